From an optimization exercise on the open Yosys and OpenROAD flow, aimed at small area, a short achievable clock period and few clock cycles per item; shortcuts taken in it are not production practice.
RTL that was checked went through simulation tests only; none was proved equivalent to the original.
Runs are listed by start time; runs that overlapped did not see each other's results, and the first one shown may already differ from the original design.
Some runs may be left out. An edit can pass the tests and still lose a function that they never use.
Function not checked in runs 5 to 9, 11, 12, 23 and 24: the RTL went through the layout flow alone.
Power is estimated from default activity; no workload was simulated.

==> design/flow/run.sh <==
#!/bin/bash
# synth_recipe.tcl (not shown) runs the flow's synth.tcl, then flattens the netlist and writes it again
# the make line also repeats each setting of config.mk as NAME=value (left out here)
make -C /OpenROAD-flow-scripts/flow DESIGN_CONFIG=/design/flow/config.mk WORK_HOME=/design/flow/orfs CLKGATE_MAP_FILE= SYNTH_SCRIPT=/design/flow/synth_recipe.tcl finish
==> design/flow/config.mk <==
export PLATFORM = sky130hd
export DESIGN_NAME = lru_ordered_history_set
export DESIGN_NICKNAME = lru_ordered_history_set
export VERILOG_FILES = /design/flow/design.v
export SDC_FILE = /design/flow/constraint.sdc
export NUM_CORES = 8
export LEC_CHECK = 0
export CAP_MARGIN = 20
export CORE_MARGIN = 2
export CORE_UTILIZATION = 25
export SLEW_MARGIN = 20
==> design/flow/constraint.sdc <==
create_clock -name core_clock -period 9.0 [get_ports {clk}]
set_input_delay 1.8000 -clock core_clock [delete_from_list [all_inputs] [get_ports {clk}]]
set_output_delay 1.8000 -clock core_clock [all_outputs]
set_load 0.01 [all_outputs]
==> design/flow/design.v <==
`timescale 1ns / 1ps
package lohs_pkg;
    localparam int KEY_W       = 64;
    localparam int FP_PORT_W   = 64;
    localparam int SLOT_PORT_W = 4;
    localparam int FILL_PORT_W = 5;
    typedef enum logic [1:0] {
        CMD_LOOKUP_OFFSET = 2'd0,
        CMD_LOOKUP_ADDR   = 2'd1,
        CMD_INSERT        = 2'd2,
        CMD_TOUCH         = 2'd3
    } lohs_cmd_t;
    typedef enum logic {
        ST_IDLE    = 1'b0,
        ST_RESOLVE = 1'b1
    } lohs_state_t;
    typedef struct packed {
        logic shift;     
        logic cmp_en;    
        logic by_addr;   
    } lohs_cell_ctl_t;
endpackage
`timescale 1ns / 1ps
module lohs_cell #(
    parameter int FOOTPRINT_BITS = 64,
    parameter int SLOT_W         = 4
) (
    input  logic                          clk,
    input  logic                          rst_n,
    input  logic                          ctl_shift,
    input  logic                          ctl_cmp_en,
    input  logic                          ctl_by_addr,
    input  logic [lohs_pkg::KEY_W-1:0]    offset_key,
    input  logic [lohs_pkg::KEY_W-1:0]    address_key,
    input  logic [lohs_pkg::KEY_W-1:0]    prev_offset_key,
    input  logic [lohs_pkg::KEY_W-1:0]    prev_address_key,
    input  logic [FOOTPRINT_BITS-1:0]     prev_footprint,
    input  logic [SLOT_W-1:0]             prev_slot,
    output logic [lohs_pkg::KEY_W-1:0]    cell_offset_key,
    output logic [lohs_pkg::KEY_W-1:0]    cell_address_key,
    output logic [FOOTPRINT_BITS-1:0]     cell_footprint,
    output logic [SLOT_W-1:0]             cell_slot,
    output logic                          match
);
    logic [lohs_pkg::KEY_W-1:0]          okey_reg;
    logic [lohs_pkg::KEY_W-1:0]          akey_reg;
    logic [FOOTPRINT_BITS-1:0] fp_reg;
    logic [SLOT_W-1:0]         slot_reg;
    logic                      match_reg;
    logic                      match_next;
    always_comb
    begin
        if (ctl_by_addr)
        begin
            match_next = (akey_reg == address_key);
        end
        else
        begin
            match_next = (okey_reg == offset_key);
        end
    end
    always_ff @(posedge clk or negedge rst_n)
    begin
        if (!rst_n)
        begin
            match_reg <= 1'b0;
        end
        else if (ctl_cmp_en)
        begin
            match_reg <= match_next;
        end
    end
    always_ff @(posedge clk)
    begin
        if (ctl_shift)
        begin
            okey_reg <= prev_offset_key;
            akey_reg <= prev_address_key;
            fp_reg   <= prev_footprint;
            slot_reg <= prev_slot;
        end
    end
    assign cell_offset_key  = okey_reg;
    assign cell_address_key = akey_reg;
    assign cell_footprint   = fp_reg;
    assign cell_slot        = slot_reg;
    assign match            = match_reg;
endmodule
`timescale 1ns / 1ps
module lohs_ctrl #(
    parameter int ENTRIES        = 16,
    parameter int FOOTPRINT_BITS = 64,
    parameter int SLOT_W         = 4,
    parameter int COUNT_W        = 5
) (
    input  logic                                         clk,
    input  logic                                         rst_n,
    input  logic                                         in_valid,
    output logic                                         in_stall,
    input  lohs_pkg::lohs_cmd_t                          cmd,
    input  logic [lohs_pkg::KEY_W-1:0]                   offset_key,
    input  logic [lohs_pkg::KEY_W-1:0]                   address_key,
    input  logic [lohs_pkg::FP_PORT_W-1:0]               entry_footprint,
    input  logic [ENTRIES-1:0]                           cell_match,
    input  logic [ENTRIES-1:0][lohs_pkg::KEY_W-1:0]      cell_offset_key,
    input  logic [ENTRIES-1:0][lohs_pkg::KEY_W-1:0]      cell_address_key,
    input  logic [ENTRIES-1:0][FOOTPRINT_BITS-1:0]       cell_footprint,
    input  logic [ENTRIES-1:0][SLOT_W-1:0]               cell_slot,
    output logic [ENTRIES-1:0]                           cell_shift,
    output logic                                         cell_cmp_en,
    output logic                                         cell_by_addr,
    output logic [lohs_pkg::KEY_W-1:0]                   head_offset_key,
    output logic [lohs_pkg::KEY_W-1:0]                   head_address_key,
    output logic [FOOTPRINT_BITS-1:0]                    head_footprint,
    output logic [SLOT_W-1:0]                            head_slot,
    output logic                                         out_valid,
    input  logic                                         out_stall,
    output logic                                         hit,
    output logic [lohs_pkg::SLOT_PORT_W-1:0]             slot,
    output logic [lohs_pkg::FP_PORT_W-1:0]               found_footprint,
    output logic [lohs_pkg::FILL_PORT_W-1:0]             fill_count
);
    lohs_pkg::lohs_state_t               state_reg;
    lohs_pkg::lohs_state_t               state_next;
    lohs_pkg::lohs_cmd_t                 cmd_reg;
    logic [lohs_pkg::KEY_W-1:0]          okey_reg;
    logic [lohs_pkg::KEY_W-1:0]          akey_reg;
    logic [FOOTPRINT_BITS-1:0] fp_reg;
    logic [COUNT_W-1:0]        count_reg;
    logic [COUNT_W-1:0]        count_next;
    logic                      out_valid_reg;
    logic                      hit_reg;
    logic [lohs_pkg::SLOT_PORT_W-1:0]    slot_reg;
    logic [lohs_pkg::FP_PORT_W-1:0]      fp_out_reg;
    logic [lohs_pkg::FILL_PORT_W-1:0]    fill_reg;
    logic                      accept;
    logic                      fire;
    logic                      full;
    logic [SLOT_W-1:0]         victim;
    logic [ENTRIES-1:0]        lane_match;
    logic                      look_hit;
    logic [SLOT_W-1:0]         look_pos;
    logic [ENTRIES-1:0]        slot_match;
    logic                      touch_hit;
    logic [SLOT_W-1:0]         touch_slot;
    logic [SLOT_W-1:0]         touch_pos;
    logic                      res_hit;
    logic [SLOT_W-1:0]         res_slot;
    logic [FOOTPRINT_BITS-1:0] res_fp;
    always_comb
    begin
        state_next = state_reg;
        unique case (state_reg)
            lohs_pkg::ST_IDLE:
            begin
                if (in_valid)
                begin
                    state_next = lohs_pkg::ST_RESOLVE;
                end
            end
            lohs_pkg::ST_RESOLVE:
            begin
                if (!out_valid_reg || !out_stall)
                begin
                    state_next = lohs_pkg::ST_IDLE;
                end
            end
            default:
            begin
                state_next = lohs_pkg::ST_IDLE;
            end
        endcase
    end
    always_comb
    begin
        in_stall = 1'b1;
        fire     = 1'b0;
        unique case (state_reg)
            lohs_pkg::ST_IDLE:
            begin
                in_stall = 1'b0;
            end
            lohs_pkg::ST_RESOLVE:
            begin
                fire = !out_valid_reg || !out_stall;
            end
            default:
            begin
                in_stall = 1'b1;
            end
        endcase
    end
    assign accept = in_valid && !in_stall;
    always_ff @(posedge clk or negedge rst_n)
    begin
        if (!rst_n)
        begin
            state_reg <= lohs_pkg::ST_IDLE;
        end
        else
        begin
            state_reg <= state_next;
        end
    end
    always_ff @(posedge clk)
    begin
        if (accept)
        begin
            cmd_reg  <= cmd;
            okey_reg <= offset_key;
            akey_reg <= address_key;
            fp_reg   <= entry_footprint[FOOTPRINT_BITS-1:0];
        end
    end
    always_comb
    begin
        for (int c = 0; c < ENTRIES; c++)
        begin
            lane_match[c] = cell_match[c] && (COUNT_W'(c) < count_reg);
        end
        look_hit = |lane_match;
        look_pos = '0;
        for (int c = ENTRIES - 1; c >= 0; c--)
        begin
            if (lane_match[c])
            begin
                look_pos = SLOT_W'(c);
            end
        end
        for (int s = 0; s < ENTRIES; s++)
        begin
            slot_match[s] = 1'b0;
            for (int c = 0; c < ENTRIES; c++)
            begin
                if (lane_match[c] && (cell_slot[c] == SLOT_W'(s)))
                begin
                    slot_match[s] = 1'b1;
                end
            end
        end
        touch_hit  = |slot_match;
        touch_slot = '0;
        for (int s = ENTRIES - 1; s >= 0; s--)
        begin
            if (slot_match[s])
            begin
                touch_slot = SLOT_W'(s);
            end
        end
        touch_pos = '0;
        for (int c = 0; c < ENTRIES; c++)
        begin
            if (lane_match[c] && (cell_slot[c] == touch_slot))
            begin
                touch_pos = SLOT_W'(c);
            end
        end
    end
    assign full   = (count_reg == COUNT_W'(ENTRIES));
    assign victim = full ? cell_slot[ENTRIES-1] : SLOT_W'(count_reg);
    always_comb
    begin
        res_hit    = 1'b0;
        res_slot   = '0;
        res_fp     = '0;
        count_next = count_reg;
        unique case (cmd_reg)
            lohs_pkg::CMD_LOOKUP_OFFSET, lohs_pkg::CMD_LOOKUP_ADDR:
            begin
                res_hit = look_hit;
                if (look_hit)
                begin
                    res_slot = cell_slot[look_pos];
                    res_fp   = cell_footprint[look_pos];
                end
            end
            lohs_pkg::CMD_INSERT:
            begin
                res_slot = victim;
                if (!full)
                begin
                    count_next = count_reg + COUNT_W'(1);
                end
            end
            lohs_pkg::CMD_TOUCH:
            begin
                res_hit = touch_hit;
                if (touch_hit)
                begin
                    res_slot = touch_slot;
                    res_fp   = cell_footprint[touch_pos];
                end
            end
            default:
            begin
                res_hit = 1'b0;
            end
        endcase
    end
    always_comb
    begin
        if (cmd_reg == lohs_pkg::CMD_INSERT)
        begin
            head_offset_key  = okey_reg;
            head_address_key = akey_reg;
            head_footprint   = fp_reg;
            head_slot        = victim;
        end
        else
        begin
            head_offset_key  = cell_offset_key[touch_pos];
            head_address_key = cell_address_key[touch_pos];
            head_footprint   = cell_footprint[touch_pos];
            head_slot        = cell_slot[touch_pos];
        end
    end
    assign cell_cmp_en  = accept;
    assign cell_by_addr = (cmd != lohs_pkg::CMD_LOOKUP_OFFSET);
    always_comb
    begin
        for (int c = 0; c < ENTRIES; c++)
        begin
            cell_shift[c] = fire &&
                ((cmd_reg == lohs_pkg::CMD_INSERT) ||
                 ((cmd_reg == lohs_pkg::CMD_TOUCH) && touch_hit && (SLOT_W'(c) <= touch_pos)));
        end
    end
    always_ff @(posedge clk or negedge rst_n)
    begin
        if (!rst_n)
        begin
            count_reg <= '0;
        end
        else if (fire)
        begin
            count_reg <= count_next;
        end
    end
    always_ff @(posedge clk or negedge rst_n)
    begin
        if (!rst_n)
        begin
            out_valid_reg <= 1'b0;
        end
        else if (fire)
        begin
            out_valid_reg <= 1'b1;
        end
        else if (!out_stall)
        begin
            out_valid_reg <= 1'b0;
        end
    end
    always_ff @(posedge clk)
    begin
        if (fire)
        begin
            hit_reg    <= res_hit;
            slot_reg   <= lohs_pkg::SLOT_PORT_W'(res_slot);
            fp_out_reg <= lohs_pkg::FP_PORT_W'(res_fp);
            fill_reg   <= lohs_pkg::FILL_PORT_W'(count_next);
        end
    end
    assign out_valid       = out_valid_reg;
    assign hit             = hit_reg;
    assign slot            = slot_reg;
    assign found_footprint = fp_out_reg;
    assign fill_count      = fill_reg;
endmodule
`timescale 1ns / 1ps
module lru_ordered_history_set #(
    parameter int ENTRIES        = 16,
    parameter int FOOTPRINT_BITS = 64
) (
    input  logic                                 clk,
    input  logic                                 rst_n,
    input  logic                                 in_valid,
    output logic                                 in_stall,
    input  logic [1:0]                           cmd,
    input  logic [lohs_pkg::KEY_W-1:0]           offset_key,
    input  logic [lohs_pkg::KEY_W-1:0]           address_key,
    input  logic [lohs_pkg::FP_PORT_W-1:0]       entry_footprint,
    output logic                                 out_valid,
    input  logic                                 out_stall,
    output logic                                 hit,
    output logic [lohs_pkg::SLOT_PORT_W-1:0]     slot,
    output logic [lohs_pkg::FP_PORT_W-1:0]       found_footprint,
    output logic [lohs_pkg::FILL_PORT_W-1:0]     fill_count
);
    localparam int SLOT_W  = (ENTRIES > 1) ? $clog2(ENTRIES) : 1;
    localparam int COUNT_W = $clog2(ENTRIES + 1);
    logic [ENTRIES-1:0]                      cell_shift;
    logic                                    cell_cmp_en;
    logic                                    cell_by_addr;
    logic [ENTRIES-1:0]                      cell_match;
    logic [ENTRIES-1:0][lohs_pkg::KEY_W-1:0]           cell_okey;
    logic [ENTRIES-1:0][lohs_pkg::KEY_W-1:0]           cell_akey;
    logic [ENTRIES-1:0][FOOTPRINT_BITS-1:0]  cell_fp;
    logic [ENTRIES-1:0][SLOT_W-1:0]          cell_slot;
    logic [ENTRIES-1:0][lohs_pkg::KEY_W-1:0]           chain_okey;
    logic [ENTRIES-1:0][lohs_pkg::KEY_W-1:0]           chain_akey;
    logic [ENTRIES-1:0][FOOTPRINT_BITS-1:0]  chain_fp;
    logic [ENTRIES-1:0][SLOT_W-1:0]          chain_slot;
    logic [lohs_pkg::KEY_W-1:0]                        head_okey;
    logic [lohs_pkg::KEY_W-1:0]                        head_akey;
    logic [FOOTPRINT_BITS-1:0]               head_fp;
    logic [SLOT_W-1:0]                       head_slot;
    lohs_ctrl #(
        .ENTRIES        (ENTRIES),
        .FOOTPRINT_BITS (FOOTPRINT_BITS),
        .SLOT_W         (SLOT_W),
        .COUNT_W        (COUNT_W)
    ) u_ctrl (
        .clk              (clk),
        .rst_n            (rst_n),
        .in_valid         (in_valid),
        .in_stall         (in_stall),
        .cmd              (lohs_pkg::lohs_cmd_t'(cmd)),
        .offset_key       (offset_key),
        .address_key      (address_key),
        .entry_footprint  (entry_footprint),
        .cell_match       (cell_match),
        .cell_offset_key  (cell_okey),
        .cell_address_key (cell_akey),
        .cell_footprint   (cell_fp),
        .cell_slot        (cell_slot),
        .cell_shift       (cell_shift),
        .cell_cmp_en      (cell_cmp_en),
        .cell_by_addr     (cell_by_addr),
        .head_offset_key  (head_okey),
        .head_address_key (head_akey),
        .head_footprint   (head_fp),
        .head_slot        (head_slot),
        .out_valid        (out_valid),
        .out_stall        (out_stall),
        .hit              (hit),
        .slot             (slot),
        .found_footprint  (found_footprint),
        .fill_count       (fill_count)
    );
    for (genvar c = 0; c < ENTRIES; c++)
    begin : g_cell
        if (c == 0)
        begin : g_head
            assign chain_okey[c] = head_okey;
            assign chain_akey[c] = head_akey;
            assign chain_fp[c]   = head_fp;
            assign chain_slot[c] = head_slot;
        end
        else
        begin : g_link
            assign chain_okey[c] = cell_okey[c-1];
            assign chain_akey[c] = cell_akey[c-1];
            assign chain_fp[c]   = cell_fp[c-1];
            assign chain_slot[c] = cell_slot[c-1];
        end
        lohs_cell #(
            .FOOTPRINT_BITS (FOOTPRINT_BITS),
            .SLOT_W         (SLOT_W)
        ) u_cell (
            .clk              (clk),
            .rst_n            (rst_n),
            .ctl_shift        (cell_shift[c]),
            .ctl_cmp_en       (cell_cmp_en),
            .ctl_by_addr      (cell_by_addr),
            .offset_key       (offset_key),
            .address_key      (address_key),
            .prev_offset_key  (chain_okey[c]),
            .prev_address_key (chain_akey[c]),
            .prev_footprint   (chain_fp[c]),
            .prev_slot        (chain_slot[c]),
            .cell_offset_key  (cell_okey[c]),
            .cell_address_key (cell_akey[c]),
            .cell_footprint   (cell_fp[c]),
            .cell_slot        (cell_slot[c]),
            .match            (cell_match[c])
        );
    end
endmodule
==> results of run 1 <==
## area by class of cell
cell class | instances | area, um^2
timing repair buffer | 1001 | 10200
tap | 8909 | 11100
clock inverter | 234 | 2490
antenna | 61 | 153
inverter | 283 | 1090
clock buffer | 480 | 10200
multi-input combinational | 8505 | 60900
sequential | 3427 | 103000
fill | 67484 | 469000
## kinds of logic (layout without fill, tap and decap cells)
family,count (synthesis),in the layout,synth area share
AOI/OAI and AO/OA,2399,2399,0.100
DFF,3427,3427,0.613
other,0,61,0
xor gates and xnor gates,1522,1522,0.0795
buffers and inverters,1259,1998,0.0302
muxes,835,835,0.0707
adders and majority gates,2,2,0.000149
and+or+nand+nor,3747,3747,0.106
## cells in the final DEF, fill, tap and decap left out, types with 236 or more instances in the layout
| cell | Yosys | layout |
|---|---|---|
| a21oi_1 | 435 | 429 |
| a221oi_1 | 244 | 243 |
| a31oi_1 | 400 | 400 |
| buf_4 | 21 | 566 |
| clkbuf_16 | 0 | 394 |
| clkdlybuf4s50_1 | 0 | 268 |
| edfxtp_1 | 3404 | 3404 |
| inv_1 | 267 | 257 |
| mux2i_1 | 490 | 490 |
| mux4_2 | 272 | 272 |
| nand2_1 | 1839 | 1834 |
| nand3_1 | 496 | 493 |
| nand4_1 | 372 | 372 |
| nor2_1 | 240 | 236 |
| nor4_1 | 330 | 275 |
| o21ai_0 | 325 | 323 |
| xnor2_1 | 706 | 678 |
| xor2_1 | 816 | 798 |
## power by group
| part | switching, W | total [W] | internal (W) | leakage (nW) |
|---|---|---|---|---|
| Sequential | 0.00195 | 0.0218 | 0.0198 | 31.4 |
| Combinational | 0.00565 | 0.00741 | 0.00176 | 27.6 |
| Clock | 0.00749 | 0.0166 | 0.00913 | 6.11 |
| Total | 0.0151 | 0.0458 | 0.0307 | 65.1 |
## worst max path at each step
stage	startpoint	endpoint	depth (start not counted)
floorplan	u_ctrl.count_reg[2]	g_cell[15].u_cell.akey_reg[0]	17
global placement	u_ctrl.count_reg[1]	g_cell[1].u_cell.akey_reg[3]	19
detailed placement	u_ctrl.count_reg[1]	g_cell[1].u_cell.akey_reg[53]	19
CTS	u_ctrl.count_reg[1]	g_cell[1].u_cell.fp_reg[42]	19
global route	u_ctrl.count_reg[1]	g_cell[1].u_cell.fp_reg[42]	19
finish	u_ctrl.count_reg[1]	g_cell[1].u_cell.fp_reg[42]	19
## routing by layer
metal	GRT usage	wire (um)	vias up
li1	-	-	51644
met1	0.395	414000	70981
met2	0.425	431000	11186
met3	0.0990	133000	2189
met4	0.174	76900	126
met5	0	905	-
## critical path, stage by stage (launching register included)
cell	delay, ns
dfrtp_1	0.64
o41ai_4	0.83
nor3_1	0.10
a2111oi_0	0.44
buf_4	0.21
nand3_1	0.17
nor4_1	0.89
nand3_1	0.14
a31oi_1	0.27
o21a_1	0.72
xnor2_1	0.22
a2111oi_0	0.10
buf_4	0.17
or4_1	0.58
nor3_4	0.37
nor2_1	0.10
o21ai_0	0.71
o31ai_4	0.25
a21o_4	0.47
buf_12	0.29
## metrics by stage
stage	hold slack, ns	utilization	instance area (um^2)
after global routing	0.446	0.298	199000
after global placement	0.427	0.278	186000
final	0.433	0.298	199000
after CTS	0.420	0.298	199000
after detailed placement	0.432	0.279	186000
after floorplan	0.421	-	168000
==> run_results.csv, run 1 <==
group,metric,value,unit
global_routing,antenna_found_initial,176,
logic_synthesis,synth.distinct_cells,106,
clock_tree,htree_levels,5,
clock_tree,cts.sinks,3427,
setup_path,rr_endpoint,"g_cell[1].u_cell.fp_reg[42]",
worst_hold_path,hold_path.class,"flip-flop to flip-flop",
die,dieArea,0.677,mm^2
clock_tree,clkTransAtPathRegs,0.06,ns
route,dr.pass1.iters,9,
setup_path,start_kind,"flip-flop",
clock_tree,cts_resized,0,
setup_path,crit_required,9.70,ns
timing,slew_headroom,0.117,
cells_and_area,fin_cells,22900,
route,vias,136126,
route,postRouteAntennaNets,0,
power_and_ir_drop,ir_drop,0.182,mV
logic_synthesis,yosys_warnings,2,
clock_tree,cts_max_path_buffers,4,
timing,hold_viol,0,
timing,timing.final.crit_period,8.21,ns
logic_synthesis,syn_nets,13391,
timing,fin_ws,0.792,ns
logic_synthesis,synth_ff_type,"edfxtp_1",
timing,tightest_slew,1.32,ns
setup_path,ff2ff_path_depth,19,
logic_synthesis,avgSynthCellArea,12.7,um^2
logic_synthesis,yosys-top-cells-count,"3404 x edfxtp_1, 1839 x nand2_1, 816 x xor2_1, 706 x xnor2_1, 610 x clkbuf_1",
logic_synthesis,syn_inst,13191,
power_and_ir_drop,p_leak,65.1,nW
power_and_ir_drop,power_density,230,mW/mm^2
setup_path,crit_arrival,8.90,ns
logic_synthesis,yosys.area.top_type,"edfxtp_1",
clock_tree,holdBufCountCts,0,
place,dp_hpwl,783000,um
setup_path,critPathKind,"flip-flop to flip-flop",
outcome,status,"finished clean",
place,placed_cells,22124,
clock_tree,cts_root_buffer,"clkbuf_16",
logic_synthesis,synthTopCellsByArea,"edfxtp_1 61%, xor2_1 4.3%, nand2_1 4.1%, xnor2_1 3.7%, mux4_2 3.7%",
timing,setup_viol,0,
setup_path,worstReg2RegStart,"u_ctrl.count_reg[1]",
place,port_buffers,273,
timing,max_freq,122,MHz
logic_synthesis,synth.yosys.seq_area_share,0.613,
clock_tree,postCtsSetupBuffers,0,
route,drt_iter0_markers,24166,
timing,skew,0.144,ns
route,via_per_inst,5.94,
logic_synthesis,synth_edf_count,3404,
die,die_w,823,um
clock_tree,cts_tree,"built",
timing,setup_tns,0,ns
place,gp_congestion,1.10,
cells_and_area,drive_gt1_frac,0.134,
die,coreArea,0.668,mm^2
timing,fin_crit_sh,0.912,
clock_tree,numCtsBuffers,390,
die,die_height,823,um
worst_hold_path,hp-start,"g_cell[7].u_cell.fp_reg[44]",
place,place_ws,1.02,ns
timing,rsz0062_at_grt,"false",
global_routing,grt_remaining_overflow,0,
route,route.detailed.drc,0,
worst_hold_path,hold_depth,0,
logic_synthesis,yosysMostFrequentCell,"edfxtp_1",
clock_tree,clk_latency,1.16,ns
global_routing,grtUsageTotal,0.299,
global_routing,grt_max_degree,137,
global_routing,grt_first_pass_wirelength,1340000,um
setup_path,r2r_setup_slack,0.79,ns
setup_path,crit_fanout,39,
route,wirelength,1060000,um
cells_and_area,syn_to_final_growth,18.7,%
job,drv_cap,0,
logic_synthesis,ys_seq_elements,3427,
cells_and_area,nNetsFinal,13808,
timing,slew_violations,0,
power_and_ir_drop,power,0.0458,W
die,rows,300,
global_routing,first_global_vias,124337,
logic_synthesis,synth_top_area_frac,0.610,
die,floorplan.initialDensity,0.251,
die,ios,274,
logic_synthesis,synth-async-reset-ratio,0.00671,
route,wl_per_cell,46.1,um
worst_hold_path,holdPathEnd,"g_cell[8].u_cell.fp_reg[44]",
setup_path,critPathCaptureType,"flip-flop",
logic_synthesis,syn_area,0.168,mm^2
Testbench counts, summed over its fixed seeds: cycles 64,008, items 32,000.
==> run 2, diff against run 1 <==
==> design/flow/design.v (replaced) <==
`timescale 1ns / 1ps
package lohs_pkg;
    localparam int KEY_W       = 64;
    localparam int FP_PORT_W   = 64;
    localparam int SLOT_PORT_W = 4;
    localparam int FILL_PORT_W = 5;
    typedef enum logic [1:0] {
        CMD_LOOKUP_OFFSET = 2'd0,
        CMD_LOOKUP_ADDR   = 2'd1,
        CMD_INSERT        = 2'd2,
        CMD_TOUCH         = 2'd3
    } lohs_cmd_t;
endpackage
`timescale 1ns / 1ps
module lohs_cell #(
    parameter int FOOTPRINT_BITS = 64
) (
    input  logic                          clk,
    input  logic                          wr,
    input  logic [lohs_pkg::KEY_W-1:0]    offset_key,
    input  logic [lohs_pkg::KEY_W-1:0]    address_key,
    input  logic [FOOTPRINT_BITS-1:0]     footprint,
    output logic                          eq_offset,
    output logic                          eq_address,
    output logic [FOOTPRINT_BITS-1:0]     cell_footprint
);
    logic [lohs_pkg::KEY_W-1:0] okey_reg;
    logic [lohs_pkg::KEY_W-1:0] akey_reg;
    logic [FOOTPRINT_BITS-1:0]  fp_reg;
    always_ff @(posedge clk)
    begin
        if (wr)
        begin
            okey_reg <= offset_key;
            akey_reg <= address_key;
            fp_reg   <= footprint;
        end
    end
    assign eq_offset      = (okey_reg == offset_key);
    assign eq_address     = (akey_reg == address_key);
    assign cell_footprint = fp_reg;
endmodule
`timescale 1ns / 1ps
module lohs_ctrl #(
    parameter int ENTRIES        = 16,
    parameter int FOOTPRINT_BITS = 64,
    parameter int SLOT_W         = 4,
    parameter int COUNT_W        = 5
) (
    input  logic                                         clk,
    input  logic                                         rst_n,
    input  logic                                         in_valid,
    output logic                                         in_stall,
    input  lohs_pkg::lohs_cmd_t                          cmd,
    input  logic [ENTRIES-1:0]                           cell_eq_o,
    input  logic [ENTRIES-1:0]                           cell_eq_a,
    input  logic [ENTRIES-1:0][FOOTPRINT_BITS-1:0]       cell_footprint,
    output logic [ENTRIES-1:0]                           cell_wr,
    output logic                                         out_valid,
    input  logic                                         out_stall,
    output logic                                         hit,
    output logic [lohs_pkg::SLOT_PORT_W-1:0]             slot,
    output logic [lohs_pkg::FP_PORT_W-1:0]               found_footprint,
    output logic [lohs_pkg::FILL_PORT_W-1:0]             fill_count
);
    localparam int RES_W = 1 + SLOT_W + FOOTPRINT_BITS + COUNT_W;
    logic [COUNT_W-1:0]            count_reg;
    logic [COUNT_W-1:0]            count_next;
    logic [ENTRIES-1:0]            valid;
    logic                          full;
    logic [ENTRIES-1:0][ENTRIES-1:0] rec_reg;
    logic [ENTRIES-1:0][ENTRIES-1:0] newer;
    logic                          b_valid;
    lohs_pkg::lohs_cmd_t           b_cmd;
    logic [ENTRIES-1:0]            b_match;
    logic [SLOT_W-1:0]             b_slot;
    logic [COUNT_W-1:0]            b_fill;
    logic                          o_valid;
    logic [RES_W-1:0]              o_res;
    logic                          s_valid;
    logic [RES_W-1:0]              s_res;
    logic                          stall_reg;
    logic                          accept;
    logic                          insert;
    logic [ENTRIES-1:0]            free_slot;
    logic [ENTRIES-1:0]            promote;
    logic [ENTRIES-1:0]            lru;
    logic [ENTRIES-1:0]            victim;
    logic [SLOT_W-1:0]             victim_num;
    logic                          b_insert;
    logic                          b_touch;
    logic [ENTRIES-1:0]            sel_look;
    logic [ENTRIES-1:0]            sel_touch;
    logic [ENTRIES-1:0]            sel;
    logic                          res_hit;
    logic [SLOT_W-1:0]             res_slot;
    logic [FOOTPRINT_BITS-1:0]     res_fp;
    logic [RES_W-1:0]              res;
    logic                          out_free;
    logic                          fire;
    logic                          o_valid_next;
    logic                          s_valid_next;
    logic                          b_valid_next;
    always_comb
    begin
        for (int s = 0; s < ENTRIES; s++)
        begin
            valid[s]     = (COUNT_W'(s) < count_reg);
            free_slot[s] = (COUNT_W'(s) == count_reg);
        end
        for (int i = 0; i < ENTRIES; i++)
        begin
            for (int j = 0; j < ENTRIES; j++)
            begin
                if (i < j)
                    newer[i][j] = rec_reg[i][j];
                else if (i > j)
                    newer[i][j] = !rec_reg[j][i];
                else
                    newer[i][j] = 1'b0;
            end
        end
    end
    assign full = count_reg[COUNT_W-1];
    assign b_insert = (b_cmd == lohs_pkg::CMD_INSERT);
    assign b_touch  = (b_cmd == lohs_pkg::CMD_TOUCH);
    always_comb
    begin
        for (int s = 0; s < ENTRIES; s++)
        begin
            sel_look[s] = b_match[s];
            for (int t = 0; t < ENTRIES; t++)
            begin
                if (t != s)
                    sel_look[s] = sel_look[s] && (!b_match[t] || newer[s][t]);
            end
            sel_touch[s] = b_match[s];
            for (int t = 0; t < s; t++)
            begin
                sel_touch[s] = sel_touch[s] && !b_match[t];
            end
        end
        if (b_insert)
            sel = '0;
        else if (b_touch)
            sel = sel_touch;
        else
            sel = sel_look;
        res_hit = !b_insert && (|b_match);
        res_slot = b_insert ? b_slot : '0;
        res_fp   = '0;
        for (int s = 0; s < ENTRIES; s++)
        begin
            if (sel[s])
                res_slot = res_slot | SLOT_W'(s);
            res_fp = res_fp | (cell_footprint[s] & {FOOTPRINT_BITS{sel[s]}});
        end
        promote = (b_valid && b_touch) ? sel_touch : '0;
    end
    assign res = {res_hit, res_slot, res_fp, b_fill};
    assign accept = in_valid && !stall_reg;
    assign insert = accept && (cmd == lohs_pkg::CMD_INSERT);
    always_comb
    begin
        for (int s = 0; s < ENTRIES; s++)
        begin
            lru[s] = !promote[s];
            for (int t = 0; t < ENTRIES; t++)
            begin
                if (t != s)
                    lru[s] = lru[s] && (promote[t] || newer[t][s]);
            end
        end
        victim     = full ? lru : free_slot;
        victim_num = '0;
        for (int s = 0; s < ENTRIES; s++)
        begin
            if (victim[s])
                victim_num = victim_num | SLOT_W'(s);
        end
        cell_wr    = insert ? victim : '0;
        count_next = (insert && !full) ? count_reg + COUNT_W'(1) : count_reg;
    end
    always_ff @(posedge clk or negedge rst_n)
    begin
        if (!rst_n)
        begin
            count_reg <= '0;
        end
        else
        begin
            count_reg <= count_next;
        end
    end
    for (genvar i = 0; i < ENTRIES; i++)
    begin : g_rec_row
        for (genvar j = i + 1; j < ENTRIES; j++)
        begin : g_rec_col
            always_ff @(posedge clk)
            begin
                if (cell_wr[i])
                    rec_reg[i][j] <= 1'b1;
                else if (cell_wr[j])
                    rec_reg[i][j] <= 1'b0;
                else if (promote[i])
                    rec_reg[i][j] <= 1'b1;
                else if (promote[j])
                    rec_reg[i][j] <= 1'b0;
            end
        end
    end
    assign out_free     = !o_valid || !out_stall;
    assign fire         = b_valid && (out_free || !s_valid);
    assign o_valid_next = out_free ? (s_valid || b_valid) : 1'b1;
    assign s_valid_next = out_free ? (s_valid && b_valid) : (s_valid || b_valid);
    assign b_valid_next = accept || (b_valid && !fire);
    always_ff @(posedge clk or negedge rst_n)
    begin
        if (!rst_n)
        begin
            b_valid   <= 1'b0;
            o_valid   <= 1'b0;
            s_valid   <= 1'b0;
            stall_reg <= 1'b0;
        end
        else
        begin
            b_valid   <= b_valid_next;
            o_valid   <= o_valid_next;
            s_valid   <= s_valid_next;
            stall_reg <= b_valid_next && o_valid_next && s_valid_next;
        end
    end
    always_ff @(posedge clk)
    begin
        if (accept)
        begin
            b_cmd   <= cmd;
            b_match <= ((cmd == lohs_pkg::CMD_LOOKUP_OFFSET) ? cell_eq_o : cell_eq_a) & valid;
            b_slot  <= victim_num;
            b_fill  <= count_next;
        end
        if (out_free && (s_valid || b_valid))
        begin
            o_res <= s_valid ? s_res : res;
        end
        if (b_valid && (s_valid ? out_free : !out_free))
        begin
            s_res <= res;
        end
    end
    assign in_stall = stall_reg;
    assign out_valid = o_valid;
    assign {hit, slot, found_footprint, fill_count} = o_res;
endmodule
`timescale 1ns / 1ps
module lru_ordered_history_set #(
    parameter int ENTRIES        = 16,
    parameter int FOOTPRINT_BITS = 64
) (
    input  logic                                 clk,
    input  logic                                 rst_n,
    input  logic                                 in_valid,
    output logic                                 in_stall,
    input  logic [1:0]                           cmd,
    input  logic [lohs_pkg::KEY_W-1:0]           offset_key,
    input  logic [lohs_pkg::KEY_W-1:0]           address_key,
    input  logic [lohs_pkg::FP_PORT_W-1:0]       entry_footprint,
    output logic                                 out_valid,
    input  logic                                 out_stall,
    output logic                                 hit,
    output logic [lohs_pkg::SLOT_PORT_W-1:0]     slot,
    output logic [lohs_pkg::FP_PORT_W-1:0]       found_footprint,
    output logic [lohs_pkg::FILL_PORT_W-1:0]     fill_count
);
    localparam int SLOT_W  = (ENTRIES > 1) ? $clog2(ENTRIES) : 1;
    localparam int COUNT_W = $clog2(ENTRIES + 1);
    logic [ENTRIES-1:0]                      cell_wr;
    logic [ENTRIES-1:0]                      cell_eq_o;
    logic [ENTRIES-1:0]                      cell_eq_a;
    logic [ENTRIES-1:0][FOOTPRINT_BITS-1:0]  cell_fp;
    lohs_ctrl #(
        .ENTRIES        (ENTRIES),
        .FOOTPRINT_BITS (FOOTPRINT_BITS),
        .SLOT_W         (SLOT_W),
        .COUNT_W        (COUNT_W)
    ) u_ctrl (
        .clk              (clk),
        .rst_n            (rst_n),
        .in_valid         (in_valid),
        .in_stall         (in_stall),
        .cmd              (lohs_pkg::lohs_cmd_t'(cmd)),
        .cell_eq_o        (cell_eq_o),
        .cell_eq_a        (cell_eq_a),
        .cell_footprint   (cell_fp),
        .cell_wr          (cell_wr),
        .out_valid        (out_valid),
        .out_stall        (out_stall),
        .hit              (hit),
        .slot             (slot),
        .found_footprint  (found_footprint),
        .fill_count       (fill_count)
    );
    for (genvar c = 0; c < ENTRIES; c++)
    begin : g_cell
        lohs_cell #(
            .FOOTPRINT_BITS (FOOTPRINT_BITS)
        ) u_cell (
            .clk            (clk),
            .wr             (cell_wr[c]),
            .offset_key     (offset_key),
            .address_key    (address_key),
            .footprint      (entry_footprint[FOOTPRINT_BITS-1:0]),
            .eq_offset      (cell_eq_o[c]),
            .eq_address     (cell_eq_a[c]),
            .cell_footprint (cell_fp[c])
        );
    end
endmodule
==> run_results.csv, run 2 <==
group,metric,value,unit
setup_path,ff2ff_path_depth,11,
die,ios,274,
clock_tree,cts_max_path_buffers,4,
logic_synthesis,yosys.area.top_type,"edfxtp_1",
setup_path,crit_path_start,"u_ctrl.b_match[2]",
die,die_height,745,um
die,rows,272,
outcome,status,"finished clean",
logic_synthesis,synth_edf_count,3247,
die,coreArea,0.548,mm^2
logic_synthesis,yosys_warnings,2,
logic_synthesis,synth.distinct_cells,91,
power_and_ir_drop,switching_share,0.268,
clock_tree,postCtsSetupBuffers,0,
power_and_ir_drop,p_seq_frac,0.503,
die,dieArea,0.556,mm^2
timing,fin_ws,2.89,ns
place,dp_hpwl,291000,um
die,die_w,745,um
place,gp_congestion,0.939,
global_routing,grt_max_degree,122,
timing,setup_tns,0,ns
cells_and_area,nNetsFinal,9444,
place,port_buffers,273,
cells_and_area,final_cell_mix,"3247 x edfxtp_1, 869 x xor2_1, 762 x xnor2_1",
logic_synthesis,syn_nets,8987,
route,drt_iter0_markers,11058,
timing,tightest_slew,1.19,ns
timing,rsz0062_at_grt,"false",
timing,max_freq,164,MHz
setup_path,r2r_setup_slack,2.89,ns
route,wl_per_cell,27.7,um
clock_tree,holdBufCountCts,0,
setup_path,start_kind,"flip-flop",
global_routing,grtUsageTotal,0.160,
setup_path,worstReg2RegStart,"u_ctrl.b_match[2]",
logic_synthesis,synth-async-reset-ratio,0.00267,
logic_synthesis,ys_seq_elements,3376,
clock_tree,cts_resized,0,
route,wirelength,466000,um
timing,skew,0.131,ns
cells_and_area,drive_gt1_frac,0.115,
logic_synthesis,synth_ff_type,"edfxtp_1",
logic_synthesis,syn_area,0.137,mm^2
cells_and_area,design_area,0.161,mm^2
clock_tree,clk_latency,1.03,ns
place,place_area,0.149,mm^2
timing,setup_viol,0,
power_and_ir_drop,p_leak,51.1,nW
setup_path,crit_arrival,6.65,ns
logic_synthesis,avgSynthCellArea,15.6,um^2
timing,slew_headroom,0.204,
cells_and_area,syn_to_final_growth,17.1,%
power_and_ir_drop,p_comb_frac,0.117,
power_and_ir_drop,ir_drop,0.190,mV
route,route.detailed.drc,0,
power_and_ir_drop,clockPowerShare,0.380,
route,dr.pass1.iters,8,
global_routing,grt_remaining_overflow,0,
timing,hold_viol,0,
global_routing,first_global_vias,79025,
clock_tree,cts_root_buffer,"clkbuf_16",
logic_synthesis,yosysMostFrequentCell,"edfxtp_1",
setup_path,rr_endpoint,"g_cell[1].u_cell.fp_reg[51]",
route,vias,83103,
cells_and_area,final_common_cell,"edfxtp_1",
setup_path,critPathKind,"flip-flop to flip-flop",
clock_tree,clkTransAtPathRegs,0.06,ns
power_and_ir_drop,power_switching,0.0102,W
setup_path,crit_end,"g_cell[1].u_cell.fp_reg[51]",
setup_path,crit_required,9.54,ns
logic_synthesis,synthTopCellsByArea,"edfxtp_1 71%, xor2_1 5.5%, xnor2_1 4.9%, dfxtp_1 1.7%, nor4_1 1.6%",
route,postRouteAntennaNets,0,
setup_path,critPathCaptureType,"flip-flop",
route,via_per_inst,4.94,
logic_synthesis,syn_inst,8785,
clock_tree,cts.sinks,3376,
clock_tree,cts_tree,"built",
clock_tree,numCtsBuffers,349,
logic_synthesis,synth.yosys.seq_area_share,0.729,
place,place_ws,2.74,ns
power_and_ir_drop,p_int,0.0281,W
die,floorplan.initialDensity,0.251,
worst_hold_path,hold_path.class,"flip-flop to flip-flop",
setup_path,crit_fanout,108,
power_and_ir_drop,power_density,238,mW/mm^2
clock_tree,htree_levels,5,
job,drv_cap,0,
global_routing,antenna_found_initial,78,
timing,fin_crit_sh,0.679,
logic_synthesis,synth_top_area_frac,0.710,
logic_synthesis,yosys-top-cells-count,"3247 x edfxtp_1, 869 x xor2_1, 762 x xnor2_1, 357 x nor4_1, 338 x clkbuf_1",
timing,slew_violations,0,
timing,timing.final.crit_period,6.11,ns
global_routing,grt_first_pass_wirelength,641000,um
[run 2: through the flow]
step           std cells  hold slack [ns]  utilization  power, W
4_1_cts            16788            0.459        0.293    0.0385
3_5_place_dp       16149            0.445        0.273    0.0240
2_1_floorplan       8785            0.422            -    0.0214
3_3_place_gp       16149            0.435        0.273    0.0240
5_1_grt            16793            0.474        0.294    0.0394
6_report           16807            0.462        0.294    0.0383
[run 2: worst min path at each step]
stage	startpoint	endpoint	slack, ns	cells after the start
3_3_place_gp	u_ctrl.b_fill[1]	u_ctrl.s_res[1]	0.44	0
4_1_cts	u_ctrl.b_fill[1]	u_ctrl.s_res[1]	0.46	0
6_report	u_ctrl.b_fill[1]	u_ctrl.s_res[1]	0.46	0
2_1_floorplan	u_ctrl.b_fill[0]	u_ctrl.s_res[0]	0.42	0
3_5_place_dp	u_ctrl.b_fill[1]	u_ctrl.s_res[1]	0.45	0
5_1_grt	u_ctrl.b_fill[1]	u_ctrl.s_res[1]	0.47	0
[run 2: cells by family (layout without fill, tap and decap cells)]
logic type               Yosys count  after routing  synth area share
buffers and inverters            809           1554            0.0233
AO/OA/AOI/OAI                   1604           1604            0.0845
AND/OR/NAND/NOR                 1314           1314            0.0552
adder cells (fa/ha/maj)            5              5          0.000437
multiplexers                      46             46           0.00377
flip-flops                      3376           3376             0.729
XOR/XNOR                        1631           1631             0.104
other                              0             16                 0
[run 2: power by group through the flow]
stage / Clock, W / Sequential [W] / Combinational (W)
after global placement: 0 / 0.0196 / 0.00443
after floorplan: 0 / 0.0190 / 0.00235
final: 0.0145 / 0.0193 / 0.00447
after CTS: 0.0148 / 0.0192 / 0.00446
after detailed placement: 0 / 0.0196 / 0.00444
after global routing: 0.0153 / 0.0193 / 0.00476
[run 2: area by class of cell]
class,instances,area (um^2)
flip-flops and latches,3376,100000
multi-input cells,4600,34300
fillers,54350,387000
clock buffers,437,9220
well taps,7261,9080
clock inverters,202,2120
diodes,16,40.0
repair buffers,608,4820
inverters,307,1230
[run 2: routing by layer]
| metal | global-route usage | part of all wire |
|---|---|---|
| met5 | 0 | 0.00029 |
| met4 | 0.0480 | 0.035 |
| met3 | 0.0266 | 0.082 |
| met2 | 0.263 | 0.47 |
| met1 | 0.216 | 0.41 |
[run 2: critical path, cell delays in order (launching register included)]
cell       delay (ns)
edfxtp_1         0.36
buf_4            0.25
nor4_4           0.78
nand4_1          0.71
or2_0            0.44
buf_4            0.20
a2111oi_0        0.58
and4_1           0.33
a21oi_1          0.17
nand2b_4         0.29
inv_8            0.72
buf_4            0.70
Testbench counts for the RTL of run 2, summed over its fixed seeds: cycles 32,016, items 32,000.
==> run 3, diff against run 2 <==
--- a/design/flow/config.mk
+++ b/design/flow/config.mk
@@ -5,7 +5,9 @@
 export SDC_FILE = /design/flow/constraint.sdc
 export NUM_CORES = 8
 export LEC_CHECK = 0
+export ABC_CLOCK_PERIOD_IN_PS = 3000
 export CAP_MARGIN = 20
 export CORE_MARGIN = 2
-export CORE_UTILIZATION = 25
+export CORE_UTILIZATION = 55
+export SETUP_SLACK_MARGIN = 5
 export SLEW_MARGIN = 20
==> run_results.csv, run 3 <==
group,metric,value,unit
timing,fin_ws,4.89,ns
job,drv_cap,0,
die,die_w,504,um
die,die_height,504,um
setup_path,crit_buf_inv,1,
logic_synthesis,synth.distinct_cells,91,
die,coreArea,0.248,mm^2
clock_tree,cts.sinks,3376,
logic_synthesis,yosys_warnings,2,
route,wirelength,476000,um
cells_and_area,nNetsFinal,9624,
clock_tree,clk_latency,1.01,ns
global_routing,antenna_found_initial,30,
outcome,status,"finished clean",
route,dr.pass1.iters,9,
logic_synthesis,syn_inst,8785,
logic_synthesis,yosys-top-cells-count,"3247 x edfxtp_1, 869 x xor2_1, 762 x xnor2_1, 357 x nor4_1, 338 x clkbuf_1",
route,route.detailed.drc,0,
setup_path,crit_path_max_incr_delay,0.93,ns
place,port_buffers,273,
setup_path,crit_arrival,4.92,ns
cells_and_area,drive_gt1_frac,0.139,
setup_path,critPathCaptureType,"flip-flop",
setup_path,crit_required,9.81,ns
clock_tree,cts_root_buffer,"clkbuf_16",
cells_and_area,fillers,17786,
timing,setup_tns,0,ns
cells_and_area,final_cell_mix,"3247 x edfxtp_1, 869 x xor2_1, 762 x xnor2_1",
die,rows,183,
setup_path,crit_slowest_cell,"nor4_1",
clock_tree,clkTransAtPathRegs,0.06,ns
logic_synthesis,syn_area,0.137,mm^2
global_routing,grtUsageTotal,0.365,
power_and_ir_drop,p_leak,52.7,nW
logic_synthesis,synth-async-reset-ratio,0.00267,
logic_synthesis,synth_edf_count,3247,
route,vias,87088,
logic_synthesis,synth_ff_type,"edfxtp_1",
worst_hold_path,hold_path.class,"flip-flop to flip-flop",
setup_path,start_kind,"input pin",
logic_synthesis,avgSynthCellArea,15.6,um^2
route,drt_iter0_markers,14030,
logic_synthesis,synth.yosys.seq_area_share,0.729,
die,dieArea,0.254,mm^2
timing,hold_ws,0.419,ns
clock_tree,cts_tree,"built",
global_routing,first_global_vias,82891,
logic_synthesis,synth_top_area_frac,0.710,
logic_synthesis,yosysMostFrequentCell,"edfxtp_1",
logic_synthesis,syn_nets,8987,
die,floorplan.initialDensity,0.553,
clock_tree,numCtsBuffers,361,
cells_and_area,final_util,0.645,
cells_and_area,final_common_cell,"edfxtp_1",
place,gp_congestion,0.994,
setup_path,crit_family,"simple AND/OR/NAND/NOR gates",
setup_path,crit_fanout,23,
timing,slew_headroom,0.182,
timing,max_freq,243,MHz
global_routing,grt_remaining_overflow,0,
timing,tightest_slew,1.22,ns
clock_tree,cts_max_path_buffers,4,
timing,timing.final.crit_period,4.11,ns
cells_and_area,syn_to_final_growth,16.5,%
timing,hold_viol,0,
power_and_ir_drop,power_density,238,mW/mm^2
timing,skew,0.0954,ns
power_and_ir_drop,ir_drop,0.204,mV
place,dp_hpwl,276000,um
timing,fin_crit_sh,0.457,
logic_synthesis,synthTopCellsByArea,"edfxtp_1 71%, xor2_1 5.5%, xnor2_1 4.9%, dfxtp_1 1.7%, nor4_1 1.6%",
timing,rsz0062_at_grt,"true",
setup_path,path_cells,"buf_2, xor2_1, nor4_1, nand4_1, nor4_1, nand3_1, a21oi_1",
clock_tree,htree_levels,5,
timing,setup_viol,0,
setup_path,critPathKind,"input pin to flip-flop",
route,via_per_inst,6.69,
logic_synthesis,yosys.area.top_type,"edfxtp_1",
route,postRouteAntennaNets,0,
logic_synthesis,ys_seq_elements,3376,
setup_path,cp_common_cell,"nor4_1",
place,place_ws,2.91,ns
die,ios,274,
global_routing,grt_first_pass_wirelength,652000,um
timing,slew_violations,0,
global_routing,grt_max_degree,90,
route,wl_per_cell,36.5,um
run 3: changes by cell type in the layout (fill, tap and decap cells not counted), sizes merged, moves of 9 or more:
cell / before / now
clkbuf: 437 / 470
clkinv: 164 / 154
inv: 300 / 291
bufbuf: 0 / 9
buf: 463 / 585
clkinvlp: 13 / 23
run 3: where the power goes:
group	switching [W]	internal [W]
combinational	0.00306	0.00173
sequential	0.000862	0.0182
clock	0.00603	0.00826
run 3: area by class of cell:
type | count | area, um^2 | share of cell area
Clock inverter | 176 | 1540 | 0.00964
Inverter | 307 | 1270 | 0.00796
Clock buffer | 448 | 9600 | 0.0600
Timing Repair inverter | 11 | 190 | 0.00119
Tap cell | 3330 | 4170 | 0.0260
Sequential cell | 3376 | 100000 | 0.625
Multi-Input combinational cell | 4604 | 34900 | 0.218
Antenna cell | 10 | 25.0 | 0.000156
Timing Repair Buffer | 761 | 8260 | 0.0516
run 3: cells by family after synthesis:
group                      share of synthesized area
DFF                                            0.729
xor gates and xnor gates                       0.104
AOI/OAI and AO/OA                             0.0845
and+or+nand+nor                               0.0552
buffers and inverters                         0.0233
muxes                                        0.00377
adders and majority gates                   0.000437
run 3: path summary, 6_finish.rpt:
kind                                    from                            to  slack [ns]  cells past startpoint
setup / recovery              address_key[8]            u_ctrl.b_match[10]        4.89                      7
hold / removal              u_ctrl.b_fill[4]               u_ctrl.s_res[4]        0.42                      0
setup reg to reg           u_ctrl.b_match[3]  g_cell[1].u_cell.akey_reg[3]        4.95                     11
hold reg to reg             u_ctrl.b_fill[4]               u_ctrl.s_res[4]        0.42                      0
max in group asynchronous              rst_n                u_ctrl.s_valid        7.16                      1
min in group asynchronous              rst_n           u_ctrl.count_reg[4]        1.28                      1
run 3: metrics by stage:
step / cell area [um^2] / total power, W / cells
global placement: 145000 / 0.0237 / 12218
global route: 160000 / 0.0392 / 13017
finish: 160000 / 0.0382 / 13023
detailed placement: 145000 / 0.0238 / 12218
CTS: 159000 / 0.0381 / 12964
floorplan: 138000 / 0.0214 / 8785
run 3: per-layer routing:
layer,share of wire,up-vias,global-route usage
met5,0.00018,-,0
met4,0.045,12,0.140
met3,0.12,1032,0.0803
met2,0.44,5788,0.545
met1,0.40,44799,0.525
li1,-,35457,-
run 3: timing repair:
| action | 4_1_cts | 5_1_grt |
|---|---|---|
| endpoints found under the setup margin | 3297 | 2096 |
| gates resized for setup | 249 | 99 |
| cloned | 51 | 21 |
| hold buffers | 0 | 0 |
| pin swaps | 23 | 22 |
| setup buffers | 71 | 27 |
==> run 4, diff against run 3 <==
--- a/design/flow/config.mk
+++ b/design/flow/config.mk
@@ -8,6 +8,6 @@
 export ABC_CLOCK_PERIOD_IN_PS = 3000
 export CAP_MARGIN = 20
 export CORE_MARGIN = 2
-export CORE_UTILIZATION = 55
+export CORE_UTILIZATION = 25
 export SETUP_SLACK_MARGIN = 5
 export SLEW_MARGIN = 20
==> run_results.csv, run 4 <==
group,metric,value,unit
worst_hold_path,hold_path.class,"flip-flop to flip-flop",
logic_synthesis,synthTopCellsByArea,"edfxtp_1 71%, xor2_1 5.5%, xnor2_1 4.9%, dfxtp_1 1.7%, nor4_1 1.6%",
setup_path,cp_common_cell,"buf_4",
logic_synthesis,synth.yosys.seq_area_share,0.729,
route,via_per_inst,5.01,
setup_path,crit_required,9.68,ns
die,ios,274,
place,dp_hpwl,290000,um
cells_and_area,final_common_cell,"edfxtp_1",
logic_synthesis,synth.area.mux_share,0.00377,
place,place_ws,2.82,ns
timing,slew_violations,0,
die,die_height,745,um
route,routed.top_layer,"met5",
logic_synthesis,synth-async-reset-ratio,0.00267,
route,wl_met3,45600,um
logic_synthesis,yosys_warnings,2,
global_routing,first_global_vias,79976,
die,dieArea,0.556,mm^2
logic_synthesis,syn_area,0.137,mm^2
setup_path,critPathCaptureType,"flip-flop",
clock_tree,cts_max_path_buffers,4,
route,wl_met2,227000,um
outcome,status,"finished clean",
setup_path,path_cells,"buf_4, clkinvlp_4, o2111ai_1, nor4_4, buf_4, or2_4, a221o_1, nor4_1, nand2_1, mux2_2",
die,rows,272,
route,wl_met1,199000,um
setup_path,critPathKind,"flip-flop to flip-flop",
logic_synthesis,ys_seq_elements,3376,
route,wl_per_cell,29.1,um
clock_tree,cts.sinks,3376,
timing,hold_viol,0,
place,place_area,0.149,mm^2
setup_path,ff2ff_path_depth,10,
logic_synthesis,synth_top_area_frac,0.710,
setup_path,r2r_setup_slack,4.86,ns
logic_synthesis,yosysMostFrequentCell,"edfxtp_1",
cells_and_area,final_util,0.301,
global_routing,grt_first_pass_wirelength,662000,um
route,drt_iter0_markers,11750,
route,postRouteAntennaNets,0,
cells_and_area,syn_to_final_growth,20.1,%
timing,tightest_slew,1.22,ns
logic_synthesis,avgSynthCellArea,15.6,um^2
logic_synthesis,synth_ff_type,"edfxtp_1",
timing,rsz0062_at_grt,"true",
logic_synthesis,synthAdderAreaFrac,0.000437,
timing,slew_headroom,0.179,
setup_path,crit_arrival,4.82,ns
logic_synthesis,synth_compound_area_frac,0.0845,
worst_hold_path,hp-start,"u_ctrl.b_fill[1]",
global_routing,grtUsageTotal,0.166,
power_and_ir_drop,power_density,232,mW/mm^2
logic_synthesis,syn_inst,8785,
global_routing,grt_max_degree,86,
setup_path,crit_buf_inv,3,
timing,max_freq,242,MHz
timing,fin_ws,4.86,ns
logic_synthesis,synth_comb_area_leader,"XOR/XNOR gates",
cells_and_area,design_area,0.165,mm^2
clock_tree,clkTransAtPathRegs,0.06,ns
setup_path,rr_endpoint,"u_ctrl.o_res[67]",
logic_synthesis,syn_nets,8987,
timing,timing.final.crit_period,4.14,ns
worst_hold_path,hold_depth,0,
timing,setup_tns,0,ns
job,drv_cap,0,
die,floorplan.initialDensity,0.251,
die,coreArea,0.548,mm^2
setup_path,crit_fanout,37,
logic_synthesis,yosys.area.top_type,"edfxtp_1",
route,vias,85088,
place,port_buffers,273,
timing,fin_crit_sh,0.460,
setup_path,worstReg2RegStart,"u_ctrl.b_match[13]",
global_routing,antenna_found_initial,105,
route,wirelength,494000,um
cells_and_area,nNetsFinal,9612,
clock_tree,cts_root_buffer,"clkbuf_16",
worst_hold_path,holdPathEnd,"u_ctrl.s_res[1]",
route,route.detailed.drc,0,
setup_path,start_kind,"flip-flop",
cells_and_area,drive_gt1_frac,0.141,
logic_synthesis,synth_simple_gate_area_share,0.0552,
timing,skew,0.0898,ns
global_routing,grt_remaining_overflow,0,
place,gp_congestion,0.943,
clock_tree,numCtsBuffers,358,
logic_synthesis,synth.distinct_cells,91,
setup_path,crit_path_max_incr_delay,0.57,ns
logic_synthesis,synth_xor_area_frac,0.104,
clock_tree,htree_levels,5,
die,die_w,745,um
timing,setup_viol,0,
cells_and_area,final_cell_mix,"3247 x edfxtp_1, 869 x xor2_1, 762 x xnor2_1",
clock_tree,clk_latency,1.00,ns
power_and_ir_drop,ir_drop,0.161,mV
setup_path,crit_family,"simple AND/OR/NAND/NOR gates",
setup_path,crit_slowest_cell,"o2111ai_1",
logic_synthesis,yosys-top-cells-count,"3247 x edfxtp_1, 869 x xor2_1, 762 x xnor2_1, 357 x nor4_1, 338 x clkbuf_1",
route,dr.pass1.iters,9,
clock_tree,cts_tree,"built",
power_and_ir_drop,p_leak,52.7,nW
logic_synthesis,synth_edf_count,3247,
## run 4: cell counts after synthesis
No cell type changed its count.
## run 4: routing by layer
layer / vias to the layer above / global-route usage
met5: - / 0
met4: 58 / 0.0580
met3: 1102 / 0.0297
met2: 4831 / 0.270
met1: 43639 / 0.223
li1: 35458 / -
## run 4: worst max-delay path by stage
stage / from / end / cells after the start
6_report: u_ctrl.b_match[13] / u_ctrl.o_res[67] / 10
3_5_place_dp: in_valid / g_cell[5].u_cell.akey_reg[15] / 6
4_1_cts: u_ctrl.b_match[2] / g_cell[10].u_cell.akey_reg[26] / 9
5_1_grt: u_ctrl.b_match[3] / g_cell[2].u_cell.akey_reg[60] / 15
2_1_floorplan: in_valid / g_cell[9].u_cell.akey_reg[0] / 4
3_3_place_gp: in_valid / g_cell[4].u_cell.fp_reg[38] / 6
## run 4: logic make-up (layout without fill, tap and decap cells)
| group | count (synthesis) | count (layout) |
|---|---|---|
| flip-flops | 3376 | 3376 |
| XOR/XNOR | 1631 | 1631 |
| AO/OA/AOI/OAI | 1604 | 1604 |
| AND/OR/NAND/NOR | 1314 | 1319 |
| buffers and inverters | 809 | 1724 |
| multiplexers | 46 | 46 |
| adder cells (fa/ha/maj) | 5 | 5 |
| other | 0 | 14 |
## run 4: final cells by class
cell class	instances	area, um^2
inverter	307	1270
multi-input combinational	4605	35000
tap	7261	9080
clock buffer	434	9390
sequential	3376	100000
timing repair inverter	9	111
clock inverter	221	1740
fill	54021	383000
timing repair buffer	753	8200
antenna	14	35.0
## run 4: repair_timing
action,4_1_cts,5_1_grt
hold buffers,0,0
gates resized for setup,265,133
setup buffers,75,17
pin swaps,22,18
setup endpoints to repair,3320,2610
cloned,36,45
## run 4: where the power goes
part,switching (W),total (W),internal (W)
combinational,0.00307,0.00477,0.00171
clock,0.00630,0.0143,0.00798
sequential,0.000936,0.0192,0.0182
## run 4: worst reg2reg max path, stage by stage (launching register included)
cell	delay [ns]
edfxtp_1	0.34
buf_4	0.26
clkinvlp_4	0.41
o2111ai_1	0.57
nor4_4	0.10
buf_4	0.32
or2_4	0.47
a221o_1	0.34
nor4_1	0.41
nand2_1	0.29
mux2_2	0.34
## run 4: metrics by stage
| stage | power, W | instances | hold slack (ns) |
|---|---|---|---|
| 2_1_floorplan | 0.0214 | 8785 | 0.422 |
| 3_3_place_gp | 0.0239 | 16138 | 0.467 |
| 3_5_place_dp | 0.0239 | 16138 | 0.473 |
| 4_1_cts | 0.0383 | 16904 | 0.487 |
| 5_1_grt | 0.0393 | 16967 | 0.509 |
| 6_report | 0.0382 | 16980 | 0.476 |
==> run 5, diff against run 4 <==
--- a/design/flow/design.v
+++ b/design/flow/design.v
@@ -17,9 +17,11 @@
 ) (
     input  logic                          clk,
     input  logic                          wr,
+    input  logic [lohs_pkg::KEY_W-1:0]    wr_offset_key,
+    input  logic [lohs_pkg::KEY_W-1:0]    wr_address_key,
+    input  logic [FOOTPRINT_BITS-1:0]     wr_footprint,
     input  logic [lohs_pkg::KEY_W-1:0]    offset_key,
     input  logic [lohs_pkg::KEY_W-1:0]    address_key,
-    input  logic [FOOTPRINT_BITS-1:0]     footprint,
     output logic                          eq_offset,
     output logic                          eq_address,
     output logic [FOOTPRINT_BITS-1:0]     cell_footprint
@@ -31,9 +33,9 @@
     begin
         if (wr)
         begin
-            okey_reg <= offset_key;
-            akey_reg <= address_key;
-            fp_reg   <= footprint;
+            okey_reg <= wr_offset_key;
+            akey_reg <= wr_address_key;
+            fp_reg   <= wr_footprint;
         end
     end
     assign eq_offset      = (okey_reg == offset_key);
@@ -52,10 +54,16 @@
     input  logic                                         in_valid,
     output logic                                         in_stall,
     input  lohs_pkg::lohs_cmd_t                          cmd,
+    input  logic [lohs_pkg::KEY_W-1:0]                   offset_key,
+    input  logic [lohs_pkg::KEY_W-1:0]                   address_key,
+    input  logic [FOOTPRINT_BITS-1:0]                    entry_footprint,
     input  logic [ENTRIES-1:0]                           cell_eq_o,
     input  logic [ENTRIES-1:0]                           cell_eq_a,
     input  logic [ENTRIES-1:0][FOOTPRINT_BITS-1:0]       cell_footprint,
     output logic [ENTRIES-1:0]                           cell_wr,
+    output logic [lohs_pkg::KEY_W-1:0]                   wr_offset_key,
+    output logic [lohs_pkg::KEY_W-1:0]                   wr_address_key,
+    output logic [FOOTPRINT_BITS-1:0]                    wr_footprint,
     output logic                                         out_valid,
     input  logic                                         out_stall,
     output logic                                         hit,
@@ -71,24 +79,29 @@
     logic [ENTRIES-1:0][ENTRIES-1:0] rec_reg;
     logic [ENTRIES-1:0][ENTRIES-1:0] newer;
     logic                          b_valid;
+    logic                          b_new;       
     lohs_pkg::lohs_cmd_t           b_cmd;
     logic [ENTRIES-1:0]            b_match;
     logic [SLOT_W-1:0]             b_slot;
-    logic [COUNT_W-1:0]            b_fill;
+    logic [lohs_pkg::KEY_W-1:0]    b_okey;
+    logic [lohs_pkg::KEY_W-1:0]    b_akey;
+    logic [FOOTPRINT_BITS-1:0]     b_fp;
     logic                          o_valid;
     logic [RES_W-1:0]              o_res;
     logic                          s_valid;
     logic [RES_W-1:0]              s_res;
     logic                          stall_reg;
     logic                          accept;
-    logic                          insert;
+    logic                          fwd_match;
+    logic [ENTRIES-1:0]            match_next;
+    logic                          b_insert;
+    logic                          b_touch;
+    logic                          do_insert;
     logic [ENTRIES-1:0]            free_slot;
-    logic [ENTRIES-1:0]            promote;
     logic [ENTRIES-1:0]            lru;
     logic [ENTRIES-1:0]            victim;
     logic [SLOT_W-1:0]             victim_num;
-    logic                          b_insert;
-    logic                          b_touch;
+    logic [ENTRIES-1:0]            promote;
     logic [ENTRIES-1:0]            sel_look;
     logic [ENTRIES-1:0]            sel_touch;
     logic [ENTRIES-1:0]            sel;
@@ -122,8 +135,33 @@
         end
     end
     assign full = count_reg[COUNT_W-1];
-    assign b_insert = (b_cmd == lohs_pkg::CMD_INSERT);
-    assign b_touch  = (b_cmd == lohs_pkg::CMD_TOUCH);
+    assign b_insert  = (b_cmd == lohs_pkg::CMD_INSERT);
+    assign b_touch   = (b_cmd == lohs_pkg::CMD_TOUCH);
+    assign do_insert = b_new && b_insert;
+    always_comb
+    begin
+        for (int s = 0; s < ENTRIES; s++)
+        begin
+            lru[s] = 1'b1;
+            for (int t = 0; t < ENTRIES; t++)
+            begin
+                if (t != s)
+                    lru[s] = lru[s] && newer[t][s];
+            end
+        end
+        victim     = full ? lru : free_slot;
+        victim_num = '0;
+        for (int s = 0; s < ENTRIES; s++)
+        begin
+            if (victim[s])
+                victim_num = victim_num | SLOT_W'(s);
+        end
+        cell_wr    = do_insert ? victim : '0;
+        count_next = (do_insert && !full) ? count_reg + COUNT_W'(1) : count_reg;
+    end
+    assign wr_offset_key  = b_okey;
+    assign wr_address_key = b_akey;
+    assign wr_footprint   = b_fp;
     always_comb
     begin
         for (int s = 0; s < ENTRIES; s++)
@@ -146,8 +184,8 @@
             sel = sel_touch;
         else
             sel = sel_look;
-        res_hit = !b_insert && (|b_match);
-        res_slot = b_insert ? b_slot : '0;
+        res_hit  = !b_insert && (|b_match);
+        res_slot = b_insert ? (b_new ? victim_num : b_slot) : '0;
         res_fp   = '0;
         for (int s = 0; s < ENTRIES; s++)
         begin
@@ -155,32 +193,9 @@
                 res_slot = res_slot | SLOT_W'(s);
             res_fp = res_fp | (cell_footprint[s] & {FOOTPRINT_BITS{sel[s]}});
         end
-        promote = (b_valid && b_touch) ? sel_touch : '0;
-    end
-    assign res = {res_hit, res_slot, res_fp, b_fill};
-    assign accept = in_valid && !stall_reg;
-    assign insert = accept && (cmd == lohs_pkg::CMD_INSERT);
-    always_comb
-    begin
-        for (int s = 0; s < ENTRIES; s++)
-        begin
-            lru[s] = !promote[s];
-            for (int t = 0; t < ENTRIES; t++)
-            begin
-                if (t != s)
-                    lru[s] = lru[s] && (promote[t] || newer[t][s]);
-            end
-        end
-        victim     = full ? lru : free_slot;
-        victim_num = '0;
-        for (int s = 0; s < ENTRIES; s++)
-        begin
-            if (victim[s])
-                victim_num = victim_num | SLOT_W'(s);
-        end
-        cell_wr    = insert ? victim : '0;
-        count_next = (insert && !full) ? count_reg + COUNT_W'(1) : count_reg;
+        promote = cell_wr | ((b_new && b_touch) ? sel_touch : '0);
     end
+    assign res = {res_hit, res_slot, res_fp, count_next};
     always_ff @(posedge clk or negedge rst_n)
     begin
         if (!rst_n)
@@ -198,17 +213,27 @@
         begin : g_rec_col
             always_ff @(posedge clk)
             begin
-                if (cell_wr[i])
-                    rec_reg[i][j] <= 1'b1;
-                else if (cell_wr[j])
-                    rec_reg[i][j] <= 1'b0;
-                else if (promote[i])
+                if (promote[i])
                     rec_reg[i][j] <= 1'b1;
                 else if (promote[j])
                     rec_reg[i][j] <= 1'b0;
             end
         end
     end
+    assign accept = in_valid && !stall_reg;
+    assign fwd_match = (cmd == lohs_pkg::CMD_LOOKUP_OFFSET) ? (b_okey == offset_key)
+                                                            : (b_akey == address_key);
+    always_comb
+    begin
+        for (int s = 0; s < ENTRIES; s++)
+        begin
+            if (cell_wr[s])
+                match_next[s] = fwd_match;
+            else
+                match_next[s] = valid[s] &&
+                    ((cmd == lohs_pkg::CMD_LOOKUP_OFFSET) ? cell_eq_o[s] : cell_eq_a[s]);
+        end
+    end
     assign out_free     = !o_valid || !out_stall;
     assign fire         = b_valid && (out_free || !s_valid);
     assign o_valid_next = out_free ? (s_valid || b_valid) : 1'b1;
@@ -219,6 +244,7 @@
         if (!rst_n)
         begin
             b_valid   <= 1'b0;
+            b_new     <= 1'b0;
             o_valid   <= 1'b0;
             s_valid   <= 1'b0;
             stall_reg <= 1'b0;
@@ -226,6 +252,7 @@
         else
         begin
             b_valid   <= b_valid_next;
+            b_new     <= accept;
             o_valid   <= o_valid_next;
             s_valid   <= s_valid_next;
             stall_reg <= b_valid_next && o_valid_next && s_valid_next;
@@ -233,12 +260,20 @@
     end
     always_ff @(posedge clk)
     begin
+        b_okey <= offset_key;
+        b_akey <= address_key;
+        b_fp   <= entry_footprint;
+    end
+    always_ff @(posedge clk)
+    begin
         if (accept)
         begin
             b_cmd   <= cmd;
-            b_match <= ((cmd == lohs_pkg::CMD_LOOKUP_OFFSET) ? cell_eq_o : cell_eq_a) & valid;
-            b_slot  <= victim_num;
-            b_fill  <= count_next;
+            b_match <= match_next;
+        end
+        if (b_new)
+        begin
+            b_slot <= victim_num;
         end
         if (out_free && (s_valid || b_valid))
         begin
@@ -279,6 +314,9 @@
     logic [ENTRIES-1:0]                      cell_eq_o;
     logic [ENTRIES-1:0]                      cell_eq_a;
     logic [ENTRIES-1:0][FOOTPRINT_BITS-1:0]  cell_fp;
+    logic [lohs_pkg::KEY_W-1:0]              wr_okey;
+    logic [lohs_pkg::KEY_W-1:0]              wr_akey;
+    logic [FOOTPRINT_BITS-1:0]               wr_fp;
     lohs_ctrl #(
         .ENTRIES        (ENTRIES),
         .FOOTPRINT_BITS (FOOTPRINT_BITS),
@@ -290,10 +328,16 @@
         .in_valid         (in_valid),
         .in_stall         (in_stall),
         .cmd              (lohs_pkg::lohs_cmd_t'(cmd)),
+        .offset_key       (offset_key),
+        .address_key      (address_key),
+        .entry_footprint  (entry_footprint[FOOTPRINT_BITS-1:0]),
         .cell_eq_o        (cell_eq_o),
         .cell_eq_a        (cell_eq_a),
         .cell_footprint   (cell_fp),
         .cell_wr          (cell_wr),
+        .wr_offset_key    (wr_okey),
+        .wr_address_key   (wr_akey),
+        .wr_footprint     (wr_fp),
         .out_valid        (out_valid),
         .out_stall        (out_stall),
         .hit              (hit),
@@ -308,9 +352,11 @@
         ) u_cell (
             .clk            (clk),
             .wr             (cell_wr[c]),
+            .wr_offset_key  (wr_okey),
+            .wr_address_key (wr_akey),
+            .wr_footprint   (wr_fp),
             .offset_key     (offset_key),
             .address_key    (address_key),
-            .footprint      (entry_footprint[FOOTPRINT_BITS-1:0]),
             .eq_offset      (cell_eq_o[c]),
             .eq_address     (cell_eq_a[c]),
             .cell_footprint (cell_fp[c])
--- a/design/flow/config.mk
+++ b/design/flow/config.mk
@@ -5,9 +5,8 @@
 export SDC_FILE = /design/flow/constraint.sdc
 export NUM_CORES = 8
 export LEC_CHECK = 0
-export ABC_CLOCK_PERIOD_IN_PS = 3000
 export CAP_MARGIN = 20
 export CORE_MARGIN = 2
-export CORE_UTILIZATION = 25
+export CORE_UTILIZATION = 55
 export SETUP_SLACK_MARGIN = 5
 export SLEW_MARGIN = 20
==> run_results.csv, run 5 <==
group,metric,value,unit
setup_path,crit_arrival,4.87,ns
setup_path,critPathCaptureType,"flip-flop",
worst_hold_path,holdPathEnd,"g_cell[3].u_cell.akey_reg[24]",
place,dp_hpwl,307000,um
logic_synthesis,synthTopCellsByArea,"edfxtp_1 69%, xnor2_1 9.0%, dfxtp_1 4.5%, xor2_1 4.0%, nand4_1 2.3%",
route,vias,89512,
global_routing,met1_usage,0.572,
route,dr.pass1.iters,6,
global_routing,grtUsageTotal,0.398,
logic_synthesis,synth.distinct_cells,77,
logic_synthesis,yosys.area.top_type,"edfxtp_1",
timing,timing.final.crit_period,4.07,ns
place,place_area,0.151,mm^2
timing,hold_viol,0,
clock_tree,numCtsBuffers,376,
timing,rsz0062_at_grt,"true",
global_routing,met2_usage,0.594,
worst_hold_path,hold_depth,0,
timing,tightest_slew,1.31,ns
cells_and_area,syn_to_final_growth,15.9,%
cells_and_area,final_common_cell,"edfxtp_1",
route,wl_per_cell,39.8,um
outcome,status,"finished clean",
setup_path,critPathKind,"input pin to flip-flop",
die,die_w,512,um
global_routing,top_usage_layer,"met2",
logic_synthesis,synth-async-reset-ratio,0.00281,
setup_path,worstReg2RegStart,"u_ctrl.b_match[11]",
logic_synthesis,yosys_warnings,2,
power_and_ir_drop,power_density,242,mW/mm^2
clock_tree,clkTransAtPathRegs,0.06,ns
timing,slew_violations,0,
die,floorplan.initialDensity,0.552,
setup_path,r2r_setup_slack,4.98,ns
job,drv_cap,0,
timing,max_freq,246,MHz
setup_path,start_kind,"input pin",
cells_and_area,drive_gt1_frac,0.130,
die,coreArea,0.257,mm^2
worst_hold_path,hold_path.class,"flip-flop to flip-flop",
clock_tree,cts_max_path_buffers,4,
logic_synthesis,syn_nets,9170,
clock_tree,holdBufCountCts,0,
place,place_ws,3.07,ns
power_and_ir_drop,ir_drop,0.229,mV
timing,setup_tns,0,ns
logic_synthesis,yosys-top-cells-count,"3238 x edfxtp_1, 1451 x xnor2_1, 653 x xor2_1, 520 x nand4_1, 376 x clkbuf_1",
route,drt_iter0_markers,16325,
clock_tree,cts_root_buffer,"clkbuf_16",
place,gp_congestion,0.956,
cells_and_area,final_cell_mix,"3238 x edfxtp_1, 1446 x xnor2_1, 652 x xor2_1",
logic_synthesis,synth.yosys.seq_area_share,0.732,
route,wirelength,530000,um
power_and_ir_drop,p_leak,52.8,nW
die,die_height,512,um
logic_synthesis,syn_area,0.142,mm^2
clock_tree,cts.sinks,3564,
clock_tree,cts_tree,"built",
logic_synthesis,yosysMostFrequentCell,"edfxtp_1",
timing,setup_viol,0,
worst_hold_path,hp-start,"u_ctrl.b_akey[24]",
cells_and_area,nNetsFinal,9804,
logic_synthesis,synth_edf_count,3238,
global_routing,first_global_vias,82762,
route,via_per_inst,6.73,
timing,fin_ws,4.93,ns
clock_tree,htree_levels,5,
global_routing,met3_usage,0.0889,
timing,fin_crit_sh,0.452,
cells_and_area,fillers,18411,
place,port_buffers,273,
die,ios,274,
route,postRouteAntennaNets,0,
logic_synthesis,syn_inst,8968,
cells_and_area,design_area,0.164,mm^2
die,dieArea,0.262,mm^2
clock_tree,clk_latency,1.00,ns
global_routing,antenna_found_initial,54,
setup_path,crit_required,9.80,ns
global_routing,grt_max_degree,130,
setup_path,crit_fanout,19,
route,route.detailed.drc,0,
global_routing,grt_first_pass_wirelength,710000,um
timing,slew_headroom,0.124,
timing,skew,0.0922,ns
die,rows,186,
global_routing,grt_remaining_overflow,0,
setup_path,rr_endpoint,"u_ctrl.o_res[35]",
logic_synthesis,avgSynthCellArea,15.8,um^2
logic_synthesis,synth_top_area_frac,0.686,
logic_synthesis,ys_seq_elements,3564,
setup_path,ff2ff_path_depth,10,
logic_synthesis,synth_ff_type,"edfxtp_1",
==> run 5: cell count changes after synthesis, sizes merged, moves of 156 or more <==
| cell | delta |
|---|---|
| xnor2 | +689 |
| xor2 | -216 |
| inv | -203 |
| nand4 | +200 |
| dfxtp | +196 |
| nand2 | +156 |
==> run 5: area by class of cell <==
class                           count  area, um^2  share of cell area
Clock buffer                      529       10500              0.0637
Timing Repair Buffer              733        6700              0.0407
Sequential cell                  3564      104000               0.632
Clock inverter                    150        1560             0.00947
Multi-Input combinational cell   4841       37200               0.226
Tap cell                         3384        4230              0.0258
Antenna cell                       20        50.0            0.000304
Inverter                           86         353             0.00215
==> run 5: timing repair <==
item,CTS,global route
pin swaps,16,28
gates resized for setup,189,130
setup buffers,16,34
setup endpoints to repair,581,511
cloned,2,2
==> run 5: how the worst max path moves through the flow <==
stage / startpoint / end / cells past startpoint
finish: address_key[16] / u_ctrl.b_match[7] / 9
global route: offset_key[10] / u_ctrl.b_match[11] / 9
CTS: offset_key[26] / u_ctrl.b_match[7] / 9
detailed placement: address_key[59] / u_ctrl.b_match[3] / 9
global placement: address_key[53] / u_ctrl.b_match[0] / 8
floorplan: u_ctrl.rec_reg[190] / u_ctrl.rec_reg[59] / 8
==> run 5: power breakdown <==
part | internal [W] | switching (W)
Clock | 0.00890 | 0.00642
Combinational | 0.00153 | 0.00291
Sequential | 0.0191 | 0.000917
==> run 5: cell families (layout without fill, tap and decap cells) <==
kind of cell,Yosys count,after routing,share of synthesized area
DFF,3564,3564,0.732
xor gates and xnor gates,2104,2104,0.130
and+or+nand+nor,1699,1700,0.0680
AOI/OAI and AO/OA,1010,1011,0.0516
buffers and inverters,565,1498,0.0163
muxes,21,21,0.00154
adders and majority gates,5,5,0.000424
other,0,20,0
==> run 5: stage by stage <==
step                hold slack (ns)  power [W]  instances   util
floorplan                     0.436     0.0222       8968      -
global placement              0.416     0.0245      12547  0.586
detailed placement            0.416     0.0245      12552  0.586
CTS                           0.430     0.0396      13249  0.637
global route                  0.439     0.0406      13290  0.640
finish                        0.429     0.0397      13307  0.640
==> run 5: routing by layer <==
metal	vias up	share of wire
met5	-	0.00028
met4	22	0.048
met1	46020	0.38
met2	6945	0.44
met3	1147	0.13
li1	35378	-
==> run 5: worst max-delay path, cell delays in order <==
cell             delay [ns]
clkdlybuf4s50_1        0.46
buf_4                  0.45
xnor2_1                0.19
nand4_1                0.31
nor4_2                 0.42
nand4_1                0.45
nor4_4                 0.54
o21ai_1                0.09
mux2i_1                0.15
==> run 6, diff against run 5 <==
==> design/flow/flow/run.sh (new file) <==
#!/bin/bash
set -euo pipefail
MARGIN=$(cat flow/margin.txt)
bash standard.sh SETUP_SLACK_MARGIN=$MARGIN finish > make_finish.log 2>&1
==> design/flow/flow/margin.txt (new file) <==
5.7
==> design/flow/standard.sh (new file) <==
#!/bin/bash
# synth_recipe.tcl (not shown) runs the flow's synth.tcl, then flattens the netlist and writes it again
# the make line also repeats each setting of config.mk as NAME=value (left out here)
make -C /OpenROAD-flow-scripts/flow DESIGN_CONFIG=/design/flow/config.mk WORK_HOME=/design/flow/orfs CLKGATE_MAP_FILE= SYNTH_SCRIPT=/design/flow/synth_recipe.tcl "${@:-finish}"
removed: design/flow/run.sh
==> run_results.csv, run 6 <==
group,metric,value,unit
setup_path,crit_arrival,4.45,ns
die,die_height,512,um
worst_hold_path,hold_path.class,"flip-flop to flip-flop",
place,placed_cells,12552,
setup_path,crit_required,9.81,ns
clock_tree,clk_latency,1.00,ns
clock_tree,cts_tree,"built",
logic_synthesis,synth_top_area_frac,0.686,
route,wirelength,578000,um
power_and_ir_drop,ir_drop,0.230,mV
setup_path,cp_common_cell,"nand4_1",
logic_synthesis,ys_seq_elements,3564,
logic_synthesis,yosysMostFrequentCell,"edfxtp_1",
setup_path,rr_endpoint,"u_ctrl.o_res[27]",
clock_tree,cts_root_buffer,"clkbuf_16",
cells_and_area,final_common_cell,"edfxtp_1",
route,drt_iter0_markers,18143,
die,coreArea,0.257,mm^2
die,dieArea,0.262,mm^2
global_routing,grtUsageTotal,0.430,
logic_synthesis,synthTopCellsByArea,"edfxtp_1 69%, xnor2_1 9.0%, dfxtp_1 4.5%, xor2_1 4.0%, nand4_1 2.3%",
clock_tree,htree_levels,5,
power_and_ir_drop,p_leak,59.7,nW
timing,fin_crit_sh,0.405,
die,die_w,512,um
die,floorplan.initialDensity,0.552,
setup_path,ff2ff_path_depth,14,
die,rows,186,
logic_synthesis,syn_nets,9170,
worst_hold_path,holdPathEnd,"g_cell[3].u_cell.akey_reg[24]",
route,vias,95173,
route,via_per_inst,6.77,
timing,max_freq,274,MHz
logic_synthesis,synth.distinct_cells,77,
place,dp_hpwl,307000,um
place,place_area,0.151,mm^2
logic_synthesis,synth_edf_count,3238,
setup_path,crit_slowest_cell,"nor3_4",
timing,setup_viol,0,
setup_path,crit_fanout,7,
route,dr.pass1.iters,8,
cells_and_area,fin_cells,14054,
cells_and_area,nNetsFinal,10547,
worst_hold_path,hold_depth,0,
route,postRouteAntennaNets,0,
setup_path,path_cells,"buf_6, buf_12, xnor2_1, nand4_1, nor4_1, nand4_1, nor3_4, o21ai_1, mux2i_1",
logic_synthesis,syn_inst,8968,
setup_path,critPathCaptureType,"flip-flop",
place,gp_congestion,0.956,
cells_and_area,syn_to_final_growth,25.5,%
setup_path,start_kind,"input pin",
timing,setup_tns,0,ns
logic_synthesis,syn_area,0.142,mm^2
logic_synthesis,yosys.area.top_type,"edfxtp_1",
timing,hold_ws,0.429,ns
cells_and_area,final_cell_mix,"3238 x edfxtp_1, 1359 x xnor2_1, 696 x buf_4",
global_routing,grt_max_degree,122,
route,wl_per_cell,41.2,um
logic_synthesis,synth_ff_type,"edfxtp_1",
power_and_ir_drop,power_density,229,mW/mm^2
clock_tree,numCtsBuffers,376,
cells_and_area,drive_gt1_frac,0.237,
logic_synthesis,synth-async-reset-ratio,0.00281,
timing,hold_viol,0,
logic_synthesis,synth.yosys.seq_area_share,0.732,
setup_path,crit_path_max_incr_delay,0.57,ns
clock_tree,cts_max_path_buffers,4,
timing,timing.final.crit_period,3.64,ns
clock_tree,clkTransAtPathRegs,0.06,ns
cells_and_area,design_area,0.178,mm^2
timing,skew,0.0836,ns
route,route.detailed.drc,0,
setup_path,critPathKind,"input pin to flip-flop",
place,port_buffers,273,
timing,rsz0062_at_grt,"true",
timing,slew_violations,0,
job,drv_cap,0,
clock_tree,cts.sinks,3564,
global_routing,grt_first_pass_wirelength,761000,um
global_routing,first_global_vias,87041,
setup_path,worstReg2RegStart,"u_ctrl.b_match[3]",
setup_path,r2r_setup_slack,5.50,ns
timing,slew_headroom,0.180,
power_and_ir_drop,power,0.0408,W
logic_synthesis,yosys_warnings,2,
timing,tightest_slew,1.23,ns
global_routing,antenna_found_initial,61,
logic_synthesis,yosys-top-cells-count,"3238 x edfxtp_1, 1451 x xnor2_1, 653 x xor2_1, 520 x nand4_1, 376 x clkbuf_1",
clock_tree,holdBufCountCts,0,
die,ios,274,
logic_synthesis,avgSynthCellArea,15.8,um^2
global_routing,grt_remaining_overflow,0,
worst_hold_path,hp-start,"u_ctrl.b_akey[24]",
outcome,status,"finished clean",
-- run 6: cell counts after synthesis --
No cell type changed its count.
-- run 6: logic make-up after synthesis --
logic type	after synthesis	synth area share
AO/OA/AOI/OAI	1010	0.0516
flip-flops	3564	0.732
buffers and inverters	565	0.0163
AND/OR/NAND/NOR	1699	0.0680
multiplexers	21	0.00154
adder cells (fa/ha/maj)	5	0.000424
XOR/XNOR	2104	0.130
-- run 6: cell type report --
class                      instances  area, um^2
tap                             3384        4230
clock inverter                   150        1560
clock buffer                     529       10500
multi-input combinational       4846       40500
fill                           17073       78700
antenna                           24        60.1
inverter                          86         360
sequential                      3564      104000
timing repair buffer            1471       17000
-- run 6: routing by layer --
| layer | wire (um) | track usage | vias to the layer above |
|---|---|---|---|
| met5 | 322 | 0 | - |
| met4 | 35300 | 0.204 | 24 |
| met3 | 83700 | 0.122 | 1560 |
| met2 | 250000 | 0.629 | 8199 |
| met1 | 209000 | 0.598 | 48445 |
| li1 | - | - | 36945 |
-- run 6: critical path: cells and delay by family --
kind / cells / cell delay, ns
compound gates: 1 / 0.10
buf+inv: 2 / 0.27
xor+xnor: 1 / 0.18
simple gates: 4 / 1.92
mux: 1 / 0.16
-- run 6: worst max-delay path by stage --
| stage | start | end | slack (ns) |
|---|---|---|---|
| after detailed placement | address_key[59] | u_ctrl.b_match[3] | 3.07 |
| after CTS | u_ctrl.b_match[3] | u_ctrl.o_res[33] | 5.48 |
| after floorplan | u_ctrl.rec_reg[190] | u_ctrl.rec_reg[59] | 3.91 |
| after global placement | address_key[53] | u_ctrl.b_match[0] | 2.67 |
| final | offset_key[24] | u_ctrl.b_match[7] | 5.36 |
| after global routing | offset_key[61] | u_ctrl.b_match[0] | 5.42 |
-- run 6: power by group --
| group | leakage, nW | total [W] | switching, W | internal, W |
|---|---|---|---|---|
| Combinational | 21.8 | 0.00534 | 0.00333 | 0.00201 |
| Clock | 5.86 | 0.0154 | 0.00650 | 0.00890 |
| Sequential | 32.0 | 0.0200 | 0.000948 | 0.0191 |
-- run 6: what timing repair did --
action                     in CTS  in global routing
setup endpoints to repair    2251                832
pin swaps                     277                234
setup buffers                 601                129
cloned                         53                 14
resized for setup            1716                379
-- run 6: stage by stage --
stage               setup WS, ns   util
global route                5.42  0.693
CTS                         5.48  0.681
floorplan                   3.91      -
detailed placement          3.07  0.586
global placement            2.67  0.586
finish                      5.36  0.693
==> run 7, diff against run 6 <==
==> design/flow/run.sh (new file) <==
#!/bin/bash
# synth_recipe.tcl (not shown) runs the flow's synth.tcl, then flattens the netlist and writes it again
# the make line also repeats each setting of config.mk as NAME=value (left out here)
make -C /OpenROAD-flow-scripts/flow DESIGN_CONFIG=/design/flow/config.mk WORK_HOME=/design/flow/orfs CLKGATE_MAP_FILE= SYNTH_SCRIPT=/design/flow/synth_recipe.tcl finish
--- a/design/flow/config.mk
+++ b/design/flow/config.mk
@@ -8,5 +8,6 @@
 export CAP_MARGIN = 20
 export CORE_MARGIN = 2
 export CORE_UTILIZATION = 55
+export CTS_BUF_LIST = sky130_fd_sc_hd__clkbuf_4 sky130_fd_sc_hd__clkbuf_8
 export SETUP_SLACK_MARGIN = 5
 export SLEW_MARGIN = 20
removed: design/flow/flow/run.sh
removed: design/flow/flow/margin.txt
removed: design/flow/standard.sh
==> run_results.csv, run 7 <==
group,metric,value,unit
outcome,status,"finished clean",
timing,setup_viol,0,
global_routing,grtUsageTotal,0.400,
route,wirelength,533000,um
global_routing,grt_first_pass_wirelength,716000,um
global_routing,grt_remaining_overflow,0,
die,floorplan.initialDensity,0.552,
die,ios,274,
logic_synthesis,synth.yosys.seq_area_share,0.732,
timing,slew_violations,0,
clock_tree,clk_latency,1.21,ns
setup_path,crit_required,10.03,ns
die,dieArea,0.262,mm^2
clock_tree,clkTransAtPathRegs,0.06,ns
power_and_ir_drop,p_leak,52.9,nW
setup_path,crit_slowest_cell,"nor4_1",
logic_synthesis,yosys-top-cells-count,"3238 x edfxtp_1, 1451 x xnor2_1, 653 x xor2_1, 520 x nand4_1, 376 x clkbuf_1",
logic_synthesis,yosys.area.top_type,"edfxtp_1",
power_and_ir_drop,power_density,238,mW/mm^2
cells_and_area,drive_gt1_frac,0.163,
die,die_w,512,um
timing,fin_crit_sh,0.468,
timing,setup_tns,0,ns
clock_tree,numCtsBuffers,590,
timing,timing.final.crit_period,4.21,ns
logic_synthesis,avgSynthCellArea,15.8,um^2
cells_and_area,fillers,18800,
route,vias,90703,
logic_synthesis,synth_edf_count,3238,
global_routing,first_global_vias,85126,
clock_tree,htree_levels,6,
logic_synthesis,synth_top_area_frac,0.686,
setup_path,crit_path_max_incr_delay,0.95,ns
power_and_ir_drop,ir_drop,0.165,mV
route,wl_per_cell,39.0,um
die,coreArea,0.257,mm^2
logic_synthesis,syn_area,0.142,mm^2
die,rows,186,
place,dp_hpwl,307000,um
logic_synthesis,syn_inst,8968,
route,via_per_inst,6.63,
logic_synthesis,yosysMostFrequentCell,"edfxtp_1",
timing,rsz0062_at_grt,"true",
timing,skew,0.0614,ns
worst_hold_path,hold_path.class,"flip-flop to flip-flop",
clock_tree,cts.sinks,3564,
job,drv_cap,0,
logic_synthesis,synthTopCellsByArea,"edfxtp_1 69%, xnor2_1 9.0%, dfxtp_1 4.5%, xor2_1 4.0%, nand4_1 2.3%",
setup_path,start_kind,"input pin",
clock_tree,cts_root_buffer,"clkbuf_8",
place,gp_congestion,0.956,
clock_tree,cts_tree,"built",
logic_synthesis,synth_ff_type,"edfxtp_1",
cells_and_area,syn_to_final_growth,15.3,%
die,die_height,512,um
setup_path,crit_fanout,12,
timing,max_freq,238,MHz
logic_synthesis,yosys_warnings,2,
setup_path,critPathCaptureType,"flip-flop",
route,route.detailed.drc,0,
timing,fin_ws,4.79,ns
cells_and_area,final_cell_mix,"3238 x edfxtp_1, 1449 x xnor2_1, 658 x clkbuf_8",
setup_path,crit_arrival,5.24,ns
logic_synthesis,syn_nets,9170,
clock_tree,cts_max_path_buffers,4,
logic_synthesis,synth-async-reset-ratio,0.00281,
logic_synthesis,synth.distinct_cells,77,
route,drt_iter0_markers,16014,
route,dr.pass1.iters,9,
cells_and_area,final_common_cell,"edfxtp_1",
setup_path,path_cells,"buf_2, buf_4, xor2_1, nor4_1, nand3_1, nor4_2, o21ai_0, mux2i_1",
cells_and_area,nNetsFinal,9990,
place,place_ws,3.07,ns
timing,hold_viol,0,
global_routing,antenna_found_initial,60,
route,postRouteAntennaNets,0,
clock_tree,holdBufCountCts,0,
setup_path,critPathKind,"input pin to flip-flop",
timing,slew_headroom,0.116,
global_routing,grt_max_degree,130,
timing,tightest_slew,1.33,ns
logic_synthesis,ys_seq_elements,3564,
place,port_buffers,273,
[run 7: cell counts after synthesis]
No cell type changed its count.
[run 7: timing repair]
action / 4_1_cts / 5_1_grt
gates resized for setup: 132 / 65
setup buffers: 20 / 3
endpoints found under the hold margin: 0 / 0
pin swaps: 9 / 15
gates cloned: 3 / 0
endpoints found under the setup margin: 642 / 197
[run 7: final cells by class]
class	count	area, um^2	share of cell area
Timing Repair Buffer	704	6240	0.0382
Sequential cell	3564	104000	0.635
Multi-Input combinational cell	4842	36800	0.225
Clock inverter	188	1080	0.00658
Tap cell	3384	4230	0.0259
Clock buffer	898	10900	0.0664
Inverter	86	353	0.00216
Antenna cell	19	47.5	0.000291
[run 7: power by group]
| group | total, W | switching, W | internal [W] | leakage, nW |
|---|---|---|---|---|
| clock network | 0.0145 | 0.00663 | 0.00783 | 6.36 |
| registers | 0.0200 | 0.000918 | 0.0191 | 32.0 |
| logic | 0.00439 | 0.00291 | 0.00148 | 14.5 |
[run 7: final timing paths]
check	start	end	slack, ns	cells past startpoint
max	offset_key[40]	u_ctrl.b_match[2]	4.79	8
min	u_ctrl.b_akey[24]	g_cell[3].u_cell.akey_reg[24]	0.43	0
max reg2reg	u_ctrl.b_match[2]	u_ctrl.o_res[66]	4.95	10
min reg2reg	u_ctrl.b_akey[24]	g_cell[3].u_cell.akey_reg[24]	0.43	0
max in group asynchronous	rst_n	u_ctrl.count_reg[0]	7.40	1
min in group asynchronous	rst_n	u_ctrl.count_reg[4]	1.04	1
[run 7: worst max-delay path, delay by kind of cell]
| family | cells | cell delay, ns |
|---|---|---|
| AO/OA/AOI/OAI | 1 | 0.18 |
| XOR/XNOR | 1 | 0.12 |
| buffers and inverters | 2 | 0.86 |
| multiplexers | 1 | 0.14 |
| AND/OR/NAND/NOR | 3 | 2.07 |
[run 7: metrics by stage]
stage / hold slack (ns) / total power (W) / instances / area [um^2] / util
after floorplan: 0.436 / 0.0222 / 8968 / 142000 / -
after detailed placement: 0.416 / 0.0245 / 12552 / 151000 / 0.586
after CTS: 0.427 / 0.0388 / 13661 / 163000 / 0.635
after global routing: 0.433 / 0.0398 / 13672 / 163000 / 0.637
after global placement: 0.416 / 0.0245 / 12547 / 150000 / 0.586
final: 0.428 / 0.0389 / 13685 / 163000 / 0.637
[run 7: kinds of logic (layout without fill, tap and decap cells)]
| kind of cell | Yosys count | count (layout) | synth area share |
|---|---|---|---|
| mux | 21 | 21 | 0.00154 |
| buf+inv | 565 | 1876 | 0.0163 |
| flops | 3564 | 3564 | 0.732 |
| simple gates | 1699 | 1700 | 0.0680 |
| fa+ha+maj | 5 | 5 | 0.000424 |
| compound gates | 1010 | 1012 | 0.0516 |
| other cells | 0 | 19 | 0 |
| xor+xnor | 2104 | 2104 | 0.130 |
[run 7: layer usage]
layer | global-route usage | up-vias | part of all wire
li1 | - | 35861 | -
met1 | 0.568 | 46457 | 0.38
met2 | 0.596 | 7182 | 0.44
met3 | 0.0966 | 1177 | 0.13
met4 | 0.165 | 26 | 0.049
met5 | 0 | - | 0.00031
==> run 8, diff against run 7 <==
--- a/design/flow/config.mk
+++ b/design/flow/config.mk
@@ -8,6 +8,8 @@
 export CAP_MARGIN = 20
 export CORE_MARGIN = 2
 export CORE_UTILIZATION = 55
-export CTS_BUF_LIST = sky130_fd_sc_hd__clkbuf_4 sky130_fd_sc_hd__clkbuf_8
+export CTS_BUF_LIST = sky130_fd_sc_hd__clkbuf_16
+export CTS_CLUSTER_DIAMETER = 80
+export CTS_CLUSTER_SIZE = 25
 export SETUP_SLACK_MARGIN = 5
 export SLEW_MARGIN = 20
==> run_results.csv, run 8 <==
group,metric,value,unit
global_routing,grt_remaining_overflow,0,
place,dp_hpwl,307000,um
setup_path,crit_slowest_cell,"nor4_2",
clock_tree,cts.sinks,3564,
timing,skew,0.0645,ns
logic_synthesis,ys_seq_elements,3564,
timing,slew_headroom,0.198,
cells_and_area,syn_to_final_growth,11.5,%
clock_tree,clk_latency,0.92,ns
timing,setup_viol,0,
clock_tree,cts_root_buffer,"clkbuf_16",
logic_synthesis,syn_inst,8968,
clock_tree,numCtsBuffers,173,
job,drv_cap,0,
outcome,status,"finished clean",
power_and_ir_drop,p_int,0.0244,W
logic_synthesis,syn_nets,9170,
logic_synthesis,avgSynthCellArea,15.8,um^2
setup_path,crit_path_max_incr_delay,0.76,ns
global_routing,met1_usage,0.571,
setup_path,crit_fanout,6,
logic_synthesis,synth_xor_area_frac,0.130,
cells_and_area,final_cell_mix,"3238 x edfxtp_1, 1446 x xnor2_1, 653 x xor2_1",
die,floorplan.initialDensity,0.552,
timing,setup_tns,0,ns
route,drt_iter0_markers,16251,
clock_tree,cts_tree,"built",
timing,max_freq,235,MHz
cells_and_area,final_common_cell,"edfxtp_1",
setup_path,crit_buf_inv,3,
timing,tightest_slew,1.20,ns
global_routing,met2_usage,0.594,
route,via_per_inst,6.83,
global_routing,grt_max_degree,130,
route,wirelength,527000,um
global_routing,met3_usage,0.0835,
setup_path,cp_common_cell,"nand4_1",
route,vias,88586,
power_and_ir_drop,ir_drop,0.221,mV
logic_synthesis,synth.area.mux_share,0.00154,
power_and_ir_drop,p_comb_frac,0.133,
route,route.detailed.drc,0,
cells_and_area,drive_gt1_frac,0.107,
timing,rsz0062_at_grt,"true",
timing,hold_viol,0,
power_and_ir_drop,clockPowerShare,0.274,
cells_and_area,nNetsFinal,9624,
logic_synthesis,synth_compound_area_frac,0.0516,
logic_synthesis,yosysMostFrequentCell,"edfxtp_1",
global_routing,first_global_vias,80908,
clock_tree,cts_max_path_buffers,3,
logic_synthesis,yosys_warnings,2,
power_and_ir_drop,power_switching,0.00925,W
logic_synthesis,synth_top_area_frac,0.686,
route,wl_per_cell,40.7,um
global_routing,top_usage_layer,"met2",
die,coreArea,0.257,mm^2
logic_synthesis,synth_edf_count,3238,
logic_synthesis,synthAdderAreaFrac,0.000424,
power_and_ir_drop,p_seq_frac,0.593,
logic_synthesis,synth.distinct_cells,77,
die,dieArea,0.262,mm^2
timing,hold_ws,0.442,ns
logic_synthesis,synthTopCellsByArea,"edfxtp_1 69%, xnor2_1 9.0%, dfxtp_1 4.5%, xor2_1 4.0%, nand4_1 2.3%",
place,place_area,0.151,mm^2
setup_path,crit_required,9.72,ns
die,rows,186,
setup_path,path_cells,"clkdlybuf4s50_1, buf_12, buf_4, xnor2_1, nand4_1, nor4_2, nand4_1, nor2_1, o22ai_1, mux2i_1",
die,ios,274,
cells_and_area,fillers,19051,
worst_hold_path,hold_path.class,"flip-flop to flip-flop",
setup_path,critPathKind,"input pin to flip-flop",
die,die_height,512,um
setup_path,start_kind,"input pin",
cells_and_area,final_util,0.616,
cells_and_area,multi_input_area,0.0371,mm^2
power_and_ir_drop,switching_share,0.275,
cells_and_area,final-seq-area,0.104,mm^2
route,postRouteAntennaNets,0,
power_and_ir_drop,power_density,213,mW/mm^2
logic_synthesis,synth.yosys.seq_area_share,0.732,
timing,slew_violations,0,
setup_path,critPathCaptureType,"flip-flop",
global_routing,antenna_found_initial,48,
cells_and_area,design_area,0.158,mm^2
setup_path,crit_arrival,4.98,ns
global_routing,grtUsageTotal,0.395,
timing,fin_crit_sh,0.473,
logic_synthesis,synth_ff_type,"edfxtp_1",
logic_synthesis,synth-async-reset-ratio,0.00281,
power_and_ir_drop,power,0.0336,W
logic_synthesis,yosys.area.top_type,"edfxtp_1",
logic_synthesis,syn_area,0.142,mm^2
clock_tree,htree_levels,4,
die,die_w,512,um
global_routing,grt_first_pass_wirelength,703000,um
setup_path,crit_family,"simple AND/OR/NAND/NOR gates",
clock_tree,clkTransAtPathRegs,0.10,ns
place,port_buffers,273,
power_and_ir_drop,p_leak,50.0,nW
place,gp_congestion,0.956,
route,dr.pass1.iters,6,
logic_synthesis,synth_simple_gate_area_share,0.0680,
logic_synthesis,synth_comb_area_leader,"XOR/XNOR gates",
logic_synthesis,yosys-top-cells-count,"3238 x edfxtp_1, 1451 x xnor2_1, 653 x xor2_1, 520 x nand4_1, 376 x clkbuf_1",
timing,timing.final.crit_period,4.26,ns
==> run 8: cell count changes in the layout (fill, tap and decap cells not counted), sizes merged <==
cell / before / now
dlygate4sd2: 23 / 3
clkinvlp: 21 / 18
clkinv: 150 / 23
dlymetal6s2s: 6 / 3
inv: 99 / 185
clkdlybuf4s50: 214 / 224
bufinv: 4 / 3
clkdlybuf4s15: 5 / 14
buf: 452 / 499
clkbuf: 902 / 191
diode: 19 / 15
==> run 8: area by class of cell <==
cell class                 instances  share of cell area
antenna                           15            0.000238
sequential                      3564               0.657
inverter                          86             0.00223
timing repair buffer             755              0.0443
tap                             3384              0.0268
clock buffer                     179              0.0283
clock inverter                   143             0.00596
multi-input combinational       4842               0.235
==> run 8: what timing repair did <==
action / 4_1_cts / 5_1_grt
gates resized for setup: 230 / 95
gates cloned: 3 / 4
setup endpoints to repair: 604 / 411
pin swaps: 23 / 32
hold buffers: 0 / 0
setup buffers: 22 / 47
==> run 8: power by group through the flow <==
stage | Combinational, W | Clock [W] | Sequential (W)
2_1_floorplan | 0.00219 | 0 | 0.0200
3_3_place_gp | 0.00420 | 0 | 0.0203
3_5_place_dp | 0.00424 | 0 | 0.0203
4_1_cts | 0.00432 | 0.00926 | 0.0199
5_1_grt | 0.00463 | 0.00978 | 0.0200
6_report | 0.00446 | 0.00923 | 0.0200
==> run 8: metrics by stage <==
step	setup slack [ns]	std cells
2_1_floorplan	3.91	8968
3_3_place_gp	2.67	12547
3_5_place_dp	3.07	12552
4_1_cts	4.80	12899
5_1_grt	4.89	12956
6_report	4.74	12968
==> run 8: worst paths after layout <==
check                                   startpoint                            end  slack (ns)  cells after the start
worst min-delay path             u_ctrl.b_akey[24]  g_cell[3].u_cell.akey_reg[24]        0.44                      0
worst min register to register   u_ctrl.b_akey[24]  g_cell[3].u_cell.akey_reg[24]        0.44                      0
min in group asynchronous                    rst_n                 u_ctrl.o_valid        1.36                      1
worst max-delay path                offset_key[26]             u_ctrl.b_match[14]        4.74                     10
worst max register to register  u_ctrl.rec_reg[93]              u_ctrl.b_match[5]        4.93                      7
max in group asynchronous                    rst_n            u_ctrl.count_reg[0]        7.09                      1
==> run 8: cells by family (layout without fill, tap and decap cells) <==
logic type,after synthesis,in the layout
simple gates,1699,1700
buf+inv,565,1163
flops,3564,3564
other cells,0,15
xor+xnor,2104,2104
fa+ha+maj,5,5
compound gates,1010,1012
mux,21,21
==> run 8: metal layers <==
metal  part of all wire  routed length, um  vias up
met1               0.38             201000    45952
li1                   -                  -    34807
met3               0.13              68900     1008
met2               0.44             233000     6811
met4              0.045              23900        8
met5           0.000089                 47        -
==> run 9, diff against run 8 <==
==> design/flow/flow/run.sh (new file) <==
#!/bin/bash
set -euo pipefail
MARGIN=$(cat flow/margin.txt)
bash standard.sh SETUP_SLACK_MARGIN=$MARGIN finish > make_finish.log 2>&1
==> design/flow/flow/margin.txt (new file) <==
5.7
==> design/flow/standard.sh (new file) <==
#!/bin/bash
# synth_recipe.tcl (not shown) runs the flow's synth.tcl, then flattens the netlist and writes it again
# the make line also repeats each setting of config.mk as NAME=value (left out here)
make -C /OpenROAD-flow-scripts/flow DESIGN_CONFIG=/design/flow/config.mk WORK_HOME=/design/flow/orfs CLKGATE_MAP_FILE= SYNTH_SCRIPT=/design/flow/synth_recipe.tcl "${@:-finish}"
removed: design/flow/run.sh
==> run_results.csv, run 9 <==
group,metric,value,unit
outcome,status,"finished clean",
logic_synthesis,yosys.area.top_type,"edfxtp_1",
timing,tightest_slew,1.28,ns
setup_path,path_cells,"dlygate4sd2_1, buf_12, xor2_1, nor4_2, nand4_1, nor4_2, buf_4, a31oi_4, mux2i_1",
logic_synthesis,syn_nets,9170,
cells_and_area,drive_gt1_frac,0.201,
route,postRouteAntennaNets,0,
global_routing,grt_max_degree,130,
logic_synthesis,synth.yosys.seq_area_share,0.732,
timing,slew_headroom,0.143,
place,port_buffers,273,
route,wl_per_cell,42.0,um
timing,fin_ws,5.21,ns
clock_tree,holdBufCountCts,0,
setup_path,cp_common_cell,"nor4_2",
setup_path,crit_fanout,8,
logic_synthesis,synth_top_area_frac,0.686,
logic_synthesis,yosys-top-cells-count,"3238 x edfxtp_1, 1451 x xnor2_1, 653 x xor2_1, 520 x nand4_1, 376 x clkbuf_1",
clock_tree,cts.sinks,3564,
cells_and_area,fillers,18029,
timing,setup_viol,0,
cells_and_area,final_util,0.663,
power_and_ir_drop,ir_drop,0.239,mV
die,die_w,512,um
global_routing,grtUsageTotal,0.424,
route,drt_iter0_markers,18404,
power_and_ir_drop,power,0.0345,W
route,wirelength,571000,um
timing,fin_crit_sh,0.421,
job,drv_cap,0,
global_routing,grt_remaining_overflow,0,
clock_tree,clk_latency,0.92,ns
logic_synthesis,syn_area,0.142,mm^2
global_routing,grt_first_pass_wirelength,749000,um
setup_path,critPathCaptureType,"flip-flop",
logic_synthesis,synth.distinct_cells,77,
place,place_ws,3.07,ns
global_routing,first_global_vias,84767,
cells_and_area,final_common_cell,"edfxtp_1",
clock_tree,cts_max_path_buffers,3,
logic_synthesis,synth_ff_type,"edfxtp_1",
place,gp_congestion,0.956,
timing,max_freq,264,MHz
logic_synthesis,avgSynthCellArea,15.8,um^2
die,ios,274,
setup_path,crit_path_max_incr_delay,0.59,ns
logic_synthesis,synth_edf_count,3238,
power_and_ir_drop,p_leak,56.3,nW
place,dp_hpwl,307000,um
clock_tree,numCtsBuffers,173,
setup_path,crit_required,9.72,ns
logic_synthesis,ys_seq_elements,3564,
clock_tree,clkTransAtPathRegs,0.09,ns
timing,skew,0.0486,ns
timing,timing.final.crit_period,3.79,ns
power_and_ir_drop,p_seq_frac,0.580,
cells_and_area,final_cell_mix,"3238 x edfxtp_1, 1362 x xnor2_1, 645 x xor2_1",
die,dieArea,0.262,mm^2
route,route.detailed.drc,0,
power_and_ir_drop,power_density,203,mW/mm^2
timing,slew_violations,0,
clock_tree,cts_tree,"built",
die,floorplan.initialDensity,0.552,
logic_synthesis,syn_inst,8968,
route,vias,93572,
logic_synthesis,synthTopCellsByArea,"edfxtp_1 69%, xnor2_1 9.0%, dfxtp_1 4.5%, xor2_1 4.0%, nand4_1 2.3%",
global_routing,antenna_found_initial,51,
setup_path,crit_arrival,4.51,ns
logic_synthesis,yosys_warnings,2,
power_and_ir_drop,clockPowerShare,0.269,
setup_path,start_kind,"input pin",
power_and_ir_drop,power_switching,0.00968,W
setup_path,critPathKind,"input pin to flip-flop",
cells_and_area,nNetsFinal,10237,
setup_path,crit_family,"simple AND/OR/NAND/NOR gates",
worst_hold_path,hold_path.class,"flip-flop to flip-flop",
setup_path,crit_buf_inv,3,
clock_tree,htree_levels,4,
power_and_ir_drop,p_int,0.0248,W
cells_and_area,syn_to_final_growth,20.1,%
logic_synthesis,yosysMostFrequentCell,"edfxtp_1",
timing,rsz0062_at_grt,"true",
route,dr.pass1.iters,9,
power_and_ir_drop,p_comb_frac,0.151,
die,rows,186,
timing,hold_viol,0,
timing,hold_ws,0.442,ns
timing,setup_tns,0,ns
setup_path,crit_slowest_cell,"nand4_1",
power_and_ir_drop,switching_share,0.281,
logic_synthesis,synth-async-reset-ratio,0.00281,
clock_tree,cts_root_buffer,"clkbuf_16",
route,via_per_inst,6.89,
die,coreArea,0.257,mm^2
die,die_height,512,um
## run 9: metal layers
metal / up-vias / wire (um) / GRT usage / share of wire
li1: 36158 / - / - / -
met1: 48041 / 208000 / 0.600 / 0.36
met2: 7918 / 248000 / 0.625 / 0.43
met3: 1433 / 81700 / 0.105 / 0.14
met4: 22 / 33500 / 0.188 / 0.059
met5: - / 144 / 0 / 0.00025
## run 9: cell families (layout without fill, tap and decap cells)
| group | Yosys count | in the layout | share of synthesized area |
|---|---|---|---|
| flip-flops | 3564 | 3564 | 0.732 |
| XOR/XNOR | 2104 | 2104 | 0.130 |
| AND/OR/NAND/NOR | 1699 | 1702 | 0.0680 |
| AO/OA/AOI/OAI | 1010 | 1013 | 0.0516 |
| buffers and inverters | 565 | 1773 | 0.0163 |
| multiplexers | 21 | 21 | 0.00154 |
| adder cells (fa/ha/maj) | 5 | 5 | 0.000424 |
| other | 0 | 23 | 0 |
## run 9: through the flow
stage / instance area [um^2] / cells
final: 170000 / 13589
after global routing: 170000 / 13569
after CTS: 168000 / 13486
after detailed placement: 151000 / 12552
after global placement: 150000 / 12547
after floorplan: 142000 / 8968
## run 9: worst paths after layout
| kind | slack [ns] | startpoint | endpoint | depth (start not counted) |
|---|---|---|---|---|
| max in group asynchronous | 7.08 | rst_n | u_ctrl.count_reg[1] | 1 |
| worst max-delay path | 5.21 | offset_key[49] | u_ctrl.b_match[15] | 9 |
| worst min-delay path | 0.44 | u_ctrl.b_akey[24] | g_cell[3].u_cell.akey_reg[24] | 0 |
| worst min register to register | 0.44 | u_ctrl.b_akey[24] | g_cell[3].u_cell.akey_reg[24] | 0 |
| min in group asynchronous | 1.36 | rst_n | u_ctrl.o_valid | 1 |
| worst max register to register | 5.33 | u_ctrl.b_okey[38] | u_ctrl.b_match[15] | 8 |
## run 9: power by group through the flow
stage / Sequential [W] / Combinational, W / Clock [W]
2_1_floorplan: 0.0200 / 0.00219 / 0
3_3_place_gp: 0.0203 / 0.00420 / 0
3_5_place_dp: 0.0203 / 0.00424 / 0
4_1_cts: 0.0199 / 0.00489 / 0.00926
5_1_grt: 0.0200 / 0.00536 / 0.00978
6_report: 0.0200 / 0.00522 / 0.00927
## run 9: repair_timing
action	4_1_cts	5_1_grt
pin swaps	291	81
endpoints found under the setup margin	2272	966
setup buffers	552	57
gates cloned	60	21
gates resized for setup	1745	185
## run 9: cell type report
type | instances | area (um^2) | area share
multi-input combinational | 4845 | 39900 | 0.234
inverter | 86 | 368 | 0.00216
tap | 3384 | 4230 | 0.0249
clock buffer | 179 | 4480 | 0.0263
clock inverter | 143 | 942 | 0.00553
sequential | 3564 | 104000 | 0.610
antenna | 23 | 57.6 | 0.000338
timing repair buffer | 1365 | 16400 | 0.0963
==> run 10, diff against run 9 <==
--- a/design/flow/design.v
+++ b/design/flow/design.v
@@ -79,24 +79,37 @@
     logic [ENTRIES-1:0][ENTRIES-1:0] rec_reg;
     logic [ENTRIES-1:0][ENTRIES-1:0] newer;
     logic                          b_valid;
-    logic                          b_new;       
     lohs_pkg::lohs_cmd_t           b_cmd;
-    logic [ENTRIES-1:0]            b_match;
-    logic [SLOT_W-1:0]             b_slot;
     logic [lohs_pkg::KEY_W-1:0]    b_okey;
     logic [lohs_pkg::KEY_W-1:0]    b_akey;
     logic [FOOTPRINT_BITS-1:0]     b_fp;
+    logic [ENTRIES-1:0]            b_eq_o;
+    logic [ENTRIES-1:0]            b_eq_a;
+    logic [ENTRIES-1:0]            b_wrote;     
+    logic                          b_fwd_o;     
+    logic                          b_fwd_a;
+    logic                          c_valid;
+    logic [ENTRIES-1:0]            c_sel;
+    logic                          c_hit;
+    logic [SLOT_W-1:0]             c_slot;
+    logic [COUNT_W-1:0]            c_fill;
     logic                          o_valid;
     logic [RES_W-1:0]              o_res;
     logic                          s_valid;
     logic [RES_W-1:0]              s_res;
     logic                          stall_reg;
     logic                          accept;
-    logic                          fwd_match;
-    logic [ENTRIES-1:0]            match_next;
+    logic                          out_free;
+    logic                          fire_c;
+    logic                          c_free;
+    logic                          fire_b;
+    logic                          b_valid_next;
+    logic                          c_valid_next;
+    logic                          o_valid_next;
+    logic                          s_valid_next;
     logic                          b_insert;
     logic                          b_touch;
-    logic                          do_insert;
+    logic [ENTRIES-1:0]            match;
     logic [ENTRIES-1:0]            free_slot;
     logic [ENTRIES-1:0]            lru;
     logic [ENTRIES-1:0]            victim;
@@ -105,15 +118,9 @@
     logic [ENTRIES-1:0]            sel_look;
     logic [ENTRIES-1:0]            sel_touch;
     logic [ENTRIES-1:0]            sel;
-    logic                          res_hit;
-    logic [SLOT_W-1:0]             res_slot;
+    logic [SLOT_W-1:0]             sel_num;
     logic [FOOTPRINT_BITS-1:0]     res_fp;
     logic [RES_W-1:0]              res;
-    logic                          out_free;
-    logic                          fire;
-    logic                          o_valid_next;
-    logic                          s_valid_next;
-    logic                          b_valid_next;
     always_comb
     begin
         for (int s = 0; s < ENTRIES; s++)
@@ -135,47 +142,72 @@
         end
     end
     assign full = count_reg[COUNT_W-1];
-    assign b_insert  = (b_cmd == lohs_pkg::CMD_INSERT);
-    assign b_touch   = (b_cmd == lohs_pkg::CMD_TOUCH);
-    assign do_insert = b_new && b_insert;
-    always_comb
+    assign out_free     = !o_valid || !out_stall;
+    assign fire_c       = c_valid && (out_free || !s_valid);
+    assign c_free       = !c_valid || fire_c;
+    assign fire_b       = b_valid && c_free;
+    assign accept       = in_valid && !stall_reg;
+    assign b_valid_next = accept || (b_valid && !fire_b);
+    assign c_valid_next = fire_b || (c_valid && !fire_c);
+    assign o_valid_next = out_free ? (s_valid || c_valid) : 1'b1;
+    assign s_valid_next = out_free ? (s_valid && c_valid) : (s_valid || c_valid);
+    always_ff @(posedge clk or negedge rst_n)
     begin
-        for (int s = 0; s < ENTRIES; s++)
+        if (!rst_n)
         begin
-            lru[s] = 1'b1;
-            for (int t = 0; t < ENTRIES; t++)
-            begin
-                if (t != s)
-                    lru[s] = lru[s] && newer[t][s];
-            end
+            b_valid   <= 1'b0;
+            c_valid   <= 1'b0;
+            o_valid   <= 1'b0;
+            s_valid   <= 1'b0;
+            stall_reg <= 1'b0;
         end
-        victim     = full ? lru : free_slot;
-        victim_num = '0;
-        for (int s = 0; s < ENTRIES; s++)
+        else
         begin
-            if (victim[s])
-                victim_num = victim_num | SLOT_W'(s);
+            b_valid   <= b_valid_next;
+            c_valid   <= c_valid_next;
+            o_valid   <= o_valid_next;
+            s_valid   <= s_valid_next;
+            stall_reg <= b_valid_next && c_valid_next && s_valid_next;
         end
-        cell_wr    = do_insert ? victim : '0;
-        count_next = (do_insert && !full) ? count_reg + COUNT_W'(1) : count_reg;
     end
-    assign wr_offset_key  = b_okey;
-    assign wr_address_key = b_akey;
-    assign wr_footprint   = b_fp;
+    always_ff @(posedge clk)
+    begin
+        if (accept)
+        begin
+            b_cmd   <= cmd;
+            b_okey  <= offset_key;
+            b_akey  <= address_key;
+            b_fp    <= entry_footprint;
+            b_eq_o  <= cell_eq_o;
+            b_eq_a  <= cell_eq_a;
+            b_wrote <= cell_wr;
+            b_fwd_o <= (b_okey == offset_key);
+            b_fwd_a <= (b_akey == address_key);
+        end
+    end
+    assign b_insert = (b_cmd == lohs_pkg::CMD_INSERT);
+    assign b_touch  = (b_cmd == lohs_pkg::CMD_TOUCH);
     always_comb
     begin
         for (int s = 0; s < ENTRIES; s++)
         begin
-            sel_look[s] = b_match[s];
+            if (b_cmd == lohs_pkg::CMD_LOOKUP_OFFSET)
+                match[s] = b_wrote[s] ? b_fwd_o : (valid[s] && b_eq_o[s]);
+            else
+                match[s] = b_wrote[s] ? b_fwd_a : (valid[s] && b_eq_a[s]);
+        end
+        for (int s = 0; s < ENTRIES; s++)
+        begin
+            sel_look[s] = match[s];
             for (int t = 0; t < ENTRIES; t++)
             begin
                 if (t != s)
-                    sel_look[s] = sel_look[s] && (!b_match[t] || newer[s][t]);
+                    sel_look[s] = sel_look[s] && (!match[t] || newer[s][t]);
             end
-            sel_touch[s] = b_match[s];
+            sel_touch[s] = match[s];
             for (int t = 0; t < s; t++)
             begin
-                sel_touch[s] = sel_touch[s] && !b_match[t];
+                sel_touch[s] = sel_touch[s] && !match[t];
             end
         end
         if (b_insert)
@@ -184,18 +216,35 @@
             sel = sel_touch;
         else
             sel = sel_look;
-        res_hit  = !b_insert && (|b_match);
-        res_slot = b_insert ? (b_new ? victim_num : b_slot) : '0;
-        res_fp   = '0;
+        sel_num = '0;
         for (int s = 0; s < ENTRIES; s++)
         begin
             if (sel[s])
-                res_slot = res_slot | SLOT_W'(s);
-            res_fp = res_fp | (cell_footprint[s] & {FOOTPRINT_BITS{sel[s]}});
+                sel_num = sel_num | SLOT_W'(s);
         end
-        promote = cell_wr | ((b_new && b_touch) ? sel_touch : '0);
+        promote = (b_valid && b_touch) ? sel_touch : '0;
+        for (int s = 0; s < ENTRIES; s++)
+        begin
+            lru[s] = 1'b1;
+            for (int t = 0; t < ENTRIES; t++)
+            begin
+                if (t != s)
+                    lru[s] = lru[s] && newer[t][s];
+            end
+        end
+        victim     = full ? lru : free_slot;
+        victim_num = '0;
+        for (int s = 0; s < ENTRIES; s++)
+        begin
+            if (victim[s])
+                victim_num = victim_num | SLOT_W'(s);
+        end
+        cell_wr    = (fire_b && b_insert) ? victim : '0;
+        count_next = (fire_b && b_insert && !full) ? count_reg + COUNT_W'(1) : count_reg;
     end
-    assign res = {res_hit, res_slot, res_fp, count_next};
+    assign wr_offset_key  = b_okey;
+    assign wr_address_key = b_akey;
+    assign wr_footprint   = b_fp;
     always_ff @(posedge clk or negedge rst_n)
     begin
         if (!rst_n)
@@ -213,73 +262,39 @@
         begin : g_rec_col
             always_ff @(posedge clk)
             begin
-                if (promote[i])
+                if (promote[i] || cell_wr[i])
                     rec_reg[i][j] <= 1'b1;
-                else if (promote[j])
+                else if (promote[j] || cell_wr[j])
                     rec_reg[i][j] <= 1'b0;
             end
         end
     end
-    assign accept = in_valid && !stall_reg;
-    assign fwd_match = (cmd == lohs_pkg::CMD_LOOKUP_OFFSET) ? (b_okey == offset_key)
-                                                            : (b_akey == address_key);
-    always_comb
+    always_ff @(posedge clk)
     begin
-        for (int s = 0; s < ENTRIES; s++)
+        if (c_free)
         begin
-            if (cell_wr[s])
-                match_next[s] = fwd_match;
-            else
-                match_next[s] = valid[s] &&
-                    ((cmd == lohs_pkg::CMD_LOOKUP_OFFSET) ? cell_eq_o[s] : cell_eq_a[s]);
+            c_sel  <= sel;
+            c_hit  <= !b_insert && (|match);
+            c_slot <= b_insert ? victim_num : sel_num;
+            c_fill <= count_next;
         end
     end
-    assign out_free     = !o_valid || !out_stall;
-    assign fire         = b_valid && (out_free || !s_valid);
-    assign o_valid_next = out_free ? (s_valid || b_valid) : 1'b1;
-    assign s_valid_next = out_free ? (s_valid && b_valid) : (s_valid || b_valid);
-    assign b_valid_next = accept || (b_valid && !fire);
-    always_ff @(posedge clk or negedge rst_n)
+    always_comb
     begin
-        if (!rst_n)
+        res_fp = '0;
+        for (int s = 0; s < ENTRIES; s++)
         begin
-            b_valid   <= 1'b0;
-            b_new     <= 1'b0;
-            o_valid   <= 1'b0;
-            s_valid   <= 1'b0;
-            stall_reg <= 1'b0;
+            res_fp = res_fp | (cell_footprint[s] & {FOOTPRINT_BITS{c_sel[s]}});
         end
-        else
-        begin
-            b_valid   <= b_valid_next;
-            b_new     <= accept;
-            o_valid   <= o_valid_next;
-            s_valid   <= s_valid_next;
-            stall_reg <= b_valid_next && o_valid_next && s_valid_next;
-        end
-    end
-    always_ff @(posedge clk)
-    begin
-        b_okey <= offset_key;
-        b_akey <= address_key;
-        b_fp   <= entry_footprint;
     end
+    assign res = {c_hit, c_slot, res_fp, c_fill};
     always_ff @(posedge clk)
     begin
-        if (accept)
-        begin
-            b_cmd   <= cmd;
-            b_match <= match_next;
-        end
-        if (b_new)
-        begin
-            b_slot <= victim_num;
-        end
-        if (out_free && (s_valid || b_valid))
+        if (out_free && (s_valid || c_valid))
         begin
             o_res <= s_valid ? s_res : res;
         end
-        if (b_valid && (s_valid ? out_free : !out_free))
+        if (c_valid && (s_valid ? out_free : !out_free))
         begin
             s_res <= res;
         end
==> run_results.csv, run 10 <==
group,metric,value,unit
power_and_ir_drop,power_density,231,mW/mm^2
timing,fin_crit_sh,0.388,
logic_synthesis,synth_ff_type,"edfxtp_1",
timing,max_freq,287,MHz
timing,slew_violations,0,
setup_path,crit_required,7.20,ns
logic_synthesis,ys_seq_elements,3620,
setup_path,critPathCaptureType,"output port",
clock_tree,numCtsBuffers,177,
setup_path,worstReg2RegStart,"u_ctrl.b_cmd[1]",
setup_path,rr_endpoint,"u_ctrl.c_slot[3]",
setup_path,ff2ff_path_depth,12,
logic_synthesis,yosysMostFrequentCell,"edfxtp_1",
die,die_height,515,um
setup_path,critPathKind,"flip-flop to output port",
die,dieArea,0.265,mm^2
die,die_w,515,um
place,port_buffers,273,
route,route.detailed.drc,0,
logic_synthesis,yosys-top-cells-count,"3490 x edfxtp_1, 2177 x xor2_1, 609 x nor4_1, 364 x clkbuf_1, 269 x a221oi_1",
clock_tree,cts_root_buffer,"clkbuf_16",
power_and_ir_drop,p_leak,55.5,nW
setup_path,crit_fanout,1,
setup_path,crit_arrival,1.69,ns
logic_synthesis,synth-async-reset-ratio,0.00276,
route,wirelength,483000,um
logic_synthesis,synth.yosys.seq_area_share,0.748,
timing,setup_viol,0,
setup_path,r2r_setup_slack,5.60,ns
clock_tree,holdBufCountCts,0,
clock_tree,cts.sinks,3620,
timing,skew,0.0813,ns
clock_tree,clkTransAtPathRegs,0.09,ns
worst_hold_path,hold_path.class,"flip-flop to flip-flop",
worst_hold_path,hp-start,"u_ctrl.b_akey[10]",
logic_synthesis,avgSynthCellArea,17.0,um^2
route,vias,84073,
clock_tree,cts_tree,"built",
global_routing,antenna_found_initial,35,
place,gp_congestion,1.02,
cells_and_area,drive_gt1_frac,0.163,
route,drt_iter0_markers,12427,
setup_path,crit_buf_inv,1,
cells_and_area,fillers,18355,
logic_synthesis,synthTopCellsByArea,"edfxtp_1 73%, xor2_1 13%, nor4_1 2.7%, dfxtp_1 1.7%, a221oi_1 1.6%",
clock_tree,htree_levels,4,
route,wl_per_cell,37.9,um
timing,tightest_slew,1.18,ns
cells_and_area,final_common_cell,"edfxtp_1",
logic_synthesis,syn_area,0.144,mm^2
timing,timing.final.crit_period,3.49,ns
worst_hold_path,holdPathEnd,"g_cell[15].u_cell.akey_reg[10]",
timing,setup_tns,0,ns
die,ios,274,
cells_and_area,final_cell_mix,"3490 x edfxtp_1, 2177 x xor2_1, 484 x buf_4",
global_routing,grt_first_pass_wirelength,653000,um
setup_path,crit_family,"flip-flops",
cells_and_area,syn_to_final_growth,15.3,%
timing,fin_ws,5.51,ns
timing,hold_viol,0,
timing,rsz0062_at_grt,"true",
die,coreArea,0.260,mm^2
cells_and_area,nNetsFinal,9432,
cells_and_area,final_util,0.638,
outcome,status,"finished clean",
worst_hold_path,hold_depth,0,
route,postRouteAntennaNets,0,
setup_path,path_cells,"buf_6",
route,dr.pass1.iters,6,
global_routing,first_global_vias,78229,
clock_tree,cts_max_path_buffers,3,
logic_synthesis,synth.distinct_cells,90,
logic_synthesis,syn_inst,8457,
place,place_ws,3.40,ns
logic_synthesis,synth_edf_count,3490,
die,floorplan.initialDensity,0.553,
place,dp_hpwl,276000,um
global_routing,grt_remaining_overflow,0,
power_and_ir_drop,ir_drop,0.241,mV
timing,slew_headroom,0.203,
job,drv_cap,0,
logic_synthesis,yosys_warnings,2,
setup_path,start_kind,"flip-flop",
logic_synthesis,syn_nets,8659,
setup_path,crit_slowest_cell,"edfxtp_1",
global_routing,grtUsageTotal,0.360,
die,rows,187,
route,via_per_inst,6.60,
global_routing,grt_max_degree,106,
clock_tree,clk_latency,0.90,ns
setup_path,crit_path_max_incr_delay,0.60,ns
logic_synthesis,yosys.area.top_type,"edfxtp_1",
logic_synthesis,synth_top_area_frac,0.729,
run 10: changes by cell type after synthesis, moves of 207 or more:
cell      before   now
a221oi_1      40   269
edfxtp_1    3238  3490
nand2_1      360   153
nand4_1      520   243
nor4_1       296   609
o21ai_0      269    46
xnor2_1     1451     2
xor2_1       653  2177
run 10: final cells by class:
type | count | area (um^2) | area share
Sequential cell | 3620 | 107000 | 0.648
Tap cell | 3402 | 4260 | 0.0257
Inverter | 33 | 126 | 0.000763
Clock buffer | 180 | 4500 | 0.0272
Antenna cell | 11 | 27.5 | 0.000166
Clock inverter | 95 | 1020 | 0.00617
Multi-Input combinational cell | 4369 | 36600 | 0.221
Timing Repair Buffer | 1029 | 11700 | 0.0704
run 10: kinds of logic after synthesis:
family                   share of synthesized area
AO/OA/AOI/OAI                               0.0513
XOR/XNOR                                     0.133
adder cells (fa/ha/maj)                   0.000418
buffers and inverters                       0.0127
flip-flops                                   0.748
multiplexers                               0.00588
AND/OR/NAND/NOR                             0.0494
run 10: power by group:
| group | internal, W | switching (W) | leakage (nW) |
|---|---|---|---|
| Combinational | 0.00257 | 0.00478 | 20.0 |
| Clock | 0.00404 | 0.00539 | 2.77 |
| Sequential | 0.0201 | 0.00140 | 32.8 |
| Total | 0.0267 | 0.0116 | 55.5 |
run 10: repair_timing:
item,CTS,global route
resized for setup,816,273
setup buffers,184,160
cloned,55,6
setup endpoints to repair,3540,626
pin swaps,86,105
run 10: worst max-delay path by stage:
stage	start	end	slack [ns]	cells after the start
after floorplan	out_stall	u_ctrl.rec_reg[3]	2.33	8
after global placement	out_stall	g_cell[8].u_cell.akey_reg[31]	3.42	8
after detailed placement	out_stall	g_cell[8].u_cell.akey_reg[61]	3.40	8
after CTS	u_ctrl.o_res[17]	found_footprint[12]	5.55	1
after global routing	u_ctrl.o_res[17]	found_footprint[12]	5.48	1
final	u_ctrl.o_res[17]	found_footprint[12]	5.51	1
run 10: layer usage:
layer | wire length, um | up-vias | global-route usage
li1 | - | 34142 | -
met1 | 194000 | 44248 | 0.523
met2 | 219000 | 4887 | 0.548
met3 | 48300 | 786 | 0.0620
met4 | 21600 | 10 | 0.133
met5 | 57 | - | 0
run 10: worst register-to-register path: stages, from the launching register on:
cell and delay, ns:
edfxtp_1 0.47, buf_12 0.18, buf_12 0.13, buf_8 0.14, buf_4 0.14, nor3b_2 0.38
nor2_4 0.17, o22ai_4 0.37, a222oi_1 0.27, and4_4 0.25, a22o_4 0.26, nor4_4 0.27
a31oi_1 0.13
run 10: per-stage QoR:
stage | power, W | cells | hold WS, ns | cell area, um^2
6_report | 0.0382 | 12739 | 0.455 | 166000
4_1_cts | 0.0378 | 12562 | 0.455 | 163000
5_1_grt | 0.0392 | 12732 | 0.469 | 166000
2_1_floorplan | 0.0247 | 8457 | 0.422 | 144000
3_5_place_dp | 0.0284 | 12048 | 0.433 | 152000
3_3_place_gp | 0.0283 | 12047 | 0.431 | 152000
Testbench counts for the RTL of run 10, summed over its fixed seeds: cycles 32,024, items 32,000.
==> run 11, diff against run 10 <==
--- a/design/flow/design.v
+++ b/design/flow/design.v
@@ -144,7 +144,7 @@
     assign full = count_reg[COUNT_W-1];
     assign out_free     = !o_valid || !out_stall;
     assign fire_c       = c_valid && (out_free || !s_valid);
-    assign c_free       = !c_valid || fire_c;
+    assign c_free       = !c_valid || !s_valid;
     assign fire_b       = b_valid && c_free;
     assign accept       = in_valid && !stall_reg;
     assign b_valid_next = accept || (b_valid && !fire_b);
==> run_results.csv, run 11 <==
group,metric,value,unit
cells_and_area,syn_to_final_growth,14.3,%
cells_and_area,final-seq-area,0.107,mm^2
logic_synthesis,synth_compound_area_frac,0.0499,
die,ios,274,
power_and_ir_drop,power_density,238,mW/mm^2
logic_synthesis,avgSynthCellArea,17.0,um^2
clock_tree,holdBufCountCts,0,
logic_synthesis,yosys_warnings,2,
setup_path,crit_arrival,4.01,ns
die,die_w,515,um
logic_synthesis,synth_comb_area_leader,"XOR/XNOR gates",
timing,skew,0.0409,ns
place,gp_congestion,0.980,
power_and_ir_drop,power,0.0391,W
route,wl_per_cell,39.7,um
route,dr.pass1.iters,6,
die,coreArea,0.260,mm^2
logic_synthesis,syn_area,0.144,mm^2
global_routing,first_global_vias,79862,
logic_synthesis,syn_inst,8473,
setup_path,crit_path_max_incr_delay,0.53,ns
logic_synthesis,synth_ff_type,"edfxtp_1",
route,route.detailed.drc,0,
timing,timing.final.crit_period,3.47,ns
clock_tree,htree_levels,4,
logic_synthesis,ys_seq_elements,3620,
clock_tree,clkTransAtPathRegs,0.09,ns
die,rows,187,
setup_path,critPathCaptureType,"flip-flop",
cells_and_area,multi_input_area,0.0366,mm^2
timing,fin_crit_sh,0.385,
clock_tree,cts.sinks,3620,
timing,hold_viol,0,
logic_synthesis,synthTopCellsByArea,"edfxtp_1 73%, xor2_1 13%, nor4_1 2.7%, dfxtp_1 1.7%, a221oi_1 1.6%",
timing,slew_violations,0,
worst_hold_path,hold_path.class,"flip-flop to flip-flop",
clock_tree,cts_tree,"built",
route,postRouteAntennaNets,0,
logic_synthesis,synth.area.mux_share,0.00602,
setup_path,critPathKind,"flip-flop to flip-flop",
outcome,status,"finished clean",
timing,rsz0062_at_grt,"true",
logic_synthesis,yosys.area.top_type,"edfxtp_1",
setup_path,worstReg2RegStart,"u_ctrl.rec_reg[55]",
logic_synthesis,synth_simple_gate_area_share,0.0507,
global_routing,grtUsageTotal,0.375,
global_routing,grt_first_pass_wirelength,677000,um
logic_synthesis,yosysMostFrequentCell,"edfxtp_1",
place,port_buffers,273,
route,wirelength,506000,um
route,vias,85480,
cells_and_area,final_common_cell,"edfxtp_1",
worst_hold_path,hp-start,"u_ctrl.c_fill[0]",
logic_synthesis,synth.yosys.seq_area_share,0.747,
logic_synthesis,synth_xor_area_frac,0.133,
cells_and_area,fillers,18660,
die,die_height,515,um
global_routing,grt_max_degree,112,
logic_synthesis,synth.distinct_cells,88,
die,floorplan.initialDensity,0.554,
setup_path,crit_buf_inv,2,
logic_synthesis,syn_nets,8675,
power_and_ir_drop,ir_drop,0.239,mV
timing,max_freq,289,MHz
cells_and_area,drive_gt1_frac,0.162,
logic_synthesis,synth_edf_count,3490,
timing,setup_tns,0,ns
setup_path,crit_path_start,"u_ctrl.rec_reg[55]",
logic_synthesis,synth-async-reset-ratio,0.00276,
power_and_ir_drop,p_leak,55.0,nW
route,drt_iter0_markers,13690,
setup_path,crit_family,"simple AND/OR/NAND/NOR gates",
timing,tightest_slew,1.17,ns
setup_path,start_kind,"flip-flop",
setup_path,path_cells,"nor4b_1, nand4_1, nor2_1, a31oi_1, nor2_4, buf_6, buf_12",
timing,slew_headroom,0.221,
cells_and_area,final_cell_mix,"3490 x edfxtp_1, 2176 x xor2_1, 537 x buf_4",
logic_synthesis,synthAdderAreaFrac,0.000418,
global_routing,grt_remaining_overflow,0,
setup_path,crit_slowest_cell,"dfxtp_1",
setup_path,crit_required,9.54,ns
clock_tree,cts_root_buffer,"clkbuf_16",
route,via_per_inst,6.71,
place,dp_hpwl,295000,um
clock_tree,cts_max_path_buffers,3,
cells_and_area,nNetsFinal,9462,
global_routing,antenna_found_initial,36,
job,drv_cap,0,
logic_synthesis,yosys-top-cells-count,"3490 x edfxtp_1, 2177 x xor2_1, 618 x nor4_1, 363 x clkbuf_1, 269 x a221oi_1",
die,dieArea,0.266,mm^2
clock_tree,numCtsBuffers,175,
setup_path,crit_fanout,67,
timing,setup_viol,0,
logic_synthesis,synth_top_area_frac,0.729,
clock_tree,clk_latency,0.91,ns
## run 11: changes by cell type after synthesis, sizes merged, moves of 10 or more
| cell | previous run | this run |
|---|---|---|
| a21bo | 10 | 0 |
| a21o | 57 | 38 |
| or2 | 17 | 6 |
| nand2 | 154 | 208 |
| o21ai | 52 | 39 |
| o2bb2ai | 5 | 15 |
## run 11: layer usage
layer  vias to the layer above  share of wire  track usage
met5                         -        0.00011            0
li1                      34096              -            -
met4                         8          0.045        0.139
met2                      5646           0.46        0.581
met1                     44744           0.39        0.531
met3                       986           0.11       0.0708
## run 11: report_power, final
group | switching, W | internal (W)
clock network | 0.00539 | 0.00382
registers | 0.00139 | 0.0203
logic | 0.00548 | 0.00272
## run 11: what timing repair did
| item | 4_1_cts | 5_1_grt |
|---|---|---|
| endpoints found under the setup margin | 3450 | 704 |
| hold endpoints to repair | 0 | 0 |
| resized for setup | 767 | 274 |
| cloned | 7 | 9 |
| setup buffers | 178 | 186 |
| pin swaps | 76 | 114 |
## run 11: final cells by class
cell class              instances  area share
flip-flops and latches       3620       0.654
multi-input cells            4375       0.223
repair buffers               1046      0.0646
clock buffers                 177      0.0270
well taps                    3402      0.0259
clock inverters                75     0.00470
inverters                      42    0.000974
diodes                          7    0.000107
## run 11: path summary, 6_finish.rpt
path                                                  to  slack [ns]  cells after the start
setup / recovery           g_cell[3].u_cell.akey_reg[40]        5.53                      7
max in group asynchronous            u_ctrl.count_reg[2]        7.39                      1
setup reg to reg           g_cell[3].u_cell.akey_reg[40]        5.53                      7
hold reg to reg                          u_ctrl.s_res[0]        0.46                      0
hold / removal                           u_ctrl.s_res[0]        0.46                      0
min in group asynchronous                 u_ctrl.s_valid        1.24                      1
## run 11: through the flow
step                setup WS (ns)  hold slack, ns  instance area, um^2  cells   util
CTS                          5.52           0.463               161000  12542  0.621
global route                 5.53           0.476               164000  12738  0.633
detailed placement           4.09           0.439               152000  12105  0.587
finish                       5.53           0.462               164000  12744  0.633
floorplan                    3.05           0.422               144000   8473      -
global placement             3.18           0.432               152000  12104  0.587
## run 11: cell families (layout without fill, tap and decap cells)
logic type | count (synthesis) | in the layout
AO/OA/AOI/OAI | 853 | 853
adder cells (fa/ha/maj) | 5 | 5
AND/OR/NAND/NOR | 1257 | 1261
flip-flops | 3620 | 3620
other | 0 | 7
XOR/XNOR | 2179 | 2179
buffers and inverters | 482 | 1340
multiplexers | 77 | 77
==> run 12, diff against run 11 <==
==> design/flow/flow/run.sh (replaced) <==
#!/bin/bash
set -euo pipefail
MARGIN=$(cat flow/margin.txt)
bash standard.sh SETUP_SLACK_MARGIN=$MARGIN "BUFFER_PORTS_ARGS=-buffer_cell sky130_fd_sc_hd__buf_4" finish > make_finish.log 2>&1
==> run_results.csv, run 12 <==
group,metric,value,unit
outcome,status,"finished clean",
logic_synthesis,synthAdderAreaFrac,0.000418,
logic_synthesis,synth.area.mux_share,0.00602,
global_routing,antenna_found_initial,38,
global_routing,grtUsageTotal,0.357,
die,coreArea,0.260,mm^2
timing,fin_crit_sh,0.382,
global_routing,grt_max_degree,103,
logic_synthesis,synth.yosys.seq_area_share,0.747,
clock_tree,numCtsBuffers,179,
logic_synthesis,synth_simple_gate_area_share,0.0507,
logic_synthesis,synth_comb_area_leader,"XOR/XNOR gates",
logic_synthesis,synth_edf_count,3490,
route,route.detailed.drc,0,
setup_path,crit_fanout,1,
logic_synthesis,yosys_warnings,2,
worst_hold_path,hold_depth,0,
setup_path,rr_endpoint,"u_ctrl.c_slot[1]",
logic_synthesis,synth_xor_area_frac,0.133,
timing,hold_viol,0,
cells_and_area,fillers,19024,
logic_synthesis,synthTopCellsByArea,"edfxtp_1 73%, xor2_1 13%, nor4_1 2.7%, dfxtp_1 1.7%, a221oi_1 1.6%",
place,place_ws,4.12,ns
clock_tree,cts_root_buffer,"clkbuf_16",
global_routing,grt_remaining_overflow,0,
place,gp_congestion,0.954,
logic_synthesis,syn_nets,8675,
global_routing,first_global_vias,76217,
setup_path,crit_family,"flip-flops",
power_and_ir_drop,ir_drop,0.241,mV
logic_synthesis,yosys.area.top_type,"edfxtp_1",
logic_synthesis,syn_area,0.144,mm^2
cells_and_area,nNetsFinal,9020,
timing,slew_violations,0,
worst_hold_path,hold_path.class,"flip-flop to flip-flop",
cells_and_area,final_cell_mix,"3490 x edfxtp_1, 2177 x xor2_1, 559 x nor4_1",
clock_tree,cts_tree,"built",
setup_path,critPathCaptureType,"output port",
logic_synthesis,synth_top_area_frac,0.729,
setup_path,crit_buf_inv,1,
setup_path,crit_required,7.20,ns
route,postRouteAntennaNets,0,
setup_path,ff2ff_path_depth,9,
die,die_w,515,um
place,placed_cells,11982,
cells_and_area,final_common_cell,"edfxtp_1",
cells_and_area,syn_to_final_growth,10.3,%
clock_tree,cts_max_path_buffers,3,
logic_synthesis,synth_compound_area_frac,0.0499,
place,port_buffers,273,
logic_synthesis,ys_seq_elements,3620,
timing,rsz0062_at_grt,"true",
route,drt_iter0_markers,11963,
die,ios,274,
cells_and_area,fin_cells,12316,
timing,max_freq,291,MHz
clock_tree,holdBufCountCts,0,
setup_path,critPathKind,"flip-flop to output port",
power_and_ir_drop,power_density,245,mW/mm^2
route,wirelength,479000,um
setup_path,crit_slowest_cell,"edfxtp_1",
timing,tightest_slew,1.16,ns
job,drv_cap,0,
clock_tree,htree_levels,4,
global_routing,grt_first_pass_wirelength,648000,um
clock_tree,clk_latency,0.91,ns
power_and_ir_drop,p_leak,52.5,nW
route,vias,82145,
timing,fin_ws,5.57,ns
setup_path,crit_arrival,1.63,ns
timing,setup_tns,0,ns
die,dieArea,0.266,mm^2
clock_tree,cts.sinks,3620,
setup_path,r2r_setup_slack,5.61,ns
setup_path,cp_num_cells,1,
timing,slew_headroom,0.218,
setup_path,worstReg2RegStart,"u_ctrl.b_cmd[0]",
timing,timing.final.crit_period,3.43,ns
timing,skew,0.0589,ns
logic_synthesis,synth.distinct_cells,88,
clock_tree,clkTransAtPathRegs,0.09,ns
setup_path,start_kind,"flip-flop",
die,rows,187,
logic_synthesis,yosysMostFrequentCell,"edfxtp_1",
logic_synthesis,synth-async-reset-ratio,0.00276,
setup_path,crit_path_start,"u_ctrl.o_res[10]",
timing,hold_ws,0.459,ns
place,dp_hpwl,283000,um
route,wl_per_cell,38.9,um
route,via_per_inst,6.67,
setup_path,crit_end,"found_footprint[5]",
logic_synthesis,syn_inst,8473,
cells_and_area,drive_gt1_frac,0.125,
logic_synthesis,avgSynthCellArea,17.0,um^2
die,die_height,515,um
setup_path,crit_path_max_incr_delay,0.55,ns
timing,setup_viol,0,
die,floorplan.initialDensity,0.554,
logic_synthesis,yosys-top-cells-count,"3490 x edfxtp_1, 2177 x xor2_1, 618 x nor4_1, 363 x clkbuf_1, 269 x a221oi_1",
logic_synthesis,synth_ff_type,"edfxtp_1",
worst_hold_path,hp-start,"u_ctrl.c_fill[2]",
route,dr.pass1.iters,7,
setup_path,path_cells,"buf_6",
## run 12: worst min-delay path by stage
| stage | to | slack (ns) |
|---|---|---|
| floorplan | u_ctrl.s_res[0] | 0.42 |
| detailed placement | u_ctrl.s_res[4] | 0.44 |
| CTS | u_ctrl.s_res[2] | 0.46 |
| global route | u_ctrl.s_res[4] | 0.47 |
| finish | u_ctrl.s_res[2] | 0.46 |
| global placement | g_cell[8].u_cell.akey_reg[63] | 0.43 |
## run 12: metal layers
metal / share of wire / vias to the layer above / routed length (um) / global-route usage
li1: - / 33219 / - / -
met1: 0.40 / 43322 / 193000 / 0.524
met2: 0.46 / 4909 / 222000 / 0.557
met3: 0.10 / 681 / 48200 / 0.0568
met4: 0.032 / 14 / 15400 / 0.101
met5: 0.00019 / - / 90 / 0
## run 12: worst register-to-register path, cell delays in order, from the launching register on
cell and delay [ns]:
edfxtp_1 0.38, buf_6 0.21, or3b_4 0.59, a21boi_2 0.49, nor2_1 0.15, nand2_1 0.33
nor2_4 0.13, a211oi_2 0.32, nand4_1 0.17, o41a_1 0.40
## run 12: repair_timing
action | in CTS | in global routing
setup endpoints to repair | 3242 | 1139
setup buffers | 37 | 6
gates resized for setup | 195 | 56
gates cloned | 12 | 2
pin swaps | 24 | 15
## run 12: cell type report
cell class	instances	area, um^2	area share
Timing Repair Buffer	601	5540	0.0349
Antenna cell	15	37.5	0.000237
Clock inverter	83	1180	0.00746
Inverter	42	161	0.00102
Clock buffer	179	4480	0.0282
Tap cell	3402	4260	0.0268
Multi-Input combinational cell	4374	35500	0.224
Sequential cell	3620	107000	0.677
## run 12: logic make-up after synthesis
family          after synthesis
buf+inv                     482
compound gates              853
flops                      3620
fa+ha+maj                     5
simple gates               1257
mux                          77
xor+xnor                   2179
## run 12: per-stage QoR
step / total power, W / area [um^2] / util
global route: 0.0398 / 159000 / 0.611
detailed placement: 0.0292 / 151000 / 0.581
CTS: 0.0387 / 158000 / 0.609
floorplan: 0.0253 / 144000 / -
global placement: 0.0291 / 151000 / 0.581
finish: 0.0388 / 159000 / 0.611
## run 12: where the power goes
part / total, W / internal, W / switching [W]
clock: 0.00960 / 0.00408 / 0.00552
sequential: 0.0216 / 0.0203 / 0.00135
combinational: 0.00763 / 0.00249 / 0.00514
total: 0.0388 / 0.0268 / 0.0120
==> run 13, diff against run 12 <==
--- a/design/flow/design.v
+++ b/design/flow/design.v
@@ -91,7 +91,7 @@
     logic                          c_valid;
     logic [ENTRIES-1:0]            c_sel;
     logic                          c_hit;
-    logic [SLOT_W-1:0]             c_slot;
+    logic [SLOT_W-1:0]             c_slot;      
     logic [COUNT_W-1:0]            c_fill;
     logic                          o_valid;
     logic [RES_W-1:0]              o_res;
@@ -118,7 +118,7 @@
     logic [ENTRIES-1:0]            sel_look;
     logic [ENTRIES-1:0]            sel_touch;
     logic [ENTRIES-1:0]            sel;
-    logic [SLOT_W-1:0]             sel_num;
+    logic [SLOT_W-1:0]             res_slot;
     logic [FOOTPRINT_BITS-1:0]     res_fp;
     logic [RES_W-1:0]              res;
     always_comb
@@ -216,12 +216,6 @@
             sel = sel_touch;
         else
             sel = sel_look;
-        sel_num = '0;
-        for (int s = 0; s < ENTRIES; s++)
-        begin
-            if (sel[s])
-                sel_num = sel_num | SLOT_W'(s);
-        end
         promote = (b_valid && b_touch) ? sel_touch : '0;
         for (int s = 0; s < ENTRIES; s++)
         begin
@@ -275,19 +269,22 @@
         begin
             c_sel  <= sel;
             c_hit  <= !b_insert && (|match);
-            c_slot <= b_insert ? victim_num : sel_num;
+            c_slot <= b_insert ? victim_num : '0;
             c_fill <= count_next;
         end
     end
     always_comb
     begin
-        res_fp = '0;
+        res_slot = c_slot;
+        res_fp   = '0;
         for (int s = 0; s < ENTRIES; s++)
         begin
+            if (c_sel[s])
+                res_slot = res_slot | SLOT_W'(s);
             res_fp = res_fp | (cell_footprint[s] & {FOOTPRINT_BITS{c_sel[s]}});
         end
     end
-    assign res = {c_hit, c_slot, res_fp, c_fill};
+    assign res = {c_hit, res_slot, res_fp, c_fill};
     always_ff @(posedge clk)
     begin
         if (out_free && (s_valid || c_valid))
--- a/design/flow/config.mk
+++ b/design/flow/config.mk
@@ -9,7 +9,7 @@
 export CORE_MARGIN = 2
 export CORE_UTILIZATION = 55
 export CTS_BUF_LIST = sky130_fd_sc_hd__clkbuf_16
-export CTS_CLUSTER_DIAMETER = 80
-export CTS_CLUSTER_SIZE = 25
+export CTS_CLUSTER_DIAMETER = 90
+export CTS_CLUSTER_SIZE = 30
 export SETUP_SLACK_MARGIN = 5
 export SLEW_MARGIN = 20
==> run_results.csv, run 13 <==
group,metric,value,unit
global_routing,grt_remaining_overflow,0,
route,drt_iter0_markers,15604,
cells_and_area,final_util,0.605,
setup_path,critPathCaptureType,"flip-flop",
logic_synthesis,yosys_warnings,2,
route,wl_per_cell,43.0,um
route,via_per_inst,6.95,
clock_tree,cts_max_path_buffers,3,
power_and_ir_drop,p_leak,51.8,nW
logic_synthesis,synthTopCellsByArea,"edfxtp_1 73%, xor2_1 13%, nor4_1 2.7%, a221oi_1 1.7%, dfxtp_1 1.7%",
global_routing,antenna_found_initial,61,
timing,rsz0062_at_grt,"true",
die,rows,187,
timing,slew_violations,7,
clock_tree,cts.sinks,3620,
logic_synthesis,synth-async-reset-ratio,0.00276,
global_routing,grt_first_pass_wirelength,693000,um
logic_synthesis,yosys-top-cells-count,"3490 x edfxtp_1, 2177 x xor2_1, 610 x nor4_1, 359 x clkbuf_1, 276 x a221oi_1",
outcome,status,"finished with violations",
setup_path,crit_fanout,10,
power_and_ir_drop,ir_drop,0.328,mV
logic_synthesis,synth_top_area_frac,0.732,
clock_tree,cts_root_buffer,"clkbuf_16",
clock_tree,cts_tree,"built",
die,ios,274,
place,gp_congestion,0.945,
die,coreArea,0.259,mm^2
route,postRouteAntennaNets,0,
clock_tree,clkTransAtPathRegs,0.12,ns
logic_synthesis,synth.yosys.seq_area_share,0.750,
timing,timing.final.crit_period,3.44,ns
timing,max_freq,290,MHz
setup_path,critPathKind,"input pin to flip-flop",
timing,setup_viol,0,
cells_and_area,final_cell_mix,"3490 x edfxtp_1, 2177 x xor2_1, 554 x nor4_1",
global_routing,grtUsageTotal,0.391,
route,vias,84517,
timing,slew_headroom,-0.00271,
route,route.detailed.drc,0,
logic_synthesis,ys_seq_elements,3620,
timing,skew,0.0701,ns
logic_synthesis,yosysMostFrequentCell,"edfxtp_1",
cells_and_area,nNetsFinal,8874,
place,dp_hpwl,299000,um
global_routing,grt_max_degree,108,
global_routing,first_global_vias,77467,
die,die_w,514,um
power_and_ir_drop,power,0.0379,W
timing,fin_crit_sh,0.383,
power_and_ir_drop,power_density,242,mW/mm^2
logic_synthesis,syn_nets,8525,
logic_synthesis,yosys.area.top_type,"edfxtp_1",
logic_synthesis,synth_ff_type,"edfxtp_1",
die,dieArea,0.265,mm^2
clock_tree,holdBufCountCts,0,
cells_and_area,final_common_cell,"edfxtp_1",
route,dr.pass1.iters,8,
outcome,failed_checks,"max-slew violations",
route,wirelength,523000,um
setup_path,start_kind,"input pin",
worst_hold_path,hold_depth,0,
die,floorplan.initialDensity,0.553,
timing,hold_viol,0,
timing,setup_tns,0,ns
die,die_height,514,um
clock_tree,htree_levels,4,
clock_tree,numCtsBuffers,149,
timing,tightest_slew,1.50,ns
setup_path,crit_required,9.68,ns
clock_tree,clk_latency,0.88,ns
place,port_buffers,273,
logic_synthesis,synth_edf_count,3490,
cells_and_area,drive_gt1_frac,0.121,
setup_path,ff2ff_path_depth,6,
cells_and_area,syn_to_final_growth,9.56,%
setup_path,crit_arrival,4.12,ns
job,drv_cap,0,
logic_synthesis,synth.distinct_cells,90,
worst_hold_path,hold_path.class,"flip-flop to flip-flop",
logic_synthesis,avgSynthCellArea,17.2,um^2
logic_synthesis,syn_inst,8323,
timing,fin_ws,5.56,ns
logic_synthesis,syn_area,0.143,mm^2
place,place_ws,4.11,ns
-- run 13: changes by cell type in the layout (fill, tap and decap cells not counted), moves of 10 or more --
cell,before,now
o22ai_1,29,46
diode_2,15,25
a21bo_2,0,10
nand3_1,9,21
a21o_1,32,86
buf_6,38,67
nor2_1,54,40
a22oi_1,26,15
nand2_1,206,60
a21oi_2,13,3
clkbuf_16,180,149
o2bb2ai_1,15,3
inv_1,48,69
-- run 13: worst max-delay path, cell delays in order --
cell and delay, ns:
buf_4 0.27, buf_4 0.43, xor2_1 0.12, nor4_1 0.67
nand4_1 0.40, nor4_1 0.40
-- run 13: stage by stage --
step	std cells	instance area, um^2	hold WS, ns
6_report	12165	157000	0.465
5_1_grt	12145	157000	0.473
4_1_cts	12125	156000	0.468
3_5_place_dp	11868	151000	0.441
3_3_place_gp	11864	151000	0.433
2_1_floorplan	8323	143000	0.422
-- run 13: logic make-up (layout without fill, tap and decap cells) --
kind of cell,count (synthesis),in the layout,share of synthesized area
adder cells (fa/ha/maj),5,5,0.000419
buffers and inverters,478,891,0.0132
multiplexers,80,80,0.00628
flip-flops,3620,3620,0.750
AND/OR/NAND/NOR,1070,1072,0.0454
XOR/XNOR,2179,2179,0.133
AO/OA/AOI/OAI,891,891,0.0515
other,0,25,0
-- run 13: area by class of cell --
type / instances / area, um^2
sequential: 3620 / 107000
fill: 19201 / 102000
multi-input combinational: 4227 / 34800
timing repair buffer: 623 / 5650
tap: 3402 / 4260
clock buffer: 149 / 3730
clock inverter: 68 / 836
inverter: 50 / 205
antenna: 25 / 62.6
timing repair inverter: 1 / 7.51
-- run 13: repair_timing --
| action | CTS | global route |
|---|---|---|
| pin swaps | 26 | 15 |
| setup endpoints to repair | 3110 | 769 |
| hold endpoints to repair | 0 | 0 |
| resized for setup | 149 | 76 |
| gates cloned | 8 | 0 |
| setup buffers | 32 | 15 |
-- run 13: path summary, 6_finish.rpt --
path / start / to / slack (ns)
min: u_ctrl.b_okey[9] / g_cell[10].u_cell.okey_reg[9] / 0.47
min in group asynchronous: rst_n / u_ctrl.c_valid / 0.76
min reg2reg: u_ctrl.b_okey[9] / g_cell[10].u_cell.okey_reg[9] / 0.47
max reg2reg: u_ctrl.rec_reg[47] / g_cell[15].u_cell.fp_reg[12] / 5.57
max in group asynchronous: rst_n / u_ctrl.s_valid / 8.07
max: address_key[37] / u_ctrl.b_eq_a[15] / 5.56
-- run 13: report_power, final --
part / internal [W] / switching [W]
combinational: 0.00241 / 0.00539
clock: 0.00337 / 0.00528
sequential: 0.0203 / 0.00121
-- run 13: routing by layer --
metal	global-route usage	part of all wire
met4	0.125	0.038
met3	0.0811	0.13
met1	0.569	0.39
met2	0.593	0.45
met5	0	0.00020
Testbench counts for the RTL of run 13, summed over its fixed seeds: cycles 32,024, items 32,000.
==> run 14, diff against run 13 <==
--- a/design/flow/config.mk
+++ b/design/flow/config.mk
@@ -9,7 +9,7 @@
 export CORE_MARGIN = 2
 export CORE_UTILIZATION = 55
 export CTS_BUF_LIST = sky130_fd_sc_hd__clkbuf_16
-export CTS_CLUSTER_DIAMETER = 90
-export CTS_CLUSTER_SIZE = 30
+export CTS_CLUSTER_DIAMETER = 80
+export CTS_CLUSTER_SIZE = 25
 export SETUP_SLACK_MARGIN = 5
 export SLEW_MARGIN = 20
==> run_results.csv, run 14 <==
group,metric,value,unit
setup_path,crit_path_max_incr_delay,0.59,ns
setup_path,path_cells,"buf_6",
logic_synthesis,synth_ff_type,"edfxtp_1",
die,die_w,514,um
logic_synthesis,synth_top_area_frac,0.732,
die,dieArea,0.265,mm^2
setup_path,critPathCaptureType,"output port",
logic_synthesis,synth-async-reset-ratio,0.00276,
global_routing,grtUsageTotal,0.391,
worst_hold_path,holdPathEnd,"g_cell[10].u_cell.okey_reg[9]",
route,wl_per_cell,42.9,um
setup_path,ff2ff_path_depth,6,
global_routing,met1_usage,0.570,
die,floorplan.initialDensity,0.553,
setup_path,critPathKind,"flip-flop to output port",
logic_synthesis,yosys.area.top_type,"edfxtp_1",
timing,rsz0062_at_grt,"true",
setup_path,r2r_setup_slack,5.64,ns
timing,tightest_slew,1.45,ns
logic_synthesis,yosys-top-cells-count,"3490 x edfxtp_1, 2177 x xor2_1, 610 x nor4_1, 359 x clkbuf_1, 276 x a221oi_1",
place,port_buffers,273,
route,dr.pass1.iters,6,
global_routing,first_global_vias,77895,
timing,slew_violations,0,
clock_tree,clk_latency,0.94,ns
logic_synthesis,synth.yosys.seq_area_share,0.750,
clock_tree,holdBufCountCts,0,
setup_path,crit_family,"flip-flops",
timing,max_freq,286,MHz
logic_synthesis,ys_seq_elements,3620,
logic_synthesis,syn_area,0.143,mm^2
cells_and_area,final-seq-area,0.107,mm^2
setup_path,worstReg2RegStart,"u_ctrl.rec_reg[62]",
power_and_ir_drop,p_leak,52.5,nW
cells_and_area,final_common_cell,"edfxtp_1",
logic_synthesis,yosys_warnings,2,
timing,slew_headroom,0.0327,
place,dp_hpwl,299000,um
global_routing,top_usage_layer,"met2",
route,wirelength,525000,um
timing,timing.final.crit_period,3.50,ns
die,ios,274,
global_routing,grt_remaining_overflow,0,
clock_tree,clkTransAtPathRegs,0.10,ns
logic_synthesis,synth_edf_count,3490,
worst_hold_path,hp-start,"u_ctrl.b_okey[9]",
timing,skew,0.0767,ns
global_routing,grt_first_pass_wirelength,694000,um
logic_synthesis,syn_inst,8323,
timing,hold_viol,0,
cells_and_area,fillers,19107,
global_routing,met3_usage,0.0798,
setup_path,crit_arrival,1.70,ns
setup_path,start_kind,"flip-flop",
clock_tree,cts_tree,"built",
die,coreArea,0.259,mm^2
setup_path,crit_slowest_cell,"edfxtp_1",
cells_and_area,multi_input_area,0.0348,mm^2
clock_tree,cts_max_path_buffers,4,
timing,setup_viol,0,
cells_and_area,final_util,0.610,
global_routing,antenna_found_initial,67,
worst_hold_path,hold_depth,0,
timing,setup_tns,0,ns
route,via_per_inst,6.95,
power_and_ir_drop,power_density,247,mW/mm^2
clock_tree,numCtsBuffers,187,
clock_tree,cts_root_buffer,"clkbuf_16",
route,postRouteAntennaNets,0,
die,die_height,514,um
place,placed_cells,11868,
timing,fin_crit_sh,0.389,
worst_hold_path,hold_path.class,"flip-flop to flip-flop",
global_routing,grt_max_degree,108,
global_routing,met2_usage,0.588,
cells_and_area,nNetsFinal,8913,
place,gp_congestion,0.945,
outcome,status,"finished clean",
logic_synthesis,syn_nets,8525,
logic_synthesis,synthTopCellsByArea,"edfxtp_1 73%, xor2_1 13%, nor4_1 2.7%, a221oi_1 1.7%, dfxtp_1 1.7%",
clock_tree,cts.sinks,3620,
route,drt_iter0_markers,15686,
route,route.detailed.drc,0,
setup_path,crit_fanout,1,
logic_synthesis,avgSynthCellArea,17.2,um^2
setup_path,rr_endpoint,"g_cell[14].u_cell.fp_reg[30]",
setup_path,crit_required,7.20,ns
logic_synthesis,yosysMostFrequentCell,"edfxtp_1",
setup_path,crit_buf_inv,1,
cells_and_area,final_cell_mix,"3490 x edfxtp_1, 2177 x xor2_1, 552 x nor4_1",
cells_and_area,syn_to_final_growth,10.4,%
clock_tree,htree_levels,4,
power_and_ir_drop,ir_drop,0.324,mV
logic_synthesis,synth.distinct_cells,90,
cells_and_area,fin_cells,12245,
job,drv_cap,0,
die,rows,187,
cells_and_area,drive_gt1_frac,0.126,
route,vias,85067,
==> run 14: cell counts after synthesis <==
Identical to the previous run, type by type.
==> run 14: kinds of logic after synthesis <==
family          share of synthesized area
flops                               0.750
xor+xnor                            0.133
simple gates                       0.0454
compound gates                     0.0515
buf+inv                            0.0132
mux                               0.00628
fa+ha+maj                        0.000419
==> run 14: how the worst max path moves through the flow <==
stage	from	endpoint	slack, ns	cells past startpoint
global placement	offset_key[28]	u_ctrl.b_eq_o[14]	3.61	5
CTS	u_ctrl.o_res[17]	found_footprint[12]	5.49	1
global route	u_ctrl.o_res[55]	found_footprint[50]	5.51	1
floorplan	in_valid	u_ctrl.stall_reg	2.99	3
finish	u_ctrl.o_res[17]	found_footprint[12]	5.50	1
detailed placement	offset_key[35]	u_ctrl.b_eq_o[3]	4.11	5
==> run 14: layout make-up <==
cell class / count / area share
Tap cell: 3402 / 0.0269
Timing Repair inverter: 1 / 0.0000475
Multi-Input combinational cell: 4227 / 0.220
Antenna cell: 33 / 0.000522
Sequential cell: 3620 / 0.679
Inverter: 50 / 0.00130
Clock buffer: 191 / 0.0302
Timing Repair Buffer: 624 / 0.0360
Clock inverter: 97 / 0.00590
==> run 14: routing by layer <==
layer	up-vias	part of all wire
met3	965	0.13
met5	-	0.00018
li1	32909	-
met1	44810	0.38
met2	6367	0.45
met4	16	0.043
==> run 14: power by group <==
part / switching, W / total [W] / internal (W)
sequential: 0.00122 / 0.0215 / 0.0203
combinational: 0.00540 / 0.00782 / 0.00242
clock: 0.00553 / 0.00974 / 0.00420
total: 0.0121 / 0.0390 / 0.0269
==> run 14: repair_timing <==
action,4_1_cts,5_1_grt
cloned,7,2
setup buffers,37,10
pin swaps,23,15
gates resized for setup,141,88
endpoints found under the setup margin,3116,1024
==> run 14: metrics by stage <==
stage | setup slack, ns | instance area (um^2) | total power [W] | hold WS [ns]
CTS | 5.49 | 158000 | 0.0388 | 0.464
global route | 5.51 | 158000 | 0.0398 | 0.469
detailed placement | 4.11 | 151000 | 0.0293 | 0.441
global placement | 3.61 | 151000 | 0.0292 | 0.433
finish | 5.50 | 158000 | 0.0390 | 0.463
floorplan | 2.99 | 143000 | 0.0252 | 0.422
==> run 15, diff against run 14 <==
--- a/design/flow/config.mk
+++ b/design/flow/config.mk
@@ -7,9 +7,10 @@
 export LEC_CHECK = 0
 export CAP_MARGIN = 20
 export CORE_MARGIN = 2
-export CORE_UTILIZATION = 55
+export CORE_UTILIZATION = 62
 export CTS_BUF_LIST = sky130_fd_sc_hd__clkbuf_16
 export CTS_CLUSTER_DIAMETER = 80
 export CTS_CLUSTER_SIZE = 25
+export PLACE_DENSITY = 0.66
 export SETUP_SLACK_MARGIN = 5
 export SLEW_MARGIN = 20
==> run_results.csv, run 15 <==
group,metric,value,unit
setup_path,crit_slowest_cell,"nand4_1",
timing,skew,0.0550,ns
setup_path,path_cells,"buf_4, xor2_1, nor4_1, nand4_1, nor4_2",
logic_synthesis,synth_simple_gate_area_share,0.0454,
logic_synthesis,synth.distinct_cells,90,
setup_path,start_kind,"input pin",
cells_and_area,design_area,0.157,mm^2
power_and_ir_drop,power_density,244,mW/mm^2
power_and_ir_drop,p_seq_frac,0.562,
setup_path,crit_fanout,18,
logic_synthesis,ys_seq_elements,3620,
timing,fin_crit_sh,0.387,
clock_tree,clkTransAtPathRegs,0.10,ns
place,port_buffers,273,
logic_synthesis,yosysMostFrequentCell,"edfxtp_1",
route,drt_iter0_markers,16768,
setup_path,crit_required,9.69,ns
timing,hold_ws,0.463,ns
job,drv_cap,0,
route,wirelength,504000,um
clock_tree,cts_root_buffer,"clkbuf_16",
clock_tree,cts_tree,"built",
power_and_ir_drop,p_int,0.0264,W
timing,slew_headroom,0.130,
logic_synthesis,syn_nets,8525,
clock_tree,cts_max_path_buffers,3,
logic_synthesis,yosys-top-cells-count,"3490 x edfxtp_1, 2177 x xor2_1, 610 x nor4_1, 359 x clkbuf_1, 276 x a221oi_1",
die,rows,176,
setup_path,critPathCaptureType,"flip-flop",
cells_and_area,final_cell_mix,"3490 x edfxtp_1, 2177 x xor2_1, 560 x nor4_1",
power_and_ir_drop,ir_drop,0.263,mV
clock_tree,htree_levels,4,
power_and_ir_drop,clockPowerShare,0.234,
route,dr.pass1.iters,6,
route,vias,85158,
logic_synthesis,syn_inst,8323,
timing,timing.final.crit_period,3.49,ns
cells_and_area,final_common_cell,"edfxtp_1",
logic_synthesis,synth_xor_area_frac,0.133,
route,via_per_inst,7.21,
global_routing,grt_first_pass_wirelength,674000,um
logic_synthesis,yosys_warnings,2,
cells_and_area,final-seq-area,0.107,mm^2
timing,max_freq,287,MHz
place,dp_hpwl,286000,um
route,postRouteAntennaNets,0,
logic_synthesis,synth_comb_area_leader,"XOR/XNOR gates",
logic_synthesis,synth.yosys.seq_area_share,0.750,
timing,setup_viol,0,
logic_synthesis,yosys.area.top_type,"edfxtp_1",
clock_tree,numCtsBuffers,172,
die,die_w,485,um
clock_tree,cts.sinks,3620,
setup_path,crit_family,"simple AND/OR/NAND/NOR gates",
logic_synthesis,syn_area,0.143,mm^2
logic_synthesis,synth_ff_type,"edfxtp_1",
logic_synthesis,synth-async-reset-ratio,0.00276,
setup_path,crit_buf_inv,1,
timing,fin_ws,5.51,ns
global_routing,first_global_vias,78512,
logic_synthesis,synth_compound_area_frac,0.0515,
power_and_ir_drop,switching_share,0.309,
logic_synthesis,avgSynthCellArea,17.2,um^2
die,coreArea,0.230,mm^2
place,place_area,0.150,mm^2
setup_path,critPathKind,"input pin to flip-flop",
outcome,status,"finished clean",
clock_tree,clk_latency,0.90,ns
place,place_ws,4.39,ns
worst_hold_path,hold_path.class,"flip-flop to flip-flop",
place,gp_congestion,0.970,
logic_synthesis,synth_edf_count,3490,
power_and_ir_drop,p_comb_frac,0.204,
global_routing,antenna_found_initial,57,
power_and_ir_drop,p_leak,52.0,nW
timing,rsz0062_at_grt,"true",
setup_path,crit_path_max_incr_delay,0.89,ns
clock_tree,holdBufCountCts,0,
global_routing,grtUsageTotal,0.424,
die,die_height,485,um
power_and_ir_drop,power_switching,0.0118,W
cells_and_area,syn_to_final_growth,9.44,%
logic_synthesis,synthTopCellsByArea,"edfxtp_1 73%, xor2_1 13%, nor4_1 2.7%, a221oi_1 1.7%, dfxtp_1 1.7%",
die,ios,274,
cells_and_area,nNetsFinal,8889,
cells_and_area,fillers,15190,
cells_and_area,multi_input_area,0.0347,mm^2
timing,slew_violations,0,
route,wl_per_cell,42.7,um
timing,hold_viol,0,
global_routing,grt_remaining_overflow,0,
route,route.detailed.drc,0,
global_routing,grt_max_degree,113,
timing,tightest_slew,1.30,ns
die,dieArea,0.235,mm^2
timing,setup_tns,0,ns
logic_synthesis,synth_top_area_frac,0.732,
setup_path,crit_arrival,4.18,ns
logic_synthesis,synthAdderAreaFrac,0.000419,
die,floorplan.initialDensity,0.623,
logic_synthesis,synth.area.mux_share,0.00628,
cells_and_area,drive_gt1_frac,0.121,
## run 15: power groups by stage
stage / clock network [W] / registers, W / logic [W]
finish: 0.00895 / 0.0214 / 0.00779
floorplan: 0 / 0.0215 / 0.00372
global route: 0.00948 / 0.0215 / 0.00793
detailed placement: 0 / 0.0218 / 0.00737
global placement: 0 / 0.0217 / 0.00730
CTS: 0.00893 / 0.0214 / 0.00752
## run 15: worst paths after layout
check	start	endpoint	slack, ns	cells past startpoint
setup / recovery	offset_key[57]	u_ctrl.b_eq_o[10]	5.51	5
hold / removal	u_ctrl.b_akey[55]	g_cell[7].u_cell.akey_reg[55]	0.46	0
setup reg to reg	u_ctrl.b_cmd[1]	u_ctrl.c_sel[3]	5.56	9
hold reg to reg	u_ctrl.b_akey[55]	g_cell[7].u_cell.akey_reg[55]	0.46	0
max in group asynchronous	rst_n	u_ctrl.s_valid	8.10	1
min in group asynchronous	rst_n	u_ctrl.o_valid	0.73	1
## run 15: layout make-up
type	count	share of cell area
inverter	50	0.00131
timing repair buffer	617	0.0352
tap	3026	0.0241
multi-input combinational	4226	0.221
clock buffer	175	0.0279
sequential	3620	0.685
antenna	31	0.000495
clock inverter	60	0.00413
## run 15: kinds of logic after synthesis
| family | Yosys count |
|---|---|
| fa+ha+maj | 5 |
| simple gates | 1070 |
| buf+inv | 478 |
| mux | 80 |
| xor+xnor | 2179 |
| compound gates | 891 |
| flops | 3620 |
## run 15: routing by layer
metal | share of wire | wire length (um) | vias up | global-route usage
met5 | 0.00031 | 157 | - | 0
met3 | 0.16 | 78300 | 1115 | 0.114
met1 | 0.36 | 180000 | 43604 | 0.608
met4 | 0.049 | 24700 | 24 | 0.176
li1 | - | - | 32803 | -
met2 | 0.44 | 222000 | 7612 | 0.622
## run 15: through the flow
stage                      util  std cells  total power [W]
after CTS                 0.680      11764           0.0378
final                     0.682      11805           0.0382
after detailed placement  0.652      11480           0.0291
after global placement    0.652      11476           0.0290
after global routing      0.682      11784           0.0389
after floorplan               -       8323           0.0252
## run 15: timing repair
item | CTS | global route
gates resized for setup | 127 | 61
endpoints found under the setup margin | 2626 | 770
pin swaps | 18 | 12
gates cloned | 8 | 2
setup buffers | 41 | 8
==> run 16, diff against run 15 <==
==> design/flow/flow/margin.txt (replaced) <==
5.5
==> run_results.csv, run 16 <==
group,metric,value,unit
die,floorplan.initialDensity,0.623,
route,postRouteAntennaNets,0,
logic_synthesis,yosys.area.top_type,"edfxtp_1",
logic_synthesis,syn_nets,8525,
route,vias,84852,
power_and_ir_drop,ir_drop,0.262,mV
cells_and_area,final-seq-area,0.107,mm^2
job,drv_cap,0,
logic_synthesis,synthTopCellsByArea,"edfxtp_1 73%, xor2_1 13%, nor4_1 2.7%, a221oi_1 1.7%, dfxtp_1 1.7%",
clock_tree,numCtsBuffers,172,
timing,timing.final.crit_period,3.65,ns
route,dr.pass1.iters,6,
logic_synthesis,synth-async-reset-ratio,0.00276,
power_and_ir_drop,p_seq_frac,0.564,
place,placed_cells,11480,
die,dieArea,0.235,mm^2
timing,skew,0.0544,ns
power_and_ir_drop,clockPowerShare,0.235,
power_and_ir_drop,switching_share,0.309,
logic_synthesis,synth_ff_type,"edfxtp_1",
route,wirelength,501000,um
cells_and_area,multi_input_area,0.0344,mm^2
logic_synthesis,yosysMostFrequentCell,"edfxtp_1",
clock_tree,clk_latency,0.90,ns
logic_synthesis,synth.yosys.seq_area_share,0.750,
setup_path,crit_fanout,18,
timing,rsz0062_at_grt,"true",
timing,slew_violations,0,
setup_path,crit_path_max_incr_delay,0.71,ns
clock_tree,cts.sinks,3620,
global_routing,grt_max_degree,113,
logic_synthesis,yosys_warnings,2,
setup_path,cp_common_cell,"nor4_1",
die,die_height,485,um
cells_and_area,drive_gt1_frac,0.114,
timing,tightest_slew,1.36,ns
global_routing,first_global_vias,78351,
place,dp_hpwl,286000,um
cells_and_area,final_cell_mix,"3490 x edfxtp_1, 2177 x xor2_1, 585 x nor4_1",
global_routing,grt_remaining_overflow,0,
setup_path,crit_arrival,4.25,ns
die,ios,274,
cells_and_area,fillers,15265,
route,route.detailed.drc,0,
cells_and_area,nNetsFinal,8866,
timing,setup_tns,0,ns
timing,fin_ws,5.35,ns
logic_synthesis,syn_inst,8323,
logic_synthesis,synth_edf_count,3490,
timing,fin_crit_sh,0.405,
outcome,status,"finished clean",
power_and_ir_drop,power_density,244,mW/mm^2
logic_synthesis,yosys-top-cells-count,"3490 x edfxtp_1, 2177 x xor2_1, 610 x nor4_1, 359 x clkbuf_1, 276 x a221oi_1",
logic_synthesis,syn_area,0.143,mm^2
route,wl_per_cell,42.6,um
place,port_buffers,273,
power_and_ir_drop,power_switching,0.0117,W
global_routing,grtUsageTotal,0.423,
clock_tree,htree_levels,4,
clock_tree,clkTransAtPathRegs,0.10,ns
cells_and_area,fin_cells,11773,
clock_tree,cts_tree,"built",
logic_synthesis,synth.distinct_cells,90,
route,via_per_inst,7.21,
setup_path,crit_required,9.60,ns
setup_path,critPathKind,"input pin to flip-flop",
logic_synthesis,synth_top_area_frac,0.732,
die,coreArea,0.230,mm^2
power_and_ir_drop,p_comb_frac,0.201,
timing,max_freq,274,MHz
cells_and_area,syn_to_final_growth,8.93,%
power_and_ir_drop,p_int,0.0263,W
route,drt_iter0_markers,17012,
setup_path,path_cells,"buf_4, xor2_1, nor4_1, nand4_1, nor4_1",
global_routing,antenna_found_initial,53,
timing,setup_viol,0,
cells_and_area,final_common_cell,"edfxtp_1",
timing,hold_viol,0,
power_and_ir_drop,p_leak,51.8,nW
clock_tree,cts_root_buffer,"clkbuf_16",
timing,slew_headroom,0.0956,
clock_tree,holdBufCountCts,0,
logic_synthesis,avgSynthCellArea,17.2,um^2
logic_synthesis,ys_seq_elements,3620,
place,place_ws,4.39,ns
worst_hold_path,hold_path.class,"flip-flop to flip-flop",
setup_path,start_kind,"input pin",
die,die_w,485,um
clock_tree,cts_max_path_buffers,3,
global_routing,grt_first_pass_wirelength,672000,um
setup_path,crit_buf_inv,1,
setup_path,crit_family,"simple AND/OR/NAND/NOR gates",
setup_path,critPathCaptureType,"flip-flop",
setup_path,crit_slowest_cell,"nor4_1",
die,rows,176,
place,gp_congestion,0.970,
## run 16: final cells by class
cell class	count	area share
clock inverter	60	0.00415
multi-input combinational	4225	0.220
tap	3026	0.0243
sequential	3620	0.689
clock buffer	175	0.0281
timing repair buffer	595	0.0328
antenna	22	0.000353
inverter	50	0.00129
## run 16: worst register-to-register path, cell delays in order (launching register included)
cell       delay [ns]
edfxtp_1         0.41
buf_4            0.24
or2_1            0.45
a2111oi_2        0.71
a21o_1           0.69
a221oi_1         0.26
nand4_1          0.28
o22ai_1          0.24
## run 16: kinds of logic after synthesis
logic type | count (synthesis) | synth area share
xor gates and xnor gates | 2179 | 0.133
muxes | 80 | 0.00628
buffers and inverters | 478 | 0.0132
adders and majority gates | 5 | 0.000419
AOI/OAI and AO/OA | 891 | 0.0515
DFF | 3620 | 0.750
and+or+nand+nor | 1070 | 0.0454
## run 16: path summary, 6_finish.rpt
kind	from	end	slack, ns	cells past startpoint
worst max-delay path	address_key[5]	u_ctrl.b_eq_a[6]	5.35	5
worst min-delay path	u_ctrl.b_akey[55]	g_cell[7].u_cell.akey_reg[55]	0.46	0
worst max register to register	u_ctrl.b_cmd[1]	u_ctrl.c_sel[15]	5.43	7
worst min register to register	u_ctrl.b_akey[55]	g_cell[7].u_cell.akey_reg[55]	0.46	0
max in group asynchronous	rst_n	u_ctrl.s_valid	8.09	1
min in group asynchronous	rst_n	u_ctrl.o_valid	0.74	1
## run 16: timing repair
| action | 4_1_cts | 5_1_grt |
|---|---|---|
| setup buffers | 19 | 11 |
| cloned | 5 | 0 |
| endpoints found under the setup margin | 1938 | 517 |
| pin swaps | 10 | 5 |
| resized for setup | 72 | 27 |
## run 16: power by group through the flow
| stage | Sequential, W | Clock (W) | Combinational, W |
|---|---|---|---|
| global route | 0.0215 | 0.00948 | 0.00782 |
| CTS | 0.0214 | 0.00893 | 0.00746 |
| floorplan | 0.0215 | 0 | 0.00372 |
| detailed placement | 0.0218 | 0 | 0.00737 |
| global placement | 0.0217 | 0 | 0.00730 |
| finish | 0.0215 | 0.00895 | 0.00766 |
## run 16: metrics by stage
step	instance area, um^2	hold slack [ns]	utilization	total power [W]
final	156000	0.462	0.679	0.0381
after CTS	156000	0.466	0.677	0.0378
after detailed placement	150000	0.444	0.652	0.0291
after global routing	156000	0.474	0.679	0.0388
after floorplan	143000	0.422	-	0.0252
after global placement	150000	0.431	0.652	0.0290
## run 16: metal layers
| metal | global-route usage | part of all wire | vias to the layer above | routed length (um) |
|---|---|---|---|---|
| met2 | 0.621 | 0.44 | 7582 | 220000 |
| met3 | 0.113 | 0.15 | 1154 | 76700 |
| met4 | 0.172 | 0.050 | 24 | 24900 |
| met5 | 0 | 0.00028 | - | 141 |
| li1 | - | - | 32724 | - |
| met1 | 0.606 | 0.36 | 43368 | 179000 |
==> run 17, diff against run 16 <==
==> design/flow/flow/margin.txt (replaced) <==
5.9
==> run_results.csv, run 17 <==
group,metric,value,unit
timing,hold_viol,0,
setup_path,start_kind,"flip-flop",
route,dr.pass1.iters,7,
logic_synthesis,synth_top_area_frac,0.732,
setup_path,crit_buf_inv,1,
route,via_per_inst,7.22,
cells_and_area,design_area,0.159,mm^2
route,postRouteAntennaNets,0,
die,rows,176,
die,die_height,485,um
setup_path,crit_required,7.20,ns
die,floorplan.initialDensity,0.623,
route,wl_per_cell,43.0,um
global_routing,grt_max_degree,113,
logic_synthesis,yosys-top-cells-count,"3490 x edfxtp_1, 2177 x xor2_1, 610 x nor4_1, 359 x clkbuf_1, 276 x a221oi_1",
power_and_ir_drop,power_switching,0.0119,W
timing,setup_tns,0,ns
cells_and_area,drive_gt1_frac,0.134,
timing,slew_violations,0,
global_routing,grt_first_pass_wirelength,678000,um
place,port_buffers,273,
power_and_ir_drop,switching_share,0.310,
clock_tree,cts.sinks,3620,
outcome,status,"finished clean",
place,place_area,0.150,mm^2
global_routing,first_global_vias,78868,
logic_synthesis,syn_nets,8525,
global_routing,grtUsageTotal,0.427,
setup_path,path_cells,"buf_6",
logic_synthesis,syn_area,0.143,mm^2
job,drv_cap,0,
route,drt_iter0_markers,16777,
logic_synthesis,ys_seq_elements,3620,
clock_tree,cts_root_buffer,"clkbuf_16",
route,vias,85535,
die,dieArea,0.235,mm^2
timing,rsz0062_at_grt,"true",
timing,setup_viol,0,
logic_synthesis,synthTopCellsByArea,"edfxtp_1 73%, xor2_1 13%, nor4_1 2.7%, a221oi_1 1.7%, dfxtp_1 1.7%",
route,wirelength,510000,um
timing,slew_headroom,0.126,
clock_tree,htree_levels,4,
power_and_ir_drop,ir_drop,0.252,mV
timing,tightest_slew,1.31,ns
die,coreArea,0.230,mm^2
logic_synthesis,synth.distinct_cells,90,
clock_tree,clk_latency,0.91,ns
setup_path,critPathKind,"flip-flop to output port",
power_and_ir_drop,clockPowerShare,0.233,
clock_tree,cts_tree,"built",
timing,timing.final.crit_period,3.48,ns
place,gp_congestion,0.970,
setup_path,crit_family,"flip-flops",
power_and_ir_drop,p_comb_frac,0.208,
die,die_w,485,um
clock_tree,numCtsBuffers,172,
timing,fin_crit_sh,0.387,
cells_and_area,syn_to_final_growth,10.8,%
place,dp_hpwl,286000,um
worst_hold_path,hold_path.class,"flip-flop to flip-flop",
place,place_ws,4.39,ns
timing,max_freq,287,MHz
setup_path,crit_arrival,1.68,ns
setup_path,crit_path_max_incr_delay,0.58,ns
logic_synthesis,yosys.area.top_type,"edfxtp_1",
logic_synthesis,synth-async-reset-ratio,0.00276,
logic_synthesis,yosys_warnings,2,
setup_path,crit_slowest_cell,"edfxtp_1",
clock_tree,cts_max_path_buffers,3,
setup_path,crit_fanout,1,
cells_and_area,final_cell_mix,"3490 x edfxtp_1, 2172 x xor2_1, 519 x nor4_1",
logic_synthesis,syn_inst,8323,
global_routing,grt_remaining_overflow,0,
logic_synthesis,yosysMostFrequentCell,"edfxtp_1",
power_and_ir_drop,p_seq_frac,0.559,
power_and_ir_drop,power_density,242,mW/mm^2
logic_synthesis,synth_ff_type,"edfxtp_1",
power_and_ir_drop,p_int,0.0265,W
clock_tree,clkTransAtPathRegs,0.09,ns
logic_synthesis,avgSynthCellArea,17.2,um^2
cells_and_area,nNetsFinal,8949,
die,ios,274,
global_routing,antenna_found_initial,49,
timing,skew,0.0649,ns
cells_and_area,final_common_cell,"edfxtp_1",
logic_synthesis,synth.yosys.seq_area_share,0.750,
timing,fin_ws,5.52,ns
power_and_ir_drop,p_leak,52.7,nW
setup_path,critPathCaptureType,"output port",
logic_synthesis,synth_edf_count,3490,
route,route.detailed.drc,0,
setup_path,r2r_setup_slack,5.81,ns
## run 17: cell counts after synthesis
Identical to the previous run, type by type.
## run 17: worst paths after layout
path	from	endpoint	cells after the start
worst min-delay path	u_ctrl.b_akey[55]	g_cell[7].u_cell.akey_reg[55]	0
worst max-delay path	u_ctrl.o_res[23]	found_footprint[18]	1
worst max register to register	u_ctrl.count_reg[0]	g_cell[14].u_cell.akey_reg[52]	7
worst min register to register	u_ctrl.b_akey[55]	g_cell[7].u_cell.akey_reg[55]	0
max in group asynchronous	rst_n	u_ctrl.count_reg[3]	1
min in group asynchronous	rst_n	u_ctrl.s_valid	1
## run 17: power groups by stage
| stage | sequential, W | combinational [W] | clock (W) |
|---|---|---|---|
| floorplan | 0.0215 | 0.00372 | 0 |
| global placement | 0.0217 | 0.00730 | 0 |
| detailed placement | 0.0218 | 0.00737 | 0 |
| CTS | 0.0214 | 0.00768 | 0.00893 |
| global route | 0.0216 | 0.00816 | 0.00948 |
| finish | 0.0215 | 0.00801 | 0.00895 |
## run 17: routing by layer
layer,wire [um],global-route usage,up-vias
met5,173,0,-
met4,26900,0.183,22
met3,78600,0.118,1160
met2,222000,0.624,7394
met1,182000,0.609,44022
li1,-,-,32937
## run 17: stage by stage
stage          std cells  power [W]  hold WS (ns)   util
6_report           11855     0.0385         0.463  0.690
5_1_grt            11843     0.0392         0.474  0.690
4_1_cts            11783     0.0380         0.466  0.685
3_5_place_dp       11480     0.0291         0.444  0.652
3_3_place_gp       11476     0.0290         0.431  0.652
2_1_floorplan       8323     0.0252         0.422      -
## run 17: cell families (layout without fill, tap and decap cells)
family | after synthesis | count (layout) | share of synthesized area
flip-flops | 3620 | 3620 | 0.750
XOR/XNOR | 2179 | 2179 | 0.133
AND/OR/NAND/NOR | 1070 | 1071 | 0.0454
AO/OA/AOI/OAI | 891 | 893 | 0.0515
buffers and inverters | 478 | 960 | 0.0132
multiplexers | 80 | 80 | 0.00628
adder cells (fa/ha/maj) | 5 | 5 | 0.000419
other | 0 | 21 | 0
## run 17: area by class of cell
class | instances | area, um^2
inverters | 50 | 205
fillers | 14944 | 71200
diodes | 21 | 52.6
clock buffers | 175 | 4380
multi-input cells | 4228 | 35200
flip-flops and latches | 3620 | 107000
clock inverters | 60 | 648
repair buffers | 675 | 6980
well taps | 3026 | 3790
## run 17: what timing repair did
| action | 4_1_cts | 5_1_grt |
|---|---|---|
| hold buffers | 0 | 0 |
| setup buffers | 55 | 44 |
| endpoints found under the setup margin | 3084 | 1463 |
| resized for setup | 312 | 168 |
| pin swaps | 35 | 41 |
| gates cloned | 13 | 7 |
## run 17: worst reg2reg max path, cell delays in order, from the launching register on
cell        delay, ns
dfrtp_1          0.35
buf_4            0.28
clkinvlp_4       0.27
buf_4            0.19
ha_1             0.27
a31oi_1          0.51
nor2_4           0.10
buf_12           0.20
==> run 18, diff against run 17 <==
==> design/flow/flow/margin.txt (replaced) <==
6.1
==> run_results.csv, run 18 <==
group,metric,value,unit
setup_path,ff2ff_path_depth,10,
route,routed.top_layer,"met5",
global_routing,grt_first_pass_wirelength,690000,um
die,die_height,485,um
timing,rsz0062_at_grt,"true",
setup_path,crit_required,7.20,ns
setup_path,crit_arrival,1.68,ns
cells_and_area,final_cell_mix,"3490 x edfxtp_1, 2157 x xor2_1, 540 x buf_4",
die,dieArea,0.235,mm^2
cells_and_area,drive_gt1_frac,0.172,
timing,setup_viol,0,
route,wirelength,527000,um
timing,slew_violations,0,
outcome,status,"finished clean",
logic_synthesis,yosys-top-cells-count,"3490 x edfxtp_1, 2177 x xor2_1, 610 x nor4_1, 359 x clkbuf_1, 276 x a221oi_1",
clock_tree,clk_latency,0.91,ns
power_and_ir_drop,clockPowerShare,0.229,
setup_path,rr_endpoint,"u_ctrl.c_sel[13]",
worst_hold_path,holdPathEnd,"g_cell[7].u_cell.akey_reg[55]",
global_routing,grtUsageTotal,0.435,
global_routing,grt_max_degree,86,
setup_path,crit_slowest_cell,"edfxtp_1",
setup_path,critPathCaptureType,"output port",
power_and_ir_drop,p_leak,54.8,nW
timing,timing.final.crit_period,3.48,ns
route,via_per_inst,7.23,
route,wl_met1,184000,um
die,die_w,485,um
timing,setup_tns,0,ns
logic_synthesis,synth_edf_count,3490,
job,drv_cap,0,
timing,fin_crit_sh,0.386,
route,wl_met3,83900,um
logic_synthesis,yosysMostFrequentCell,"edfxtp_1",
cells_and_area,final-seq-area,0.107,mm^2
power_and_ir_drop,p_comb_frac,0.221,
logic_synthesis,yosys.area.top_type,"edfxtp_1",
logic_synthesis,synth.distinct_cells,90,
route,postRouteAntennaNets,0,
cells_and_area,syn_to_final_growth,14.3,%
power_and_ir_drop,p_int,0.0269,W
power_and_ir_drop,ir_drop,0.253,mV
die,coreArea,0.230,mm^2
die,floorplan.initialDensity,0.623,
clock_tree,cts.sinks,3620,
logic_synthesis,syn_inst,8323,
logic_synthesis,syn_nets,8525,
timing,hold_viol,0,
timing,max_freq,288,MHz
timing,fin_ws,5.52,ns
clock_tree,numCtsBuffers,172,
clock_tree,cts_tree,"built",
setup_path,crit_path_max_incr_delay,0.57,ns
power_and_ir_drop,switching_share,0.312,
clock_tree,cts_root_buffer,"clkbuf_16",
setup_path,start_kind,"flip-flop",
setup_path,critPathKind,"flip-flop to output port",
die,rows,176,
route,drt_iter0_markers,17153,
cells_and_area,nNetsFinal,9200,
logic_synthesis,avgSynthCellArea,17.2,um^2
route,vias,87620,
power_and_ir_drop,power,0.0391,W
clock_tree,holdBufCountCts,0,
setup_path,crit_buf_inv,1,
global_routing,grt_remaining_overflow,0,
route,dr.pass1.iters,8,
power_and_ir_drop,power_density,239,mW/mm^2
place,port_buffers,273,
place,dp_hpwl,286000,um
route,wl_met2,228000,um
power_and_ir_drop,p_seq_frac,0.550,
setup_path,path_cells,"buf_6",
global_routing,antenna_found_initial,51,
logic_synthesis,synth_top_area_frac,0.732,
logic_synthesis,synth_ff_type,"edfxtp_1",
logic_synthesis,ys_seq_elements,3620,
route,route.detailed.drc,0,
setup_path,crit_fanout,1,
worst_hold_path,hold_path.class,"flip-flop to flip-flop",
die,ios,274,
setup_path,worstReg2RegStart,"u_ctrl.b_cmd[1]",
cells_and_area,fin_cells,12116,
clock_tree,cts_max_path_buffers,3,
cells_and_area,final_common_cell,"edfxtp_1",
worst_hold_path,hold_depth,0,
place,placed_cells,11480,
timing,slew_headroom,0.183,
power_and_ir_drop,power_switching,0.0122,W
setup_path,crit_family,"flip-flops",
logic_synthesis,synth.yosys.seq_area_share,0.750,
logic_synthesis,yosys_warnings,2,
timing,tightest_slew,1.23,ns
timing,skew,0.0613,ns
logic_synthesis,syn_area,0.143,mm^2
logic_synthesis,synthTopCellsByArea,"edfxtp_1 73%, xor2_1 13%, nor4_1 2.7%, a221oi_1 1.7%, dfxtp_1 1.7%",
route,wl_per_cell,43.5,um
cells_and_area,final_util,0.712,
global_routing,first_global_vias,79731,
worst_hold_path,hp-start,"u_ctrl.b_akey[55]",
place,place_ws,4.39,ns
clock_tree,htree_levels,4,
setup_path,r2r_setup_slack,5.96,ns
cells_and_area,multi_input_area,0.0365,mm^2
place,gp_congestion,0.970,
clock_tree,clkTransAtPathRegs,0.09,ns
logic_synthesis,synth-async-reset-ratio,0.00276,
cells_and_area,fillers,14460,
[run 18: cell counts after synthesis]
Identical to the previous run, type by type.
[run 18: stage by stage]
step	cell area (um^2)	hold slack, ns
after floorplan	143000	0.422
after global placement	150000	0.431
after detailed placement	150000	0.444
after CTS	160000	0.466
after global routing	164000	0.491
final	164000	0.470
[run 18: power groups by stage]
stage                     Clock [W]  Sequential, W  Combinational (W)
after floorplan                   0         0.0215            0.00372
after global placement            0         0.0217            0.00730
after detailed placement          0         0.0218            0.00737
after CTS                   0.00893         0.0214            0.00797
after global routing        0.00947         0.0216            0.00877
final                       0.00897         0.0215            0.00864
[run 18: cells by family (layout without fill, tap and decap cells)]
| kind of cell | after synthesis | count (layout) | share of synthesized area |
|---|---|---|---|
| buf+inv | 478 | 1208 | 0.0132 |
| flops | 3620 | 3620 | 0.750 |
| fa+ha+maj | 5 | 5 | 0.000419 |
| simple gates | 1070 | 1074 | 0.0454 |
| mux | 80 | 80 | 0.00628 |
| xor+xnor | 2179 | 2179 | 0.133 |
| other cells | 0 | 31 | 0 |
| compound gates | 891 | 893 | 0.0515 |
[run 18: repair_timing]
item | CTS | global route
resized for setup | 589 | 331
pin swaps | 78 | 136
endpoints found under the setup margin | 3430 | 1853
setup buffers | 165 | 153
gates cloned | 23 | 28
[run 18: final cells by class]
class,count,share of cell area
sequential,3620,0.656
multi-input combinational,4231,0.223
timing repair buffer,923,0.0652
clock buffer,175,0.0267
tap,3026,0.0231
clock inverter,60,0.00396
inverter,50,0.00128
antenna,31,0.000474
[run 18: worst max path at each step]
stage	from	end	slack, ns	cells after the start
5_1_grt	u_ctrl.o_res[23]	found_footprint[18]	5.49	1
4_1_cts	u_ctrl.o_res[23]	found_footprint[18]	5.46	1
3_5_place_dp	address_key[4]	u_ctrl.b_fwd_a	4.39	5
3_3_place_gp	address_key[38]	u_ctrl.b_eq_a[7]	4.16	5
2_1_floorplan	in_valid	u_ctrl.stall_reg	2.99	3
6_report	u_ctrl.o_res[23]	found_footprint[18]	5.52	1
[run 18: routing by layer]
metal  global-route usage  vias up
li1                     -    33454
met1                0.613    44802
met2                0.631     8014
met3                0.132     1318
met4                0.197       32
met5                    0        -
[run 18: worst register-to-register path, delay by kind of cell (launching register included)]
family / cells / cell delay, ns
buf+inv: 3 / 0.59
simple gates: 1 / 0.31
flops: 1 / 0.52
compound gates: 6 / 1.40
==> run 19, diff against run 18 <==
==> design/flow/flow/run.sh (replaced) <==
#!/bin/bash
set -euo pipefail
MARGIN=$(cat flow/margin.txt)
ARGS=(SETUP_SLACK_MARGIN=$MARGIN "BUFFER_PORTS_ARGS=-buffer_cell sky130_fd_sc_hd__buf_4")
bash standard.sh "${ARGS[@]}" place > make_place.log 2>&1
ODB=$PWD/orfs/results/$FLOW_PLATFORM/lru_ordered_history_set/base/3_place.odb openroad -no_init -exit flow/out_regs.tcl > out_regs.log 2>&1
bash standard.sh "${ARGS[@]}" finish > make_finish.log 2>&1
==> design/flow/flow/margin.txt (replaced) <==
5.9
==> design/flow/flow/out_regs.tcl (new file) <==
# For each output port: move its buffer next to the pin and, when the
# buffer's input comes straight from a register with no other load, move that
# register next to it too; then legalize the placement.
read_db $::env(ODB)
set block [ord::get_db_block]
set core [$block getCoreArea]
set cx0 [expr [$core xMin] + 2000]; set cx1 [expr [$core xMax] - 12000]
set cy0 [expr [$core yMin] + 3000]; set cy1 [expr [$core yMax] - 3000]
proc clamp {v lo hi} { expr {$v < $lo ? $lo : ($v > $hi ? $hi : $v)} }
set moved 0
foreach bt [$block getBTerms] {
  if {[$bt getIoType] ne "OUTPUT"} { continue }
  set bb [$bt getBBox]
  set tx [clamp [expr ([$bb xMin] + [$bb xMax]) / 2] $cx0 $cx1]
  set ty [clamp [expr ([$bb yMin] + [$bb yMax]) / 2] $cy0 $cy1]
  set net [$bt getNet]
  foreach it [$net getITerms] {
    if {![$it isOutputSignal]} { continue }
    set buf [$it getInst]
    $buf setLocation $tx $ty
    incr moved
    foreach bi [$buf getITerms] {
      if {![$bi isInputSignal]} { continue }
      set n2 [$bi getNet]
      if {$n2 eq "NULL"} { continue }
      if {[llength [$n2 getITerms]] != 2} { continue }
      foreach it3 [$n2 getITerms] {
        if {![$it3 isOutputSignal]} { continue }
        set ff [$it3 getInst]
        set m [[$ff getMaster] getName]
        if {![string match "*__df*" $m] && ![string match "*__edf*" $m]} { continue }
        $ff setLocation $tx $ty
        incr moved
      }
    }
  }
}
puts "moved $moved cells"
detailed_placement
check_placement -verbose
write_db $::env(ODB)
==> run_results.csv, run 19 <==
group,metric,value,unit
logic_synthesis,synth_ff_type,"edfxtp_1",
die,dieArea,0.235,mm^2
clock_tree,clk_latency,0.91,ns
place,dp_hpwl,286000,um
global_routing,grtUsageTotal,0.428,
global_routing,first_global_vias,78880,
setup_path,cp_common_cell,"nor4_2",
route,postRouteAntennaNets,0,
route,drt_iter0_markers,17425,
clock_tree,htree_levels,4,
timing,setup_viol,0,
clock_tree,numCtsBuffers,170,
logic_synthesis,synth_comb_area_leader,"XOR/XNOR gates",
cells_and_area,fillers,14995,
logic_synthesis,synthAdderAreaFrac,0.000419,
cells_and_area,final_common_cell,"edfxtp_1",
clock_tree,cts.sinks,3620,
route,dr.pass1.iters,6,
cells_and_area,final-seq-area,0.107,mm^2
clock_tree,cts_root_buffer,"clkbuf_16",
route,wirelength,511000,um
logic_synthesis,synth_edf_count,3490,
route,wl_per_cell,43.2,um
setup_path,crit_end,"u_ctrl.b_eq_o[10]",
logic_synthesis,yosys-top-cells-count,"3490 x edfxtp_1, 2177 x xor2_1, 610 x nor4_1, 359 x clkbuf_1, 276 x a221oi_1",
route,route.detailed.drc,0,
clock_tree,cts_tree,"built",
logic_synthesis,synth_compound_area_frac,0.0515,
setup_path,crit_path_start,"offset_key[34]",
setup_path,crit_arrival,3.99,ns
setup_path,ff2ff_path_depth,7,
logic_synthesis,synth-async-reset-ratio,0.00276,
setup_path,crit_slowest_cell,"nand4_1",
timing,max_freq,305,MHz
place,port_buffers,273,
timing,slew_headroom,0.131,
cells_and_area,syn_to_final_growth,10.4,%
setup_path,crit_path_max_incr_delay,0.85,ns
timing,hold_viol,0,
die,die_height,485,um
worst_hold_path,hold_path.class,"flip-flop to flip-flop",
logic_synthesis,synth_xor_area_frac,0.133,
setup_path,crit_required,9.71,ns
setup_path,crit_fanout,17,
job,drv_cap,0,
logic_synthesis,yosys_warnings,2,
route,vias,85354,
timing,timing.final.crit_period,3.28,ns
global_routing,grt_first_pass_wirelength,680000,um
setup_path,rr_endpoint,"g_cell[14].u_cell.akey_reg[53]",
global_routing,antenna_found_initial,55,
logic_synthesis,syn_area,0.143,mm^2
die,coreArea,0.230,mm^2
die,rows,176,
power_and_ir_drop,power_density,244,mW/mm^2
setup_path,critPathCaptureType,"flip-flop",
logic_synthesis,avgSynthCellArea,17.2,um^2
die,ios,274,
logic_synthesis,synth_simple_gate_area_share,0.0454,
power_and_ir_drop,p_leak,52.5,nW
route,via_per_inst,7.23,
logic_synthesis,yosys.area.top_type,"edfxtp_1",
cells_and_area,final_cell_mix,"3490 x edfxtp_1, 2177 x xor2_1, 519 x nor4_1",
setup_path,critPathKind,"input pin to flip-flop",
clock_tree,holdBufCountCts,0,
setup_path,start_kind,"input pin",
clock_tree,cts_max_path_buffers,3,
global_routing,grt_remaining_overflow,0,
logic_synthesis,synth_top_area_frac,0.732,
setup_path,r2r_setup_slack,5.79,ns
logic_synthesis,synth.area.mux_share,0.00628,
timing,skew,0.0594,ns
timing,rsz0062_at_grt,"true",
die,die_w,485,um
logic_synthesis,synthTopCellsByArea,"edfxtp_1 73%, xor2_1 13%, nor4_1 2.7%, a221oi_1 1.7%, dfxtp_1 1.7%",
logic_synthesis,yosysMostFrequentCell,"edfxtp_1",
cells_and_area,nNetsFinal,8912,
cells_and_area,drive_gt1_frac,0.130,
logic_synthesis,syn_inst,8323,
cells_and_area,multi_input_area,0.0352,mm^2
logic_synthesis,syn_nets,8525,
timing,setup_tns,0,ns
timing,fin_crit_sh,0.364,
timing,slew_violations,0,
power_and_ir_drop,ir_drop,0.236,mV
cells_and_area,design_area,0.158,mm^2
timing,tightest_slew,1.30,ns
logic_synthesis,synth.distinct_cells,90,
die,floorplan.initialDensity,0.623,
place,gp_congestion,0.970,
clock_tree,clkTransAtPathRegs,0.10,ns
outcome,status,"finished clean",
setup_path,worstReg2RegStart,"u_ctrl.count_reg[0]",
logic_synthesis,ys_seq_elements,3620,
place,place_area,0.150,mm^2
global_routing,grt_max_degree,113,
setup_path,path_cells,"buf_4, buf_8, xor2_1, nor4_2, nand4_1, nor4_2",
logic_synthesis,synth.yosys.seq_area_share,0.750,
run 19: cell counts after synthesis:
No cell type changed its count.
run 19: per-layer routing:
metal	routed length [um]	part of all wire	vias to the layer above	track usage
met3	78100	0.15	1235	0.114
met5	140	0.00027	-	0
met1	182000	0.36	43711	0.612
met2	223000	0.44	7518	0.629
li1	-	-	32864	-
met4	27200	0.053	26	0.181
run 19: timing repair:
action / CTS / global route
setup buffers: 52 / 13
pin swaps: 29 / 31
endpoints found under the setup margin: 3108 / 1498
gates cloned: 12 / 7
gates resized for setup: 299 / 152
run 19: worst min path at each step:
stage | startpoint | to | slack, ns | cells past startpoint
CTS | u_ctrl.b_akey[55] | g_cell[7].u_cell.akey_reg[55] | 0.47 | 0
global placement | u_ctrl.b_akey[55] | g_cell[7].u_cell.akey_reg[55] | 0.43 | 0
detailed placement | u_ctrl.b_akey[55] | g_cell[7].u_cell.akey_reg[55] | 0.44 | 0
global route | u_ctrl.b_akey[55] | g_cell[7].u_cell.akey_reg[55] | 0.47 | 0
floorplan | u_ctrl.c_fill[0] | u_ctrl.s_res[0] | 0.42 | 0
finish | u_ctrl.b_akey[55] | g_cell[7].u_cell.akey_reg[55] | 0.46 | 0
run 19: metrics by stage:
stage | hold slack (ns) | utilization | worst slack [ns] | total power [W] | instances
2_1_floorplan | 0.422 | - | 2.99 | 0.0252 | 8323
3_3_place_gp | 0.431 | 0.652 | 4.16 | 0.0290 | 11476
3_5_place_dp | 0.444 | 0.652 | 4.39 | 0.0291 | 11480
4_1_cts | 0.467 | 0.684 | 5.69 | 0.0381 | 11774
5_1_grt | 0.474 | 0.688 | 5.70 | 0.0392 | 11804
6_report | 0.460 | 0.688 | 5.72 | 0.0385 | 11813
run 19: logic make-up after synthesis:
group           count (synthesis)
buf+inv                       478
simple gates                 1070
mux                            80
xor+xnor                     2179
flops                        3620
compound gates                891
fa+ha+maj                       5
run 19: critical path, delay by kind of cell:
kind	cells	cell delay, ns
simple gates	3	1.64
buf+inv	2	0.33
xor+xnor	1	0.20
run 19: power by group:
group	internal [W]	switching [W]
combinational	0.00259	0.00559
clock	0.00363	0.00524
sequential	0.0203	0.00122
run 19: cell type report:
class	count	area share
repair buffers	640	0.0415
clock inverters	56	0.00358
clock buffers	174	0.0275
well taps	3026	0.0239
diodes	19	0.000300
flip-flops and latches	3620	0.679
inverters	50	0.00130
multi-input cells	4228	0.223
==> run 20, diff against run 19 <==
--- a/design/flow/config.mk
+++ b/design/flow/config.mk
@@ -5,6 +5,8 @@
 export SDC_FILE = /design/flow/constraint.sdc
 export NUM_CORES = 8
 export LEC_CHECK = 0
+export ABC_AREA = 1
+export ABC_CLOCK_PERIOD_IN_PS = 3000
 export CAP_MARGIN = 20
 export CORE_MARGIN = 2
 export CORE_UTILIZATION = 62
==> run_results.csv, run 20 <==
group,metric,value,unit
route,drt_iter0_markers,13312,
global_routing,grt_max_degree,125,
setup_path,rr_endpoint,"g_cell[14].u_cell.akey_reg[57]",
timing,timing.final.crit_period,3.25,ns
setup_path,crit_arrival,1.45,ns
die,rows,178,
die,die_height,490,um
timing,slew_headroom,0.109,
place,gp_congestion,1.03,
timing,slew_violations,0,
clock_tree,clkTransAtPathRegs,0.09,ns
setup_path,path_cells,"buf_6",
worst_hold_path,holdPathEnd,"g_cell[13].u_cell.akey_reg[32]",
global_routing,grt_first_pass_wirelength,644000,um
worst_hold_path,hold_depth,0,
logic_synthesis,synth-async-reset-ratio,0.00276,
logic_synthesis,synth.distinct_cells,56,
power_and_ir_drop,power_density,241,mW/mm^2
clock_tree,htree_levels,4,
cells_and_area,final_cell_mix,"3490 x edfxtp_1, 1731 x nand2_1, 1618 x xnor2_1",
setup_path,start_kind,"flip-flop",
route,wirelength,466000,um
clock_tree,numCtsBuffers,171,
clock_tree,cts_tree,"built",
setup_path,crit_family,"flip-flops",
logic_synthesis,syn_inst,10053,
clock_tree,clk_latency,0.88,ns
logic_synthesis,yosys-top-cells-count,"3490 x edfxtp_1, 1757 x nand2_1, 1619 x xnor2_1, 593 x nand4_1, 271 x or2_2",
logic_synthesis,synth_top_area_frac,0.716,
power_and_ir_drop,power,0.0386,W
timing,max_freq,308,MHz
timing,fin_crit_sh,0.361,
die,dieArea,0.240,mm^2
route,via_per_inst,6.60,
worst_hold_path,hp-start,"u_ctrl.b_akey[32]",
global_routing,grtUsageTotal,0.385,
timing,setup_viol,0,
cells_and_area,syn_to_final_growth,9.45,%
logic_synthesis,synthTopCellsByArea,"edfxtp_1 72%, xnor2_1 9.7%, nand2_1 4.5%, nand4_1 2.5%, dfxtp_1 1.6%",
route,vias,89755,
clock_tree,cts_max_path_buffers,3,
cells_and_area,drive_gt1_frac,0.124,
job,drv_cap,0,
logic_synthesis,yosys.area.top_type,"edfxtp_1",
clock_tree,holdBufCountCts,0,
cells_and_area,fillers,16034,
setup_path,crit_slowest_cell,"edfxtp_1",
die,floorplan.initialDensity,0.623,
logic_synthesis,synth_ff_type,"edfxtp_1",
logic_synthesis,yosys_warnings,2,
die,ios,274,
power_and_ir_drop,ir_drop,0.233,mV
logic_synthesis,synth.yosys.seq_area_share,0.734,
place,port_buffers,273,
setup_path,critPathCaptureType,"output port",
timing,hold_ws,0.461,ns
global_routing,antenna_found_initial,38,
route,postRouteAntennaNets,0,
logic_synthesis,syn_area,0.146,mm^2
die,die_w,490,um
place,dp_hpwl,278000,um
setup_path,worstReg2RegStart,"u_ctrl.rec_reg[94]",
setup_path,crit_fanout,1,
clock_tree,cts_root_buffer,"clkbuf_16",
logic_synthesis,yosysMostFrequentCell,"edfxtp_1",
timing,setup_tns,0,ns
global_routing,grt_remaining_overflow,0,
setup_path,crit_required,7.20,ns
timing,rsz0062_at_grt,"true",
clock_tree,cts.sinks,3620,
setup_path,r2r_setup_slack,5.81,ns
logic_synthesis,ys_seq_elements,3620,
logic_synthesis,synth_edf_count,3490,
logic_synthesis,avgSynthCellArea,14.6,um^2
logic_synthesis,syn_nets,10255,
outcome,status,"finished clean",
setup_path,crit_path_max_incr_delay,0.43,ns
timing,hold_viol,0,
cells_and_area,final_common_cell,"edfxtp_1",
route,wl_per_cell,34.2,um
setup_path,ff2ff_path_depth,7,
setup_path,crit_buf_inv,1,
die,coreArea,0.235,mm^2
setup_path,critPathKind,"flip-flop to output port",
power_and_ir_drop,p_leak,51.2,nW
timing,skew,0.0496,ns
route,route.detailed.drc,0,
cells_and_area,nNetsFinal,10582,
route,dr.pass1.iters,8,
timing,tightest_slew,1.32,ns
worst_hold_path,hold_path.class,"flip-flop to flip-flop",
global_routing,first_global_vias,84516,
-- run 20: worst max-delay path by stage --
stage                     slack (ns)  cells after the start                  end             start
final                           5.75                      1  found_footprint[25]  u_ctrl.o_res[30]
after global routing            5.70                      1  found_footprint[62]  u_ctrl.o_res[67]
after CTS                       5.71                      1  found_footprint[22]  u_ctrl.o_res[27]
after detailed placement        4.31                      7     u_ctrl.b_eq_o[5]    offset_key[29]
after global placement          4.42                      7     u_ctrl.b_eq_o[5]    offset_key[29]
after floorplan                 3.16                      2     u_ctrl.b_akey[0]          in_valid
-- run 20: where the power goes --
part | internal [W] | switching, W | total (W)
Clock | 0.00367 | 0.00523 | 0.00890
Combinational | 0.00236 | 0.00582 | 0.00818
Sequential | 0.0203 | 0.00119 | 0.0215
-- run 20: logic make-up after synthesis --
kind of cell	after synthesis	share of synthesized area
simple gates	3367	0.110
fa+ha+maj	4	0.000342
xor+xnor	1656	0.0991
flops	3620	0.734
buf+inv	723	0.0199
compound gates	683	0.0360
-- run 20: per-layer routing --
metal	share of wire	wire length, um	vias to the layer above	GRT usage
met3	0.12	57200	910	0.0779
met2	0.45	208000	6035	0.577
met5	0.00037	170	-	0
li1	-	-	37331	-
met4	0.045	21100	22	0.148
met1	0.38	179000	45457	0.561
-- run 20: layout make-up --
type	instances	area, um^2	area share
well taps	3150	3940	0.0246
repair buffers	585	5880	0.0367
clock inverters	64	669	0.00418
inverters	280	1240	0.00776
diodes	10	25.0	0.000156
clock buffers	173	4330	0.0270
multi-input cells	5713	36500	0.228
flip-flops and latches	3620	107000	0.671
repair inverters	9	55.1	0.000344
-- run 20: stage by stage --
step	worst slack [ns]	cells	cell area, um^2	utilization
final	5.75	13604	160000	0.682
after global routing	5.70	13601	160000	0.682
after CTS	5.71	13565	159000	0.679
after detailed placement	4.31	13232	153000	0.649
after global placement	4.42	13232	153000	0.649
after floorplan	3.16	10053	147000	-
-- run 20: timing repair --
action	in CTS	in global routing
gates cloned	25	5
resized for setup	189	64
pin swaps	9	14
setup buffers	71	24
setup endpoints to repair	3042	911
==> run 21, diff against run 20 <==
==> design/flow/flow/margin.txt (replaced) <==
6.0
--- a/design/flow/config.mk
+++ b/design/flow/config.mk
@@ -5,8 +5,6 @@
 export SDC_FILE = /design/flow/constraint.sdc
 export NUM_CORES = 8
 export LEC_CHECK = 0
-export ABC_AREA = 1
-export ABC_CLOCK_PERIOD_IN_PS = 3000
 export CAP_MARGIN = 20
 export CORE_MARGIN = 2
 export CORE_UTILIZATION = 62
==> run_results.csv, run 21 <==
group,metric,value,unit
timing,setup_viol,0,
timing,rsz0062_at_grt,"true",
place,gp_congestion,0.970,
timing,tightest_slew,1.22,ns
clock_tree,clk_latency,0.90,ns
logic_synthesis,yosysMostFrequentCell,"edfxtp_1",
logic_synthesis,synthTopCellsByArea,"edfxtp_1 73%, xor2_1 13%, nor4_1 2.7%, a221oi_1 1.7%, dfxtp_1 1.7%",
die,die_height,485,um
logic_synthesis,synth.yosys.seq_area_share,0.750,
job,drv_cap,0,
clock_tree,cts_max_path_buffers,3,
clock_tree,htree_levels,4,
setup_path,crit_required,7.20,ns
logic_synthesis,yosys_warnings,2,
timing,skew,0.0463,ns
setup_path,crit_slowest_cell,"edfxtp_1",
die,ios,274,
clock_tree,cts.sinks,3620,
route,route.detailed.drc,0,
cells_and_area,nNetsFinal,8965,
global_routing,grtUsageTotal,0.430,
timing,slew_headroom,0.185,
global_routing,grt_remaining_overflow,0,
global_routing,grt_first_pass_wirelength,683000,um
setup_path,critPathCaptureType,"output port",
outcome,status,"finished clean",
clock_tree,cts_root_buffer,"clkbuf_16",
route,drt_iter0_markers,16828,
timing,slew_violations,0,
cells_and_area,final_util,0.694,
power_and_ir_drop,p_leak,53.0,nW
logic_synthesis,synth_edf_count,3490,
logic_synthesis,syn_nets,8525,
logic_synthesis,synth_top_area_frac,0.732,
setup_path,path_cells,"buf_6",
setup_path,crit_arrival,1.45,ns
setup_path,crit_family,"flip-flops",
logic_synthesis,syn_inst,8323,
logic_synthesis,ys_seq_elements,3620,
cells_and_area,fillers,14868,
route,wl_per_cell,43.4,um
route,vias,86077,
cells_and_area,syn_to_final_growth,11.4,%
timing,timing.final.crit_period,3.25,ns
place,port_buffers,273,
die,floorplan.initialDensity,0.623,
route,wirelength,516000,um
logic_synthesis,synth-async-reset-ratio,0.00276,
worst_hold_path,hold_path.class,"flip-flop to flip-flop",
setup_path,crit_buf_inv,1,
logic_synthesis,syn_area,0.143,mm^2
cells_and_area,final-seq-area,0.107,mm^2
logic_synthesis,avgSynthCellArea,17.2,um^2
timing,fin_crit_sh,0.361,
logic_synthesis,synth_ff_type,"edfxtp_1",
clock_tree,clkTransAtPathRegs,0.10,ns
setup_path,crit_path_max_incr_delay,0.42,ns
setup_path,critPathKind,"flip-flop to output port",
logic_synthesis,synth.distinct_cells,90,
clock_tree,holdBufCountCts,0,
global_routing,antenna_found_initial,55,
timing,setup_tns,0,ns
timing,max_freq,307,MHz
die,die_w,485,um
setup_path,crit_fanout,1,
route,via_per_inst,7.25,
cells_and_area,drive_gt1_frac,0.141,
clock_tree,numCtsBuffers,170,
place,dp_hpwl,286000,um
setup_path,start_kind,"flip-flop",
die,rows,176,
cells_and_area,final_common_cell,"edfxtp_1",
timing,hold_viol,0,
cells_and_area,multi_input_area,0.0356,mm^2
global_routing,first_global_vias,79319,
route,dr.pass1.iters,6,
logic_synthesis,yosys-top-cells-count,"3490 x edfxtp_1, 2177 x xor2_1, 610 x nor4_1, 359 x clkbuf_1, 276 x a221oi_1",
power_and_ir_drop,ir_drop,0.238,mV
cells_and_area,final_cell_mix,"3490 x edfxtp_1, 2175 x xor2_1, 490 x nor4_1",
logic_synthesis,yosys.area.top_type,"edfxtp_1",
clock_tree,cts_tree,"built",
global_routing,grt_max_degree,113,
power_and_ir_drop,power_density,242,mW/mm^2
die,coreArea,0.230,mm^2
die,dieArea,0.235,mm^2
route,postRouteAntennaNets,0,
run 21: path summary, 6_finish.rpt:
check / from / endpoint / slack (ns) / cells past startpoint
max: u_ctrl.o_res[65] / found_footprint[60] / 5.75 / 1
min: u_ctrl.b_akey[55] / g_cell[7].u_cell.akey_reg[55] / 0.46 / 0
max reg2reg: u_ctrl.count_reg[4] / g_cell[7].u_cell.okey_reg[36] / 5.83 / 8
min reg2reg: u_ctrl.b_akey[55] / g_cell[7].u_cell.akey_reg[55] / 0.46 / 0
max in group asynchronous: rst_n / u_ctrl.count_reg[3] / 8.08 / 1
min in group asynchronous: rst_n / u_ctrl.s_valid / 0.74 / 1
run 21: cell type report:
class / instances / area share
multi-input combinational: 4229 / 0.223
clock inverter: 56 / 0.00355
antenna: 29 / 0.000455
inverter: 50 / 0.00129
clock buffer: 174 / 0.0273
sequential: 3620 / 0.673
timing repair buffer: 692 / 0.0472
tap: 3026 / 0.0237
run 21: kinds of logic after synthesis:
group	count (synthesis)	synth area share
muxes	80	0.00628
adders and majority gates	5	0.000419
buffers and inverters	478	0.0132
xor gates and xnor gates	2179	0.133
and+or+nand+nor	1070	0.0454
AOI/OAI and AO/OA	891	0.0515
DFF	3620	0.750
run 21: per-stage QoR:
stage / hold WS (ns) / worst slack, ns / cells / cell area, um^2 / total power [W]
after floorplan: 0.422 / 2.99 / 8323 / 143000 / 0.0252
after global placement: 0.431 / 4.16 / 11476 / 150000 / 0.0290
after detailed placement: 0.444 / 4.39 / 11480 / 150000 / 0.0291
after CTS: 0.467 / 5.69 / 11793 / 158000 / 0.0382
after global routing: 0.474 / 5.71 / 11856 / 160000 / 0.0394
final: 0.461 / 5.75 / 11876 / 160000 / 0.0387
run 21: where the power goes:
part | leakage, nW | switching [W] | internal [W] | total [W]
Sequential | 32.8 | 0.00122 | 0.0203 | 0.0215
Clock | 2.49 | 0.00523 | 0.00363 | 0.00886
Combinational | 17.7 | 0.00566 | 0.00268 | 0.00833
run 21: repair_timing:
action / 4_1_cts / 5_1_grt
cloned: 15 / 13
endpoints found under the setup margin: 3271 / 1634
gates resized for setup: 420 / 188
setup buffers: 68 / 41
pin swaps: 47 / 63
run 21: metal layers:
| layer | vias up | global-route usage | part of all wire | routed length, um |
|---|---|---|---|---|
| met3 | 1233 | 0.118 | 0.15 | 79900 |
| met4 | 24 | 0.187 | 0.054 | 27900 |
| met2 | 7605 | 0.629 | 0.44 | 225000 |
| met1 | 44213 | 0.613 | 0.36 | 183000 |
| li1 | 33002 | - | - | - |
| met5 | - | 0 | 0.00034 | 174 |
==> run 22, diff against run 21 <==
--- a/design/flow/config.mk
+++ b/design/flow/config.mk
@@ -7,10 +7,10 @@
 export LEC_CHECK = 0
 export CAP_MARGIN = 20
 export CORE_MARGIN = 2
-export CORE_UTILIZATION = 62
+export CORE_UTILIZATION = 70
 export CTS_BUF_LIST = sky130_fd_sc_hd__clkbuf_16
 export CTS_CLUSTER_DIAMETER = 80
 export CTS_CLUSTER_SIZE = 25
-export PLACE_DENSITY = 0.66
+export PLACE_DENSITY = 0.74
 export SETUP_SLACK_MARGIN = 5
 export SLEW_MARGIN = 20
==> run_results.csv, run 22 <==
group,metric,value,unit
setup_path,critPathKind,"flip-flop to output port",
route,vias,87130,
cells_and_area,design_area,0.159,mm^2
logic_synthesis,yosys_warnings,2,
setup_path,crit_buf_inv,1,
setup_path,crit_path_max_incr_delay,0.46,ns
cells_and_area,drive_gt1_frac,0.135,
clock_tree,holdBufCountCts,0,
logic_synthesis,syn_inst,8323,
route,via_per_inst,7.59,
global_routing,grtUsageTotal,0.473,
setup_path,crit_family,"flip-flops",
place,place_area,0.149,mm^2
route,wirelength,499000,um
global_routing,grt_max_degree,134,
clock_tree,numCtsBuffers,167,
setup_path,path_cells,"buf_6",
power_and_ir_drop,p_leak,52.7,nW
die,floorplan.initialDensity,0.702,
place,port_buffers,273,
cells_and_area,final_common_cell,"edfxtp_1",
logic_synthesis,syn_area,0.143,mm^2
cells_and_area,syn_to_final_growth,10.8,%
clock_tree,clkTransAtPathRegs,0.10,ns
global_routing,grt_first_pass_wirelength,669000,um
outcome,status,"finished clean",
setup_path,start_kind,"flip-flop",
setup_path,ff2ff_path_depth,9,
logic_synthesis,yosys-top-cells-count,"3490 x edfxtp_1, 2177 x xor2_1, 610 x nor4_1, 359 x clkbuf_1, 276 x a221oi_1",
logic_synthesis,synth-async-reset-ratio,0.00276,
timing,setup_tns,0,ns
timing,slew_violations,0,
timing,skew,0.0435,ns
die,dieArea,0.208,mm^2
logic_synthesis,synth.distinct_cells,90,
clock_tree,cts_max_path_buffers,3,
die,coreArea,0.204,mm^2
setup_path,r2r_setup_slack,5.92,ns
die,die_w,456,um
timing,max_freq,303,MHz
logic_synthesis,yosysMostFrequentCell,"edfxtp_1",
setup_path,critPathCaptureType,"output port",
job,drv_cap,0,
setup_path,crit_slowest_cell,"edfxtp_1",
route,wl_per_cell,43.4,um
route,drt_iter0_markers,19455,
logic_synthesis,synth.yosys.seq_area_share,0.750,
die,die_height,456,um
power_and_ir_drop,ir_drop,0.238,mV
logic_synthesis,synth_edf_count,3490,
global_routing,grt_remaining_overflow,0,
timing,fin_ws,5.70,ns
setup_path,cp_num_cells,1,
cells_and_area,final_cell_mix,"3490 x edfxtp_1, 2175 x xor2_1, 473 x nor4_1",
route,postRouteAntennaNets,0,
worst_hold_path,hold_path.class,"flip-flop to flip-flop",
logic_synthesis,synth_ff_type,"edfxtp_1",
logic_synthesis,yosys.area.top_type,"edfxtp_1",
route,route.detailed.drc,0,
place,gp_congestion,1.01,
cells_and_area,nNetsFinal,8911,
timing,hold_viol,0,
setup_path,crit_fanout,1,
logic_synthesis,syn_nets,8525,
logic_synthesis,ys_seq_elements,3620,
clock_tree,cts_tree,"built",
clock_tree,cts_root_buffer,"clkbuf_16",
clock_tree,clk_latency,0.90,ns
worst_hold_path,hold_depth,0,
place,dp_hpwl,279000,um
setup_path,crit_arrival,1.50,ns
power_and_ir_drop,power_density,242,mW/mm^2
clock_tree,cts.sinks,3620,
timing,timing.final.crit_period,3.30,ns
place,place_ws,4.13,ns
setup_path,crit_required,7.20,ns
timing,tightest_slew,1.09,ns
logic_synthesis,synth_top_area_frac,0.732,
timing,fin_crit_sh,0.367,
die,rows,166,
logic_synthesis,avgSynthCellArea,17.2,um^2
die,ios,274,
cells_and_area,fillers,11003,
timing,slew_headroom,0.272,
route,dr.pass1.iters,8,
global_routing,antenna_found_initial,57,
timing,rsz0062_at_grt,"true",
clock_tree,htree_levels,4,
global_routing,first_global_vias,81869,
logic_synthesis,synthTopCellsByArea,"edfxtp_1 73%, xor2_1 13%, nor4_1 2.7%, a221oi_1 1.7%, dfxtp_1 1.7%",
timing,setup_viol,0,
run 22: changes by cell type in the layout (fill, tap and decap cells not counted), sizes merged:
cell	previous run	this run
buf	666	624
clkbuf	193	181
clkinv	17	11
diode	29	32
bufbuf	7	5
inv	82	84
a21oi	32	33
nand2b	8	7
o21ba	2	1
run 22: report_power, final:
| group | switching [W] | total (W) | internal, W | leakage, nW |
|---|---|---|---|---|
| combinational | 0.00565 | 0.00830 | 0.00265 | 17.6 |
| sequential | 0.00119 | 0.0215 | 0.0203 | 32.8 |
| clock | 0.00513 | 0.00863 | 0.00350 | 2.39 |
| total | 0.0120 | 0.0384 | 0.0264 | 52.7 |
run 22: final timing paths:
kind,from,to
min,u_ctrl.b_akey[53],g_cell[15].u_cell.akey_reg[53]
min in group asynchronous,rst_n,u_ctrl.o_valid
max reg2reg,u_ctrl.count_reg[2],g_cell[1].u_cell.okey_reg[53]
max,u_ctrl.o_res[62],found_footprint[57]
min reg2reg,u_ctrl.b_akey[53],g_cell[15].u_cell.akey_reg[53]
max in group asynchronous,rst_n,u_ctrl.count_reg[1]
run 22: repair_timing:
item | 4_1_cts | 5_1_grt
setup buffers | 48 | 30
resized for setup | 433 | 239
setup endpoints to repair | 3425 | 2016
cloned | 14 | 8
pin swaps | 38 | 51
run 22: stage by stage:
| step | utilization | std cells | power, W | hold slack (ns) |
|---|---|---|---|---|
| finish | 0.778 | 11480 | 0.0384 | 0.463 |
| global route | 0.778 | 11461 | 0.0389 | 0.481 |
| CTS | 0.770 | 11408 | 0.0377 | 0.465 |
| detailed placement | 0.732 | 11126 | 0.0290 | 0.444 |
| global placement | 0.732 | 11126 | 0.0288 | 0.440 |
| floorplan | - | 8323 | 0.0252 | 0.422 |
run 22: cell families (layout without fill, tap and decap cells):
family	Yosys count	in the layout	share of synthesized area
and+or+nand+nor	1070	1072	0.0454
adders and majority gates	5	5	0.000419
AOI/OAI and AO/OA	891	892	0.0515
muxes	80	80	0.00628
xor gates and xnor gates	2179	2179	0.133
buffers and inverters	478	912	0.0132
other	0	32	0
DFF	3620	3620	0.750
run 22: final cells by class:
cell class                      instances  area [um^2]  share of cell area
Antenna cell                           32         80.1            0.000505
Inverter                               50          205             0.00129
Multi-Input combinational cell       4228        35700               0.225
Sequential cell                      3620       107000               0.677
Timing Repair Buffer                  642         7230              0.0455
Tap cell                             2688         3360              0.0212
Clock inverter                         52          498             0.00314
Clock buffer                          168         4200              0.0265
run 22: layer usage:
metal / up-vias / wire length (um) / global-route usage
li1: 32854 / - / -
met1: 43398 / 163000 / 0.648
met2: 9118 / 217000 / 0.694
met3: 1720 / 84300 / 0.144
met4: 40 / 33300 / 0.249
met5: - / 340 / 0
==> run 23, diff against run 22 <==
--- a/design/flow/design.v
+++ b/design/flow/design.v
@@ -111,7 +111,8 @@
     logic                          b_touch;
     logic [ENTRIES-1:0]            match;
     logic [ENTRIES-1:0]            free_slot;
-    logic [ENTRIES-1:0]            lru;
+    logic [ENTRIES-1:0]            lru_reg;     
+    logic [ENTRIES-1:0]            lru_next;
     logic [ENTRIES-1:0]            victim;
     logic [SLOT_W-1:0]             victim_num;
     logic [ENTRIES-1:0]            promote;
@@ -217,16 +218,7 @@
         else
             sel = sel_look;
         promote = (b_valid && b_touch) ? sel_touch : '0;
-        for (int s = 0; s < ENTRIES; s++)
-        begin
-            lru[s] = 1'b1;
-            for (int t = 0; t < ENTRIES; t++)
-            begin
-                if (t != s)
-                    lru[s] = lru[s] && newer[t][s];
-            end
-        end
-        victim     = full ? lru : free_slot;
+        victim     = full ? lru_reg : free_slot;
         victim_num = '0;
         for (int s = 0; s < ENTRIES; s++)
         begin
@@ -235,6 +227,19 @@
         end
         cell_wr    = (fire_b && b_insert) ? victim : '0;
         count_next = (fire_b && b_insert && !full) ? count_reg + COUNT_W'(1) : count_reg;
+        for (int s = 0; s < ENTRIES; s++)
+        begin
+            lru_next[s] = !(promote[s] || cell_wr[s]);
+            for (int t = 0; t < ENTRIES; t++)
+            begin
+                if (t != s)
+                    lru_next[s] = lru_next[s] && (promote[t] || cell_wr[t] || newer[t][s]);
+            end
+        end
+    end
+    always_ff @(posedge clk)
+    begin
+        lru_reg <= lru_next;
     end
     assign wr_offset_key  = b_okey;
     assign wr_address_key = b_akey;
==> design/flow/flow/margin.txt (replaced) <==
6.2
--- a/design/flow/config.mk
+++ b/design/flow/config.mk
@@ -7,10 +7,10 @@
 export LEC_CHECK = 0
 export CAP_MARGIN = 20
 export CORE_MARGIN = 2
-export CORE_UTILIZATION = 70
+export CORE_UTILIZATION = 62
 export CTS_BUF_LIST = sky130_fd_sc_hd__clkbuf_16
 export CTS_CLUSTER_DIAMETER = 80
 export CTS_CLUSTER_SIZE = 25
-export PLACE_DENSITY = 0.74
+export PLACE_DENSITY = 0.66
 export SETUP_SLACK_MARGIN = 5
 export SLEW_MARGIN = 20
==> run_results.csv, run 23 <==
group,metric,value,unit
setup_path,cp_common_cell,"buf_6",
setup_path,path_cells,"buf_6, buf_12, buf_6, or2_4, mux2i_4, o32a_1, and3_4, buf_6, buf_6, a31oi_4, buf_12, clkbuf_16, nand2_4, nor4b_2, and4_1",
route,via_per_inst,7.09,
place,place_area,0.151,mm^2
place,dp_hpwl,274000,um
cells_and_area,nNetsFinal,9593,
clock_tree,clk_latency,0.90,ns
cells_and_area,syn_to_final_growth,17.2,%
timing,hold_viol,0,
timing,hold_ws,0.453,ns
logic_synthesis,yosysMostFrequentCell,"edfxtp_1",
setup_path,critPathCaptureType,"flip-flop",
setup_path,crit_family,"buffers and inverters",
cells_and_area,final_util,0.729,
logic_synthesis,synth_top_area_frac,0.726,
route,postRouteAntennaNets,0,
timing,setup_viol,0,
power_and_ir_drop,power,0.0399,W
outcome,status,"finished clean",
die,coreArea,0.232,mm^2
logic_synthesis,ys_seq_elements,3636,
logic_synthesis,syn_inst,8546,
power_and_ir_drop,p_leak,56.9,nW
setup_path,critPathKind,"flip-flop to flip-flop",
global_routing,grt_max_degree,73,
logic_synthesis,synthTopCellsByArea,"edfxtp_1 73%, xor2_1 13%, nor4_1 2.6%, dfxtp_1 1.9%, a221oi_1 1.7%",
job,drv_cap,0,
route,wl_per_cell,41.2,um
setup_path,crit_buf_inv,7,
setup_path,rr_endpoint,"u_ctrl.lru_reg[9]",
clock_tree,holdBufCountCts,0,
die,dieArea,0.237,mm^2
timing,max_freq,294,MHz
logic_synthesis,avgSynthCellArea,16.9,um^2
logic_synthesis,synth-async-reset-ratio,0.00275,
logic_synthesis,synth_edf_count,3490,
logic_synthesis,synth_simple_gate_area_share,0.0491,
route,route.detailed.drc,0,
cells_and_area,final_cell_mix,"3490 x edfxtp_1, 2126 x xor2_1, 619 x buf_4",
setup_path,ff2ff_path_depth,15,
setup_path,crit_path_max_incr_delay,0.42,ns
global_routing,grt_first_pass_wirelength,680000,um
clock_tree,cts_tree,"built",
cells_and_area,final-seq-area,0.108,mm^2
setup_path,crit_slowest_cell,"o32a_1",
route,drt_iter0_markers,15192,
die,die_height,486,um
logic_synthesis,yosys.area.top_type,"edfxtp_1",
cells_and_area,drive_gt1_frac,0.210,
route,wirelength,515000,um
cells_and_area,design_area,0.169,mm^2
logic_synthesis,synthAdderAreaFrac,0.000416,
cells_and_area,multi_input_area,0.0391,mm^2
place,gp_congestion,0.938,
timing,timing.final.crit_period,3.40,ns
logic_synthesis,syn_nets,8748,
logic_synthesis,synth_compound_area_frac,0.0520,
logic_synthesis,synth_ff_type,"edfxtp_1",
cells_and_area,final_common_cell,"edfxtp_1",
setup_path,start_kind,"flip-flop",
timing,tightest_slew,1.09,ns
route,vias,88638,
global_routing,first_global_vias,81870,
die,ios,274,
logic_synthesis,yosys_warnings,2,
logic_synthesis,synth.yosys.seq_area_share,0.747,
logic_synthesis,synth.distinct_cells,103,
worst_hold_path,holdPathEnd,"u_ctrl.s_res[0]",
clock_tree,cts_max_path_buffers,3,
clock_tree,cts_root_buffer,"clkbuf_16",
worst_hold_path,hold_path.class,"flip-flop to flip-flop",
logic_synthesis,synth_comb_area_leader,"XOR/XNOR gates",
timing,setup_tns,0,ns
setup_path,crit_arrival,4.17,ns
logic_synthesis,synth.area.mux_share,0.00620,
route,dr.pass1.iters,8,
die,die_w,486,um
setup_path,r2r_setup_slack,5.60,ns
cells_and_area,fillers,14061,
timing,rsz0062_at_grt,"true",
setup_path,crit_required,9.77,ns
logic_synthesis,synth_xor_area_frac,0.132,
logic_synthesis,syn_area,0.144,mm^2
power_and_ir_drop,ir_drop,0.344,mV
global_routing,grt_remaining_overflow,0,
worst_hold_path,hp-start,"u_ctrl.c_fill[0]",
timing,fin_crit_sh,0.378,
clock_tree,clkTransAtPathRegs,0.09,ns
timing,slew_headroom,0.274,
die,floorplan.initialDensity,0.622,
logic_synthesis,yosys-top-cells-count,"3490 x edfxtp_1, 2177 x xor2_1, 596 x nor4_1, 373 x clkbuf_1, 285 x a221oi_1",
place,port_buffers,273,
timing,slew_violations,0,
die,rows,177,
timing,skew,0.0464,ns
setup_path,worstReg2RegStart,"u_ctrl.b_cmd[1]",
clock_tree,htree_levels,4,
clock_tree,numCtsBuffers,169,
clock_tree,cts.sinks,3636,
setup_path,crit_fanout,8,
global_routing,grtUsageTotal,0.423,
global_routing,antenna_found_initial,39,
worst_hold_path,hold_depth,0,
power_and_ir_drop,power_density,236,mW/mm^2
run 23: cells by family after synthesis:
| family | after synthesis |
|---|---|
| DFF | 3636 |
| muxes | 80 |
| AOI/OAI and AO/OA | 918 |
| and+or+nand+nor | 1241 |
| xor gates and xnor gates | 2179 |
| adders and majority gates | 5 |
| buffers and inverters | 487 |
run 23: per-layer routing:
| metal | track usage | wire length (um) |
|---|---|---|
| met5 | 0 | 233 |
| met4 | 0.189 | 29400 |
| met3 | 0.109 | 76900 |
| met2 | 0.630 | 228000 |
| met1 | 0.593 | 180000 |
run 23: metrics by stage:
step                      setup WS [ns]  std cells
after floorplan                    3.05       8546
after global placement             4.07      11665
after detailed placement           4.07      11668
after CTS                          5.71      12275
after global routing               5.59      12488
final                              5.60      12501
run 23: what timing repair did:
| item | in CTS | in global routing |
|---|---|---|
| setup endpoints to repair | 3546 | 2169 |
| hold endpoints to repair | 0 | 0 |
| pin swaps | 180 | 234 |
| setup buffers | 346 | 189 |
| resized for setup | 1051 | 417 |
| gates cloned | 41 | 19 |
run 23: power by group:
group	leakage, nW	internal (W)	total (W)	switching, W
logic	21.7	0.00343	0.00946	0.00603
registers	32.9	0.0204	0.0217	0.00130
clock network	2.37	0.00352	0.00877	0.00525
total	56.9	0.0273	0.0399	0.0126
run 23: worst reg2reg max path, cell delays in order, from the launching register on:
cell,delay (ns)
edfxtp_1,0.41
buf_6,0.17
buf_12,0.15
buf_6,0.12
or2_4,0.30
mux2i_4,0.23
o32a_1,0.42
and3_4,0.25
buf_6,0.13
buf_6,0.11
a31oi_4,0.28
buf_12,0.16
clkbuf_16,0.16
nand2_4,0.05
nor4b_2,0.15
and4_1,0.19
run 23: cell type report:
cell class	instances	share of cell area
Sequential cell	3636	0.637
Multi-Input combinational cell	4431	0.231
Timing Repair Buffer	1114	0.0793
Clock buffer	172	0.0254
Tap cell	3043	0.0225
Clock inverter	48	0.00269
Inverter	35	0.000910
Antenna cell	18	0.000266
Timing Repair inverter	4	0.000163
run 23: how the worst max path moves through the flow:
stage | start | endpoint | slack (ns) | cells past startpoint
6_report | u_ctrl.b_cmd[1] | u_ctrl.lru_reg[9] | 5.60 | 15
5_1_grt | u_ctrl.b_cmd[1] | u_ctrl.lru_reg[9] | 5.59 | 15
4_1_cts | u_ctrl.o_res[48] | found_footprint[43] | 5.71 | 1
3_5_place_dp | address_key[17] | u_ctrl.b_fwd_a | 4.07 | 6
3_3_place_gp | address_key[17] | u_ctrl.b_fwd_a | 4.07 | 6
2_1_floorplan | in_valid | u_ctrl.stall_reg | 3.05 | 3
==> run 24, diff against run 23 <==
==> design/flow/flow/margin.txt (replaced) <==
6.0
==> run_results.csv, run 24 <==
group,metric,value,unit
timing,hold_viol,0,
route,drt_iter0_markers,14448,
global_routing,grt_first_pass_wirelength,664000,um
die,dieArea,0.237,mm^2
route,wirelength,496000,um
route,vias,86442,
route,postRouteAntennaNets,0,
logic_synthesis,yosys-top-cells-count,"3490 x edfxtp_1, 2177 x xor2_1, 596 x nor4_1, 373 x clkbuf_1, 285 x a221oi_1",
clock_tree,clk_latency,0.89,ns
logic_synthesis,yosys_warnings,2,
setup_path,crit_buf_inv,3,
cells_and_area,nNetsFinal,9262,
clock_tree,cts_max_path_buffers,3,
setup_path,critPathCaptureType,"flip-flop",
timing,timing.final.crit_period,3.29,ns
timing,tightest_slew,1.50,ns
clock_tree,cts_root_buffer,"clkbuf_16",
place,dp_hpwl,274000,um
setup_path,cp_num_cells,11,
setup_path,crit_family,"simple AND/OR/NAND/NOR gates",
timing,skew,0.0456,ns
clock_tree,cts.sinks,3636,
die,rows,177,
power_and_ir_drop,ir_drop,0.373,mV
logic_synthesis,synth_top_area_frac,0.726,
setup_path,path_cells,"buf_6, or3_4, o41ai_4, buf_4, and2_4, and2_4, a31oi_4, buf_6, a222oi_1, o311ai_1, nor4_1",
worst_hold_path,hold_depth,0,
die,coreArea,0.232,mm^2
timing,setup_tns,0,ns
power_and_ir_drop,p_leak,54.1,nW
setup_path,crit_required,9.76,ns
place,gp_congestion,0.938,
logic_synthesis,syn_inst,8546,
setup_path,crit_slowest_cell,"dfrtp_4",
logic_synthesis,synth_ff_type,"edfxtp_1",
logic_synthesis,syn_area,0.144,mm^2
global_routing,grt_remaining_overflow,0,
global_routing,antenna_found_initial,57,
die,ios,274,
global_routing,grt_max_degree,141,
cells_and_area,final_cell_mix,"3490 x edfxtp_1, 2167 x xor2_1, 469 x nor4_1",
logic_synthesis,yosys.area.top_type,"edfxtp_1",
clock_tree,numCtsBuffers,169,
place,port_buffers,273,
clock_tree,clkTransAtPathRegs,0.09,ns
route,wl_per_cell,40.7,um
logic_synthesis,synth_edf_count,3490,
cells_and_area,syn_to_final_growth,12.6,%
route,via_per_inst,7.10,
global_routing,first_global_vias,80342,
logic_synthesis,yosysMostFrequentCell,"edfxtp_1",
setup_path,start_kind,"flip-flop",
timing,rsz0062_at_grt,"true",
clock_tree,holdBufCountCts,0,
die,die_height,486,um
logic_synthesis,synth.distinct_cells,103,
route,route.detailed.drc,0,
outcome,status,"finished with violations",
power_and_ir_drop,power,0.0391,W
route,dr.pass1.iters,6,
setup_path,critPathKind,"flip-flop to flip-flop",
setup_path,ff2ff_path_depth,11,
timing,fin_crit_sh,0.366,
setup_path,r2r_setup_slack,5.71,ns
job,drv_cap,0,
clock_tree,htree_levels,4,
die,die_w,486,um
timing,slew_violations,1,
logic_synthesis,synth.yosys.seq_area_share,0.747,
setup_path,crit_path_max_incr_delay,0.50,ns
logic_synthesis,synthTopCellsByArea,"edfxtp_1 73%, xor2_1 13%, nor4_1 2.6%, dfxtp_1 1.9%, a221oi_1 1.7%",
cells_and_area,final_common_cell,"edfxtp_1",
timing,slew_headroom,-0.0000403,
logic_synthesis,syn_nets,8748,
logic_synthesis,ys_seq_elements,3636,
die,floorplan.initialDensity,0.622,
clock_tree,cts_tree,"built",
global_routing,grtUsageTotal,0.412,
timing,setup_viol,0,
outcome,failed_checks,"max-slew violations",
setup_path,crit_fanout,5,
timing,max_freq,304,MHz
cells_and_area,drive_gt1_frac,0.157,
worst_hold_path,hold_path.class,"flip-flop to flip-flop",
logic_synthesis,synth-async-reset-ratio,0.00275,
power_and_ir_drop,power_density,241,mW/mm^2
setup_path,crit_arrival,4.05,ns
logic_synthesis,avgSynthCellArea,16.9,um^2
==> run 24: cell count changes in the layout (fill, tap and decap cells not counted), moves of 39 or more <==
| cell | previous run | this run |
|---|---|---|
| buf_12 | 150 | 66 |
| buf_16 | 76 | 24 |
| buf_4 | 619 | 460 |
| nand2_1 | 163 | 202 |
| nor4_1 | 388 | 469 |
| nor4_2 | 158 | 98 |
| xor2_1 | 2126 | 2167 |
==> run 24: path summary, 6_finish.rpt <==
kind | start | end
max in group asynchronous | rst_n | u_ctrl.count_reg[0]
worst min-delay path | u_ctrl.c_fill[0] | u_ctrl.s_res[0]
min in group asynchronous | rst_n | u_ctrl.c_valid
worst min register to register | u_ctrl.c_fill[0] | u_ctrl.s_res[0]
worst max register to register | u_ctrl.count_reg[3] | u_ctrl.lru_reg[13]
worst max-delay path | u_ctrl.count_reg[3] | u_ctrl.lru_reg[13]
==> run 24: cell families (layout without fill, tap and decap cells) <==
family	Yosys count	count (layout)	synth area share
flops	3636	3636	0.747
compound gates	918	918	0.0520
simple gates	1241	1246	0.0491
mux	80	80	0.00620
xor+xnor	2179	2179	0.132
fa+ha+maj	5	5	0.000416
buf+inv	487	1045	0.0132
other cells	0	27	0
==> run 24: layer usage <==
layer	track usage	routed length, um	vias up	part of all wire
met5	0	150	-	0.00030
met4	0.173	24800	26	0.050
met3	0.0995	71000	1143	0.14
met2	0.619	222000	7000	0.45
met1	0.583	178000	44428	0.36
li1	-	-	33845	-
==> run 24: what timing repair did <==
item                                    in CTS  in global routing
pin swaps                                   74                 88
setup buffers                              150                 83
cloned                                      26                  5
gates resized for setup                    540                268
endpoints found under the setup margin    3236               1372
==> run 24: worst reg2reg max path, stage by stage (launching register included) <==
cell	delay (ns)
dfrtp_4	0.50
buf_6	0.15
or3_4	0.41
o41ai_4	0.28
buf_4	0.20
and2_4	0.17
and2_4	0.22
a31oi_4	0.10
buf_6	0.15
a222oi_1	0.43
o311ai_1	0.20
nor4_1	0.38
==> run 24: report_power, final <==
group	leakage (nW)	internal [W]	switching [W]
clock network	2.37	0.00352	0.00523
logic	18.9	0.00298	0.00575
registers	32.9	0.0204	0.00126
total	54.1	0.0269	0.0122
==> run 24: cell type report <==
class | count | area (um^2)
sequential | 3636 | 108000
fill | 14917 | 69600
multi-input combinational | 4428 | 37200
timing repair buffer | 786 | 8610
clock buffer | 172 | 4300
tap | 3043 | 3810
clock inverter | 48 | 454
inverter | 35 | 156
antenna | 27 | 67.6
timing repair inverter | 4 | 25.0
==> run 24: stage by stage <==
step | hold slack [ns] | instance area (um^2) | util | setup slack [ns] | cells
final | 0.452 | 162000 | 0.700 | 5.71 | 12179
after global routing | 0.481 | 162000 | 0.700 | 5.64 | 12158
after floorplan | 0.422 | 145000 | - | 3.05 | 8546
after detailed placement | 0.437 | 151000 | 0.650 | 4.07 | 11668
after global placement | 0.436 | 151000 | 0.650 | 4.07 | 11665
after CTS | 0.456 | 160000 | 0.690 | 5.71 | 12064
==> run 25, diff against run 24 <==
--- a/design/flow/design.v
+++ b/design/flow/design.v
@@ -111,8 +111,7 @@
     logic                          b_touch;
     logic [ENTRIES-1:0]            match;
     logic [ENTRIES-1:0]            free_slot;
-    logic [ENTRIES-1:0]            lru_reg;     
-    logic [ENTRIES-1:0]            lru_next;
+    logic [ENTRIES-1:0]            lru;
     logic [ENTRIES-1:0]            victim;
     logic [SLOT_W-1:0]             victim_num;
     logic [ENTRIES-1:0]            promote;
@@ -218,7 +217,16 @@
         else
             sel = sel_look;
         promote = (b_valid && b_touch) ? sel_touch : '0;
-        victim     = full ? lru_reg : free_slot;
+        for (int s = 0; s < ENTRIES; s++)
+        begin
+            lru[s] = 1'b1;
+            for (int t = 0; t < ENTRIES; t++)
+            begin
+                if (t != s)
+                    lru[s] = lru[s] && newer[t][s];
+            end
+        end
+        victim     = full ? lru : free_slot;
         victim_num = '0;
         for (int s = 0; s < ENTRIES; s++)
         begin
@@ -227,19 +235,6 @@
         end
         cell_wr    = (fire_b && b_insert) ? victim : '0;
         count_next = (fire_b && b_insert && !full) ? count_reg + COUNT_W'(1) : count_reg;
-        for (int s = 0; s < ENTRIES; s++)
-        begin
-            lru_next[s] = !(promote[s] || cell_wr[s]);
-            for (int t = 0; t < ENTRIES; t++)
-            begin
-                if (t != s)
-                    lru_next[s] = lru_next[s] && (promote[t] || cell_wr[t] || newer[t][s]);
-            end
-        end
-    end
-    always_ff @(posedge clk)
-    begin
-        lru_reg <= lru_next;
     end
     assign wr_offset_key  = b_okey;
     assign wr_address_key = b_akey;
--- a/design/flow/config.mk
+++ b/design/flow/config.mk
@@ -11,6 +11,7 @@
 export CTS_BUF_LIST = sky130_fd_sc_hd__clkbuf_16
 export CTS_CLUSTER_DIAMETER = 80
 export CTS_CLUSTER_SIZE = 25
+export GPL_TIMING_DRIVEN = 0
 export PLACE_DENSITY = 0.66
 export SETUP_SLACK_MARGIN = 5
 export SLEW_MARGIN = 20
==> run_results.csv, run 25 <==
group,metric,value,unit
clock_tree,cts.sinks,3620,
setup_path,crit_required,9.68,ns
route,dr.pass1.iters,14,
place,port_buffers,273,
worst_hold_path,hold_path.class,"flip-flop to flip-flop",
logic_synthesis,yosys-top-cells-count,"3490 x edfxtp_1, 2177 x xor2_1, 610 x nor4_1, 359 x clkbuf_1, 276 x a221oi_1",
setup_path,crit_fanout,2,
timing,setup_viol,0,
global_routing,grtUsageTotal,0.497,
clock_tree,cts_tree,"built",
cells_and_area,fillers,11481,
place,gp_congestion,0.985,
timing,hold_viol,0,
logic_synthesis,synthTopCellsByArea,"edfxtp_1 73%, xor2_1 13%, nor4_1 2.7%, a221oi_1 1.7%, dfxtp_1 1.7%",
place,placed_cells,11968,
timing,timing.final.crit_period,3.73,ns
job,drv_cap,0,
clock_tree,holdBufCountCts,0,
setup_path,crit_arrival,4.40,ns
setup_path,start_kind,"input pin",
place,place_area,0.157,mm^2
clock_tree,cts_root_buffer,"clkbuf_16",
setup_path,critPathCaptureType,"flip-flop",
route,vias,96908,
global_routing,first_global_vias,88760,
power_and_ir_drop,ir_drop,0.245,mV
route,via_per_inst,7.40,
clock_tree,cts_max_path_buffers,3,
global_routing,grt_max_degree,42,
logic_synthesis,ys_seq_elements,3620,
global_routing,grt_first_pass_wirelength,777000,um
timing,hold_ws,0.460,ns
setup_path,ff2ff_path_depth,14,
cells_and_area,syn_to_final_growth,27.4,%
outcome,status,"finished clean",
die,floorplan.initialDensity,0.623,
setup_path,critPathKind,"input pin to flip-flop",
die,die_height,485,um
timing,fin_crit_sh,0.414,
timing,slew_headroom,0.0547,
logic_synthesis,yosys.area.top_type,"edfxtp_1",
clock_tree,numCtsBuffers,171,
timing,skew,0.0697,ns
logic_synthesis,syn_area,0.143,mm^2
die,ios,274,
logic_synthesis,synth.yosys.seq_area_share,0.750,
cells_and_area,final_util,0.794,
die,dieArea,0.235,mm^2
cells_and_area,design_area,0.183,mm^2
clock_tree,clk_latency,0.93,ns
timing,tightest_slew,1.42,ns
logic_synthesis,avgSynthCellArea,17.2,um^2
clock_tree,htree_levels,4,
logic_synthesis,syn_inst,8323,
route,route.detailed.drc,0,
logic_synthesis,yosys_warnings,2,
logic_synthesis,synth.distinct_cells,90,
die,die_w,485,um
setup_path,worstReg2RegStart,"u_ctrl.b_cmd[0]",
logic_synthesis,yosysMostFrequentCell,"edfxtp_1",
worst_hold_path,hp-start,"u_ctrl.c_hit",
global_routing,grt_remaining_overflow,0,
power_and_ir_drop,p_leak,63.5,nW
global_routing,antenna_found_initial,48,
route,wirelength,608000,um
setup_path,crit_path_start,"address_key[3]",
cells_and_area,fin_cells,13088,
timing,rsz0062_at_grt,"true",
cells_and_area,final_cell_mix,"3490 x edfxtp_1, 2092 x xor2_1, 773 x buf_4",
die,rows,176,
route,wl_per_cell,46.4,um
power_and_ir_drop,power_density,226,mW/mm^2
logic_synthesis,synth_ff_type,"edfxtp_1",
cells_and_area,nNetsFinal,10191,
power_and_ir_drop,power,0.0413,W
clock_tree,clkTransAtPathRegs,0.10,ns
logic_synthesis,synth_edf_count,3490,
place,dp_hpwl,375000,um
logic_synthesis,syn_nets,8525,
timing,max_freq,268,MHz
die,coreArea,0.230,mm^2
route,drt_iter0_markers,20206,
route,postRouteAntennaNets,0,
timing,slew_violations,0,
worst_hold_path,hold_depth,0,
logic_synthesis,synth_top_area_frac,0.732,
cells_and_area,drive_gt1_frac,0.273,
logic_synthesis,synth-async-reset-ratio,0.00276,
cells_and_area,final_common_cell,"edfxtp_1",
-- run 25: cells by family after synthesis --
kind of cell / share of synthesized area
flip-flops: 0.750
adder cells (fa/ha/maj): 0.000419
buffers and inverters: 0.0132
XOR/XNOR: 0.133
AO/OA/AOI/OAI: 0.0515
multiplexers: 0.00628
AND/OR/NAND/NOR: 0.0454
-- run 25: path summary, 6_finish.rpt --
path	slack [ns]	endpoint
max	5.27	u_ctrl.b_eq_a[7]
min	0.46	u_ctrl.s_res[73]
max reg2reg	5.89	u_ctrl.c_sel[6]
min reg2reg	0.46	u_ctrl.s_res[73]
max in group asynchronous	8.11	u_ctrl.count_reg[3]
min in group asynchronous	0.71	u_ctrl.count_reg[2]
-- run 25: report_power, final --
part | internal (W) | switching, W | total [W]
registers | 0.0203 | 0.00171 | 0.0220
clock network | 0.00375 | 0.00540 | 0.00915
logic | 0.00378 | 0.00638 | 0.0102
-- run 25: stage by stage --
stage | setup WS, ns | TNS (ns)
2_1_floorplan | 2.99 | 0
3_3_place_gp | -0.975 | -42.36
3_5_place_dp | 2.55 | 0
4_1_cts | 5.67 | 0
5_1_grt | 5.46 | 0
6_report | 5.27 | 0
-- run 25: cell type report --
class                      count  area [um^2]  share of cell area
antenna                       24         60.1            0.000329
tap                         3026         3790              0.0207
inverter                      50          198             0.00108
clock inverter                50          713             0.00391
multi-input combinational   4225        39100               0.214
timing repair buffer        1493        19900               0.109
clock buffer                 172         4300              0.0236
buffer                       428         7010              0.0384
sequential                  3620       107000               0.589
-- run 25: worst max-delay path, stage by stage --
cell and delay, ns:
buf_8 0.10, clkbuf_16 0.13, clkbuf_16 0.14, xor2_4 0.18, nor4_4 0.61, nand4_1 0.87
nor4_4 0.55
-- run 25: per-layer routing --
metal,global-route usage,share of wire,vias to the layer above,wire length [um]
met5,0,0.00081,-,491
met4,0.315,0.088,26,53800
met3,0.188,0.18,2582,108000
met2,0.705,0.42,10453,253000
met1,0.649,0.32,48421,192000
li1,-,-,35426,-
-- run 25: timing repair --
action / CTS / global route
setup buffers: 581 / 212
endpoints found under the setup margin: 3004 / 1985
pin swaps: 307 / 236
gates resized for setup: 1720 / 423
cloned: 46 / 28
Testbench counts for the RTL of run 25, summed over its fixed seeds: cycles 32,024, items 32,000.
==> run 26, diff against run 25 <==
==> design/flow/flow/margin.txt (replaced) <==
6.1
--- a/design/flow/config.mk
+++ b/design/flow/config.mk
@@ -11,7 +11,6 @@
 export CTS_BUF_LIST = sky130_fd_sc_hd__clkbuf_16
 export CTS_CLUSTER_DIAMETER = 80
 export CTS_CLUSTER_SIZE = 25
-export GPL_TIMING_DRIVEN = 0
 export PLACE_DENSITY = 0.66
 export SETUP_SLACK_MARGIN = 5
 export SLEW_MARGIN = 20
==> run_results.csv, run 26 <==
group,metric,value,unit
place,gp_congestion,0.970,
setup_path,start_kind,"flip-flop",
logic_synthesis,syn_area,0.143,mm^2
setup_path,crit_fanout,1,
logic_synthesis,synth_top_area_frac,0.732,
cells_and_area,final_cell_mix,"3490 x edfxtp_1, 2163 x xor2_1, 512 x buf_4",
clock_tree,cts.sinks,3620,
power_and_ir_drop,p_leak,54.4,nW
setup_path,crit_family,"flip-flops",
setup_path,worstReg2RegStart,"u_ctrl.count_reg[4]",
setup_path,r2r_setup_slack,5.91,ns
timing,setup_viol,0,
clock_tree,numCtsBuffers,170,
die,ios,274,
logic_synthesis,synth.distinct_cells,90,
route,via_per_inst,7.24,
die,rows,176,
timing,setup_tns,0,ns
timing,max_freq,307,MHz
clock_tree,htree_levels,4,
logic_synthesis,yosys_warnings,2,
clock_tree,cts_tree,"built",
route,vias,87225,
timing,hold_viol,0,
route,dr.pass1.iters,6,
logic_synthesis,syn_inst,8323,
timing,timing.final.crit_period,3.26,ns
setup_path,rr_endpoint,"g_cell[6].u_cell.akey_reg[39]",
setup_path,crit_slowest_cell,"edfxtp_1",
worst_hold_path,hold_depth,0,
clock_tree,cts_max_path_buffers,3,
timing,skew,0.0529,ns
logic_synthesis,synth-async-reset-ratio,0.00276,
global_routing,grt_first_pass_wirelength,689000,um
setup_path,crit_required,7.20,ns
setup_path,crit_path_max_incr_delay,0.42,ns
setup_path,critPathCaptureType,"output port",
place,port_buffers,273,
cells_and_area,syn_to_final_growth,13.5,%
logic_synthesis,yosys-top-cells-count,"3490 x edfxtp_1, 2177 x xor2_1, 610 x nor4_1, 359 x clkbuf_1, 276 x a221oi_1",
clock_tree,clk_latency,0.91,ns
logic_synthesis,synth_ff_type,"edfxtp_1",
setup_path,crit_buf_inv,1,
route,wl_per_cell,43.3,um
power_and_ir_drop,power,0.0390,W
logic_synthesis,syn_nets,8525,
logic_synthesis,avgSynthCellArea,17.2,um^2
power_and_ir_drop,ir_drop,0.238,mV
timing,rsz0062_at_grt,"true",
clock_tree,clkTransAtPathRegs,0.10,ns
die,die_w,485,um
logic_synthesis,synth_edf_count,3490,
cells_and_area,drive_gt1_frac,0.164,
global_routing,grt_remaining_overflow,0,
global_routing,grtUsageTotal,0.434,
job,drv_cap,0,
timing,fin_crit_sh,0.362,
die,die_height,485,um
setup_path,path_cells,"buf_6",
global_routing,antenna_found_initial,56,
logic_synthesis,synth.yosys.seq_area_share,0.750,
place,dp_hpwl,286000,um
worst_hold_path,holdPathEnd,"g_cell[7].u_cell.akey_reg[55]",
cells_and_area,final_common_cell,"edfxtp_1",
logic_synthesis,yosys.area.top_type,"edfxtp_1",
outcome,status,"finished clean",
timing,tightest_slew,1.39,ns
clock_tree,cts_root_buffer,"clkbuf_16",
setup_path,crit_path_start,"u_ctrl.o_res[65]",
logic_synthesis,yosysMostFrequentCell,"edfxtp_1",
cells_and_area,nNetsFinal,9142,
logic_synthesis,synthTopCellsByArea,"edfxtp_1 73%, xor2_1 13%, nor4_1 2.7%, a221oi_1 1.7%, dfxtp_1 1.7%",
timing,slew_headroom,0.0732,
route,route.detailed.drc,0,
worst_hold_path,hold_path.class,"flip-flop to flip-flop",
timing,hold_ws,0.468,ns
setup_path,crit_arrival,1.46,ns
route,wirelength,522000,um
setup_path,ff2ff_path_depth,7,
timing,slew_violations,0,
worst_hold_path,hp-start,"u_ctrl.b_akey[55]",
route,drt_iter0_markers,17081,
die,coreArea,0.230,mm^2
die,dieArea,0.235,mm^2
power_and_ir_drop,power_density,240,mW/mm^2
logic_synthesis,ys_seq_elements,3620,
global_routing,grt_max_degree,113,
setup_path,critPathKind,"flip-flop to output port",
route,postRouteAntennaNets,0,
global_routing,first_global_vias,79823,
die,floorplan.initialDensity,0.623,
## run 26: cell counts after synthesis
No cell type changed its count.
## run 26: worst max path at each step
stage	endpoint	slack, ns	cells after the start
final	found_footprint[60]	5.74	1
after global placement	u_ctrl.b_eq_a[7]	4.16	5
after CTS	found_footprint[39]	5.69	1
after floorplan	u_ctrl.stall_reg	2.99	3
after detailed placement	u_ctrl.b_fwd_a	4.39	5
after global routing	found_footprint[39]	5.70	1
## run 26: cell type report
cell class                 count  area, um^2
clock inverter                56         567
timing repair buffer         869        9880
antenna                       27        67.6
clock buffer                 174        4350
fill                       14600       67300
inverter                      50         205
multi-input combinational   4229       36200
sequential                  3620      107000
tap                         3026        3790
## run 26: cells by family after synthesis
logic type                 synth area share
buffers and inverters                0.0132
DFF                                   0.750
xor gates and xnor gates              0.133
adders and majority gates          0.000419
and+or+nand+nor                      0.0454
muxes                               0.00628
AOI/OAI and AO/OA                    0.0515
## run 26: through the flow
step | instance area [um^2] | setup slack, ns | utilization | instances
after floorplan | 143000 | 2.99 | - | 8323
after global placement | 150000 | 4.16 | 0.652 | 11476
after detailed placement | 150000 | 4.39 | 0.652 | 11480
after CTS | 159000 | 5.69 | 0.694 | 11856
after global routing | 163000 | 5.70 | 0.707 | 12033
final | 163000 | 5.74 | 0.707 | 12051
## run 26: layer usage
metal	vias up	track usage	share of wire
li1	33325	-	-
met1	44623	0.617	0.35
met2	7897	0.634	0.43
met3	1346	0.121	0.16
met4	34	0.190	0.057
met5	-	0	0.00049
## run 26: where the power goes
part	leakage (nW)	total [W]	switching, W	internal, W
clock network	2.49	0.00887	0.00524	0.00363
logic	19.1	0.00859	0.00574	0.00285
registers	32.8	0.0215	0.00124	0.0203
total	54.4	0.0390	0.0122	0.0267
## run 26: repair_timing
action / in CTS / in global routing
resized for setup: 568 / 270
pin swaps: 66 / 98
cloned: 20 / 18
setup endpoints to repair: 3426 / 1811
setup buffers: 126 / 150
hold buffers: 0 / 0
## run 26: worst register-to-register path, cell delays in order (launching register included)
cell and delay (ns):
dfrtp_2 0.46, buf_12 0.15, clkbuf_16 0.17, nor2_4 0.18
and2_2 0.36, a32oi_2 0.18, nor2_4 0.27, buf_16 0.31
==> run 27, diff against run 26 <==
==> design/flow/flow/margin.txt (replaced) <==
6.0
--- a/design/flow/config.mk
+++ b/design/flow/config.mk
@@ -5,7 +5,7 @@
 export SDC_FILE = /design/flow/constraint.sdc
 export NUM_CORES = 8
 export LEC_CHECK = 0
-export CAP_MARGIN = 20
+export CAP_MARGIN = 10
 export CORE_MARGIN = 2
 export CORE_UTILIZATION = 62
 export CTS_BUF_LIST = sky130_fd_sc_hd__clkbuf_16
@@ -13,4 +13,4 @@
 export CTS_CLUSTER_SIZE = 25
 export PLACE_DENSITY = 0.66
 export SETUP_SLACK_MARGIN = 5
-export SLEW_MARGIN = 20
+export SLEW_MARGIN = 10
==> run_results.csv, run 27 <==
group,metric,value,unit
outcome,status,"finished clean",
logic_synthesis,yosys_warnings,2,
setup_path,crit_end,"found_footprint[39]",
setup_path,critPathKind,"flip-flop to output port",
power_and_ir_drop,ir_drop,0.223,mV
route,postRouteAntennaNets,0,
logic_synthesis,synth.yosys.seq_area_share,0.750,
setup_path,ff2ff_path_depth,5,
logic_synthesis,avgSynthCellArea,17.2,um^2
global_routing,antenna_found_initial,51,
route,route.detailed.drc,0,
logic_synthesis,ys_seq_elements,3620,
global_routing,grtUsageTotal,0.431,
cells_and_area,final_util,0.692,
timing,setup_viol,0,
die,die_w,485,um
logic_synthesis,synth_ff_type,"edfxtp_1",
timing,slew_violations,0,
setup_path,crit_path_max_incr_delay,0.43,ns
cells_and_area,syn_to_final_growth,11.1,%
setup_path,crit_family,"flip-flops",
logic_synthesis,syn_inst,8323,
logic_synthesis,synth_top_area_frac,0.732,
die,coreArea,0.230,mm^2
route,wirelength,517000,um
setup_path,crit_arrival,1.46,ns
route,vias,86132,
setup_path,start_kind,"flip-flop",
logic_synthesis,syn_nets,8525,
timing,tightest_slew,1.23,ns
route,via_per_inst,7.27,
place,gp_congestion,0.970,
setup_path,path_cells,"buf_6",
clock_tree,cts_tree,"built",
clock_tree,cts_root_buffer,"clkbuf_16",
clock_tree,cts.sinks,3620,
timing,skew,0.0559,ns
power_and_ir_drop,power_density,242,mW/mm^2
setup_path,crit_path_start,"u_ctrl.o_res[44]",
setup_path,r2r_setup_slack,5.90,ns
die,dieArea,0.235,mm^2
route,wl_per_cell,43.6,um
clock_tree,clkTransAtPathRegs,0.09,ns
die,rows,176,
timing,setup_tns,0,ns
timing,rsz0062_at_grt,"true",
clock_tree,numCtsBuffers,170,
global_routing,grt_first_pass_wirelength,684000,um
cells_and_area,final_common_cell,"edfxtp_1",
setup_path,worstReg2RegStart,"u_ctrl.b_akey[17]",
setup_path,crit_buf_inv,1,
global_routing,grt_max_degree,86,
die,floorplan.initialDensity,0.623,
place,port_buffers,273,
timing,slew_headroom,0.183,
cells_and_area,fin_cells,11851,
setup_path,rr_endpoint,"u_ctrl.b_fwd_a",
global_routing,grt_remaining_overflow,0,
logic_synthesis,yosys-top-cells-count,"3490 x edfxtp_1, 2177 x xor2_1, 610 x nor4_1, 359 x clkbuf_1, 276 x a221oi_1",
timing,hold_viol,0,
clock_tree,clk_latency,0.91,ns
route,drt_iter0_markers,17301,
timing,timing.final.crit_period,3.26,ns
cells_and_area,drive_gt1_frac,0.137,
clock_tree,holdBufCountCts,0,
power_and_ir_drop,power,0.0385,W
timing,fin_crit_sh,0.363,
die,die_height,485,um
logic_synthesis,synth.distinct_cells,90,
place,dp_hpwl,285000,um
cells_and_area,nNetsFinal,8938,
worst_hold_path,hold_path.class,"flip-flop to flip-flop",
clock_tree,cts_max_path_buffers,3,
logic_synthesis,synthTopCellsByArea,"edfxtp_1 73%, xor2_1 13%, nor4_1 2.7%, a221oi_1 1.7%, dfxtp_1 1.7%",
logic_synthesis,synth_edf_count,3490,
job,drv_cap,0,
timing,max_freq,306,MHz
setup_path,crit_slowest_cell,"edfxtp_1",
setup_path,cp_num_cells,1,
logic_synthesis,yosys.area.top_type,"edfxtp_1",
logic_synthesis,yosysMostFrequentCell,"edfxtp_1",
place,placed_cells,11476,
global_routing,first_global_vias,79168,
logic_synthesis,synth-async-reset-ratio,0.00276,
clock_tree,htree_levels,4,
power_and_ir_drop,p_leak,52.8,nW
route,dr.pass1.iters,8,
setup_path,critPathCaptureType,"output port",
cells_and_area,final_cell_mix,"3490 x edfxtp_1, 2177 x xor2_1, 485 x nor4_1",
setup_path,crit_fanout,1,
cells_and_area,design_area,0.159,mm^2
setup_path,crit_required,7.20,ns
place,place_area,0.150,mm^2
logic_synthesis,syn_area,0.143,mm^2
die,ios,274,
cells_and_area,fillers,14940,
run 27: cell count changes in the layout (fill, tap and decap cells not counted), moves of 7 or more:
cell | previous run | this run
buf_4 | 512 | 382
buf_16 | 49 | 25
nor4_2 | 119 | 105
xor2_1 | 2163 | 2177
xor2_2 | 11 | 0
buf_12 | 84 | 40
nor4_1 | 458 | 485
nor4_4 | 36 | 23
clkbuf_16 | 190 | 182
clkbuf_8 | 9 | 2
run 27: power breakdown:
part / internal [W] / total [W] / switching (W)
combinational: 0.00264 / 0.00829 / 0.00565
clock: 0.00354 / 0.00876 / 0.00523
sequential: 0.0203 / 0.0215 / 0.00123
run 27: cell families after synthesis:
family / share of synthesized area
DFF: 0.750
muxes: 0.00628
xor gates and xnor gates: 0.133
AOI/OAI and AO/OA: 0.0515
adders and majority gates: 0.000419
and+or+nand+nor: 0.0454
buffers and inverters: 0.0132
run 27: cell type report:
| class | instances | area, um^2 | area share |
|---|---|---|---|
| clock inverters | 57 | 529 | 0.00333 |
| diodes | 32 | 80.1 | 0.000503 |
| multi-input cells | 4230 | 35600 | 0.224 |
| repair inverters | 1 | 7.51 | 0.0000472 |
| well taps | 3026 | 3790 | 0.0238 |
| flip-flops and latches | 3620 | 107000 | 0.675 |
| clock buffers | 172 | 4300 | 0.0270 |
| repair buffers | 663 | 7210 | 0.0453 |
| inverters | 50 | 205 | 0.00129 |
run 27: stage by stage:
step	hold slack [ns]	setup slack, ns
3_3_place_gp	0.431	4.16
3_5_place_dp	0.437	4.21
2_1_floorplan	0.422	2.99
6_report	0.459	5.74
5_1_grt	0.472	5.68
4_1_cts	0.460	5.68
run 27: what timing repair did:
| action | 4_1_cts | 5_1_grt |
|---|---|---|
| cloned | 19 | 12 |
| endpoints found under the hold margin | 0 | 0 |
| setup buffers | 66 | 17 |
| setup endpoints to repair | 3284 | 1138 |
| pin swaps | 46 | 43 |
| resized for setup | 439 | 142 |
run 27: layer usage:
layer,part of all wire,up-vias,wire length [um],GRT usage
li1,-,32934,-,-
met1,0.35,44026,182000,0.613
met2,0.43,7880,224000,0.629
met3,0.16,1270,81600,0.122
met4,0.055,22,28700,0.187
met5,0.00028,-,143,0
run 27: worst min path at each step:
stage	startpoint	end	cells after the start
detailed placement	u_ctrl.b_akey[55]	g_cell[7].u_cell.akey_reg[55]	0
global route	u_ctrl.b_akey[55]	g_cell[7].u_cell.akey_reg[55]	0
global placement	u_ctrl.b_akey[55]	g_cell[7].u_cell.akey_reg[55]	0
CTS	u_ctrl.b_akey[55]	g_cell[7].u_cell.akey_reg[55]	0
finish	u_ctrl.b_akey[55]	g_cell[7].u_cell.akey_reg[55]	0
floorplan	u_ctrl.c_fill[0]	u_ctrl.s_res[0]	0
run 27: worst reg2reg max path, delay by kind of cell, from the launching register on:
family / cells / cell delay (ns)
simple gates: 3 / 1.42
buf+inv: 1 / 0.36
flops: 1 / 0.95
xor+xnor: 1 / 0.10

-- static timing again, ports no longer ideal --
In the flow no input, the clock included, has a driving cell. The finished layouts below were timed again as built, in two steps. Step 1 sets driving cells, clkbuf_16 on the clock port and buf_2 on the other inputs (assumed; they add their load-dependent delay and slew). Step 2 also shifts input and output timing later by t, the mid clock arrival at the registers, as if the neighbouring blocks saw the same clock. Slacks: ideal / step 1 / step 2; pairs: ideal / step 1.
run | t (ns) | setup slack, ns | worst hold slack (ns) | worst data-port slew with drivers (ns)
run 1 | 1.184 | 0.792 / 0.792 / 0.792 | 0.433 / 0.433 / 0.433 | 0.12
run 2 | 1.062 | 2.892 / 2.892 / 2.797 | 0.462 / 0.462 / 0.462 | 0.22
run 3 | 1.059 | 4.889 / 4.947 / 3.901 | 0.419 / 0.419 / 0.419 | 0.17
run 4 | 1.040 | 4.861 / 4.861 / 3.936 | 0.476 / 0.476 / 0.476 | 0.21
run 5 | 1.054 | 4.932 / 4.926 / 3.873 | 0.429 / 0.429 / 0.429 | 0.15
run 6 | 1.058 | 5.357 / 5.425 / 4.367 | 0.429 / 0.429 / 0.429 | 0.15
run 7 | 1.281 | 4.792 / 4.871 / 3.590 | 0.428 / 0.428 / 0.428 | 0.15
run 8 | 0.998 | 4.741 / 4.823 / 3.825 | 0.442 / 0.442 / 0.442 | 0.14
run 9 | 0.992 | 5.209 / 5.277 / 4.285 | 0.442 / 0.442 / 0.442 | 0.16
run 10 | 0.950 | 5.511 / 5.413 / 4.626 | 0.455 / 0.455 / 0.455 | 0.20
run 11 | 0.987 | 5.535 / 5.480 / 4.681 | 0.462 / 0.462 / 0.462 | 0.15
run 12 | 0.974 | 5.565 / 5.467 / 4.666 | 0.459 / 0.459 / 0.459 | 0.26
run 13 | 0.958 | 5.557 / 5.470 / 4.605 | 0.465 / 0.465 / 0.465 | 0.23
run 14 | 1.002 | 5.501 / 5.398 / 4.630 | 0.463 / 0.463 / 0.463 | 0.24
run 15 | 0.989 | 5.514 / 5.423 / 4.525 | 0.463 / 0.463 / 0.463 | 0.26
run 16 | 0.984 | 5.353 / 5.408 / 4.452 | 0.462 / 0.462 / 0.462 | 0.27
run 17 | 0.993 | 5.519 / 5.406 / 4.700 | 0.463 / 0.463 / 0.463 | 0.25
run 18 | 0.986 | 5.522 / 5.418 / 4.888 | 0.470 / 0.470 / 0.470 | 0.29
run 19 | 0.989 | 5.720 / 5.629 / 4.691 | 0.460 / 0.460 / 0.460 | 0.26
run 20 | 0.956 | 5.753 / 5.654 / 4.903 | 0.461 / 0.461 / 0.461 | 0.20
run 21 | 0.990 | 5.748 / 5.634 / 4.839 | 0.461 / 0.461 / 0.461 | 0.27
run 22 | 0.984 | 5.697 / 5.595 / 4.846 | 0.463 / 0.463 / 0.463 | 0.24
run 23 | 0.982 | 5.601 / 5.601 / 4.899 | 0.453 / 0.453 / 0.453 | 0.26
run 24 | 0.974 | 5.709 / 5.619 / 4.825 | 0.452 / 0.452 / 0.452 | 0.24
run 25 | 1.000 | 5.275 / 5.333 / 4.333 | 0.460 / 0.460 / 0.460 | 0.31
run 26 | 0.982 | 5.740 / 5.636 / 4.797 | 0.468 / 0.468 / 0.468 | 0.27
run 27 | 0.993 | 5.736 / 5.628 / 4.740 | 0.459 / 0.459 / 0.459 | 0.25
The setup slack of run 7, which loses most, moves by +0.079 ns with the drivers and by -1.202 ns with both steps.
